Context: an optimization exercise on an open-source flow, tuned for small area, a short achievable clock period and few clock cycles per item. The choices shown serve that exercise and are no tape-out recipe.
At most, simulation tests tie the RTL to the original design; equivalence was not proved.
Order is by start time. A run may have started before the one above it ended, and the first run may already hold edits.
The series may have gaps, and a smaller design here may also do less where the tests do not look.
Function not checked in runs 2 and 3: the RTL went through the layout flow alone.
Power is estimated from default activity; no workload was simulated.

--- config.mk ---
export PLATFORM = sky130hd
export DESIGN_NAME = radix_digit_emitter_unit
export DESIGN_NICKNAME = radix_digit_emitter_unit
export VERILOG_FILES = /design/flow/design.v
export SDC_FILE = /design/flow/constraint.sdc
export NUM_CORES = 4
export LEC_CHECK = 0
export CAP_MARGIN = 20
export CORE_MARGIN = 2
export CORE_UTILIZATION = 40
export SLEW_MARGIN = 20
--- constraint.sdc ---
create_clock -name core_clock -period 12.0 [get_ports {clk_i}]
set_input_delay 2.4000 -clock core_clock [delete_from_list [all_inputs] [get_ports {clk_i}]]
set_output_delay 2.4000 -clock core_clock [all_outputs]
set_load 0.01 [all_outputs]
--- design.v ---
`timescale 1ns / 1ps
package rdx_pkg;
  localparam int AlphabetSize = 16;
  localparam int CharW        = 8;
  localparam int DataW        = 32;
  localparam int DigitW       = $clog2(AlphabetSize);
  localparam int LenW         = 5;
  localparam int CfgIdxW      = 2;
  localparam int CfgDataW     = 64;
  localparam int BitsPerStep  = 8;
  localparam int StepsPerDiv  = DataW / BitsPerStep;
  localparam int StepW        = $clog2(StepsPerDiv);
  localparam int DepthW       = $clog2(DataW + 1);
  localparam logic [CharW-1:0] CharNul   = 8'h00;
  localparam logic [CharW-1:0] CharSpace = 8'h20;
  localparam logic [CharW-1:0] CharPlus  = 8'h2B;
  localparam logic [CharW-1:0] CharMinus = 8'h2D;
  localparam logic [CharW-1:0] CtrlLo    = 8'd9;
  localparam logic [CharW-1:0] CtrlHi    = 8'd13;
  localparam logic [LenW-1:0]  MinRadix  = 5'd2;
  typedef enum logic [CfgIdxW-1:0] {
    CfgAlphaLow   = 2'd0,
    CfgAlphaHigh  = 2'd1,
    CfgBaseLength = 2'd2
  } cfg_index_e;
  typedef struct packed {
    logic [AlphabetSize-1:0][CharW-1:0] alpha;
    logic [LenW-1:0]                    radix;
  } cfg_t;
  typedef struct packed {
    logic             invalid;
    logic             neg;
    logic [DataW-1:0] mag;
  } item_t;
  typedef enum logic [2:0] {
    StIdle,
    StInvalid,
    StSign,
    StDivide,
    StEmit
  } back_state_e;
endpackage
`timescale 1ns / 1ps
module rdx_front (
  input  logic                         clk_i,
  input  logic                         rst_ni,
  input  logic                         cfg_valid_i,
  output logic                         cfg_ready_o,
  input  logic [rdx_pkg::CfgIdxW-1:0]  cfg_index_i,
  input  logic [rdx_pkg::CfgDataW-1:0] cfg_data_i,
  input  logic                         in_valid_i,
  output logic                         in_ready_o,
  input  logic [rdx_pkg::DataW-1:0]    in_value_i,
  output logic                         q_valid_o,
  input  logic                         q_ready_i,
  output rdx_pkg::item_t               q_item_o,
  output rdx_pkg::cfg_t                cfg_o
);
  logic [rdx_pkg::CfgDataW-1:0] alpha_lo_q, alpha_lo_d;
  logic [rdx_pkg::CfgDataW-1:0] alpha_hi_q, alpha_hi_d;
  logic [rdx_pkg::LenW-1:0]     len_q, len_d;
  logic [rdx_pkg::AlphabetSize-1:0][rdx_pkg::CharW-1:0] alpha;
  logic                         alpha_ok;
  assign cfg_ready_o = 1'b1;
  always_comb begin
    alpha_lo_d = alpha_lo_q;
    alpha_hi_d = alpha_hi_q;
    len_d      = len_q;
    if (cfg_valid_i) begin
      unique case (cfg_index_i)
        rdx_pkg::CfgAlphaLow:   alpha_lo_d = cfg_data_i;
        rdx_pkg::CfgAlphaHigh:  alpha_hi_d = cfg_data_i;
        rdx_pkg::CfgBaseLength: len_d      = cfg_data_i[rdx_pkg::LenW-1:0];
        default: ;
      endcase
    end
  end
  always_ff @(posedge clk_i or negedge rst_ni) begin
    if (!rst_ni) begin
      alpha_lo_q <= '0;
      alpha_hi_q <= '0;
      len_q      <= '0;
    end else begin
      alpha_lo_q <= alpha_lo_d;
      alpha_hi_q <= alpha_hi_d;
      len_q      <= len_d;
    end
  end
  assign alpha = {alpha_hi_q, alpha_lo_q};
  always_comb begin
    logic [rdx_pkg::CharW-1:0] c;
    alpha_ok = (len_q >= rdx_pkg::MinRadix) &&
               (len_q <= rdx_pkg::LenW'(rdx_pkg::AlphabetSize));
    for (int i = 0; i < rdx_pkg::AlphabetSize; i++) begin
      c = alpha[i];
      if (rdx_pkg::LenW'(i) < len_q) begin
        if (c == rdx_pkg::CharNul || c == rdx_pkg::CharSpace ||
            c == rdx_pkg::CharPlus || c == rdx_pkg::CharMinus ||
            (c >= rdx_pkg::CtrlLo && c <= rdx_pkg::CtrlHi)) begin
          alpha_ok = 1'b0;
        end
        for (int j = i + 1; j < rdx_pkg::AlphabetSize; j++) begin
          if (rdx_pkg::LenW'(j) < len_q && alpha[j] == c) begin
            alpha_ok = 1'b0;
          end
        end
      end
    end
  end
  assign q_valid_o        = in_valid_i;
  assign in_ready_o       = q_ready_i;
  assign q_item_o.invalid = !alpha_ok;
  assign q_item_o.neg     = in_value_i[rdx_pkg::DataW-1];
  assign q_item_o.mag     = in_value_i[rdx_pkg::DataW-1] ?
                            (rdx_pkg::DataW'(0) - in_value_i) : in_value_i;
  assign cfg_o.alpha = alpha;
  assign cfg_o.radix = len_q;
endmodule
`timescale 1ns / 1ps
module rdx_queue (
  input  logic           clk_i,
  input  logic           rst_ni,
  input  logic           in_valid_i,
  output logic           in_ready_o,
  input  rdx_pkg::item_t in_item_i,
  output logic           out_valid_o,
  input  logic           out_ready_i,
  output rdx_pkg::item_t out_item_o
);
  logic [rdx_pkg::DataW+1:0] mem_q [2];
  logic           wr_ptr_q, wr_ptr_d;
  logic           rd_ptr_q, rd_ptr_d;
  logic [1:0]     cnt_q, cnt_d;
  logic           push, pop;
  assign in_ready_o  = (cnt_q != 2'd2);
  assign out_valid_o = (cnt_q != 2'd0);
  assign push        = in_valid_i && in_ready_o;
  assign pop         = out_valid_o && out_ready_i;
  assign out_item_o  = mem_q[rd_ptr_q];
  always_comb begin
    wr_ptr_d = push ? !wr_ptr_q : wr_ptr_q;
    rd_ptr_d = pop ? !rd_ptr_q : rd_ptr_q;
    cnt_d    = cnt_q + 2'(push) - 2'(pop);
  end
  always_ff @(posedge clk_i or negedge rst_ni) begin
    if (!rst_ni) begin
      wr_ptr_q <= 1'b0;
      rd_ptr_q <= 1'b0;
      cnt_q    <= '0;
    end else begin
      wr_ptr_q <= wr_ptr_d;
      rd_ptr_q <= rd_ptr_d;
      cnt_q    <= cnt_d;
    end
  end
  always_ff @(posedge clk_i) begin
    if (push) begin
      mem_q[wr_ptr_q] <= in_item_i;
    end
  end
endmodule
`timescale 1ns / 1ps
module rdx_back (
  input  logic                       clk_i,
  input  logic                       rst_ni,
  input  rdx_pkg::cfg_t              cfg_i,
  input  logic                       q_valid_i,
  output logic                       q_ready_o,
  input  rdx_pkg::item_t             q_item_i,
  output logic                       out_valid_o,
  input  logic                       out_ready_i,
  output logic [rdx_pkg::CharW-1:0]  out_char_o,
  output logic                       out_last_o,
  output logic                       out_inval_o
);
  rdx_pkg::back_state_e state_q, state_d;
  logic [rdx_pkg::DataW-1:0]  mag_q, mag_d;
  logic [rdx_pkg::DigitW-1:0] rem_q, rem_d;
  logic [rdx_pkg::StepW-1:0]  step_q, step_d;
  logic [rdx_pkg::DigitW-1:0] stack_q [rdx_pkg::DataW];
  logic [rdx_pkg::DepthW-1:0] depth_q, depth_d;
  logic                       out_valid_q, out_valid_d;
  logic [rdx_pkg::CharW-1:0]  out_char_q;
  logic                       out_last_q;
  logic                       out_inval_q;
  logic [rdx_pkg::DataW-1:0]  div_quot;
  logic [rdx_pkg::DigitW-1:0] div_rem;
  logic                       last_step;
  logic                       slot_free;
  logic                       take_item, div_run, push, pop;
  logic                       load_inval, load_sign, load_digit;
  assign slot_free = !out_valid_q || out_ready_i;
  assign last_step = (step_q == rdx_pkg::StepW'(rdx_pkg::StepsPerDiv - 1));
  always_comb begin
    logic [rdx_pkg::DataW-1:0]  d;
    logic [rdx_pkg::DigitW-1:0] r;
    logic [rdx_pkg::LenW-1:0]   t;
    d = mag_q;
    r = rem_q;
    for (int k = 0; k < rdx_pkg::BitsPerStep; k++) begin
      t = {r, d[rdx_pkg::DataW-1]};
      d = {d[rdx_pkg::DataW-2:0], 1'b0};
      if (t >= cfg_i.radix) begin
        t    = t - cfg_i.radix;
        d[0] = 1'b1;
      end
      r = t[rdx_pkg::DigitW-1:0];
    end
    div_quot = d;
    div_rem  = r;
  end
  always_comb begin
    state_d = state_q;
    unique case (state_q)
      rdx_pkg::StIdle: begin
        if (q_valid_i) begin
          priority if (q_item_i.invalid) state_d = rdx_pkg::StInvalid;
          else if (q_item_i.neg)         state_d = rdx_pkg::StSign;
          else                           state_d = rdx_pkg::StDivide;
        end
      end
      rdx_pkg::StInvalid: begin
        if (slot_free) state_d = rdx_pkg::StIdle;
      end
      rdx_pkg::StSign: begin
        if (slot_free) state_d = rdx_pkg::StDivide;
      end
      rdx_pkg::StDivide: begin
        if (last_step && div_quot == '0) state_d = rdx_pkg::StEmit;
      end
      rdx_pkg::StEmit: begin
        if (slot_free && depth_q == rdx_pkg::DepthW'(1)) state_d = rdx_pkg::StIdle;
      end
      default: state_d = rdx_pkg::StIdle;
    endcase
  end
  always_comb begin
    q_ready_o  = 1'b0;
    take_item  = 1'b0;
    div_run    = 1'b0;
    push       = 1'b0;
    pop        = 1'b0;
    load_inval = 1'b0;
    load_sign  = 1'b0;
    load_digit = 1'b0;
    unique case (state_q)
      rdx_pkg::StIdle: begin
        q_ready_o = 1'b1;
        take_item = q_valid_i;
      end
      rdx_pkg::StInvalid: load_inval = slot_free;
      rdx_pkg::StSign:    load_sign  = slot_free;
      rdx_pkg::StDivide: begin
        div_run = 1'b1;
        push    = last_step;
      end
      rdx_pkg::StEmit: begin
        load_digit = slot_free;
        pop        = slot_free;
      end
      default: ;
    endcase
  end
  always_comb begin
    mag_d   = mag_q;
    rem_d   = rem_q;
    step_d  = step_q;
    depth_d = depth_q;
    if (take_item) begin
      mag_d  = q_item_i.mag;
      rem_d  = '0;
      step_d = '0;
    end else if (div_run) begin
      mag_d  = div_quot;
      rem_d  = last_step ? '0 : div_rem;
      step_d = last_step ? '0 : step_q + rdx_pkg::StepW'(1);
    end
    if (push) depth_d = depth_q + rdx_pkg::DepthW'(1);
    else if (pop) depth_d = depth_q - rdx_pkg::DepthW'(1);
  end
  always_comb begin
    out_valid_d = out_valid_q;
    if (load_inval || load_sign || load_digit) out_valid_d = 1'b1;
    else if (out_ready_i) out_valid_d = 1'b0;
  end
  always_ff @(posedge clk_i or negedge rst_ni) begin
    if (!rst_ni) begin
      state_q     <= rdx_pkg::StIdle;
      step_q      <= '0;
      depth_q     <= '0;
      out_valid_q <= 1'b0;
    end else begin
      state_q     <= state_d;
      step_q      <= step_d;
      depth_q     <= depth_d;
      out_valid_q <= out_valid_d;
    end
  end
  always_ff @(posedge clk_i) begin
    mag_q <= mag_d;
    rem_q <= rem_d;
  end
  always_ff @(posedge clk_i) begin
    if (push) begin
      stack_q[0] <= div_rem;
      for (int k = 1; k < rdx_pkg::DataW; k++) stack_q[k] <= stack_q[k-1];
    end else if (pop) begin
      for (int k = 0; k < rdx_pkg::DataW - 1; k++) stack_q[k] <= stack_q[k+1];
    end
  end
  always_ff @(posedge clk_i) begin
    if (load_inval) begin
      out_char_q  <= rdx_pkg::CharNul;
      out_last_q  <= 1'b1;
      out_inval_q <= 1'b1;
    end else if (load_sign) begin
      out_char_q  <= rdx_pkg::CharMinus;
      out_last_q  <= 1'b0;
      out_inval_q <= 1'b0;
    end else if (load_digit) begin
      out_char_q  <= cfg_i.alpha[stack_q[0]];
      out_last_q  <= (depth_q == rdx_pkg::DepthW'(1));
      out_inval_q <= 1'b0;
    end
  end
  assign out_valid_o = out_valid_q;
  assign out_char_o  = out_char_q;
  assign out_last_o  = out_last_q;
  assign out_inval_o = out_inval_q;
endmodule
`timescale 1ns / 1ps
module radix_digit_emitter_unit (
  input  logic                         clk_i,
  input  logic                         rst_ni,
  input  logic                         cfg_valid_i,
  output logic                         cfg_ready_o,
  input  logic [rdx_pkg::CfgIdxW-1:0]  cfg_index_i,
  input  logic [rdx_pkg::CfgDataW-1:0] cfg_data_i,
  input  logic                         s_axis_tvalid,
  output logic                         s_axis_tready,
  input  logic [31:0]                  s_axis_tdata,    
  output logic                         m_axis_tvalid,
  input  logic                         m_axis_tready,
  output logic [7:0]                   m_axis_tdata,    
  output logic                         m_axis_tlast,
  output logic                         m_axis_tuser     
);
  rdx_pkg::cfg_t  cfg;
  rdx_pkg::item_t fq_item, qb_item;
  logic           fq_valid, fq_ready;
  logic           qb_valid, qb_ready;
  rdx_front u_front (
    .clk_i       (clk_i),
    .rst_ni      (rst_ni),
    .cfg_valid_i (cfg_valid_i),
    .cfg_ready_o (cfg_ready_o),
    .cfg_index_i (cfg_index_i),
    .cfg_data_i  (cfg_data_i),
    .in_valid_i  (s_axis_tvalid),
    .in_ready_o  (s_axis_tready),
    .in_value_i  (s_axis_tdata),
    .q_valid_o   (fq_valid),
    .q_ready_i   (fq_ready),
    .q_item_o    (fq_item),
    .cfg_o       (cfg)
  );
  rdx_queue u_queue (
    .clk_i       (clk_i),
    .rst_ni      (rst_ni),
    .in_valid_i  (fq_valid),
    .in_ready_o  (fq_ready),
    .in_item_i   (fq_item),
    .out_valid_o (qb_valid),
    .out_ready_i (qb_ready),
    .out_item_o  (qb_item)
  );
  rdx_back u_back (
    .clk_i       (clk_i),
    .rst_ni      (rst_ni),
    .cfg_i       (cfg),
    .q_valid_i   (qb_valid),
    .q_ready_o   (qb_ready),
    .q_item_i    (qb_item),
    .out_valid_o (m_axis_tvalid),
    .out_ready_i (m_axis_tready),
    .out_char_o  (m_axis_tdata),
    .out_last_o  (m_axis_tlast),
    .out_inval_o (m_axis_tuser)
  );
endmodule
--- run.sh ---
#!/bin/bash
# synth_recipe.tcl (not shown) runs the flow's synth.tcl, then flattens the netlist and writes it again
# the make line also repeats each setting of config.mk as NAME=value (left out here)
make -C /OpenROAD-flow-scripts/flow DESIGN_CONFIG=/design/flow/config.mk WORK_HOME=/design/flow/orfs CLKGATE_MAP_FILE= SYNTH_SCRIPT=/design/flow/synth_recipe.tcl finish
==> results_dict.tcl, run 1 <==
set metrics [dict create \
    vias_per_cell 5.851 \
    cts_tree "built" \
    dr.pass1.iters 8 \
    tightest_slew_ps 1167 \
    area_delta_synth_final_pct 12.48 \
    wire_per_inst_um 24.07 \
    yosys.cell_count.top_type "xnor2_1" \
    synth_sequential_area_ratio_pct 34.34 \
    critPathRequiredTime_ps 12460 \
    gp_congestion 0.9886 \
    dieArea_um2 81290 \
    max-slew-margin-rel_pct 22.18 \
    critPathArrivalTime_ps 11990 \
    endpoint_kind "flop" \
    final_nets 3463 \
    critPathMaxFanout 8 \
    hold_path_end "u_back.stack_q[31][1]$_DFFE_PP_" \
    min_path_cells 0 \
    synthTopCellsByArea "xnor2_1 (22%), edfxtp_1 (22%), dfrtp_1 (12%)" \
    drive_above_1_share_pct 13.79 \
    synth_comb_area_leader "XOR/XNOR gates" \
    fill_cells 7611 \
    syn-num-nets 3474 \
    startpoint_type "flop" \
    num_vias 25670 \
    layout_min_cycle_time_ps 11520 \
    yosys_warnings 4 \
    rr_startpoint "u_front.len_q[1]$_DFFE_PN0P_" \
    cts_root_buf "clkbuf_16" \
    reg2reg_slack_ps 480 \
    cts_buffers 44 \
    utilization_pct 45.23 \
    core_um2 78610 \
    synth_flop_cell "edfxtp_1" \
    clk_latency_ps 620 \
    min_period_over_period_pct 96.03 \
    synth_area_um2 31610 \
    synth_edf_count 228 \
    drcViolationCount 0 \
    cp_common_cell "a21o_1" \
    synthSimpleGateAreaFrac_pct 14.93 \
    clock.fmax_ghz 0.08678 \
    yosys.area.top_type_share_pct 21.83 \
    hpwl_um 66210 \
    grt_pass1_vias 24620 \
    yosys.area.top_type "xnor2_1" \
    synth_async_sr_flop_share_pct 38.11 \
    synthAdderAreaFrac_pct 2.367 \
    ys_top_cells_by_count "xnor2_1 (788), nand2_1 (416), xor2_1 (239), edfxtp_1 (228), nand4_1 (176)" \
    path_clk_slew_ps 70 \
    portBuffers 114 \
    r2r_end "u_back.state_q[1]$_DFFE_PN0P_" \
    grt_pass1_wl_um 158700 \
    min_from "u_back.stack_q[30][1]$_DFFE_PP_" \
    io_pins 116 \
    grt_max_degree 87 \
    antenna_found_initial 1 \
    floorplan.initialDensity_pct 40.21 \
    routed_wl_um 105600 \
    synth-seq-cells 391 \
    layout.area.seq_um2 10860 \
    hold_path.class "reg2reg" \
    cts.sinks 391 \
    cpPeakStageDelay_ps 460 \
    ant_nets 0 \
    dieHeight_um 285.1 \
    synthMuxAreaShare_pct 8.965 \
    finalSetupViolCount 0 \
    cts.path.max_buffers 3 \
    cp_slowest_cell "o31ai_1" \
    synth_xor_area_share_pct 28.46 \
    drv_cap 0 \
    grt.overflow.total 0 \
    grt_use_total_pct 25.41 \
    clock_skew_ps 38.76 \
    synth-compound-area-share_pct 5.850 \
    run_status "complete, no violations" \
    ys_types 76 \
    rr_worst_depth 57 \
    netlist_instances 3316 \
    htreeDepth 2 \
    path_class "reg2reg" \
    multi_input_area_um2 19320 \
    drtIter0Drc 2829 \
    final.setup.tns_ps 0 \
    hold_viol 0 \
    die_width_um 285.1 \
    slew_viol_final 0 \
    num_rows 103 \
    syn_avg_cell_area_um2 9.533 \
]
## area by class of cell
type	count	area share, %
flip-flops and latches	391	30.53
well taps	1050	3.695
clock buffers	50	3.188
inverters	49	0.5349
diodes	1	0.007038
multi-input cells	2536	54.35
clock inverters	27	0.9044
repair buffers	283	6.791
## cells in the final DEF, fill, tap and decap left out, drive strengths merged, types with 74 or more instances in the layout
master / count
dfrtp: 149
xnor2: 788
clkdlybuf4s50: 113
nand2: 416
nor4: 101
xor2: 239
edfxtp: 228
buf: 170
mux2: 137
nand4: 176
nor3: 74
## worst max-delay path: cells and delay by family (launching register included)
kind                     cells  cell delay, ps
AND/OR/NAND/NOR              9            1390
flip-flops                   1             390
adder cells (fa/ha/maj)      8            2320
multiplexers                 1             270
buffers and inverters        7             780
AO/OA/AOI/OAI               32            6210
## how the worst max path moves through the flow
| stage | startpoint | end | slack (ps) | cells past startpoint |
|---|---|---|---|---|
| final | u_front.len_q[1]$_DFFE_PN0P_ | u_back.state_q[1]$_DFFE_PN0P_ | 480 | 57 |
| after global routing | u_front.len_q[1]$_DFFE_PN0P_ | u_back.state_q[1]$_DFFE_PN0P_ | -110 | 58 |
| after CTS | u_front.len_q[1]$_DFFE_PN0P_ | u_back.state_q[2]$_DFFE_PN0P_ | 30 | 56 |
| after detailed placement | u_front.len_q[1]$_DFFE_PN0P_ | u_back.state_q[1]$_DFFE_PN0P_ | 10 | 56 |
| after global placement | u_front.len_q[1]$_DFFE_PN0P_ | u_back.state_q[1]$_DFFE_PN0P_ | 90 | 56 |
| after floorplan | u_front.len_q[1]$_DFFE_PN0P_ | u_back.state_q[1]$_DFFE_PN0P_ | 30 | 57 |
## timing repair
| action | in CTS | in global routing |
|---|---|---|
| setup endpoints to repair | 2 | 12 |
| setup buffers | 0 | 10 |
| pin swaps | 0 | 5 |
| hold buffers | 0 | 0 |
| gates resized for setup | 1 | 27 |
## metal layers
| layer | GRT usage (%) | vias to the layer above | routed length, um |
|---|---|---|---|
| met3 | 6.496 | 458 | 10600 |
| met1 | 33.97 | 12460 | 43600 |
| met2 | 37.18 | 1357 | 43900 |
| met5 | 0.5233 | - | 64 |
| met4 | 14.54 | 2 | 7408 |
| li1 | - | 11390 | - |
## sequential cells by signal, indices dropped and copies added (netlist names)
register,count
u_back.out_char_q,8
u_queue.rd_ptr_q,1
u_queue.wr_ptr_q,1
u_back.mag_q,32
u_front.alpha_hi_q,64
u_queue.cnt_q,2
u_front.len_q,5
u_back.depth_q,6
u_front.alpha_lo_q,64
u_back.state_q,3
u_back.out_valid_q,1
u_back.stack_q,128
u_back.out_inval_q,1
u_back.out_last_q,1
u_back.rem_q,4
u_back.step_q,2
u_queue.mem_q,68
## kinds of logic after synthesis
group | Yosys count
compound gates | 281
buf+inv | 389
flops | 391
fa+ha+maj | 55
simple gates | 956
other cells | 1
mux | 216
xor+xnor | 1027
## metrics by stage
stage | instance area [um2] | setup slack [ps] | instances | hold slack [ps]
final | 35560 | 476.5 | 4387 | 450.0
after global placement | 33900 | 88.39 | 4299 | 430.1
after CTS | 35360 | 31.62 | 4376 | 450.9
after global routing | 35550 | -113.5 | 4386 | 462.6
after detailed placement | 33900 | 14.69 | 4299 | 436.4
after floorplan | 31640 | 28.55 | 3316 | 426.2
Testbench counts, summed over its fixed seeds: cycles 116,254, items 2,304.
Power of run 1 is left out: the tool's default activity adds up to more than one toggle a clock period on the data nets, which glitch-free logic cannot reach.
==> run 2: changes to the inputs <==
==> design.v (replaced) <==
`timescale 1ns / 1ps
package rdx_pkg;
  localparam int CharW    = 8;
  localparam int DataW    = 32;
  localparam int CfgIdxW  = 2;
  localparam int CfgDataW = 64;
  localparam int NDig     = 20;
  localparam logic [CharW-1:0] CharNul   = 8'h00;
  localparam logic [CharW-1:0] CharMinus = 8'h2D;
  typedef enum logic [1:0] {
    KDigit   = 2'd0,
    KMinus   = 2'd1,
    KInvalid = 2'd2
  } kind_e;
  typedef enum logic [2:0] {
    EIdle,
    EInval,
    ESign,
    EPow,
    EConv,
    EDig
  } eng_state_e;
endpackage
`timescale 1ns / 1ps
module rdx_front (
  input  logic                         clk_i,
  input  logic                         rst_ni,
  input  logic                         cfg_valid_i,
  input  logic [rdx_pkg::CfgIdxW-1:0]  cfg_index_i,
  input  logic [rdx_pkg::CfgDataW-1:0] cfg_data_i,
  input  logic                         scan_en_i,
  input  logic [3:0]                   sel_i,
  output logic [rdx_pkg::CharW-1:0]    char_o,
  output logic [4:0]                   radix_o,
  output logic                         known_o,
  output logic                         valid_o
);
  logic [63:0] alo_q, ahi_q;
  logic        lo_w_q, hi_w_q;
  logic [4:0]  radix_q;
  logic [4:0]  pos_q, pos_d;
  logic        fail_q, fail_d;
  logic        wr_lo, wr_hi, wr_rx;
  logic [7:0]  alpha [16];
  logic [3:0]  idx;
  logic [7:0]  c;
  logic        bad, dup, step;
  logic        rin;
  assign wr_lo = cfg_valid_i && (cfg_index_i == 2'd0);
  assign wr_hi = cfg_valid_i && (cfg_index_i == 2'd1);
  assign wr_rx = cfg_valid_i && (cfg_index_i == 2'd2);
  always_ff @(posedge clk_i) begin
    if (wr_lo) alo_q <= cfg_data_i;
    if (wr_hi) ahi_q <= cfg_data_i;
  end
  always_ff @(posedge clk_i or negedge rst_ni) begin
    if (!rst_ni) begin
      lo_w_q  <= 1'b0;
      hi_w_q  <= 1'b0;
      radix_q <= '0;
      pos_q   <= '0;
      fail_q  <= 1'b0;
    end else begin
      if (wr_lo) lo_w_q <= 1'b1;
      if (wr_hi) hi_w_q <= 1'b1;
      if (wr_rx) radix_q <= cfg_data_i[4:0];
      pos_q  <= pos_d;
      fail_q <= fail_d;
    end
  end
  always_comb begin
    for (int i = 0; i < 8; i++) begin
      alpha[i]     = alo_q[8*i +: 8];
      alpha[8 + i] = ahi_q[8*i +: 8];
    end
  end
  assign idx    = scan_en_i ? pos_q[3:0] : sel_i;
  assign c      = alpha[idx];
  assign char_o = c;
  always_comb begin
    bad = (c == 8'h00) || (c == 8'h20) || (c == 8'h2B) || (c == 8'h2D) ||
          (c >= 8'd9 && c <= 8'd13) || (pos_q[3] ? !hi_w_q : !lo_w_q);
    dup = 1'b0;
    for (int j = 0; j < 15; j++) begin
      if (5'(j) < pos_q && alpha[j] == c) dup = 1'b1;
    end
  end
  assign step = scan_en_i && !fail_q && !pos_q[4];
  always_comb begin
    pos_d  = pos_q;
    fail_d = fail_q;
    if (step) begin
      if (bad || dup) fail_d = 1'b1;
      else            pos_d  = pos_q + 5'd1;
    end
    if (wr_hi && pos_q >= 5'd8) begin
      pos_d  = 5'd8;
      fail_d = 1'b0;
    end
    if (wr_lo) begin
      pos_d  = 5'd0;
      fail_d = 1'b0;
    end
  end
  assign rin     = (radix_q >= 5'd2) && (radix_q <= 5'd16);
  assign valid_o = rin && (pos_q >= radix_q);
  assign known_o = !rin || fail_q || (pos_q >= radix_q);
  assign radix_o = radix_q;
endmodule
`timescale 1ns / 1ps
module rdx_queue (
  input  logic                      clk_i,
  input  logic                      rst_ni,
  input  logic                      in_valid_i,
  output logic                      in_ready_o,
  input  logic [rdx_pkg::DataW-1:0] in_value_i,
  output logic                      out_valid_o,
  input  logic                      out_take_i,
  output logic [rdx_pkg::DataW-1:0] out_mag_o,
  output logic                      out_neg_o
);
  logic                      full_q, ok_q, neg_q;
  logic [rdx_pkg::DataW-1:0] val_q;
  logic                      accept;
  assign in_ready_o  = !full_q;
  assign accept      = in_valid_i && !full_q;
  assign out_valid_o = full_q && ok_q;
  assign out_mag_o   = val_q;
  assign out_neg_o   = neg_q;
  always_ff @(posedge clk_i or negedge rst_ni) begin
    if (!rst_ni) begin
      full_q <= 1'b0;
      ok_q   <= 1'b0;
    end else begin
      if (accept) begin
        full_q <= 1'b1;
        ok_q   <= !in_value_i[rdx_pkg::DataW-1];
      end else begin
        if (out_take_i) full_q <= 1'b0;
        if (full_q)     ok_q   <= 1'b1;
      end
    end
  end
  always_ff @(posedge clk_i) begin
    if (accept) begin
      val_q <= in_value_i;
      neg_q <= in_value_i[rdx_pkg::DataW-1];
    end else if (full_q && !ok_q) begin
      val_q <= rdx_pkg::DataW'(0) - val_q;
    end
  end
endmodule
`timescale 1ns / 1ps
module rdx_back (
  input  logic                      clk_i,
  input  logic                      rst_ni,
  input  logic [4:0]                radix_i,
  input  logic                      known_i,
  input  logic                      cfg_ok_i,
  input  logic                      q_valid_i,
  output logic                      q_take_o,
  input  logic [rdx_pkg::DataW-1:0] q_mag_i,
  input  logic                      q_neg_i,
  output logic                      scan_en_o,
  output logic [3:0]                sel_o,
  input  logic [rdx_pkg::CharW-1:0] char_i,
  output logic                      out_valid_o,
  input  logic                      out_ready_i,
  output logic [rdx_pkg::CharW-1:0] out_char_o,
  output logic                      out_last_o,
  output logic                      out_inval_o
);
  localparam int N = rdx_pkg::NDig;
  rdx_pkg::eng_state_e st_q, st_d;
  logic [31:0] mag_q;
  logic        neg_q, first_q;
  logic [4:0]  base_q;
  logic [5:0]  rem_q;
  logic        bit_q;
  logic [3:0]  dig_q [N];
  logic [N-1:0] act_q;
  logic        e_v_q;
  logic [1:0]  e_kind_q;
  logic [3:0]  e_dig_q;
  logic        e_last_q;
  logic        o_v_q, s_v_q;
  logic [9:0]  o_d_q, s_d_q;
  logic       pow2;
  logic [2:0] k;
  logic [3:0] kmask;
  logic [3:0] hp;
  logic       odd;
  always_comb begin
    pow2  = 1'b1;
    k     = 3'd4;
    kmask = 4'hF;
    unique case (radix_i)
      5'd2:    begin k = 3'd1; kmask = 4'h1; end
      5'd4:    begin k = 3'd2; kmask = 4'h3; end
      5'd8:    begin k = 3'd3; kmask = 4'h7; end
      5'd16:   begin k = 3'd4; kmask = 4'hF; end
      default: pow2 = 1'b0;
    endcase
  end
  assign hp  = radix_i[4:1];
  assign odd = radix_i[0];
  logic [4:0] msb;
  logic       nz;
  logic [4:0] base0;
  always_comb begin
    msb = '0;
    for (int i = 0; i < 32; i++) if (q_mag_i[i]) msb = 5'(i);
    nz = |q_mag_i;
  end
  always_comb begin
    unique case (k)
      3'd1:    base0 = msb;
      3'd2:    base0 = {msb[4:1], 1'b0};
      3'd3:    base0 = 5'((msb / 5'd3) * 5'd3);
      default: base0 = {msb[4:2], 2'b00};
    endcase
  end
  logic [35:0] ext;
  logic [3:0]  win;
  assign ext = {4'b0, mag_q};
  assign win = 4'(ext >> base_q);
  logic [N:0]   g, p, c;
  logic [3:0]   dig_n [N];
  logic [N-1:0] act_n;
  always_comb begin
    g[0] = bit_q;
    p[0] = 1'b0;
    for (int i = 0; i < N; i++) begin
      g[i+1] = (dig_q[i] > hp) || (!odd && dig_q[i] == hp);
      p[i+1] = odd && (dig_q[i] == hp);
    end
  end
  logic [N:0] gl [6];
  logic [N:0] pl [6];
  always_comb begin
    gl[0] = g;
    pl[0] = p;
    for (int l = 0; l < 5; l++) begin
      for (int i = 0; i <= N; i++) begin
        if (i >= (1 << l)) begin
          gl[l+1][i] = gl[l][i] | (pl[l][i] & gl[l][i - (1 << l)]);
          pl[l+1][i] = pl[l][i] & pl[l][i - (1 << l)];
        end else begin
          gl[l+1][i] = gl[l][i];
          pl[l+1][i] = pl[l][i];
        end
      end
    end
    c = gl[5];
  end
  always_comb begin
    for (int i = 0; i < N; i++) begin
      logic       co;
      logic [3:0] x0, x1;
      co = c[i+1];
      x0 = dig_q[i] - hp;
      x1 = dig_q[i] + ~hp;
      dig_n[i][0]   = c[i] ^ (co & odd);
      dig_n[i][3:1] = co ? ((odd && !c[i]) ? x1[2:0] : x0[2:0]) : dig_q[i][2:0];
    end
    act_n = act_q | c[N-1:0];
    act_n[0] = 1'b1;
  end
  logic [3:0] topdig;
  always_comb begin
    topdig = '0;
    for (int i = 0; i < N; i++) begin
      if (act_q[i] && (i == N - 1 || !act_q[(i + 1) % N])) topdig = topdig | dig_q[i];
    end
  end
  logic       adv;
  logic       it_v, it_last, fin;
  logic [1:0] it_kind;
  logic [3:0] it_dig;
  logic       xfer;
  assign adv = !e_v_q || !s_v_q;
  always_comb begin
    it_v    = 1'b0;
    it_kind = rdx_pkg::KDigit;
    it_dig  = '0;
    it_last = 1'b0;
    fin     = 1'b0;
    st_d    = st_q;
    unique case (st_q)
      rdx_pkg::EIdle: fin = 1'b1;
      rdx_pkg::EInval: begin
        it_v    = 1'b1;
        it_kind = rdx_pkg::KInvalid;
        it_last = 1'b1;
        fin     = 1'b1;
      end
      rdx_pkg::ESign: begin
        it_v    = 1'b1;
        it_kind = rdx_pkg::KMinus;
        st_d    = rdx_pkg::EPow;
      end
      rdx_pkg::EPow: begin
        it_v    = 1'b1;
        it_dig  = win & kmask;
        it_last = (base_q == 5'd0);
        fin     = it_last;
      end
      rdx_pkg::EConv: begin
        it_v    = first_q && neg_q;
        it_kind = rdx_pkg::KMinus;
        if (rem_q == 6'd1) st_d = rdx_pkg::EDig;
      end
      rdx_pkg::EDig: begin
        it_v    = 1'b1;
        it_dig  = topdig;
        it_last = !act_q[1];
        fin     = it_last;
      end
      default: fin = 1'b1;
    endcase
    if (fin) st_d = rdx_pkg::EIdle;
    xfer = fin && q_valid_i && known_i;
    if (xfer) begin
      if (!cfg_ok_i)    st_d = rdx_pkg::EInval;
      else if (pow2)    st_d = q_neg_i ? rdx_pkg::ESign : rdx_pkg::EPow;
      else              st_d = rdx_pkg::EConv;
    end
  end
  assign q_take_o = adv && xfer;
  always_ff @(posedge clk_i or negedge rst_ni) begin
    if (!rst_ni) begin
      st_q  <= rdx_pkg::EIdle;
      e_v_q <= 1'b0;
    end else if (adv) begin
      st_q  <= st_d;
      e_v_q <= it_v;
    end
  end
  always_ff @(posedge clk_i) begin
    if (adv) begin
      e_kind_q <= it_kind;
      e_dig_q  <= it_dig;
      e_last_q <= it_last;
      if (xfer) begin
        mag_q   <= q_mag_i;
        neg_q   <= q_neg_i;
        first_q <= 1'b1;
        base_q  <= pow2 ? base0 : (msb - 5'd1);
        rem_q   <= {1'b0, msb} + 6'd1;
        bit_q   <= nz;
        act_q   <= {{(N-1){1'b0}}, 1'b1};
        for (int i = 0; i < N; i++) dig_q[i] <= '0;
      end else begin
        unique case (st_q)
          rdx_pkg::EPow: base_q <= base_q - 5'(k);
          rdx_pkg::EConv: begin
            first_q <= 1'b0;
            base_q  <= base_q - 5'd1;
            rem_q   <= rem_q - 6'd1;
            bit_q   <= win[0];
            act_q   <= act_n;
            for (int i = 0; i < N; i++) dig_q[i] <= dig_n[i];
          end
          rdx_pkg::EDig: act_q <= act_q >> 1;
          default: ;
        endcase
      end
    end
  end
  logic [9:0] up_d;
  logic       push;
  assign sel_o     = e_dig_q;
  assign scan_en_o = !(e_v_q && e_kind_q == rdx_pkg::KDigit);
  always_comb begin
    unique case (e_kind_q)
      rdx_pkg::KDigit: up_d = {char_i, e_last_q, 1'b0};
      rdx_pkg::KMinus: up_d = {rdx_pkg::CharMinus, 1'b0, 1'b0};
      default:         up_d = {rdx_pkg::CharNul, 1'b1, 1'b1};
    endcase
  end
  assign push = e_v_q && !s_v_q;
  always_ff @(posedge clk_i or negedge rst_ni) begin
    if (!rst_ni) begin
      o_v_q <= 1'b0;
      s_v_q <= 1'b0;
    end else begin
      if (!o_v_q || out_ready_i) begin
        if (s_v_q)     begin o_v_q <= 1'b1; s_v_q <= 1'b0; end
        else if (push) o_v_q <= 1'b1;
        else           o_v_q <= 1'b0;
      end else if (push) begin
        s_v_q <= 1'b1;
      end
    end
  end
  always_ff @(posedge clk_i) begin
    if (!o_v_q || out_ready_i) begin
      if (s_v_q)     o_d_q <= s_d_q;
      else if (push) o_d_q <= up_d;
    end else if (push) begin
      s_d_q <= up_d;
    end
  end
  assign out_valid_o = o_v_q;
  assign out_char_o  = o_d_q[9:2];
  assign out_last_o  = o_d_q[1];
  assign out_inval_o = o_d_q[0];
endmodule
`timescale 1ns / 1ps
module radix_digit_emitter_unit (
  input  logic                         clk_i,
  input  logic                         rst_ni,
  input  logic                         cfg_valid_i,
  output logic                         cfg_ready_o,
  input  logic [rdx_pkg::CfgIdxW-1:0]  cfg_index_i,
  input  logic [rdx_pkg::CfgDataW-1:0] cfg_data_i,
  input  logic                         s_axis_tvalid,
  output logic                         s_axis_tready,
  input  logic [31:0]                  s_axis_tdata,    
  output logic                         m_axis_tvalid,
  input  logic                         m_axis_tready,
  output logic [7:0]                   m_axis_tdata,    
  output logic                         m_axis_tlast,
  output logic                         m_axis_tuser     
);
  logic [4:0]  radix;
  logic        known, cfg_ok;
  logic        scan_en;
  logic [3:0]  sel;
  logic [7:0]  char;
  logic        q_valid, q_take, q_neg;
  logic [31:0] q_mag;
  assign cfg_ready_o = 1'b1;
  rdx_front u_front (
    .clk_i       (clk_i),
    .rst_ni      (rst_ni),
    .cfg_valid_i (cfg_valid_i),
    .cfg_index_i (cfg_index_i),
    .cfg_data_i  (cfg_data_i),
    .scan_en_i   (scan_en),
    .sel_i       (sel),
    .char_o      (char),
    .radix_o     (radix),
    .known_o     (known),
    .valid_o     (cfg_ok)
  );
  rdx_queue u_queue (
    .clk_i       (clk_i),
    .rst_ni      (rst_ni),
    .in_valid_i  (s_axis_tvalid),
    .in_ready_o  (s_axis_tready),
    .in_value_i  (s_axis_tdata),
    .out_valid_o (q_valid),
    .out_take_i  (q_take),
    .out_mag_o   (q_mag),
    .out_neg_o   (q_neg)
  );
  rdx_back u_back (
    .clk_i       (clk_i),
    .rst_ni      (rst_ni),
    .radix_i     (radix),
    .known_i     (known),
    .cfg_ok_i    (cfg_ok),
    .q_valid_i   (q_valid),
    .q_take_o    (q_take),
    .q_mag_i     (q_mag),
    .q_neg_i     (q_neg),
    .scan_en_o   (scan_en),
    .sel_o       (sel),
    .char_i      (char),
    .out_valid_o (m_axis_tvalid),
    .out_ready_i (m_axis_tready),
    .out_char_o  (m_axis_tdata),
    .out_last_o  (m_axis_tlast),
    .out_inval_o (m_axis_tuser)
  );
endmodule
--- a/config.mk
+++ b/config.mk
@@ -6,4 +6,5 @@
 export NUM_CORES = 4
 export LEC_CHECK = 0
+export ABC_CLOCK_PERIOD_IN_PS = 3000
 export CAP_MARGIN = 20
 export CORE_MARGIN = 2
==> results_dict.tcl, run 2 <==
set metrics [dict create \
    worst_hold_slack_ps 458.1 \
    synthTopCellsByArea "edfxtp_1 (39%), ha_1 (6.0%), mux2i_1 (4.3%)" \
    cts_buffers 42 \
    path_class "reg2reg" \
    yosys.area.top_type "edfxtp_1" \
    cpPeakStageDelay_ps 710 \
    ys_top_cells_by_count "edfxtp_1 (334), nor2_1 (273), nand2_1 (193), a21oi_1 (139), ha_1 (124)" \
    ys_types 115 \
    fill_cells 6063 \
    clock_skew_ps 46.60 \
    synthMuxAreaShare_pct 7.764 \
    min_period_over_period_pct 54.94 \
    crit_chain "buf_4, ha_1, and3_1, o21ai_0, a31oi_1, buf_4, nor2_1, nor2_1, or4b_2, nand3_1, nand3_1, a21oi_1, a21oi_1, nor2_1, xnor2_1, ha_1, fa_1, xnor2_1, nor4b_1, a2111oi_0, a31oi_1, xnor2_1, nor2_1" \
    synth_comb_area_leader "simple AND/OR/NAND/NOR gates" \
    syn_avg_cell_area_um2 10.05 \
    hpwl_um 69600 \
    rsz0062_at_grt "false" \
    cts.sinks 355 \
    reg.largest.list "u_back.dig_q (80), u_front.ahi_q (64), u_front.alo_q (64)" \
    synth_async_sr_flop_share_pct 5.915 \
    synth-seq-cells 355 \
    cp_common_cell "nor2_1" \
    tightest_slew_ps 1026 \
    cp.depth 23 \
    antenna_found_initial 0 \
    core_um2 64230 \
    max-slew-margin-rel_pct 29.66 \
    rr_worst_depth 23 \
    cts.path.max_buffers 3 \
    endpoint_kind "flop" \
    dieArea_um2 66870 \
    dr.pass1.iters 9 \
    yosys_warnings 8 \
    drtIter0Drc 2554 \
    htreeDepth 2 \
    hold_viol 0 \
    clock.fmax_ghz 0.1517 \
    grt.overflow.total 0 \
    final.setup.tns_ps 0 \
    synth_edf_count 334 \
    drive_above_1_share_pct 8.505 \
    synth-compound-area-share_pct 17.96 \
    die_width_um 258.6 \
    num_rows 93 \
    portBuffers 114 \
    post-cts-setup-buffers 0 \
    area_delta_synth_final_pct 12.79 \
    synth_area_um2 25930 \
    yosys.area.top_type_share_pct 38.68 \
    netlist_instances 2580 \
    hold_path.class "reg2reg" \
    path_buf_inv 2 \
    grt_pass1_wl_um 145300 \
    critPathMaxFanout 42 \
    cts_hold_buf 0 \
    largest_register "u_back.dig_q" \
    final_nets 2886 \
    wire_per_inst_um 27.94 \
    startpoint_type "flop" \
    path_clk_slew_ps 60 \
    critPathRequiredTime_ps 12340 \
    grt_max_degree 67 \
    slew_viol_final 0 \
    min_path_cells 0 \
    crit_family "simple AND/OR/NAND/NOR gates" \
    ant_nets 0 \
    gp_congestion 1.008 \
    synthSimpleGateAreaFrac_pct 18.01 \
    synth_xor_area_share_pct 4.189 \
    cts_root_buf "clkbuf_16" \
    routed_wl_um 98460 \
    drcViolationCount 0 \
    critPathArrivalTime_ps 6930 \
    final_common_cell "edfxtp_1" \
    cp_slowest_cell "or4b_2" \
    run_status "complete, no violations" \
    diodes 0 \
    syn-num-nets 2829 \
    num_vias 22610 \
    synth_flop_cell "edfxtp_1" \
    finalSetupViolCount 0 \
    grt_use_total_pct 28.92 \
    synthAdderAreaFrac_pct 7.682 \
    io_pins 116 \
    dieHeight_um 258.6 \
    largest_reg_flops 80 \
    most-common-layout-cells "edfxtp_1 (334), nor2_1 (271), nand2_1 (192), a21oi_1 (137), ha_1 (124)" \
    vias_per_cell 6.417 \
    cts_tree "built" \
    drv_cap 0 \
    clk_latency_ps 620 \
    cts_resized 0 \
    grt_pass1_vias 21820 \
    floorplan.initialDensity_pct 40.37 \
    yosys.cell_count.top_type "edfxtp_1" \
    layout_min_cycle_time_ps 6592 \
    synth_sequential_area_ratio_pct 40.71 \
]
==> run 2: cell count changes in the layout (fill, tap and decap cells not counted), moves of 106 or more <==
cell	delta
nand4_1	-137
dfrtp_1	-129
xor2_1	-194
mux2_2	-109
nand2_1	-221
edfxtp_1	+106
xnor2_1	-709
buf_4	-122
nor2_1	+201
==> run 2: worst reg2reg max path: stages, from the launching register on <==
cell and delay, ps:
dfrtp_2 330, buf_4 580, ha_1 370, and3_1 150
o21ai_0 240, a31oi_1 130, buf_4 180, nor2_1 190
nor2_1 110, or4b_2 710, nand3_1 180, nand3_1 160
a21oi_1 430, a21oi_1 290, nor2_1 250, xnor2_1 100
ha_1 200, fa_1 380, xnor2_1 380, nor4b_1 100
a2111oi_0 440, a31oi_1 170, xnor2_1 170, nor2_1 60
==> run 2: layout make-up <==
class                           instances  area (um2)  area share [%]
Multi-Input combinational cell       2004       14500           49.56
Sequential cell                       355       10560           36.10
Timing Repair Buffer                  160        1486           5.083
Clock buffer                           59        1176           4.022
Tap cell                              855        1070           3.658
Inverter                               74       277.8          0.9498
Clock inverter                         17       182.7          0.6246
==> run 2: path summary, 6_finish.rpt <==
kind                                                     start                                 to  slack, ps
min in group asynchronous                               rst_ni     u_front.radix_q[3]$_DFFE_PN0P_       2160
worst min-delay path                   u_queue.neg_q$_DFFE_PP_             u_back.neg_q$_DFFE_PP_        460
worst min register to register         u_queue.neg_q$_DFFE_PP_             u_back.neg_q$_DFFE_PP_        460
worst max register to register  u_front.radix_q[1]$_DFFE_PN0P_  u_back.dig_q[16][3]$_SDFFCE_PP0P_       5410
max in group asynchronous                               rst_ni       u_front.pos_q[0]$_DFFE_PN0P_       9560
worst max-delay path            u_front.radix_q[1]$_DFFE_PN0P_  u_back.dig_q[16][3]$_SDFFCE_PP0P_       5410
==> run 2: cell families (layout without fill, tap and decap cells) <==
group	after synthesis	in the layout
adder cells (fa/ha/maj)	146	146
XOR/XNOR	124	124
other	1	1
flip-flops	355	355
AO/OA/AOI/OAI	653	653
multiplexers	171	171
AND/OR/NAND/NOR	909	909
buffers and inverters	221	310
==> run 2: per-stage QoR <==
stage,instance area [um2],setup slack [ps],util [%],cells
final,29250,5408,45.53,3524
after global routing,29250,4972,45.53,3524
after CTS,29250,5470,45.53,3524
after detailed placement,27890,5486,43.42,3448
after global placement,27870,5659,43.39,3448
after floorplan,25930,3529,-,2580
==> run 2: routing by layer <==
layer,track usage (%),part of all wire [%]
met1,38.23,40
met4,13.76,5.2
met2,47.08,47
met3,3.756,7.8
met5,0,0
Power of run 2 is not shown: the default activity estimate is doubtful for this run.
==> run 3: changes to the inputs <==
--- a/config.mk
+++ b/config.mk
@@ -6,5 +6,4 @@
 export NUM_CORES = 4
 export LEC_CHECK = 0
-export ABC_CLOCK_PERIOD_IN_PS = 3000
 export CAP_MARGIN = 20
 export CORE_MARGIN = 2
==> results_dict.tcl, run 3 <==
set metrics [dict create \
    run_status "complete, no violations" \
    diodes 0 \
    synth_area_um2 25930 \
    clk_latency_ps 620 \
    utilization_pct 45.53 \
    ys_types 115 \
    syn_avg_cell_area_um2 10.05 \
    num_vias 22610 \
    dieArea_um2 66870 \
    top_usage_layer "met2" \
    netlist_instances 2580 \
    final_nets 2886 \
    clock_skew_ps 46.60 \
    largest_reg_flops 80 \
    path_class "reg2reg" \
    synth_async_sr_flop_share_pct 5.915 \
    drv_cap 0 \
    die_width_um 258.6 \
    final_common_cell "edfxtp_1" \
    post-cts-setup-buffers 0 \
    critPathArrivalTime_ps 6930 \
    startpoint_type "flop" \
    gp_congestion 1.008 \
    core_um2 64230 \
    grt_use_total_pct 28.92 \
    met2_usage_pct 47.08 \
    ys_top_cells_by_count "edfxtp_1 (334), nor2_1 (273), nand2_1 (193), a21oi_1 (139), ha_1 (124)" \
    synth_flop_cell "edfxtp_1" \
    hold_viol 0 \
    yosys.cell_count.top_type "edfxtp_1" \
    routed_wl_um 98460 \
    path_clk_slew_ps 60 \
    crit_chain "buf_4, ha_1, and3_1, o21ai_0, a31oi_1, buf_4, nor2_1, nor2_1, or4b_2, nand3_1, nand3_1, a21oi_1, a21oi_1, nor2_1, xnor2_1, ha_1, fa_1, xnor2_1, nor4b_1, a2111oi_0, a31oi_1, xnor2_1, nor2_1" \
    critPathRequiredTime_ps 12340 \
    cts_hold_buf 0 \
    cp_common_cell "nor2_1" \
    cts_buffers 42 \
    clock.fmax_ghz 0.1517 \
    hpwl_um 69600 \
    yosys.area.top_type "edfxtp_1" \
    synthTopCellsByArea "edfxtp_1 (39%), ha_1 (6.0%), mux2i_1 (4.3%)" \
    synth-seq-cells 355 \
    cp_slowest_cell "or4b_2" \
    synth_edf_count 334 \
    cts_resized 0 \
    ant_nets 0 \
    hold_path.class "reg2reg" \
    wire_per_inst_um 27.94 \
    rsz0062_at_grt "false" \
    floorplan.initialDensity_pct 40.37 \
    min_period_over_period_pct 54.94 \
    path_buf_inv 2 \
    io_pins 116 \
    tightest_slew_ps 1026 \
    antenna_found_initial 0 \
    cts.sinks 355 \
    dieHeight_um 258.6 \
    reg.largest.list "u_back.dig_q (80), u_front.ahi_q (64), u_front.alo_q (64)" \
    dr.pass1.iters 9 \
    max-slew-margin-rel_pct 29.66 \
    crit_family "simple AND/OR/NAND/NOR gates" \
    drcViolationCount 0 \
    grt_pass1_wl_um 145300 \
    yosys.area.top_type_share_pct 38.68 \
    yosys_warnings 8 \
    endpoint_kind "flop" \
    vias_per_cell 6.417 \
    slew_viol_final 0 \
    use_met3_pct 3.756 \
    grt_pass1_vias 21820 \
    largest_register "u_back.dig_q" \
    num_rows 93 \
    layout_min_cycle_time_ps 6592 \
    syn-num-nets 2829 \
    drive_above_1_share_pct 8.505 \
    critPathMaxFanout 42 \
    grt_max_degree 67 \
    grt.overflow.total 0 \
    area_delta_synth_final_pct 12.79 \
    cts_tree "built" \
    finalSetupViolCount 0 \
    portBuffers 114 \
    cts.path.max_buffers 3 \
    cpPeakStageDelay_ps 710 \
    cts_root_buf "clkbuf_16" \
    gr-usage-met1_pct 38.23 \
    htreeDepth 2 \
    final.setup.tns_ps 0 \
    most-common-layout-cells "edfxtp_1 (334), nor2_1 (271), nand2_1 (192), a21oi_1 (137), ha_1 (124)" \
    synth_sequential_area_ratio_pct 40.71 \
    drtIter0Drc 2554 \
]
## run 3: cell counts in the layout (fill, tap and decap cells not counted)
No cell type changed its count.
## run 3: worst paths after layout
| check | start | end | slack (ps) | cells after the start |
|---|---|---|---|---|
| max | u_front.radix_q[1]$_DFFE_PN0P_ | u_back.dig_q[16][3]$_SDFFCE_PP0P_ | 5410 | 23 |
| min | u_queue.neg_q$_DFFE_PP_ | u_back.neg_q$_DFFE_PP_ | 460 | 0 |
| max reg2reg | u_front.radix_q[1]$_DFFE_PN0P_ | u_back.dig_q[16][3]$_SDFFCE_PP0P_ | 5410 | 23 |
| min reg2reg | u_queue.neg_q$_DFFE_PP_ | u_back.neg_q$_DFFE_PP_ | 460 | 0 |
| max in group asynchronous | rst_ni | u_front.pos_q[0]$_DFFE_PN0P_ | 9560 | 2 |
| min in group asynchronous | rst_ni | u_front.radix_q[3]$_DFFE_PN0P_ | 2160 | 2 |
## run 3: metrics by stage
stage	instance area [um2]	std cells	hold WS [ps]	setup slack [ps]
floorplan	25930	2580	420.8	3529
global placement	27870	3448	450.7	5659
detailed placement	27890	3448	451.0	5486
CTS	29250	3524	464.5	5470
global route	29250	3524	480.3	4972
finish	29250	3524	458.1	5408
## run 3: cells by family after synthesis
logic type                 count (synthesis)  synth area share, %
and+or+nand+nor                          909                18.01
AOI/OAI and AO/OA                        653                17.96
DFF                                      355                40.71
buffers and inverters                    221                3.677
muxes                                    171                7.764
adders and majority gates                146                7.682
xor gates and xnor gates                 124                4.189
other                                      1              0.01446
## run 3: cell type report
cell class                 instances  area [um2]
tap                              855        1070
timing repair buffer             160        1486
inverter                          74       277.8
clock buffer                      59        1176
sequential                       355       10560
clock inverter                    17       182.7
multi-input combinational       2004       14500
fill                            6063       34990
## run 3: layer usage
metal	vias to the layer above	share of wire, %
met5	-	0
met3	249	7.8
met1	11190	40
met2	1161	47
li1	10010	-
met4	0	5.2
## run 3: worst register-to-register path: cells and delay by family (launching register included)
family / cells / cell delay (ps)
simple gates: 9 / 1910
xor+xnor: 3 / 650
flops: 1 / 330
fa+ha+maj: 3 / 950
buf+inv: 2 / 760
compound gates: 6 / 1700
Power of run 3 is not shown: the default activity estimate is doubtful for this run.
==> run 4: changes to the inputs <==
--- a/design.v
+++ b/design.v
@@ -5,5 +5,5 @@
   localparam int CfgIdxW  = 2;
   localparam int CfgDataW = 64;
-  localparam int NDig     = 20;
+  localparam int NDig     = 14;
   localparam logic [CharW-1:0] CharNul   = 8'h00;
   localparam logic [CharW-1:0] CharMinus = 8'h2D;
@@ -33,4 +33,10 @@
   output logic [rdx_pkg::CharW-1:0]    char_o,
   output logic [4:0]                   radix_o,
+  output logic                         pow2_o,
+  output logic [2:0]                   k_o,
+  output logic [3:0]                   kmask_o,
+  output logic [3:0]                   hp_o,
+  output logic                         odd_o,
+  output logic                         tern_o,
   output logic                         known_o,
   output logic                         valid_o
@@ -39,4 +45,10 @@
   logic        lo_w_q, hi_w_q;
   logic [4:0]  radix_q;
+  logic        pow2_q, odd_q, tern_q;
+  logic [2:0]  k_q;
+  logic [3:0]  kmask_q, hp_q;
+  logic        pow2_d, odd_d, tern_d;
+  logic [2:0]  k_d;
+  logic [3:0]  kmask_d, hp_d;
   logic [4:0]  pos_q, pos_d;
   logic        fail_q, fail_d;
@@ -45,5 +57,8 @@
   logic [3:0]  idx;
   logic [7:0]  c;
-  logic        bad, dup, step;
+  logic        bad, dup;
+  logic        cv_q, cv_d;
+  logic [3:0]  cidx_q;
+  logic [7:0]  c_q;
   logic        rin;
   assign wr_lo = cfg_valid_i && (cfg_index_i == 2'd0);
@@ -54,4 +69,29 @@
     if (wr_hi) ahi_q <= cfg_data_i;
   end
+  always_comb begin
+    pow2_d  = 1'b1;
+    k_d     = 3'd4;
+    kmask_d = 4'hF;
+    unique case (cfg_data_i[4:0])
+      5'd2:    begin k_d = 3'd1; kmask_d = 4'h1; end
+      5'd4:    begin k_d = 3'd2; kmask_d = 4'h3; end
+      5'd8:    begin k_d = 3'd3; kmask_d = 4'h7; end
+      5'd16:   begin k_d = 3'd4; kmask_d = 4'hF; end
+      default: pow2_d = 1'b0;
+    endcase
+    tern_d = (cfg_data_i[4:0] == 5'd3);
+    hp_d   = tern_d ? 4'd4 : cfg_data_i[4:1];
+    odd_d  = cfg_data_i[0];
+  end
+  always_ff @(posedge clk_i) begin
+    if (wr_rx) begin
+      pow2_q  <= pow2_d;
+      k_q     <= k_d;
+      kmask_q <= kmask_d;
+      hp_q    <= hp_d;
+      odd_q   <= odd_d;
+      tern_q  <= tern_d;
+    end
+  end
   always_ff @(posedge clk_i or negedge rst_ni) begin
     if (!rst_ni) begin
@@ -61,4 +101,5 @@
       pos_q   <= '0;
       fail_q  <= 1'b0;
+      cv_q    <= 1'b0;
     end else begin
       if (wr_lo) lo_w_q <= 1'b1;
@@ -67,4 +108,5 @@
       pos_q  <= pos_d;
       fail_q <= fail_d;
+      cv_q   <= cv_d;
     end
   end
@@ -75,30 +117,45 @@
     end
   end
-  assign idx    = scan_en_i ? pos_q[3:0] : sel_i;
+  logic [3:0] nidx;
+  logic       fetch;
+  assign nidx  = cv_q ? (cidx_q + 4'd1) : pos_q[3:0];
+  assign fetch = scan_en_i && !fail_q && !pos_q[4] && !(cv_q && cidx_q == 4'd15);
+  assign idx    = scan_en_i ? nidx : sel_i;
   assign c      = alpha[idx];
   assign char_o = c;
   always_comb begin
-    bad = (c == 8'h00) || (c == 8'h20) || (c == 8'h2B) || (c == 8'h2D) ||
-          (c >= 8'd9 && c <= 8'd13) || (pos_q[3] ? !hi_w_q : !lo_w_q);
+    bad = (c_q == 8'h00) || (c_q == 8'h20) || (c_q == 8'h2B) || (c_q == 8'h2D) ||
+          (c_q >= 8'd9 && c_q <= 8'd13) || (cidx_q[3] ? !hi_w_q : !lo_w_q);
     dup = 1'b0;
     for (int j = 0; j < 15; j++) begin
-      if (5'(j) < pos_q && alpha[j] == c) dup = 1'b1;
+      if (4'(j) < cidx_q && alpha[j] == c_q) dup = 1'b1;
     end
   end
-  assign step = scan_en_i && !fail_q && !pos_q[4];
   always_comb begin
     pos_d  = pos_q;
     fail_d = fail_q;
-    if (step) begin
+    cv_d   = 1'b0;
+    if (cv_q && !fail_q) begin
       if (bad || dup) fail_d = 1'b1;
-      else            pos_d  = pos_q + 5'd1;
+      else            pos_d  = {1'b0, cidx_q} + 5'd1;
     end
-    if (wr_hi && pos_q >= 5'd8) begin
-      pos_d  = 5'd8;
-      fail_d = 1'b0;
+    if (fetch && !fail_d) cv_d = 1'b1;
+    if (wr_hi) begin
+      if (pos_d >= 5'd8) begin
+        pos_d  = 5'd8;
+        fail_d = 1'b0;
+      end
+      cv_d = 1'b0;
     end
     if (wr_lo) begin
       pos_d  = 5'd0;
       fail_d = 1'b0;
+      cv_d   = 1'b0;
+    end
+  end
+  always_ff @(posedge clk_i) begin
+    if (fetch) begin
+      c_q    <= c;
+      cidx_q <= nidx;
     end
   end
@@ -107,4 +164,10 @@
   assign known_o = !rin || fail_q || (pos_q >= radix_q);
   assign radix_o = radix_q;
+  assign pow2_o  = pow2_q;
+  assign k_o     = k_q;
+  assign kmask_o = kmask_q;
+  assign hp_o    = hp_q;
+  assign odd_o   = odd_q;
+  assign tern_o  = tern_q;
 endmodule
 `timescale 1ns / 1ps
@@ -155,5 +218,10 @@
   input  logic                      clk_i,
   input  logic                      rst_ni,
-  input  logic [4:0]                radix_i,
+  input  logic                      pow2_i,
+  input  logic [2:0]                k_i,
+  input  logic [3:0]                kmask_i,
+  input  logic [3:0]                hp_i,
+  input  logic                      odd_i,
+  input  logic                      tern_i,
   input  logic                      known_i,
   input  logic                      cfg_ok_i,
@@ -176,8 +244,9 @@
   logic        neg_q, first_q;
   logic [4:0]  base_q;
-  logic [5:0]  rem_q;
+  logic [4:0]  rem_q;
   logic        bit_q;
   logic [3:0]  dig_q [N];
   logic [N-1:0] act_q;
+  logic        lo_ph_q, top_q;
   logic        e_v_q;
   logic [1:0]  e_kind_q;
@@ -186,30 +255,43 @@
   logic        o_v_q, s_v_q;
   logic [9:0]  o_d_q, s_d_q;
-  logic       pow2;
+  logic       pow2, odd, tern;
   logic [2:0] k;
-  logic [3:0] kmask;
-  logic [3:0] hp;
-  logic       odd;
-  always_comb begin
-    pow2  = 1'b1;
-    k     = 3'd4;
-    kmask = 4'hF;
-    unique case (radix_i)
-      5'd2:    begin k = 3'd1; kmask = 4'h1; end
-      5'd4:    begin k = 3'd2; kmask = 4'h3; end
-      5'd8:    begin k = 3'd3; kmask = 4'h7; end
-      5'd16:   begin k = 3'd4; kmask = 4'hF; end
-      default: pow2 = 1'b0;
-    endcase
-  end
-  assign hp  = radix_i[4:1];
-  assign odd = radix_i[0];
+  logic [3:0] kmask, hp;
+  assign pow2  = pow2_i;
+  assign k     = k_i;
+  assign kmask = kmask_i;
+  assign hp    = hp_i;
+  assign odd   = odd_i;
+  assign tern  = tern_i;
   logic [4:0] msb;
   logic       nz;
   logic [4:0] base0;
   always_comb begin
-    msb = '0;
-    for (int i = 0; i < 32; i++) if (q_mag_i[i]) msb = 5'(i);
-    nz = |q_mag_i;
+    logic [15:0] v1;
+    logic [0:0]  i1 [16];
+    logic [7:0]  v2;
+    logic [1:0]  i2 [8];
+    logic [3:0]  v3;
+    logic [2:0]  i3 [4];
+    logic [1:0]  v4;
+    logic [3:0]  i4 [2];
+    for (int j = 0; j < 16; j++) begin
+      v1[j] = q_mag_i[2*j+1] | q_mag_i[2*j];
+      i1[j] = q_mag_i[2*j+1];
+    end
+    for (int j = 0; j < 8; j++) begin
+      v2[j] = v1[2*j+1] | v1[2*j];
+      i2[j] = v1[2*j+1] ? {1'b1, i1[2*j+1]} : {1'b0, i1[2*j]};
+    end
+    for (int j = 0; j < 4; j++) begin
+      v3[j] = v2[2*j+1] | v2[2*j];
+      i3[j] = v2[2*j+1] ? {1'b1, i2[2*j+1]} : {1'b0, i2[2*j]};
+    end
+    for (int j = 0; j < 2; j++) begin
+      v4[j] = v3[2*j+1] | v3[2*j];
+      i4[j] = v3[2*j+1] ? {1'b1, i3[2*j+1]} : {1'b0, i3[2*j]};
+    end
+    nz  = v4[1] | v4[0];
+    msb = v4[1] ? {1'b1, i4[1]} : {1'b0, i4[0]};
   end
   always_comb begin
@@ -217,21 +299,52 @@
       3'd1:    base0 = msb;
       3'd2:    base0 = {msb[4:1], 1'b0};
-      3'd3:    base0 = 5'((msb / 5'd3) * 5'd3);
+      3'd3: begin
+        unique case (msb)
+          5'd0, 5'd1, 5'd2:    base0 = 5'd0;
+          5'd3, 5'd4, 5'd5:    base0 = 5'd3;
+          5'd6, 5'd7, 5'd8:    base0 = 5'd6;
+          5'd9, 5'd10, 5'd11:  base0 = 5'd9;
+          5'd12, 5'd13, 5'd14: base0 = 5'd12;
+          5'd15, 5'd16, 5'd17: base0 = 5'd15;
+          5'd18, 5'd19, 5'd20: base0 = 5'd18;
+          5'd21, 5'd22, 5'd23: base0 = 5'd21;
+          5'd24, 5'd25, 5'd26: base0 = 5'd24;
+          5'd27, 5'd28, 5'd29: base0 = 5'd27;
+          default:             base0 = 5'd30;
+        endcase
+      end
       default: base0 = {msb[4:2], 2'b00};
     endcase
   end
-  logic [35:0] ext;
-  logic [3:0]  win;
-  assign ext = {4'b0, mag_q};
-  assign win = 4'(ext >> base_q);
+  logic [36:0] ext;
+  logic [4:0]  win;
+  assign ext = {4'b0, mag_q, 1'b0};
+  assign win = 5'(ext >> base_q);
   logic [N:0]   g, p, c;
   logic [3:0]   dig_n [N];
   logic [N-1:0] act_n;
+  function automatic logic [3:0] sub4(input logic [3:0] a, input logic [3:0] b,
+                                      input logic bin);
+    logic bw;
+    bw = bin;
+    for (int j = 0; j < 4; j++) begin
+      sub4[j] = a[j] ^ b[j] ^ bw;
+      bw      = (!a[j] && b[j]) || (!a[j] && bw) || (b[j] && bw);
+    end
+  endfunction
+  function automatic logic gt4(input logic [3:0] a, input logic [3:0] b);
+    gt4 = (a[3] && !b[3]) ||
+          (a[3] == b[3] && ((a[2] && !b[2]) ||
+          (a[2] == b[2] && ((a[1] && !b[1]) ||
+          (a[1] == b[1] && a[0] && !b[0])))));
+  endfunction
   always_comb begin
     g[0] = bit_q;
     p[0] = 1'b0;
     for (int i = 0; i < N; i++) begin
-      g[i+1] = (dig_q[i] > hp) || (!odd && dig_q[i] == hp);
-      p[i+1] = odd && (dig_q[i] == hp);
+      logic eq;
+      eq     = (dig_q[i] == hp);
+      g[i+1] = gt4(dig_q[i], hp) || (!odd && eq);
+      p[i+1] = odd && eq;
     end
   end
@@ -259,6 +372,6 @@
       logic [3:0] x0, x1;
       co = c[i+1];
-      x0 = dig_q[i] - hp;
-      x1 = dig_q[i] + ~hp;
+      x0 = sub4(dig_q[i], hp, 1'b0);
+      x1 = sub4(dig_q[i], hp, 1'b1);
       dig_n[i][0]   = c[i] ^ (co & odd);
       dig_n[i][3:1] = co ? ((odd && !c[i]) ? x1[2:0] : x0[2:0]) : dig_q[i][2:0];
@@ -274,4 +387,11 @@
     end
   end
+  logic [1:0] t_hi, t_lo;
+  logic       emit_hi;
+  always_comb begin
+    t_hi = (topdig >= 4'd6) ? 2'd2 : (topdig >= 4'd3) ? 2'd1 : 2'd0;
+    t_lo = 2'(topdig - 4'(t_hi) * 4'd3);
+  end
+  assign emit_hi = tern && !lo_ph_q && !(top_q && t_hi == 2'd0);
   logic       adv;
   logic       it_v, it_last, fin;
@@ -302,5 +422,5 @@
       rdx_pkg::EPow: begin
         it_v    = 1'b1;
-        it_dig  = win & kmask;
+        it_dig  = win[4:1] & kmask;
         it_last = (base_q == 5'd0);
         fin     = it_last;
@@ -309,10 +429,10 @@
         it_v    = first_q && neg_q;
         it_kind = rdx_pkg::KMinus;
-        if (rem_q == 6'd1) st_d = rdx_pkg::EDig;
+        if (rem_q == 5'd0) st_d = rdx_pkg::EDig;
       end
       rdx_pkg::EDig: begin
         it_v    = 1'b1;
-        it_dig  = topdig;
-        it_last = !act_q[1];
+        it_dig  = !tern ? topdig : emit_hi ? {2'b0, t_hi} : {2'b0, t_lo};
+        it_last = !act_q[1] && !emit_hi;
         fin     = it_last;
       end
@@ -346,8 +466,10 @@
         neg_q   <= q_neg_i;
         first_q <= 1'b1;
-        base_q  <= pow2 ? base0 : (msb - 5'd1);
-        rem_q   <= {1'b0, msb} + 6'd1;
+        base_q  <= pow2 ? base0 : msb;
+        rem_q   <= msb;
         bit_q   <= nz;
         act_q   <= {{(N-1){1'b0}}, 1'b1};
+        lo_ph_q <= 1'b0;
+        top_q   <= 1'b1;
         for (int i = 0; i < N; i++) dig_q[i] <= '0;
       end else begin
@@ -357,10 +479,14 @@
             first_q <= 1'b0;
             base_q  <= base_q - 5'd1;
-            rem_q   <= rem_q - 6'd1;
+            rem_q   <= rem_q - 5'd1;
             bit_q   <= win[0];
             act_q   <= act_n;
             for (int i = 0; i < N; i++) dig_q[i] <= dig_n[i];
           end
-          rdx_pkg::EDig: act_q <= act_q >> 1;
+          rdx_pkg::EDig: begin
+            top_q   <= 1'b0;
+            lo_ph_q <= emit_hi;
+            if (!emit_hi) act_q <= act_q >> 1;
+          end
           default: ;
         endcase
@@ -424,5 +550,7 @@
   output logic                         m_axis_tuser     
 );
-  logic [4:0]  radix;
+  logic        pow2, odd, tern;
+  logic [2:0]  k;
+  logic [3:0]  kmask, hp;
   logic        known, cfg_ok;
   logic        scan_en;
@@ -441,5 +569,11 @@
     .sel_i       (sel),
     .char_o      (char),
-    .radix_o     (radix),
+    .radix_o     (),
+    .pow2_o      (pow2),
+    .k_o         (k),
+    .kmask_o     (kmask),
+    .hp_o        (hp),
+    .odd_o       (odd),
+    .tern_o      (tern),
     .known_o     (known),
     .valid_o     (cfg_ok)
@@ -459,5 +593,10 @@
     .clk_i       (clk_i),
     .rst_ni      (rst_ni),
-    .radix_i     (radix),
+    .pow2_i      (pow2),
+    .k_i         (k),
+    .kmask_i     (kmask),
+    .hp_i        (hp),
+    .odd_i       (odd),
+    .tern_i      (tern),
     .known_i     (known),
     .cfg_ok_i    (cfg_ok),
==> flow/run.sh (new file) <==
#!/bin/bash
# Layout: the standard flow, unchanged, with a tighter target for the
# resizer's setup repair. With SETUP_SLACK_MARGIN=8 repair_timing keeps
# working until the paths have 8 ns of slack at the design's 12 ns clock,
# i.e. until they fit in about 4 ns. The clock, constraints and every other
# step are the standard ones; the layout is signed off at 12 ns as usual.
cp standard.sh standard.sh.log 2>/dev/null
export SETUP_SLACK_MARGIN=8
bash standard.sh > standard.log 2>&1
==> standard.sh (new file) <==
#!/bin/bash
# synth_recipe.tcl (not shown) runs the flow's synth.tcl, then flattens the netlist and writes it again
# the make line also repeats each setting of config.mk as NAME=value (left out here)
make -C /OpenROAD-flow-scripts/flow DESIGN_CONFIG=/design/flow/config.mk WORK_HOME=/design/flow/orfs CLKGATE_MAP_FILE= SYNTH_SCRIPT=/design/flow/synth_recipe.tcl "${@:-finish}"
removed: run.sh
==> results_dict.tcl, run 4 <==
set metrics [dict create \
    run_status "complete, no violations" \
    path_class "reg2reg" \
    netlist_instances 2031 \
    hpwl_um 44540 \
    gp_congestion 0.9286 \
    cts_tree "built" \
    leakage_uw 0.009199 \
    synth_async_sr_flop_share_pct 6.268 \
    routed_wl_um 65110 \
    yosys.area.top_type "edfxtp_1" \
    drtIter0Drc 1796 \
    synthSimpleGateAreaFrac_pct 14.04 \
    wire_per_inst_um 22.66 \
    hold_viol 0 \
    synth_edf_count 329 \
    cts_root_buf "clkbuf_16" \
    reg2reg_slack_ps 8090 \
    drv_cap 0 \
    cp_slowest_cell "edfxtp_1" \
    max-slew-margin-rel_pct 27.68 \
    layout.area.seq_um2 10430 \
    cts_buffers 42 \
    antenna_found_initial 1 \
    final_cell_area_um2 25260 \
    diodes 0 \
    multi_input_area_um2 10490 \
    layout_setup_ws_ps 8091 \
    portBuffers 114 \
    dieArea_um2 55550 \
    synth-seq-cells 351 \
    dieHeight_um 235.7 \
    worst_hold_slack_ps 465.6 \
    grt_use_total_pct 22.51 \
    vias_per_cell 5.936 \
    core_um2 52870 \
    clock.fmax_ghz 0.2558 \
    startpoint_type "flop" \
    power_switching_uw 3211 \
    min_period_over_period_pct 32.57 \
    synth_comb_area_leader "compound AO/OA/AOI/OAI gates" \
    synthAdderAreaFrac_pct 5.804 \
    most-common-layout-cells "edfxtp_1 (329), nor2_1 (198), a21oi_1 (157), nand2_1 (127), clkdlybuf4s50_1 (113)" \
    path_clk_slew_ps 70 \
    layout_min_cycle_time_ps 3909 \
    ant_nets 0 \
    power.total_uw 7415 \
    critPathMaxFanout 15 \
    cpPeakStageDelay_ps 400 \
    crit_chain "buf_12, clkinvlp_4, buf_4, ha_4, and4_4, a211o_1, o211a_1, a311o_2, a21o_4, o211ai_2, o21ai_1, a311o_1, xnor2_1, o21a_1" \
    syn_avg_cell_area_um2 10.57 \
    critPathRequiredTime_ps 12320 \
    synthMuxAreaShare_pct 5.075 \
    synth_sequential_area_ratio_pct 48.57 \
    cts.path.max_buffers 3 \
    finalSetupViolCount 0 \
    htreeDepth 2 \
    peakVddDrop_mv 0.1655 \
    yosys_warnings 12 \
    synth_area_um2 21470 \
    final_nets 2354 \
    fill_cells 4832 \
    dpl-instance-area_um2 23310 \
    grt_pass1_vias 16370 \
    yosys.cell_count.top_type "edfxtp_1" \
    final.setup.tns_ps 0 \
    critPathArrivalTime_ps 4230 \
    slew_viol_final 0 \
    clock_skew_ps 31.72 \
    area_delta_synth_final_pct 17.66 \
    drcViolationCount 0 \
    num_rows 84 \
    die_width_um 235.7 \
    dp_slack_ps 7057 \
    tightest_slew_ps 1057 \
    grt_pass1_wl_um 97710 \
    yosys.area.top_type_share_pct 46.01 \
    p_per_area_nw_per_um2 293.5 \
    floorplan.initialDensity_pct 40.62 \
    io_pins 116 \
    grt_max_degree 72 \
    p_clk_share_pct 17.0 \
    p_comb_share_pct 49.8 \
    reg.largest.list "u_front.ahi_q (64), u_front.alo_q (64), u_back.dig_q (56)" \
    ys_types 89 \
    synth-compound-area-share_pct 14.58 \
    rsz0062_at_grt "true" \
    p_int_uw 4204 \
    endpoint_kind "flop" \
    pwr-share-seq_pct 33.2 \
    synth_flop_cell "edfxtp_1" \
    clk_latency_ps 580 \
    hold_path.class "reg2reg" \
    cts.sinks 351 \
    synthTopCellsByArea "edfxtp_1 (46%), ha_1 (5.7%), xnor2_1 (4.5%)" \
    dr.pass1.iters 9 \
    ys_top_cells_by_count "edfxtp_1 (329), nor2_1 (203), a21oi_1 (160), nand2_1 (128), xnor2_1 (110)" \
    syn-num-nets 2233 \
    final_common_cell "edfxtp_1" \
    synth_xor_area_share_pct 8.239 \
    netSwitchingFraction_pct 43.30 \
    num_vias 17060 \
    grt.overflow.total 0 \
    cts_hold_buf 0 \
    drive_above_1_share_pct 10.80 \
]
[run 4: routing by layer]
layer | track usage, % | vias to the layer above | share of wire [%]
li1 | - | 7836 | -
met1 | 29.67 | 8268 | 42
met2 | 36.97 | 791 | 47
met3 | 3.295 | 158 | 6.9
met4 | 9.728 | 2 | 4.4
met5 | 0 | - | 0.020
[run 4: final cells by class]
cell class	instances	area share, %
Inverter	92	1.441
Timing Repair Buffer	183	7.072
Clock inverter	18	0.7528
Tap cell	688	3.407
Sequential cell	351	41.28
Clock buffer	59	4.536
Multi-Input combinational cell	1482	41.51
[run 4: kinds of logic (layout without fill, tap and decap cells)]
kind of cell | Yosys count | in the layout
simple gates | 623 | 623
buf+inv | 199 | 352
other cells | 1 | 1
mux | 82 | 82
fa+ha+maj | 99 | 99
flops | 351 | 351
xor+xnor | 202 | 202
compound gates | 474 | 475
[run 4: power groups by stage]
stage | registers [uW] | logic [uW] | clock network (uW)
final | 2460 | 3700 | 1260
after global routing | 2510 | 4040 | 1330
after CTS | 2500 | 3510 | 1280
after detailed placement | 2520 | 3440 | 0
after global placement | 2510 | 3380 | 0
after floorplan | 2210 | 2660 | 0
[run 4: path summary, 6_finish.rpt]
path	from	to	cells past startpoint
setup / recovery	u_front.hp_q[0]$_SDFFCE_PP0P_	u_back.dig_q[13][3]$_SDFFCE_PN0P_	14
hold / removal	u_front.lo_w_q$_DFFE_PN0P_	u_front.lo_w_q$_DFFE_PN0P_	1
hold reg to reg	u_front.lo_w_q$_DFFE_PN0P_	u_front.lo_w_q$_DFFE_PN0P_	1
max in group asynchronous	rst_ni	u_front.radix_q[1]$_DFFE_PN0P_	2
min in group asynchronous	rst_ni	u_back.st_q[2]$_DFFE_PN0P_	2
setup reg to reg	u_front.hp_q[0]$_SDFFCE_PP0P_	u_back.dig_q[13][3]$_SDFFCE_PN0P_	14
[run 4: critical path: cells and delay by family (launching register included)]
kind,cells,cell delay (ps)
compound gates,8,2240
buf+inv,3,450
flops,1,400
fa+ha+maj,1,250
simple gates,1,150
xor+xnor,1,130
[run 4: per-stage QoR]
step / cells / util (%)
floorplan: 2031 / -
CTS: 2843 / 47.03
finish: 2873 / 47.79
global placement: 2751 / 44.09
global route: 2873 / 47.79
detailed placement: 2751 / 44.09
[run 4: what timing repair did]
item,in CTS,in global routing
gates cloned,1,3
endpoints found under the setup margin,128,171
setup buffers,14,27
pin swaps,2,8
resized for setup,26,22
Testbench counts for the RTL of run 4, summed over its fixed seeds: cycles 47,482, items 2,304.
==> run 5: changes to the inputs <==
--- a/design.v
+++ b/design.v
@@ -18,7 +18,12 @@
     ESign,
     EPow,
-    EConv,
     EDig
-  } eng_state_e;
+  } emit_state_e;
+  typedef enum logic [1:0] {
+    CIdle,
+    CInit,
+    CConv,
+    CDone
+  } conv_state_e;
 endpackage
 `timescale 1ns / 1ps
@@ -62,10 +67,27 @@
   logic [7:0]  c_q;
   logic        rin;
-  assign wr_lo = cfg_valid_i && (cfg_index_i == 2'd0);
-  assign wr_hi = cfg_valid_i && (cfg_index_i == 2'd1);
-  assign wr_rx = cfg_valid_i && (cfg_index_i == 2'd2);
+  logic        cv_in_q;
+  logic [1:0]  ci_in_q;
+  logic [63:0] cd_in_q;
+  logic        rx_new_q;
+  always_ff @(posedge clk_i or negedge rst_ni) begin
+    if (!rst_ni) begin
+      cv_in_q  <= 1'b0;
+      rx_new_q <= 1'b0;
+    end else begin
+      cv_in_q  <= cfg_valid_i;
+      rx_new_q <= wr_rx;
+    end
+  end
   always_ff @(posedge clk_i) begin
-    if (wr_lo) alo_q <= cfg_data_i;
-    if (wr_hi) ahi_q <= cfg_data_i;
+    ci_in_q <= cfg_index_i;
+    cd_in_q <= cfg_data_i;
+  end
+  assign wr_lo = cv_in_q && (ci_in_q == 2'd0);
+  assign wr_hi = cv_in_q && (ci_in_q == 2'd1);
+  assign wr_rx = cv_in_q && (ci_in_q == 2'd2);
+  always_ff @(posedge clk_i) begin
+    if (wr_lo) alo_q <= cd_in_q;
+    if (wr_hi) ahi_q <= cd_in_q;
   end
   always_comb begin
@@ -73,5 +95,5 @@
     k_d     = 3'd4;
     kmask_d = 4'hF;
-    unique case (cfg_data_i[4:0])
+    unique case (radix_q)
       5'd2:    begin k_d = 3'd1; kmask_d = 4'h1; end
       5'd4:    begin k_d = 3'd2; kmask_d = 4'h3; end
@@ -80,17 +102,15 @@
       default: pow2_d = 1'b0;
     endcase
-    tern_d = (cfg_data_i[4:0] == 5'd3);
-    hp_d   = tern_d ? 4'd4 : cfg_data_i[4:1];
-    odd_d  = cfg_data_i[0];
+    tern_d = (radix_q == 5'd3);
+    hp_d   = tern_d ? 4'd4 : radix_q[4:1];
+    odd_d  = radix_q[0];
   end
   always_ff @(posedge clk_i) begin
-    if (wr_rx) begin
-      pow2_q  <= pow2_d;
-      k_q     <= k_d;
-      kmask_q <= kmask_d;
-      hp_q    <= hp_d;
-      odd_q   <= odd_d;
-      tern_q  <= tern_d;
-    end
+    pow2_q  <= pow2_d;
+    k_q     <= k_d;
+    kmask_q <= kmask_d;
+    hp_q    <= hp_d;
+    odd_q   <= odd_d;
+    tern_q  <= tern_d;
   end
   always_ff @(posedge clk_i or negedge rst_ni) begin
@@ -105,5 +125,5 @@
       if (wr_lo) lo_w_q <= 1'b1;
       if (wr_hi) hi_w_q <= 1'b1;
-      if (wr_rx) radix_q <= cfg_data_i[4:0];
+      if (wr_rx) radix_q <= cd_in_q[4:0];
       pos_q  <= pos_d;
       fail_q <= fail_d;
@@ -162,5 +182,5 @@
   assign rin     = (radix_q >= 5'd2) && (radix_q <= 5'd16);
   assign valid_o = rin && (pos_q >= radix_q);
-  assign known_o = !rin || fail_q || (pos_q >= radix_q);
+  assign known_o = !rx_new_q && (!rin || fail_q || (pos_q >= radix_q));
   assign radix_o = radix_q;
   assign pow2_o  = pow2_q;
@@ -206,8 +226,8 @@
   end
   always_ff @(posedge clk_i) begin
-    if (accept) begin
+    if (!full_q) begin
       val_q <= in_value_i;
       neg_q <= in_value_i[rdx_pkg::DataW-1];
-    end else if (full_q && !ok_q) begin
+    end else if (!ok_q) begin
       val_q <= rdx_pkg::DataW'(0) - val_q;
     end
@@ -240,13 +260,15 @@
 );
   localparam int N = rdx_pkg::NDig;
-  rdx_pkg::eng_state_e st_q, st_d;
-  logic [31:0] mag_q;
-  logic        neg_q, first_q;
-  logic [4:0]  base_q;
-  logic [4:0]  rem_q;
-  logic        bit_q;
-  logic [3:0]  dig_q [N];
-  logic [N-1:0] act_q;
-  logic        lo_ph_q, top_q;
+  rdx_pkg::emit_state_e est_q, est_d;
+  rdx_pkg::conv_state_e cst_q, cst_d;
+  logic [31:0]  mag_q;
+  logic         neg_q;
+  logic [4:0]   base_q;
+  logic         bit_q;
+  logic [3:0]   dig_q  [N];
+  logic [3:0]   edig_q [N];
+  logic [N-1:0] eact_q;
+  logic         eneg_q;
+  logic         lo_ph_q, top_q;
   logic        e_v_q;
   logic [1:0]  e_kind_q;
@@ -296,24 +318,28 @@
   end
   always_comb begin
-    unique case (k)
-      3'd1:    base0 = msb;
-      3'd2:    base0 = {msb[4:1], 1'b0};
-      3'd3: begin
-        unique case (msb)
-          5'd0, 5'd1, 5'd2:    base0 = 5'd0;
-          5'd3, 5'd4, 5'd5:    base0 = 5'd3;
-          5'd6, 5'd7, 5'd8:    base0 = 5'd6;
-          5'd9, 5'd10, 5'd11:  base0 = 5'd9;
-          5'd12, 5'd13, 5'd14: base0 = 5'd12;
-          5'd15, 5'd16, 5'd17: base0 = 5'd15;
-          5'd18, 5'd19, 5'd20: base0 = 5'd18;
-          5'd21, 5'd22, 5'd23: base0 = 5'd21;
-          5'd24, 5'd25, 5'd26: base0 = 5'd24;
-          5'd27, 5'd28, 5'd29: base0 = 5'd27;
-          default:             base0 = 5'd30;
-        endcase
-      end
-      default: base0 = {msb[4:2], 2'b00};
-    endcase
+    if (!pow2) begin
+      base0 = (msb >= 5'd3) ? (msb - 5'd3) : 5'd0;
+    end else begin
+      unique case (k)
+        3'd1:    base0 = msb;
+        3'd2:    base0 = {msb[4:1], 1'b0};
+        3'd3: begin
+          unique case (msb)
+            5'd0, 5'd1, 5'd2:    base0 = 5'd0;
+            5'd3, 5'd4, 5'd5:    base0 = 5'd3;
+            5'd6, 5'd7, 5'd8:    base0 = 5'd6;
+            5'd9, 5'd10, 5'd11:  base0 = 5'd9;
+            5'd12, 5'd13, 5'd14: base0 = 5'd12;
+            5'd15, 5'd16, 5'd17: base0 = 5'd15;
+            5'd18, 5'd19, 5'd20: base0 = 5'd18;
+            5'd21, 5'd22, 5'd23: base0 = 5'd21;
+            5'd24, 5'd25, 5'd26: base0 = 5'd24;
+            5'd27, 5'd28, 5'd29: base0 = 5'd27;
+            default:             base0 = 5'd30;
+          endcase
+        end
+        default: base0 = {msb[4:2], 2'b00};
+      endcase
+    end
   end
   logic [36:0] ext;
@@ -321,7 +347,28 @@
   assign ext = {4'b0, mag_q, 1'b0};
   assign win = 5'(ext >> base_q);
-  logic [N:0]   g, p, c;
-  logic [3:0]   dig_n [N];
-  logic [N-1:0] act_n;
+  logic [4:0] rh;
+  logic [1:0] i_d1;
+  logic [3:0] i_d0;
+  assign rh = {hp, odd};
+  always_comb begin
+    logic [5:0] x, r1, r2, r3;
+    x  = {2'b0, win[4:1]};
+    r1 = {1'b0, rh};
+    r2 = {rh, 1'b0};
+    r3 = {1'b0, rh} + {rh, 1'b0};
+    if (x >= r3) begin
+      i_d1 = 2'd3;
+      i_d0 = 4'(x - r3);
+    end else if (x >= r2) begin
+      i_d1 = 2'd2;
+      i_d0 = 4'(x - r2);
+    end else if (x >= r1) begin
+      i_d1 = 2'd1;
+      i_d0 = 4'(x - r1);
+    end else begin
+      i_d1 = 2'd0;
+      i_d0 = x[3:0];
+    end
+  end
   function automatic logic [3:0] sub4(input logic [3:0] a, input logic [3:0] b,
                                       input logic bin);
@@ -339,4 +386,7 @@
           (a[1] == b[1] && a[0] && !b[0])))));
   endfunction
+  logic [N:0]   g, p, c;
+  logic [3:0]   dig_n [N];
+  logic [N-1:0] act_h;
   always_comb begin
     g[0] = bit_q;
@@ -349,10 +399,10 @@
     end
   end
-  logic [N:0] gl [6];
-  logic [N:0] pl [6];
+  logic [N:0] gl [5];
+  logic [N:0] pl [5];
   always_comb begin
     gl[0] = g;
     pl[0] = p;
-    for (int l = 0; l < 5; l++) begin
+    for (int l = 0; l < 4; l++) begin
       for (int i = 0; i <= N; i++) begin
         if (i >= (1 << l)) begin
@@ -365,5 +415,5 @@
       end
     end
-    c = gl[5];
+    c = gl[4];
   end
   always_comb begin
@@ -377,12 +427,29 @@
       dig_n[i][3:1] = co ? ((odd && !c[i]) ? x1[2:0] : x0[2:0]) : dig_q[i][2:0];
     end
-    act_n = act_q | c[N-1:0];
-    act_n[0] = 1'b1;
   end
+  always_comb begin
+    logic [N-1:0] nzc;
+    for (int i = 0; i < N; i++) nzc[i] = |dig_q[i];
+    act_h[N-1] = nzc[N-1];
+    for (int i = N - 2; i >= 0; i--) act_h[i] = act_h[i+1] | nzc[i];
+    act_h[0] = 1'b1;
+  end
+  logic xfer, handoff, efree;
+  always_comb begin
+    cst_d = cst_q;
+    unique case (cst_q)
+      rdx_pkg::CInit: cst_d = (base_q == 5'd0) ? rdx_pkg::CDone : rdx_pkg::CConv;
+      rdx_pkg::CConv: if (base_q == 5'd0) cst_d = rdx_pkg::CDone;
+      rdx_pkg::CDone: if (efree) cst_d = rdx_pkg::CIdle;
+      default: ;
+    endcase
+    if (xfer && !pow2 && cfg_ok_i) cst_d = rdx_pkg::CInit;
+  end
+  assign handoff = (cst_q == rdx_pkg::CDone) && efree;
   logic [3:0] topdig;
   always_comb begin
     topdig = '0;
     for (int i = 0; i < N; i++) begin
-      if (act_q[i] && (i == N - 1 || !act_q[(i + 1) % N])) topdig = topdig | dig_q[i];
+      if (eact_q[i] && (i == N - 1 || !eact_q[(i + 1) % N])) topdig = topdig | edig_q[i];
     end
   end
@@ -394,9 +461,8 @@
   end
   assign emit_hi = tern && !lo_ph_q && !(top_q && t_hi == 2'd0);
-  logic       adv;
+  logic       adv, eneg_n;
   logic       it_v, it_last, fin;
   logic [1:0] it_kind;
   logic [3:0] it_dig;
-  logic       xfer;
   assign adv = !e_v_q || !s_v_q;
   always_comb begin
@@ -406,6 +472,6 @@
     it_last = 1'b0;
     fin     = 1'b0;
-    st_d    = st_q;
-    unique case (st_q)
+    est_d   = est_q;
+    unique case (est_q)
       rdx_pkg::EIdle: fin = 1'b1;
       rdx_pkg::EInval: begin
@@ -418,5 +484,5 @@
         it_v    = 1'b1;
         it_kind = rdx_pkg::KMinus;
-        st_d    = rdx_pkg::EPow;
+        est_d   = pow2 ? rdx_pkg::EPow : rdx_pkg::EDig;
       end
       rdx_pkg::EPow: begin
@@ -426,33 +492,38 @@
         fin     = it_last;
       end
-      rdx_pkg::EConv: begin
-        it_v    = first_q && neg_q;
-        it_kind = rdx_pkg::KMinus;
-        if (rem_q == 5'd0) st_d = rdx_pkg::EDig;
-      end
       rdx_pkg::EDig: begin
         it_v    = 1'b1;
         it_dig  = !tern ? topdig : emit_hi ? {2'b0, t_hi} : {2'b0, t_lo};
-        it_last = !act_q[1] && !emit_hi;
+        it_last = !eact_q[1] && !emit_hi;
         fin     = it_last;
       end
       default: fin = 1'b1;
     endcase
-    if (fin) st_d = rdx_pkg::EIdle;
-    xfer = fin && q_valid_i && known_i;
-    if (xfer) begin
-      if (!cfg_ok_i)    st_d = rdx_pkg::EInval;
-      else if (pow2)    st_d = q_neg_i ? rdx_pkg::ESign : rdx_pkg::EPow;
-      else              st_d = rdx_pkg::EConv;
-    end
-  end
-  assign q_take_o = adv && xfer;
+    if (fin) est_d = rdx_pkg::EIdle;
+    xfer = 1'b0;
+    if (q_valid_i && known_i) begin
+      if (!cfg_ok_i || pow2) xfer = fin && adv;
+      else                   xfer = (cst_q == rdx_pkg::CIdle) || handoff;
+    end
+    if (xfer && (!cfg_ok_i || pow2)) begin
+      if (!cfg_ok_i) est_d = rdx_pkg::EInval;
+      else           est_d = q_neg_i ? rdx_pkg::ESign : rdx_pkg::EPow;
+    end
+    if (handoff) est_d = eneg_n ? rdx_pkg::ESign : rdx_pkg::EDig;
+  end
+  assign eneg_n = neg_q;
+  assign efree  = fin && adv;
+  assign q_take_o = xfer;
   always_ff @(posedge clk_i or negedge rst_ni) begin
     if (!rst_ni) begin
-      st_q  <= rdx_pkg::EIdle;
+      est_q <= rdx_pkg::EIdle;
+      cst_q <= rdx_pkg::CIdle;
       e_v_q <= 1'b0;
-    end else if (adv) begin
-      st_q  <= st_d;
-      e_v_q <= it_v;
+    end else begin
+      cst_q <= cst_d;
+      if (adv) begin
+        est_q <= est_d;
+        e_v_q <= it_v;
+      end
     end
   end
@@ -462,36 +533,41 @@
       e_dig_q  <= it_dig;
       e_last_q <= it_last;
-      if (xfer) begin
-        mag_q   <= q_mag_i;
-        neg_q   <= q_neg_i;
-        first_q <= 1'b1;
-        base_q  <= pow2 ? base0 : msb;
-        rem_q   <= msb;
-        bit_q   <= nz;
-        act_q   <= {{(N-1){1'b0}}, 1'b1};
+      if (handoff) begin
+        for (int i = 0; i < N; i++) edig_q[i] <= dig_q[i];
+        eact_q  <= act_h;
+        eneg_q  <= neg_q;
         lo_ph_q <= 1'b0;
         top_q   <= 1'b1;
-        for (int i = 0; i < N; i++) dig_q[i] <= '0;
-      end else begin
-        unique case (st_q)
-          rdx_pkg::EPow: base_q <= base_q - 5'(k);
-          rdx_pkg::EConv: begin
-            first_q <= 1'b0;
-            base_q  <= base_q - 5'd1;
-            rem_q   <= rem_q - 5'd1;
-            bit_q   <= win[0];
-            act_q   <= act_n;
-            for (int i = 0; i < N; i++) dig_q[i] <= dig_n[i];
-          end
-          rdx_pkg::EDig: begin
-            top_q   <= 1'b0;
-            lo_ph_q <= emit_hi;
-            if (!emit_hi) act_q <= act_q >> 1;
-          end
-          default: ;
-        endcase
+      end else if (est_q == rdx_pkg::EDig) begin
+        top_q   <= 1'b0;
+        lo_ph_q <= emit_hi;
+        if (!emit_hi) eact_q <= eact_q >> 1;
       end
     end
   end
+  always_ff @(posedge clk_i) begin
+    if (xfer) begin
+      mag_q  <= q_mag_i;
+      neg_q  <= q_neg_i;
+      base_q <= base0;
+    end else if (est_q == rdx_pkg::EPow && adv) begin
+      base_q <= base_q - 5'(k);
+    end else if (cst_q == rdx_pkg::CInit || cst_q == rdx_pkg::CConv) begin
+      base_q <= base_q - 5'd1;
+    end
+    unique case (cst_q)
+      rdx_pkg::CInit: begin
+        bit_q <= win[0];
+        for (int i = 0; i < N; i++) dig_q[i] <= '0;
+        dig_q[0] <= i_d0;
+        dig_q[1] <= {2'b0, i_d1};
+      end
+      rdx_pkg::CConv: begin
+        bit_q <= win[0];
+        for (int i = 0; i < N; i++) dig_q[i] <= dig_n[i];
+      end
+      default: ;
+    endcase
+  end
   logic [9:0] up_d;
   logic       push;
@@ -521,10 +597,6 @@
   end
   always_ff @(posedge clk_i) begin
-    if (!o_v_q || out_ready_i) begin
-      if (s_v_q)     o_d_q <= s_d_q;
-      else if (push) o_d_q <= up_d;
-    end else if (push) begin
-      s_d_q <= up_d;
-    end
+    if (!o_v_q || out_ready_i) o_d_q <= s_v_q ? s_d_q : up_d;
+    if (!s_v_q)                s_d_q <= up_d;
   end
   assign out_valid_o = o_v_q;
==> flow/run.sh (replaced) <==
#!/bin/bash
# Layout: the standard flow, unchanged, with a tighter target for the
# resizer's setup repair. With SETUP_SLACK_MARGIN=8.5 repair_timing keeps
# working until the paths have 8.5 ns of slack at the design's 12 ns clock,
# i.e. until they fit in about 3.5 ns. The clock, constraints and every other
# step are the standard ones; the layout is signed off at 12 ns as usual.
cp standard.sh standard.sh.log 2>/dev/null
export SETUP_SLACK_MARGIN=8.5
bash standard.sh > standard.log 2>&1
==> results_dict.tcl, run 5 <==
set metrics [dict create \
    yosys_warnings 13 \
    critPathArrivalTime_ps 1330 \
    startpoint_type "flop" \
    cts.path.max_buffers 3 \
    clk_latency_ps 600 \
    yosys.area.top_type_share_pct 42.57 \
    path_class "reg2out" \
    final_nets 2682 \
    hold_path.class "reg2reg" \
    cts.sinks 471 \
    syn-num-nets 2446 \
    drtIter0Drc 1757 \
    grt_use_total_pct 23.23 \
    clock.fmax_ghz 0.2682 \
    portBuffers 114 \
    vias_per_cell 5.818 \
    cts_tree "built" \
    path_buf_inv 3 \
    io_pins 116 \
    synth_flop_cell "edfxtp_1" \
    dieArea_um2 64980 \
    max-slew-margin-rel_pct 38.87 \
    cp_slowest_cell "dfrtp_2" \
    yosys.cell_count.top_type "edfxtp_1" \
    synth_async_sr_flop_share_pct 5.520 \
    drcViolationCount 0 \
    grt_pass1_vias 18980 \
    die_width_um 254.9 \
    critPathMaxFanout 2 \
    crit_chain "buf_12, clkinvlp_4, buf_6" \
    syn_avg_cell_area_um2 11.34 \
    critPathRequiredTime_ps 9600 \
    synth-seq-cells 471 \
    wire_per_inst_um 23.08 \
    hpwl_um 51640 \
    most-common-layout-cells "edfxtp_1 (357), nand2_1 (160), nor2_1 (146), xnor2_1 (130), buf_4 (115)" \
    floorplan.initialDensity_pct 40.66 \
    min_period_over_period_pct 31.08 \
    gp_congestion 0.9518 \
    reg2reg_slack_ps 8360 \
    rsz0062_at_grt "true" \
    grt_max_degree 67 \
    finalSetupViolCount 0 \
    path_clk_slew_ps 60 \
    run_status "complete, no violations" \
    antenna_found_initial 0 \
    grt.overflow.total 0 \
    num_rows 91 \
    core_um2 61940 \
    hold_viol 0 \
    netlist_instances 2221 \
    synth_sequential_area_ratio_pct 52.15 \
    endpoint_kind "output pin" \
    ys_types 89 \
    cpPeakStageDelay_ps 420 \
    yosys.area.top_type "edfxtp_1" \
    clock_skew_ps 25.96 \
    final.setup.tns_ps 0 \
    synth_edf_count 357 \
    drive_above_1_share_pct 19.72 \
    drv_cap 0 \
    num_vias 19420 \
    htreeDepth 2 \
    dieHeight_um 254.9 \
    slew_viol_final 0 \
    cts_root_buf "clkbuf_16" \
    layout_min_cycle_time_ps 3729 \
    reg.largest.list "u_front.ahi_q (64), u_front.alo_q (64), u_front.cd_in_q (64)" \
    synthTopCellsByArea "edfxtp_1 (43%), dfxtp_1 (7.0%), ha_1 (5.8%)" \
    synth_area_um2 25180 \
    grt_pass1_wl_um 115500 \
    crit_family "flip-flops" \
    area_delta_synth_final_pct 24.58 \
    dr.pass1.iters 8 \
    routed_wl_um 77050 \
    final_common_cell "edfxtp_1" \
    ant_nets 0 \
    cts_buffers 52 \
    ys_top_cells_by_count "edfxtp_1 (357), nand2_1 (163), nor2_1 (155), xnor2_1 (132), ha_1 (117)" \
    tightest_slew_ps 917.0 \
]
==> run 5: what timing repair did <==
action	4_1_cts	5_1_grt
setup buffers	51	45
pin swaps	18	52
cloned	8	4
setup endpoints to repair	234	111
resized for setup	184	114
endpoints found under the hold margin	0	0
hold buffers	0	0
==> run 5: cell type report <==
type,count,area [um2]
fillers,5496,30570
flip-flops and latches,471,13150
multi-input cells,1555,12330
repair buffers,259,2550
clock buffers,68,1444
well taps,837,1047
inverters,117,520.5
clock inverters,29,319.1
repair inverters,1,8.758
diodes,1,2.502
==> run 5: worst paths after layout <==
check | start | to | cells past startpoint
worst max-delay path | u_queue.full_q$_DFFE_PN0P_ | s_axis_tready | 3
worst min-delay path | u_front.cd_in_q[39]$_DFF_P_ | u_front.alo_q[39]$_DFFE_PP_ | 0
worst max register to register | u_back.base_q[0]$_DFFE_PP_ | u_back.dig_q[0][0]$_DFFE_PP_ | 15
worst min register to register | u_front.cd_in_q[39]$_DFF_P_ | u_front.alo_q[39]$_DFFE_PP_ | 0
max in group asynchronous | rst_ni | u_back.o_v_q$_DFFE_PN0N_ | 2
min in group asynchronous | rst_ni | u_queue.ok_q$_DFFE_PN0P_ | 2
==> run 5: stage by stage <==
stage	utilization, %	hold slack [ps]	area [um2]	setup WS, ps	instances
after floorplan	-	403.7	25230	8434	2221
after global placement	44.16	413.9	27350	7404	3131
after detailed placement	44.19	412.1	27370	7313	3132
after CTS	48.99	425.2	30340	8246	3288
after global routing	50.65	439.8	31370	8222	3337
final	50.65	428.0	31370	8271	3338
==> run 5: layer usage <==
layer	vias to the layer above	wire [um]	global-route usage, %
met5	-	0	0
met4	0	2225	6.984
met3	158	5246	3.326
met2	799	36430	38.18
met1	9635	33150	31.84
li1	8830	-	-
==> run 5: worst register-to-register path, cell delays in order, from the launching register on <==
cell and delay, ps:
edfxtp_1 380, buf_12 170, buf_12 130, mux4_2 500, mux2i_1 180, mux4_2 320
ha_4 160, inv_2 60, fa_2 340, a21o_1 160, a21o_1 190, a21oi_2 180
nor3_4 80, a21oi_2 170, mux2_4 330, a21oi_2 130
==> run 5: kinds of logic (layout without fill, tap and decap cells) <==
logic type / Yosys count / after routing / share of synthesized area, %
flops: 471 / 471 / 52.15
mux: 115 / 115 / 5.947
buf+inv: 195 / 474 / 3.105
fa+ha+maj: 122 / 122 / 6.211
simple gates: 626 / 626 / 12.22
other cells: 1 / 2 / 0.01489
compound gates: 485 / 485 / 13.19
xor+xnor: 206 / 206 / 7.165
Testbench counts for the RTL of run 5, summed over its fixed seeds: cycles 38,627, items 2,304.
Power of run 5 is not shown: the default activity estimate is doubtful for this run.
==> run 6: changes to the inputs <==
--- a/design.v
+++ b/design.v
@@ -22,8 +22,15 @@
   typedef enum logic [1:0] {
     CIdle,
-    CInit,
     CConv,
     CDone
   } conv_state_e;
+  localparam int NPre = 6;
+  typedef enum logic [2:0] {
+    PIdle,
+    PLoad,
+    PInit,
+    PRun,
+    PStop
+  } pre_state_e;
 endpackage
 `timescale 1ns / 1ps
@@ -235,4 +242,71 @@
 endmodule
 `timescale 1ns / 1ps
+module rdx_step #(
+  parameter int N = 14
+) (
+  input  logic [4*N-1:0] dig_i,
+  input  logic           bit_i,
+  input  logic [3:0]     hp_i,
+  input  logic           odd_i,
+  output logic [4*N-1:0] dig_o
+);
+  function automatic logic [3:0] sub4(input logic [3:0] a, input logic [3:0] b,
+                                      input logic bin);
+    logic bw;
+    bw = bin;
+    for (int j = 0; j < 4; j++) begin
+      sub4[j] = a[j] ^ b[j] ^ bw;
+      bw      = (!a[j] && b[j]) || (!a[j] && bw) || (b[j] && bw);
+    end
+  endfunction
+  function automatic logic gt4(input logic [3:0] a, input logic [3:0] b);
+    gt4 = (a[3] && !b[3]) ||
+          (a[3] == b[3] && ((a[2] && !b[2]) ||
+          (a[2] == b[2] && ((a[1] && !b[1]) ||
+          (a[1] == b[1] && a[0] && !b[0])))));
+  endfunction
+  localparam int L = $clog2(N + 1);
+  logic [N:0] g, p, c;
+  logic [N:0] gl [L+1];
+  logic [N:0] pl [L+1];
+  always_comb begin
+    g[0] = bit_i;
+    p[0] = 1'b0;
+    for (int i = 0; i < N; i++) begin
+      logic eq;
+      eq     = (dig_i[4*i +: 4] == hp_i);
+      g[i+1] = gt4(dig_i[4*i +: 4], hp_i) || (!odd_i && eq);
+      p[i+1] = odd_i && eq;
+    end
+  end
+  always_comb begin
+    gl[0] = g;
+    pl[0] = p;
+    for (int l = 0; l < L; l++) begin
+      for (int i = 0; i <= N; i++) begin
+        if (i >= (1 << l)) begin
+          gl[l+1][i] = gl[l][i] | (pl[l][i] & gl[l][i - (1 << l)]);
+          pl[l+1][i] = pl[l][i] & pl[l][i - (1 << l)];
+        end else begin
+          gl[l+1][i] = gl[l][i];
+          pl[l+1][i] = pl[l][i];
+        end
+      end
+    end
+    c = gl[L];
+  end
+  always_comb begin
+    for (int i = 0; i < N; i++) begin
+      logic       co;
+      logic [3:0] d, x0, x1;
+      d  = dig_i[4*i +: 4];
+      co = c[i+1];
+      x0 = sub4(d, hp_i, 1'b0);
+      x1 = sub4(d, hp_i, 1'b1);
+      dig_o[4*i]         = c[i] ^ (co & odd_i);
+      dig_o[4*i+1 +: 3]  = co ? ((odd_i && !c[i]) ? x1[2:0] : x0[2:0]) : d[2:0];
+    end
+  end
+endmodule
 module rdx_back (
   input  logic                      clk_i,
@@ -260,15 +334,20 @@
 );
   localparam int N = rdx_pkg::NDig;
+  localparam int K = rdx_pkg::NPre;
   rdx_pkg::emit_state_e est_q, est_d;
   rdx_pkg::conv_state_e cst_q, cst_d;
+  rdx_pkg::pre_state_e  pst_q, pst_d;
   logic [31:0]  mag_q;
   logic         neg_q;
   logic [4:0]   base_q;
   logic         bit_q;
-  logic [3:0]   dig_q  [N];
+  logic [4*N-1:0] dig_q;
   logic [3:0]   edig_q [N];
   logic [N-1:0] eact_q;
   logic         eneg_q;
   logic         lo_ph_q, top_q;
+  logic [4*K-1:0] pdig_q;
+  logic [4:0]   pbase_q;
+  logic         pbit_q, pmore_q;
   logic        e_v_q;
   logic [1:0]  e_kind_q;
@@ -277,5 +356,5 @@
   logic        o_v_q, s_v_q;
   logic [9:0]  o_d_q, s_d_q;
-  logic       pow2, odd, tern;
+  logic       pow2, odd, tern, conv;
   logic [2:0] k;
   logic [3:0] kmask, hp;
@@ -286,7 +365,8 @@
   assign odd   = odd_i;
   assign tern  = tern_i;
+  assign conv  = known_i && cfg_ok_i && !pow2;
   logic [4:0] msb;
   logic       nz;
-  logic [4:0] base0;
+  logic [4:0] base0, pbase0;
   always_comb begin
     logic [15:0] v1;
@@ -318,33 +398,32 @@
   end
   always_comb begin
-    if (!pow2) begin
-      base0 = (msb >= 5'd3) ? (msb - 5'd3) : 5'd0;
-    end else begin
-      unique case (k)
-        3'd1:    base0 = msb;
-        3'd2:    base0 = {msb[4:1], 1'b0};
-        3'd3: begin
-          unique case (msb)
-            5'd0, 5'd1, 5'd2:    base0 = 5'd0;
-            5'd3, 5'd4, 5'd5:    base0 = 5'd3;
-            5'd6, 5'd7, 5'd8:    base0 = 5'd6;
-            5'd9, 5'd10, 5'd11:  base0 = 5'd9;
-            5'd12, 5'd13, 5'd14: base0 = 5'd12;
-            5'd15, 5'd16, 5'd17: base0 = 5'd15;
-            5'd18, 5'd19, 5'd20: base0 = 5'd18;
-            5'd21, 5'd22, 5'd23: base0 = 5'd21;
-            5'd24, 5'd25, 5'd26: base0 = 5'd24;
-            5'd27, 5'd28, 5'd29: base0 = 5'd27;
-            default:             base0 = 5'd30;
-          endcase
-        end
-        default: base0 = {msb[4:2], 2'b00};
-      endcase
-    end
+    unique case (k)
+      3'd1:    base0 = msb;
+      3'd2:    base0 = {msb[4:1], 1'b0};
+      3'd3: begin
+        unique case (msb)
+          5'd0, 5'd1, 5'd2:    base0 = 5'd0;
+          5'd3, 5'd4, 5'd5:    base0 = 5'd3;
+          5'd6, 5'd7, 5'd8:    base0 = 5'd6;
+          5'd9, 5'd10, 5'd11:  base0 = 5'd9;
+          5'd12, 5'd13, 5'd14: base0 = 5'd12;
+          5'd15, 5'd16, 5'd17: base0 = 5'd15;
+          5'd18, 5'd19, 5'd20: base0 = 5'd18;
+          5'd21, 5'd22, 5'd23: base0 = 5'd21;
+          5'd24, 5'd25, 5'd26: base0 = 5'd24;
+          5'd27, 5'd28, 5'd29: base0 = 5'd27;
+          default:             base0 = 5'd30;
+        endcase
+      end
+      default: base0 = {msb[4:2], 2'b00};
+    endcase
   end
-  logic [36:0] ext;
-  logic [4:0]  win;
-  assign ext = {4'b0, mag_q, 1'b0};
-  assign win = 5'(ext >> base_q);
+  assign pbase0 = (msb >= 5'd3) ? (msb - 5'd3) : 5'd0;
+  logic [36:0] ext, pext;
+  logic [4:0]  win, pwin;
+  assign ext  = {4'b0, mag_q, 1'b0};
+  assign win  = 5'(ext >> base_q);
+  assign pext = {4'b0, q_mag_i, 1'b0};
+  assign pwin = 5'(pext >> pbase_q);
   logic [4:0] rh;
   logic [1:0] i_d1;
@@ -353,5 +432,5 @@
   always_comb begin
     logic [5:0] x, r1, r2, r3;
-    x  = {2'b0, win[4:1]};
+    x  = {2'b0, pwin[4:1]};
     r1 = {1'b0, rh};
     r2 = {rh, 1'b0};
@@ -371,80 +450,72 @@
     end
   end
-  function automatic logic [3:0] sub4(input logic [3:0] a, input logic [3:0] b,
-                                      input logic bin);
-    logic bw;
-    bw = bin;
-    for (int j = 0; j < 4; j++) begin
-      sub4[j] = a[j] ^ b[j] ^ bw;
-      bw      = (!a[j] && b[j]) || (!a[j] && bw) || (b[j] && bw);
-    end
-  endfunction
-  function automatic logic gt4(input logic [3:0] a, input logic [3:0] b);
-    gt4 = (a[3] && !b[3]) ||
-          (a[3] == b[3] && ((a[2] && !b[2]) ||
-          (a[2] == b[2] && ((a[1] && !b[1]) ||
-          (a[1] == b[1] && a[0] && !b[0])))));
-  endfunction
-  logic [N:0]   g, p, c;
-  logic [3:0]   dig_n [N];
-  logic [N-1:0] act_h;
-  always_comb begin
-    g[0] = bit_q;
-    p[0] = 1'b0;
-    for (int i = 0; i < N; i++) begin
-      logic eq;
-      eq     = (dig_q[i] == hp);
-      g[i+1] = gt4(dig_q[i], hp) || (!odd && eq);
-      p[i+1] = odd && eq;
-    end
+  logic [4*K-1:0] pdig_n;
+  rdx_step #(.N(K)) u_pstep (
+    .dig_i (pdig_q),
+    .bit_i (pbit_q),
+    .hp_i  (hp),
+    .odd_i (odd),
+    .dig_o (pdig_n)
+  );
+  logic xfer, handoff, efree, pfull;
+  assign pfull = |pdig_q[4*(K-1) +: 4];
+  always_comb begin
+    pst_d = pst_q;
+    unique case (pst_q)
+      rdx_pkg::PIdle: if (q_valid_i && conv) pst_d = rdx_pkg::PInit;
+      rdx_pkg::PInit: pst_d = (pbase_q == 5'd0) ? rdx_pkg::PStop : rdx_pkg::PRun;
+      rdx_pkg::PRun:  if (pfull || pbase_q == 5'd0) pst_d = rdx_pkg::PStop;
+      default: ;
+    endcase
+    if (xfer) pst_d = rdx_pkg::PIdle;
   end
-  logic [N:0] gl [5];
-  logic [N:0] pl [5];
-  always_comb begin
-    gl[0] = g;
-    pl[0] = p;
-    for (int l = 0; l < 4; l++) begin
-      for (int i = 0; i <= N; i++) begin
-        if (i >= (1 << l)) begin
-          gl[l+1][i] = gl[l][i] | (pl[l][i] & gl[l][i - (1 << l)]);
-          pl[l+1][i] = pl[l][i] & pl[l][i - (1 << l)];
-        end else begin
-          gl[l+1][i] = gl[l][i];
-          pl[l+1][i] = pl[l][i];
+  always_ff @(posedge clk_i) begin
+    unique case (pst_q)
+      rdx_pkg::PIdle: pbase_q <= pbase0;
+      rdx_pkg::PInit: begin
+        pdig_q  <= '0;
+        pdig_q[3:0] <= i_d0;
+        pdig_q[5:4] <= i_d1;
+        pbit_q  <= pwin[0];
+        pbase_q <= pbase_q - 5'd1;
+        pmore_q <= (pbase_q != 5'd0);
+      end
+      rdx_pkg::PRun: begin
+        if (!pfull) begin
+          pdig_q  <= pdig_n;
+          pbit_q  <= pwin[0];
+          pbase_q <= pbase_q - 5'd1;
+          pmore_q <= (pbase_q != 5'd0);
         end
       end
-    end
-    c = gl[4];
-  end
-  always_comb begin
-    for (int i = 0; i < N; i++) begin
-      logic       co;
-      logic [3:0] x0, x1;
-      co = c[i+1];
-      x0 = sub4(dig_q[i], hp, 1'b0);
-      x1 = sub4(dig_q[i], hp, 1'b1);
-      dig_n[i][0]   = c[i] ^ (co & odd);
-      dig_n[i][3:1] = co ? ((odd && !c[i]) ? x1[2:0] : x0[2:0]) : dig_q[i][2:0];
-    end
-  end
-  always_comb begin
-    logic [N-1:0] nzc;
-    for (int i = 0; i < N; i++) nzc[i] = |dig_q[i];
-    act_h[N-1] = nzc[N-1];
-    for (int i = N - 2; i >= 0; i--) act_h[i] = act_h[i+1] | nzc[i];
-    act_h[0] = 1'b1;
+      default: ;
+    endcase
   end
-  logic xfer, handoff, efree;
+  logic [4*N-1:0] dig_n;
+  rdx_step #(.N(N)) u_step (
+    .dig_i (dig_q),
+    .bit_i (bit_q),
+    .hp_i  (hp),
+    .odd_i (odd),
+    .dig_o (dig_n)
+  );
   always_comb begin
     cst_d = cst_q;
     unique case (cst_q)
-      rdx_pkg::CInit: cst_d = (base_q == 5'd0) ? rdx_pkg::CDone : rdx_pkg::CConv;
       rdx_pkg::CConv: if (base_q == 5'd0) cst_d = rdx_pkg::CDone;
       rdx_pkg::CDone: if (efree) cst_d = rdx_pkg::CIdle;
       default: ;
     endcase
-    if (xfer && !pow2 && cfg_ok_i) cst_d = rdx_pkg::CInit;
+    if (xfer && conv) cst_d = pmore_q ? rdx_pkg::CConv : rdx_pkg::CDone;
   end
   assign handoff = (cst_q == rdx_pkg::CDone) && efree;
+  logic [N-1:0] act_h;
+  always_comb begin
+    logic [N-1:0] nzc;
+    for (int i = 0; i < N; i++) nzc[i] = |dig_q[4*i +: 4];
+    act_h[N-1] = nzc[N-1];
+    for (int i = N - 2; i >= 0; i--) act_h[i] = act_h[i+1] | nzc[i];
+    act_h[0] = 1'b1;
+  end
   logic [3:0] topdig;
   always_comb begin
@@ -461,5 +532,5 @@
   end
   assign emit_hi = tern && !lo_ph_q && !(top_q && t_hi == 2'd0);
-  logic       adv, eneg_n;
+  logic       adv;
   logic       it_v, it_last, fin;
   logic [1:0] it_kind;
@@ -503,15 +574,15 @@
     xfer = 1'b0;
     if (q_valid_i && known_i) begin
-      if (!cfg_ok_i || pow2) xfer = fin && adv;
-      else                   xfer = (cst_q == rdx_pkg::CIdle) || handoff;
+      if (!conv) xfer = fin && adv;
+      else       xfer = (pst_q == rdx_pkg::PRun || pst_q == rdx_pkg::PStop) &&
+                        (cst_q == rdx_pkg::CIdle || handoff);
     end
-    if (xfer && (!cfg_ok_i || pow2)) begin
+    if (xfer && !conv) begin
       if (!cfg_ok_i) est_d = rdx_pkg::EInval;
       else           est_d = q_neg_i ? rdx_pkg::ESign : rdx_pkg::EPow;
     end
-    if (handoff) est_d = eneg_n ? rdx_pkg::ESign : rdx_pkg::EDig;
+    if (handoff) est_d = neg_q ? rdx_pkg::ESign : rdx_pkg::EDig;
   end
-  assign eneg_n = neg_q;
-  assign efree  = fin && adv;
+  assign efree    = fin && adv;
   assign q_take_o = xfer;
   always_ff @(posedge clk_i or negedge rst_ni) begin
@@ -519,7 +590,9 @@
       est_q <= rdx_pkg::EIdle;
       cst_q <= rdx_pkg::CIdle;
+      pst_q <= rdx_pkg::PIdle;
       e_v_q <= 1'b0;
     end else begin
       cst_q <= cst_d;
+      pst_q <= pst_d;
       if (adv) begin
         est_q <= est_d;
@@ -534,5 +607,5 @@
       e_last_q <= it_last;
       if (handoff) begin
-        for (int i = 0; i < N; i++) edig_q[i] <= dig_q[i];
+        for (int i = 0; i < N; i++) edig_q[i] <= dig_q[4*i +: 4];
         eact_q  <= act_h;
         eneg_q  <= neg_q;
@@ -550,23 +623,17 @@
       mag_q  <= q_mag_i;
       neg_q  <= q_neg_i;
-      base_q <= base0;
+      base_q <= conv ? pbase_q : base0;
     end else if (est_q == rdx_pkg::EPow && adv) begin
       base_q <= base_q - 5'(k);
-    end else if (cst_q == rdx_pkg::CInit || cst_q == rdx_pkg::CConv) begin
+    end else if (cst_q == rdx_pkg::CConv) begin
       base_q <= base_q - 5'd1;
     end
-    unique case (cst_q)
-      rdx_pkg::CInit: begin
-        bit_q <= win[0];
-        for (int i = 0; i < N; i++) dig_q[i] <= '0;
-        dig_q[0] <= i_d0;
-        dig_q[1] <= {2'b0, i_d1};
-      end
-      rdx_pkg::CConv: begin
-        bit_q <= win[0];
-        for (int i = 0; i < N; i++) dig_q[i] <= dig_n[i];
-      end
-      default: ;
-    endcase
+    if (xfer) begin
+      bit_q <= pbit_q;
+      dig_q <= {{(4*(N-K)){1'b0}}, pdig_q};
+    end else if (cst_q == rdx_pkg::CConv) begin
+      bit_q <= win[0];
+      dig_q <= dig_n;
+    end
   end
   logic [9:0] up_d;
==> results_dict.tcl, run 6 <==
set metrics [dict create \
    synth_sequential_area_ratio_pct 47.65 \
    drcViolationCount 0 \
    dieArea_um2 74670 \
    yosys.area.top_type_share_pct 36.87 \
    finalSetupViolCount 0 \
    yosys.cell_count.top_type "edfxtp_1" \
    area_delta_synth_final_pct 23.04 \
    ys_types 101 \
    dieHeight_um 273.3 \
    io_pins 116 \
    drv_cap 0 \
    num_rows 98 \
    die_width_um 273.3 \
    final.setup.tns_ps 0 \
    htreeDepth 2 \
    hold_viol 0 \
    yosys.area.top_type "edfxtp_1" \
    clock.fmax_ghz 0.2681 \
    synth_edf_count 356 \
    rsz0062_at_grt "true" \
    num_vias 22750 \
    vias_per_cell 5.813 \
    drive_above_1_share_pct 20.65 \
    final_common_cell "edfxtp_1" \
    layout_min_cycle_time_ps 3730 \
    floorplan.initialDensity_pct 40.49 \
    most-common-layout-cells "edfxtp_1 (356), nand2_1 (204), nor2_1 (175), buf_4 (175), a21oi_1 (141)" \
    grt_use_total_pct 22.96 \
    critPathRequiredTime_ps 9600 \
    final_nets 3178 \
    path_class "reg2out" \
    clock_skew_ps 50.42 \
    netlist_instances 2654 \
    grt_pass1_wl_um 133300 \
    path_clk_slew_ps 70 \
    ys_top_cells_by_count "edfxtp_1 (356), nand2_1 (205), nor2_1 (191), a21oi_1 (156), ha_1 (154)" \
    diodes 0 \
    hpwl_um 59350 \
    grt_pass1_vias 22220 \
    syn_avg_cell_area_um2 10.93 \
    reg.largest.list "u_front.ahi_q (64), u_front.alo_q (64), u_front.cd_in_q (64)" \
    ant_nets 0 \
    core_um2 71610 \
    cts.path.max_buffers 3 \
    cts_tree "built" \
    startpoint_type "flop" \
    cts.sinks 505 \
    wire_per_inst_um 22.88 \
    drtIter0Drc 2404 \
    endpoint_kind "output pin" \
    grt_max_degree 83 \
    synth_async_sr_flop_share_pct 5.743 \
    slew_viol_final 0 \
    cts_buffers 56 \
    min_period_over_period_pct 31.08 \
    fill_cells 6411 \
    tightest_slew_ps 936.5 \
    run_status "complete, no violations" \
    antenna_found_initial 0 \
    critPathArrivalTime_ps 1330 \
    portBuffers 114 \
    critPathMaxFanout 2 \
    dr.pass1.iters 6 \
    cts_root_buf "clkbuf_16" \
    routed_wl_um 89550 \
    hold_path.class "reg2reg" \
    grt.overflow.total 0 \
    clk_latency_ps 660 \
    cts_hold_buf 0 \
    synth-seq-cells 505 \
    syn-num-nets 2916 \
    synthTopCellsByArea "edfxtp_1 (37%), dfxtp_1 (8.3%), ha_1 (6.6%)" \
    max-slew-margin-rel_pct 37.42 \
    synth_area_um2 29000 \
    synth_flop_cell "edfxtp_1" \
    gp_congestion 0.9471 \
    yosys_warnings 15 \
]
-- run 6: cell types whose count changed in the layout (fill, tap and decap cells not counted), sizes merged, moves of 25 or more --
cell	before	now
nor2	155	191
dfxtp	88	120
inv	112	137
xor2	74	102
o21ai	106	132
a21oi	107	165
buf	152	217
mux4	23	57
nand2	163	205
ha	117	154
-- run 6: repair_timing --
item	4_1_cts	5_1_grt
pin swaps	30	39
endpoints found under the setup margin	258	223
setup buffers	99	72
gates cloned	8	3
gates resized for setup	182	92
-- run 6: area by class of cell --
class	instances	area, um2	area share, %
flip-flops and latches	505	13840	38.79
inverters	137	571.8	1.603
clock inverters	39	392.9	1.101
clock buffers	67	1473	4.128
well taps	950	1189	3.331
multi-input cells	1889	15100	42.33
repair inverters	1	7.507	0.02104
repair buffers	326	3105	8.704
-- run 6: cells by family after synthesis --
family	count (synthesis)	synth area share, %
simple gates	744	12.75
other cells	1	0.01293
flops	505	47.65
mux	154	7.987
buf+inv	260	3.689
xor+xnor	231	6.977
compound gates	600	13.94
fa+ha+maj	159	6.990
-- run 6: through the flow --
stage	cells	util (%)	worst slack [ps]	hold slack, ps	cell area (um2)
2_1_floorplan	2654	-	8254	403.7	29130
3_3_place_gp	3626	43.44	7216	410.7	31100
4_1_cts	3839	48.25	8230	424.2	34550
6_report	3914	49.83	8270	421.6	35680
3_5_place_dp	3626	43.44	7128	412.7	31100
5_1_grt	3914	49.83	8170	438.9	35680
-- run 6: critical path: stages, from the launching register on --
cell	delay, ps
dfrtp_2	420
buf_12	130
clkinvlp_4	70
buf_6	100
-- run 6: worst paths after layout --
kind / from / to / slack [ps] / cells after the start
min in group asynchronous: rst_ni / u_front.radix_q[1]$_DFFE_PN0P_ / 1860 / 1
max reg2reg: u_queue.val_q[12]$_DFFE_PN_ / u_back.pdig_q[0]$_DFFE_PP_ / 8300 / 14
max: u_queue.full_q$_DFFE_PN0P_ / s_axis_tready / 8270 / 3
min reg2reg: u_front.cd_in_q[26]$_DFF_P_ / u_front.alo_q[26]$_DFFE_PP_ / 420 / 0
max in group asynchronous: rst_ni / u_queue.full_q$_DFFE_PN0P_ / 9480 / 1
min: u_front.cd_in_q[26]$_DFF_P_ / u_front.alo_q[26]$_DFFE_PP_ / 420 / 0
-- run 6: routing by layer --
layer  track usage (%)  share of wire (%)  routed length, um
met5                 0                  0                  0
met3             3.298                6.4               5775
met2             37.34                 47              41980
met4             7.190                3.2               2835
met1             31.65                 44              38960
Testbench counts for the RTL of run 6, summed over its fixed seeds: cycles 31,790, items 2,304.
Power of run 6 is not shown: the default activity estimate is doubtful for this run.
==> run 7: changes to the inputs <==
--- a/config.mk
+++ b/config.mk
@@ -8,4 +8,6 @@
 export CAP_MARGIN = 20
 export CORE_MARGIN = 2
-export CORE_UTILIZATION = 40
+export CORE_UTILIZATION = 50
+export CTS_CLUSTER_DIAMETER = 60
+export CTS_CLUSTER_SIZE = 30
 export SLEW_MARGIN = 20
==> results_dict.tcl, run 7 <==
set metrics [dict create \
    multi_input_area_um2 15380 \
    synth_area_um2 29000 \
    ant_nets 0 \
    cts.sinks 505 \
    fill_cells 4650 \
    layout_min_cycle_time_ps 3777 \
    critPathRequiredTime_ps 12440 \
    cts_tree "built" \
    worst_hold_slack_ps 436.0 \
    grt_max_degree 66 \
    dp_slack_ps 6562 \
    gp_congestion 0.9420 \
    yosys.cell_count.top_type "edfxtp_1" \
    clock_skew_ps 22.31 \
    cts_hold_buf 0 \
    wire_per_inst_um 24.31 \
    final_common_cell "edfxtp_1" \
    routed_wl_um 90500 \
    drive_above_1_share_pct 22.25 \
    num_rows 88 \
    min_period_over_period_pct 31.47 \
    htreeDepth 2 \
    ys_types 101 \
    synth_sequential_area_ratio_pct 47.65 \
    final_nets 3184 \
    floorplan.initialDensity_pct 50.45 \
    portBuffers 114 \
    layout.area.seq_um2 13830 \
    critPathArrivalTime_ps 4210 \
    grt_pass1_vias 22100 \
    cts.path.max_buffers 3 \
    grt_use_total_pct 29.18 \
    drv_cap 0 \
    grt_pass1_wl_um 134400 \
    ys_top_cells_by_count "edfxtp_1 (356), nand2_1 (205), nor2_1 (191), a21oi_1 (156), ha_1 (154)" \
    startpoint_type "flop" \
    drtIter0Drc 2317 \
    yosys_warnings 15 \
    finalSetupViolCount 0 \
    run_status "complete, no violations" \
    netlist_instances 2654 \
    antenna_found_initial 2 \
    grt.overflow.total 0 \
    critPathMaxFanout 8 \
    layout_setup_ws_ps 8223 \
    slew_viol_final 0 \
    synth_async_sr_flop_share_pct 5.743 \
    dr.pass1.iters 5 \
    reg.largest.list "u_front.ahi_q (64), u_front.alo_q (64), u_front.cd_in_q (64)" \
    path_class "reg2reg" \
    final_cell_area_um2 35820 \
    synth_edf_count 356 \
    synth_flop_cell "edfxtp_1" \
    cts_root_buf "clkbuf_16" \
    vias_per_cell 6.149 \
    die_width_um 244.8 \
    io_pins 116 \
    diodes 0 \
    core_um2 57480 \
    clock.fmax_ghz 0.2648 \
    dieHeight_um 244.8 \
    final.setup.tns_ps 0 \
    drcViolationCount 0 \
    yosys.area.top_type_share_pct 36.87 \
    yosys.area.top_type "edfxtp_1" \
    endpoint_kind "flop" \
    tightest_slew_ps 951.4 \
    hpwl_um 59370 \
    syn-num-nets 2916 \
    synth-seq-cells 505 \
    most-common-layout-cells "edfxtp_1 (356), nand2_1 (203), buf_4 (177), nor2_1 (172), a21oi_1 (138)" \
    area_delta_synth_final_pct 23.52 \
    dieArea_um2 59940 \
    rsz0062_at_grt "true" \
    hold_viol 0 \
    clk_latency_ps 600 \
    hold_path.class "reg2reg" \
    num_vias 22890 \
    max-slew-margin-rel_pct 36.42 \
    syn_avg_cell_area_um2 10.93 \
    dpl-instance-area_um2 30840 \
    synthTopCellsByArea "edfxtp_1 (37%), dfxtp_1 (8.3%), ha_1 (6.6%)" \
    path_clk_slew_ps 90 \
    cts_buffers 43 \
]
run 7: cell counts after synthesis:
Identical to the previous run, type by type.
run 7: cells by family after synthesis:
group | share of synthesized area [%]
buffers and inverters | 3.689
DFF | 47.65
and+or+nand+nor | 12.75
AOI/OAI and AO/OA | 13.94
xor gates and xnor gates | 6.977
other | 0.01293
adders and majority gates | 6.990
muxes | 7.987
run 7: final cells by class:
| class | count | share of cell area (%) |
|---|---|---|
| Clock buffer | 48 | 3.231 |
| Clock inverter | 32 | 1.296 |
| Inverter | 137 | 1.582 |
| Multi-Input combinational cell | 1889 | 42.94 |
| Sequential cell | 505 | 38.63 |
| Tap cell | 765 | 2.672 |
| Timing Repair Buffer | 344 | 9.600 |
| Timing Repair inverter | 2 | 0.05240 |
run 7: final timing paths:
| check | startpoint | endpoint | slack [ps] | cells after the start |
|---|---|---|---|---|
| setup / recovery | u_back.pbase_q[0]$_DFFE_PP_ | u_back.pdig_q[0]$_DFFE_PP_ | 8220 | 15 |
| hold / removal | u_front.cd_in_q[52]$_DFF_P_ | u_front.ahi_q[52]$_DFFE_PP_ | 440 | 0 |
| setup reg to reg | u_back.pbase_q[0]$_DFFE_PP_ | u_back.pdig_q[0]$_DFFE_PP_ | 8220 | 15 |
| hold reg to reg | u_front.cd_in_q[52]$_DFF_P_ | u_front.ahi_q[52]$_DFFE_PP_ | 440 | 0 |
| max in group asynchronous | rst_ni | u_front.radix_q[1]$_DFFE_PN0P_ | 9530 | 1 |
| min in group asynchronous | rst_ni | u_back.pst_q[2]$_DFFE_PN0P_ | 1890 | 1 |
run 7: worst max-delay path, stage by stage (launching register included):
cell	delay (ps)
edfxtp_1	450
buf_12	170
mux4_2	500
mux4_2	550
mux2i_4	260
ha_4	200
inv_4	40
fa_2	340
a21o_1	180
a21o_1	160
a21oi_2	170
nor3_4	80
a21oi_2	130
mux2i_1	220
nand2_1	90
o21ai_2	80
run 7: per-layer routing:
metal  global-route usage [%]  share of wire, %  wire length (um)  vias up
met5                        0             0.018                16        -
met4                    8.303               2.7              2437        4
met3                    4.253               7.6              6878      171
met2                    44.96                45             40770      993
met1                    42.86                45             40400    11310
li1                         -                 -                 -    10410
run 7: repair_timing:
action | in CTS | in global routing
pin swaps | 35 | 60
gates resized for setup | 193 | 141
cloned | 8 | 6
setup buffers | 87 | 103
endpoints found under the setup margin | 275 | 226
run 7: stage by stage:
stage | utilization [%] | instances
4_1_cts | 59.25 | 3613
6_report | 62.32 | 3722
3_3_place_gp | 53.66 | 3438
2_1_floorplan | - | 2654
3_5_place_dp | 53.66 | 3438
5_1_grt | 62.32 | 3722
Power of run 7 is not shown: the default activity estimate is doubtful for this run.
==> run 8: changes to the inputs <==
--- a/design.v
+++ b/design.v
@@ -349,4 +349,5 @@
   logic [4*K-1:0] pdig_q;
   logic [4:0]   pbase_q;
+  logic [3:0]   px_q;
   logic         pbit_q, pmore_q;
   logic        e_v_q;
@@ -432,5 +433,5 @@
   always_comb begin
     logic [5:0] x, r1, r2, r3;
-    x  = {2'b0, pwin[4:1]};
+    x  = {2'b0, px_q};
     r1 = {1'b0, rh};
     r2 = {rh, 1'b0};
@@ -463,6 +464,7 @@
     pst_d = pst_q;
     unique case (pst_q)
-      rdx_pkg::PIdle: if (q_valid_i && conv) pst_d = rdx_pkg::PInit;
-      rdx_pkg::PInit: pst_d = (pbase_q == 5'd0) ? rdx_pkg::PStop : rdx_pkg::PRun;
+      rdx_pkg::PIdle: if (q_valid_i && conv) pst_d = rdx_pkg::PLoad;
+      rdx_pkg::PLoad: pst_d = rdx_pkg::PInit;
+      rdx_pkg::PInit: pst_d = pmore_q ? rdx_pkg::PRun : rdx_pkg::PStop;
       rdx_pkg::PRun:  if (pfull || pbase_q == 5'd0) pst_d = rdx_pkg::PStop;
       default: ;
@@ -473,11 +475,14 @@
     unique case (pst_q)
       rdx_pkg::PIdle: pbase_q <= pbase0;
+      rdx_pkg::PLoad: begin
+        px_q    <= pwin[4:1];
+        pbit_q  <= pwin[0];
+        pbase_q <= pbase_q - 5'd1;
+        pmore_q <= (pbase_q != 5'd0);
+      end
       rdx_pkg::PInit: begin
         pdig_q  <= '0;
         pdig_q[3:0] <= i_d0;
         pdig_q[5:4] <= i_d1;
-        pbit_q  <= pwin[0];
-        pbase_q <= pbase_q - 5'd1;
-        pmore_q <= (pbase_q != 5'd0);
       end
       rdx_pkg::PRun: begin
==> flow/run.sh (replaced) <==
#!/bin/bash
# Layout: the standard flow (standard.sh), unchanged in its steps, with
# two settings passed to it:
#  - SETUP_SLACK_MARGIN=9: the resizer's setup repair keeps working until the
#    paths have 9 ns of slack at the design's 12 ns clock (about 3 ns), so the
#    layout is timed for speed although it is signed off at 12 ns as usual.
#  - BUFFER_PORTS_ARGS: every input and output port still gets its own
#    buffer, as in the standard flow, but a buf_2 instead of the delay cell
#    the flow picks by default.
# The clock, constraints, floorplan, power grid and all other steps are the
# standard ones. All tool output goes to standard.log and the ORFS logs.
cp standard.sh standard.sh.log 2>/dev/null
export SETUP_SLACK_MARGIN=9
export BUFFER_PORTS_ARGS="-buffer_cell sky130_fd_sc_hd__buf_2"
bash standard.sh > standard.log 2>&1
--- a/config.mk
+++ b/config.mk
@@ -6,8 +6,7 @@
 export NUM_CORES = 4
 export LEC_CHECK = 0
+export ABC_AREA = 1
 export CAP_MARGIN = 20
 export CORE_MARGIN = 2
-export CORE_UTILIZATION = 50
-export CTS_CLUSTER_DIAMETER = 60
-export CTS_CLUSTER_SIZE = 30
+export CORE_UTILIZATION = 40
 export SLEW_MARGIN = 20
==> results_dict.tcl, run 8 <==
set metrics [dict create \
    run_status "complete, no violations" \
    max-slew-margin-rel_pct 35.98 \
    vias_per_cell 5.425 \
    die_width_um 279.6 \
    portBuffers 114 \
    crit_chain "buf_12, clkinv_8, buf_12, buf_6" \
    path_clk_slew_ps 60 \
    grt_max_degree 68 \
    cp_common_cell "buf_12" \
    num_vias 27600 \
    r2r_end "u_back.dig_q[50]$_SDFFE_PP0P_" \
    layout_min_cycle_time_ps 3792 \
    floorplan.initialDensity_pct 40.21 \
    ys_top_cells_by_count "nand2_1 (998), inv_1 (453), edfxtp_1 (360), o21ai_0 (284), nor2_1 (281)" \
    synth_area_um2 30390 \
    hpwl_um 63550 \
    yosys.area.top_type_share_pct 35.57 \
    cts_buffers 56 \
    gp_congestion 0.9420 \
    startpoint_type "flop" \
    antenna_found_initial 2 \
    slew_viol_final 0 \
    rr_startpoint "u_front.hp_q[1]$_SDFF_PP0_" \
    path_class "reg2out" \
    routed_wl_um 98000 \
    hold_path.class "reg2reg" \
    grt.overflow.total 0 \
    htreeDepth 2 \
    drcViolationCount 0 \
    dr.pass1.iters 7 \
    cpPeakStageDelay_ps 390 \
    synth-seq-cells 509 \
    drtIter0Drc 2515 \
    rr_worst_depth 23 \
    ant_nets 0 \
    critPathArrivalTime_ps 1390 \
    synthTopCellsByArea "edfxtp_1 (36%), nand2_1 (12%), dfxtp_1 (7.9%)" \
    io_pins 116 \
    cts.sinks 509 \
    tightest_slew_ps 960.3 \
    worstSetupEndpoint "s_axis_tready" \
    grt_use_total_pct 23.41 \
    cp_slowest_cell "dfrtp_2" \
    clock_skew_ps 38.66 \
    clk_latency_ps 650 \
    diodes 0 \
    core_um2 75570 \
    area_delta_synth_final_pct 24.99 \
    yosys_warnings 15 \
    crit_family "flip-flops" \
    clock.fmax_ghz 0.2637 \
    fill_cells 7067 \
    yosys.cell_count.top_type "nand2_1" \
    final_nets 4323 \
    drive_above_1_share_pct 22.05 \
    hold_viol 0 \
    drv_cap 0 \
    final_common_cell "nand2_1" \
    dieHeight_um 279.6 \
    cts_root_buf "clkbuf_16" \
    synth_flop_cell "edfxtp_1" \
    critPathLaunch "u_queue.full_q$_DFFE_PN0P_" \
    netlist_instances 3744 \
    synth_async_sr_flop_share_pct 5.697 \
    finalSetupViolCount 0 \
    ys_types 66 \
    endpoint_kind "output pin" \
    cp.depth 4 \
    reg2reg_slack_ps 8700 \
    critPathMaxFanout 2 \
    dieArea_um2 78190 \
    min_period_over_period_pct 31.60 \
    grt_pass1_wl_um 143900 \
    synth_edf_count 360 \
    synth_sequential_area_ratio_pct 45.87 \
    cts.path.max_buffers 3 \
    most-common-layout-cells "nand2_1 (906), inv_1 (415), edfxtp_1 (360), o21ai_0 (242), nor2_1 (215)" \
    yosys.area.top_type "edfxtp_1" \
    cts_tree "built" \
    num_rows 101 \
    rsz0062_at_grt "true" \
    path_buf_inv 4 \
    wire_per_inst_um 19.26 \
    grt_pass1_vias 25320 \
    final.setup.tns_ps 0 \
    reg.largest.list "u_front.ahi_q (64), u_front.alo_q (64), u_front.cd_in_q (64)" \
    critPathRequiredTime_ps 9600 \
    syn-num-nets 4006 \
    syn_avg_cell_area_um2 8.117 \
]
-- run 8: changes by cell type after synthesis, sizes merged, moves of 30 or more --
cell,previous run,this run
mux4,57,0
nand2,205,1011
o21ai,132,322
nor2,191,289
nand3,56,263
inv,136,478
mux2,49,1
nor2b,30,0
xnor2,129,29
nand4,39,72
mux2i,48,8
-- run 8: cells by family (layout without fill, tap and decap cells) --
family	count (synthesis)	after routing	share of synthesized area (%)
AO/OA/AOI/OAI	612	612	11.55
XOR/XNOR	108	108	3.113
adder cells (fa/ha/maj)	159	159	6.670
buffers and inverters	584	946	7.596
flip-flops	509	509	45.87
multiplexers	9	9	0.3006
other	1	1	0.01234
AND/OR/NAND/NOR	1762	1765	24.89
-- run 8: through the flow --
step	util [%]	setup WS, ps	std cells	hold WS [ps]	cell area [um2]
floorplan	-	8832	3744	403.7	30460
global placement	42.26	7161	4763	405.8	31940
detailed placement	42.26	7214	4763	388.3	31940
CTS	46.41	8173	4934	416.9	35070
global route	50.26	8152	5087	437.1	37980
finish	50.26	8208	5087	422.2	37980
-- run 8: layout make-up --
cell class	count	area [um2]	area share [%]
repair buffers	354	2920	7.688
clock buffers	71	1570	4.134
inverters	484	1932	5.086
flip-flops and latches	509	13950	36.74
well taps	978	1224	3.222
clock inverters	35	360.3	0.9487
multi-input cells	2654	16010	42.14
repair inverters	2	16.27	0.04282
-- run 8: repair_timing --
item                                    4_1_cts  5_1_grt
endpoints found under the hold margin         0        0
setup buffers                                57      148
resized for setup                           140      445
hold buffers                                  0        0
endpoints found under the setup margin      279      245
gates cloned                                  8        5
pin swaps                                    19      182
-- run 8: metal layers --
layer	routed length (um)	global-route usage (%)	part of all wire, %
met1	42420	31.74	43
met2	45650	38.64	47
met3	6724	3.536	6.9
met4	3187	7.062	3.3
met5	10	0	0.010
-- run 8: how the worst min path moves through the flow --
stage                     cells past startpoint  slack [ps]                          end                      startpoint
after floorplan                               0         400  u_front.ahi_q[10]$_DFFE_PP_     u_front.cd_in_q[10]$_DFF_P_
after global placement                        0         410   u_front.hp_q[3]$_SDFF_PP0_  u_front.radix_q[4]$_DFFE_PN0P_
after detailed placement                      0         390   u_front.hp_q[3]$_SDFF_PP0_  u_front.radix_q[4]$_DFFE_PN0P_
after CTS                                     0         420   u_front.hp_q[3]$_SDFF_PP0_  u_front.radix_q[4]$_DFFE_PN0P_
after global routing                          0         440  u_front.alo_q[38]$_DFFE_PP_     u_front.cd_in_q[38]$_DFF_P_
final                                         0         420  u_front.ahi_q[38]$_DFFE_PP_     u_front.cd_in_q[38]$_DFF_P_
Testbench counts for the RTL of run 8, summed over its fixed seeds: cycles 32,215, items 2,304.
Power of run 8 is not shown: the default activity estimate is doubtful for this run.
==> run 9: changes to the inputs <==
==> flow/run.sh (replaced) <==
#!/bin/bash
# Layout: the standard flow (standard.sh), unchanged in its steps, with
# two settings passed to it:
#  - SETUP_SLACK_MARGIN=9.3: the resizer's setup repair keeps working until the
#    paths have 9.3 ns of slack at the design's 12 ns clock (about 2.7 ns), so the
#    layout is timed for speed although it is signed off at 12 ns as usual.
#  - BUFFER_PORTS_ARGS: every input and output port still gets its own
#    buffer, as in the standard flow, but a buf_2 instead of the delay cell
#    the flow picks by default.
# The clock, constraints, floorplan, power grid and all other steps are the
# standard ones. All tool output goes to standard.log and the ORFS logs.
cp standard.sh standard.sh.log 2>/dev/null
export SETUP_SLACK_MARGIN=9.3
export BUFFER_PORTS_ARGS="-buffer_cell sky130_fd_sc_hd__buf_2"
bash standard.sh > standard.log 2>&1
==> results_dict.tcl, run 9 <==
set metrics [dict create \
    clock_skew_ps 37.06 \
    ys_types 66 \
    layout_min_cycle_time_ps 3817 \
    rr_worst_depth 20 \
    endpoint_kind "output pin" \
    syn_avg_cell_area_um2 8.117 \
    grt_pass1_vias 26870 \
    drtIter0Drc 2733 \
    final_common_cell "nand2_1" \
    reg.largest.list "u_front.ahi_q (64), u_front.alo_q (64), u_front.cd_in_q (64)" \
    synthTopCellsByArea "edfxtp_1 (36%), nand2_1 (12%), dfxtp_1 (7.9%)" \
    r2r_end "u_back.dig_q[19]$_DFFE_PP_" \
    top_usage_layer "met2" \
    worstSetupEndpoint "s_axis_tready" \
    path_clk_slew_ps 60 \
    vias_per_cell 5.530 \
    max-slew-margin-rel_pct 32.83 \
    critPathRequiredTime_ps 9600 \
    cp_common_cell "buf_12" \
    met2_usage_pct 41.01 \
    ant_nets 0 \
    ys_top_cells_by_count "nand2_1 (998), inv_1 (453), edfxtp_1 (360), o21ai_0 (284), nor2_1 (281)" \
    cts_root_buf "clkbuf_16" \
    yosys.area.top_type "edfxtp_1" \
    syn-num-nets 4006 \
    synth_flop_cell "edfxtp_1" \
    critPathMaxFanout 2 \
    synth_async_sr_flop_share_pct 5.697 \
    netlist_instances 3744 \
    hold_path.class "reg2reg" \
    hold_viol 0 \
    gp_congestion 0.9875 \
    area_delta_synth_final_pct 37.10 \
    yosys.cell_count.top_type "nand2_1" \
    yosys.area.top_type_share_pct 35.57 \
    clk_latency_ps 650 \
    synth_comb_area_leader "simple AND/OR/NAND/NOR gates" \
    htreeDepth 2 \
    slew_viol_final 0 \
    cts.sinks 509 \
    crit_chain "buf_12, clkinv_8, buf_12, buf_6" \
    cts_tree "built" \
    critPathArrivalTime_ps 1420 \
    gr-usage-met1_pct 33.57 \
    cp_slowest_cell "dfrtp_2" \
    antenna_found_initial 1 \
    grt.overflow.total 0 \
    drive_above_1_share_pct 31.14 \
    critPathLaunch "u_queue.full_q$_DFFE_PN0P_" \
    synth_sequential_area_ratio_pct 45.87 \
    synth_area_um2 30390 \
    reg2reg_slack_ps 8770 \
    path_class "reg2out" \
    grt_use_total_pct 24.99 \
    synth-compound-area-share_pct 11.55 \
    synth_edf_count 360 \
    grt_pass1_wl_um 153300 \
    synthAdderAreaFrac_pct 6.670 \
    final.setup.tns_ps 0 \
    min_period_over_period_pct 31.81 \
    io_pins 116 \
    wire_per_inst_um 20.38 \
    synth_xor_area_share_pct 3.113 \
    final_nets 4492 \
    cts_buffers 56 \
    use_met3_pct 3.962 \
    cts.path.max_buffers 3 \
    rsz0062_at_grt "true" \
    startpoint_type "flop" \
    portBuffers 114 \
    synth-seq-cells 509 \
    num_rows 101 \
    rr_startpoint "u_front.hp_q[0]$_SDFF_PP0_" \
    floorplan.initialDensity_pct 40.21 \
    clock.fmax_ghz 0.2620 \
    dieHeight_um 279.6 \
    drcViolationCount 0 \
    num_vias 29070 \
    yosys_warnings 15 \
    synthSimpleGateAreaFrac_pct 24.89 \
    dieArea_um2 78190 \
    synthMuxAreaShare_pct 0.3006 \
    die_width_um 279.6 \
    core_um2 75570 \
    dr.pass1.iters 5 \
    hpwl_um 64290 \
    run_status "complete, no violations" \
    finalSetupViolCount 0 \
    grt_max_degree 64 \
    routed_wl_um 107200 \
    most-common-layout-cells "nand2_1 (819), inv_1 (386), edfxtp_1 (360), buf_4 (255), o21ai_0 (212)" \
    drv_cap 0 \
    tightest_slew_ps 1006 \
    cpPeakStageDelay_ps 390 \
]
[run 9: how the worst min path moves through the flow]
stage                                        endpoint  slack, ps  cells past startpoint                        start
after CTS                 u_front.alo_q[56]$_DFFE_PP_        420                      0  u_front.cd_in_q[56]$_DFF_P_
final                     u_front.alo_q[56]$_DFFE_PP_        420                      0  u_front.cd_in_q[56]$_DFF_P_
after floorplan           u_front.ahi_q[10]$_DFFE_PP_        400                      0  u_front.cd_in_q[10]$_DFF_P_
after global routing      u_front.alo_q[56]$_DFFE_PP_        430                      0  u_front.cd_in_q[56]$_DFF_P_
after detailed placement  u_front.alo_q[58]$_DFFE_PP_        410                      0  u_front.cd_in_q[58]$_DFF_P_
after global placement    u_front.ahi_q[55]$_DFFE_PP_        410                      0  u_front.cd_in_q[55]$_DFF_P_
[run 9: cell type report]
cell class / instances / area [um2]
tap: 978 / 1224
clock inverter: 45 / 548.0
inverter: 484 / 2024
timing repair buffer: 513 / 4731
sequential: 509 / 13960
timing repair inverter: 7 / 66.31
multi-input combinational: 2659 / 17680
antenna: 1 / 2.502
clock buffer: 61 / 1430
fill: 6566 / 33910
[run 9: kinds of logic (layout without fill, tap and decap cells)]
kind of cell,after synthesis,count (layout)
adder cells (fa/ha/maj),159,159
XOR/XNOR,108,108
buffers and inverters,584,1110
multiplexers,9,9
AO/OA/AOI/OAI,612,612
flip-flops,509,509
other,1,2
AND/OR/NAND/NOR,1762,1770
[run 9: routing by layer]
layer  vias up  part of all wire, %
li1      13600                    -
met1     13780                   41
met2      1366                   46
met3       330                  8.2
met4         0                  4.5
met5         -                    0
[run 9: what timing repair did]
action / CTS / global route
setup buffers: 214 / 138
setup endpoints to repair: 364 / 319
gates resized for setup: 466 / 490
hold buffers: 0 / 0
cloned: 21 / 16
pin swaps: 158 / 277
[run 9: per-stage QoR]
stage          worst slack, ps  cell area (um2)  hold WS, ps  utilization (%)  std cells
3_5_place_dp              7774            32490        412.0            43.00       4761
2_1_floorplan             8832            31090        403.7                -       3744
5_1_grt                   8142            41660        425.9            55.13       5256
6_report                  8183            41670        418.2            55.13       5257
3_3_place_gp              7932            32490        408.3            43.00       4761
4_1_cts                   8163            38380        417.7            50.79       5102
[run 9: critical path: cells and delay by family (launching register included)]
kind / cells / cell delay [ps]
buf+inv: 4 / 410
flops: 1 / 390
Power of run 9 is not shown: the default activity estimate is doubtful for this run.
==> run 10: changes to the inputs <==
--- a/design.v
+++ b/design.v
@@ -211,8 +211,9 @@
 );
   logic                      full_q, ok_q, neg_q;
+  logic                      rdy_q;
   logic [rdx_pkg::DataW-1:0] val_q;
   logic                      accept;
-  assign in_ready_o  = !full_q;
-  assign accept      = in_valid_i && !full_q;
+  assign in_ready_o  = rdy_q;
+  assign accept      = in_valid_i && rdy_q;
   assign out_valid_o = full_q && ok_q;
   assign out_mag_o   = val_q;
@@ -221,12 +222,18 @@
     if (!rst_ni) begin
       full_q <= 1'b0;
+      rdy_q  <= 1'b0;
       ok_q   <= 1'b0;
     end else begin
+      rdy_q <= !full_q;
       if (accept) begin
         full_q <= 1'b1;
+        rdy_q  <= 1'b0;
         ok_q   <= !in_value_i[rdx_pkg::DataW-1];
       end else begin
-        if (out_take_i) full_q <= 1'b0;
-        if (full_q)     ok_q   <= 1'b1;
+        if (out_take_i) begin
+          full_q <= 1'b0;
+          rdy_q  <= 1'b1;
+        end
+        if (full_q) ok_q <= 1'b1;
       end
     end
@@ -356,4 +363,5 @@
   logic        e_last_q;
   logic        o_v_q, s_v_q;
+  logic        o_e_q;
   logic [9:0]  o_d_q, s_d_q;
   logic       pow2, odd, tern, conv;
@@ -657,10 +665,11 @@
     if (!rst_ni) begin
       o_v_q <= 1'b0;
+      o_e_q <= 1'b1;
       s_v_q <= 1'b0;
     end else begin
-      if (!o_v_q || out_ready_i) begin
-        if (s_v_q)     begin o_v_q <= 1'b1; s_v_q <= 1'b0; end
-        else if (push) o_v_q <= 1'b1;
-        else           o_v_q <= 1'b0;
+      if (o_e_q || out_ready_i) begin
+        if (s_v_q)     begin o_v_q <= 1'b1; o_e_q <= 1'b0; s_v_q <= 1'b0; end
+        else if (push) begin o_v_q <= 1'b1; o_e_q <= 1'b0; end
+        else           begin o_v_q <= 1'b0; o_e_q <= 1'b1; end
       end else if (push) begin
         s_v_q <= 1'b1;
@@ -669,5 +678,5 @@
   end
   always_ff @(posedge clk_i) begin
-    if (!o_v_q || out_ready_i) o_d_q <= s_v_q ? s_d_q : up_d;
+    if (o_e_q || out_ready_i) o_d_q <= s_v_q ? s_d_q : up_d;
     if (!s_v_q)                s_d_q <= up_d;
   end
==> flow/run.sh (replaced) <==
#!/bin/bash
# Layout: the standard flow (standard.sh), unchanged in its steps, with
# two settings passed to it:
#  - SETUP_SLACK_MARGIN=8.6: the resizer's setup repair keeps working until the
#    paths have 8.6 ns of slack at the design's 12 ns clock (about 3.4 ns), so the
#    layout is timed for speed although it is signed off at 12 ns as usual.
#  - BUFFER_PORTS_ARGS: every input and output port still gets its own
#    buffer, as in the standard flow, but a buf_2 instead of the delay cell
#    the flow picks by default.
# The clock, constraints, floorplan, power grid and all other steps are the
# standard ones. All tool output goes to standard.log and the ORFS logs.
cp standard.sh standard.sh.log 2>/dev/null
export SETUP_SLACK_MARGIN=8.6
export BUFFER_PORTS_ARGS="-buffer_cell sky130_fd_sc_hd__buf_2"
bash standard.sh > standard.log 2>&1
==> results_dict.tcl, run 10 <==
set metrics [dict create \
    wire_per_inst_um 18.01 \
    gp_congestion 0.9423 \
    yosys.area.top_type "edfxtp_1" \
    drcViolationCount 0 \
    num_vias 26080 \
    routed_wl_um 89050 \
    synthTopCellsByArea "edfxtp_1 (35%), nand2_1 (12%), dfxtp_1 (7.9%)" \
    floorplan.initialDensity_pct 40.35 \
    final.setup.tns_ps 0 \
    cp.depth 1 \
    run_status "complete, no violations" \
    yosys.area.top_type_share_pct 35.33 \
    rsz0062_at_grt "true" \
    synth_area_um2 30600 \
    fill_cells 7472 \
    cts.path.max_buffers 3 \
    cts_buffers 56 \
    synth_edf_count 360 \
    synth-seq-cells 511 \
    drive_above_1_share_pct 11.90 \
    finalSetupViolCount 0 \
    placed_cells 4769 \
    path_clk_slew_ps 60 \
    critPathMaxFanout 2 \
    ys_types 65 \
    dr.pass1.iters 6 \
    startpoint_type "flop" \
    io_pins 116 \
    grt.overflow.total 0 \
    drtIter0Drc 2391 \
    cpPeakStageDelay_ps 380 \
    vias_per_cell 5.276 \
    final_common_cell "nand2_1" \
    hold_path.class "reg2reg" \
    yosys_warnings 15 \
    dieArea_um2 78720 \
    htreeDepth 2 \
    rr_startpoint "u_front.hp_q[2]$_SDFF_PP1_" \
    final_nets 4183 \
    hold_path_end "u_front.hp_q[3]$_SDFF_PP0_" \
    cts_tree "built" \
    min_period_over_period_pct 29.43 \
    cts_hold_buf 0 \
    hpwl_um 62810 \
    max-slew-margin-rel_pct 35.64 \
    cts.sinks 511 \
    syn-num-nets 4018 \
    path_class "reg2out" \
    crit_family "flip-flops" \
    yosys.cell_count.top_type "nand2_1" \
    min_path_cells 0 \
    grt_pass1_vias 24630 \
    grt_use_total_pct 22.08 \
    synth_sequential_area_ratio_pct 45.72 \
    ant_nets 0 \
    dieHeight_um 280.6 \
    min_from "u_front.radix_q[4]$_DFFE_PN0P_" \
    reg2reg_slack_ps 8790 \
    netlist_instances 3756 \
    tightest_slew_ps 965.5 \
    grt_max_degree 68 \
    layout_min_cycle_time_ps 3531 \
    instances_no_fill 4944 \
    clock.fmax_ghz 0.2832 \
    critPathRequiredTime_ps 9600 \
    diodes 0 \
    cts_root_buf "clkbuf_16" \
    path_buf_inv 1 \
    slew_viol_final 0 \
    rr_worst_depth 19 \
    area_delta_synth_final_pct 14.18 \
    core_um2 75820 \
    critPathArrivalTime_ps 1130 \
    antenna_found_initial 0 \
    endpoint_kind "output pin" \
    reg.largest.list "u_front.ahi_q (64), u_front.alo_q (64), u_front.cd_in_q (64)" \
    syn_avg_cell_area_um2 8.146 \
    hold_viol 0 \
    crit_chain "buf_2" \
    ys_top_cells_by_count "nand2_1 (985), inv_1 (462), edfxtp_1 (360), nor2_1 (291), o21ai_0 (291)" \
    grt_pass1_wl_um 137100 \
    num_rows 101 \
    drv_cap 0 \
    clock_skew_ps 22.92 \
    most-common-layout-cells "nand2_1 (978), inv_1 (456), edfxtp_1 (360), o21ai_0 (289), nor2_1 (277)" \
    clk_latency_ps 620 \
    portBuffers 114 \
    die_width_um 280.6 \
    utilization_pct 46.07 \
    r2r_end "u_back.dig_q[19]$_DFFE_PP_" \
    synth_flop_cell "edfxtp_1" \
    cp_slowest_cell "dfrtp_1" \
    synth_async_sr_flop_share_pct 6.067 \
]
[run 10: kinds of logic after synthesis]
family,Yosys count,share of synthesized area (%)
DFF,511,45.72
other,1,0.01226
muxes,7,0.2290
AOI/OAI and AO/OA,606,11.54
buffers and inverters,599,7.750
adders and majority gates,159,6.625
xor gates and xnor gates,113,3.235
and+or+nand+nor,1760,24.89
[run 10: worst max path at each step]
| stage | startpoint | to | slack, ps |
|---|---|---|---|
| after global placement | u_back.base_q[1]$_DFFE_PP_ | u_back.dig_q[11]$_DFFE_PP_ | 7620 |
| final | u_queue.rdy_q$_DFF_PN0_ | s_axis_tready | 8470 |
| after CTS | u_back.o_d_q[8]$_DFFE_PN_ | m_axis_tdata[6] | 8420 |
| after detailed placement | u_back.base_q[1]$_DFFE_PP_ | u_back.dig_q[11]$_DFFE_PP_ | 7580 |
| after global routing | u_back.o_d_q[8]$_DFFE_PN_ | m_axis_tdata[6] | 8400 |
| after floorplan | u_front.hp_q[1]$_SDFF_PP0_ | u_back.pdig_q[10]$_SDFFCE_PN0P_ | 8630 |
[run 10: stage by stage]
| step | cell area, um2 | hold slack (ps) | setup slack, ps |
|---|---|---|---|
| after global placement | 32100 | 393.7 | 7619 |
| after detailed placement | 32100 | 369.9 | 7580 |
| after CTS | 34270 | 402.8 | 8421 |
| final | 34930 | 398.8 | 8469 |
| after floorplan | 30610 | 403.7 | 8628 |
| after global routing | 34930 | 414.4 | 8396 |
[run 10: routing by layer]
metal	share of wire, %	wire, um	vias to the layer above	GRT usage (%)
li1	-	-	12940	-
met1	46	40660	12220	30.61
met2	46	41130	786	36.46
met3	5.7	5104	138	2.498
met4	2.4	2147	0	6.088
met5	0	0	-	0
[run 10: repair_timing]
action                     in CTS  in global routing
gates cloned                    3                  2
resized for setup              29                 46
setup buffers                   7                 60
setup endpoints to repair     218                154
pin swaps                       3                 10
[run 10: worst register-to-register path, cell delays in order, from the launching register on]
cell and delay (ps):
dfxtp_2 380, clkinvlp_4 110, buf_6 190, ha_1 370, nand2_1 150, nor2_4 70, a21oi_2 170, nand2_1 100
nand2_1 130, nand2_1 90, nand2_1 90, nand4_1 300, nor2_2 260, nand2_1 70, a21oi_1 180, nand2_1 70
nand2_1 50, o21ai_0 80, nand2_1 70, nand2_1 40
[run 10: cell type report]
type | instances | area (um2) | area share [%]
multi-input combinational | 2648 | 14460 | 41.39
sequential | 511 | 14000 | 40.08
inverter | 498 | 1889 | 5.408
clock buffer | 76 | 1578 | 4.516
tap | 978 | 1224 | 3.503
timing repair buffer | 206 | 1425 | 4.079
clock inverter | 27 | 359.1 | 1.028
Testbench counts for the RTL of run 10, summed over its fixed seeds: cycles 32,215, items 2,304.
Power of run 10 is not shown: the default activity estimate is doubtful for this run.
==> run 11: changes to the inputs <==
==> flow/run.sh (replaced) <==
#!/bin/bash
# Layout: the standard flow (standard.sh), unchanged in its steps, with
# two settings passed to it:
#  - SETUP_SLACK_MARGIN=8.5: the resizer's setup repair keeps working until the
#    paths have 8.5 ns of slack at the design's 12 ns clock (about 3.5 ns), so the
#    layout is timed for speed although it is signed off at 12 ns as usual.
#  - BUFFER_PORTS_ARGS: every input and output port still gets its own
#    buffer, as in the standard flow, but a buf_2 instead of the delay cell
#    the flow picks by default.
# The clock, constraints, floorplan, power grid and all other steps are the
# standard ones. All tool output goes to standard.log and the ORFS logs.
cp standard.sh standard.sh.log 2>/dev/null
export SETUP_SLACK_MARGIN=8.5
export BUFFER_PORTS_ARGS="-buffer_cell sky130_fd_sc_hd__buf_2"
bash standard.sh > standard.log 2>&1
--- a/config.mk
+++ b/config.mk
@@ -6,5 +6,4 @@
 export NUM_CORES = 4
 export LEC_CHECK = 0
-export ABC_AREA = 1
 export CAP_MARGIN = 20
 export CORE_MARGIN = 2
==> results_dict.tcl, run 11 <==
set metrics [dict create \
    dieArea_um2 73800 \
    dr.pass1.iters 6 \
    cp.depth 14 \
    htreeDepth 2 \
    grt_pass1_vias 21650 \
    yosys.area.top_type "edfxtp_1" \
    dp_slack_ps 6937 \
    r2r_end "u_back.base_q[1]$_DFFE_PP_" \
    finalSetupViolCount 0 \
    synth_edf_count 360 \
    floorplan.initialDensity_pct 40.23 \
    crit_chain "or4_4, or3_4, or3_4, nor2_8, o21ai_2, a311o_1, o221ai_4, buf_6, ha_4, mux2i_1, mux2_4, a211oi_4, a21oi_2, o221ai_2" \
    drtIter0Drc 1836 \
    min_period_over_period_pct 30.34 \
    num_vias 22080 \
    hpwl_um 58190 \
    min_from "u_front.cd_in_q[24]$_DFF_P_" \
    synth-seq-cells 511 \
    clock_skew_ps 55.70 \
    clk_latency_ps 640 \
    reg.largest.list "u_front.ahi_q (64), u_front.alo_q (64), u_front.cd_in_q (64)" \
    path_class "reg2reg" \
    fill_cells 6466 \
    utilization_pct 47.75 \
    cpPeakStageDelay_ps 560 \
    ys_types 88 \
    critPathArrivalTime_ps 4120 \
    layout_setup_ws_ps 8359 \
    area_delta_synth_final_pct 18.70 \
    synth_sequential_area_ratio_pct 48.81 \
    hold_viol 0 \
    syn_avg_cell_area_um2 10.89 \
    rsz0062_at_grt "true" \
    run_status "complete, no violations" \
    cts_root_buf "clkbuf_16" \
    synth_flop_cell "edfxtp_1" \
    syn-num-nets 2894 \
    cts_buffers 56 \
    wire_per_inst_um 22.51 \
    grt.overflow.total 0 \
    worst_hold_slack_ps 401.1 \
    endpoint_kind "flop" \
    tightest_slew_ps 938.3 \
    drv_cap 0 \
    reg2reg_slack_ps 8360 \
    hold_path.class "reg2reg" \
    yosys.cell_count.top_type "edfxtp_1" \
    cts.sinks 511 \
    cp_common_cell "or3_4" \
    drive_above_1_share_pct 20.27 \
    yosys.area.top_type_share_pct 37.72 \
    diodes 0 \
    min_path_cells 0 \
    gp_congestion 0.9647 \
    netlist_instances 2632 \
    critPathRequiredTime_ps 12480 \
    drcViolationCount 0 \
    grt_max_degree 67 \
    ys_top_cells_by_count "edfxtp_1 (360), nor2_1 (197), a21oi_1 (175), nand2_1 (167), ha_1 (154)" \
    leakage_uw 0.01270 \
    num_rows 98 \
    p_per_area_nw_per_um2 299.1 \
    most-common-layout-cells "edfxtp_1 (360), nor2_1 (184), a21oi_1 (165), nand2_1 (162), xnor2_1 (145)" \
    portBuffers 114 \
    layout_min_cycle_time_ps 3641 \
    grt_use_total_pct 22.49 \
    clock.fmax_ghz 0.2747 \
    vias_per_cell 5.802 \
    peakVddDrop_mv 0.1545 \
    slew_viol_final 0 \
    path_clk_slew_ps 60 \
    final_nets 3070 \
    final.setup.tns_ps 0 \
    synth_async_sr_flop_share_pct 6.067 \
    cts_tree "built" \
    synthTopCellsByArea "edfxtp_1 (38%), dfxtp_1 (8.4%), ha_1 (6.7%)" \
    path_buf_inv 1 \
    cts.path.max_buffers 3 \
    die_width_um 271.7 \
    cp_slowest_cell "or4_4" \
    rr_worst_depth 14 \
    io_pins 116 \
    dieHeight_um 271.7 \
    synth_area_um2 28660 \
    max-slew-margin-rel_pct 37.45 \
    core_um2 71240 \
    hold_path_end "u_front.ahi_q[24]$_DFFE_PP_" \
    placed_cells 3608 \
    antenna_found_initial 2 \
    critPathMaxFanout 7 \
    grt_pass1_wl_um 129400 \
    ant_nets 0 \
    routed_wl_um 85660 \
    startpoint_type "flop" \
    critPathLaunch "u_queue.val_q[24]$_DFFE_PN_" \
    rr_startpoint "u_queue.val_q[24]$_DFFE_PN_" \
    yosys_warnings 15 \
    crit_family "simple AND/OR/NAND/NOR gates" \
    instances_no_fill 3806 \
    cts_hold_buf 0 \
    final_common_cell "edfxtp_1" \
]
run 11: worst register-to-register path, stage by stage, from the launching register on:
cell and delay (ps):
edfxtp_1 400, or4_4 560, or3_4 360, or3_4 430, nor2_8 110, o21ai_2 60
a311o_1 380, o221ai_4 100, buf_6 140, ha_4 170, mux2i_1 80, mux2_4 280
a211oi_4 220, a21oi_2 60, o221ai_2 120
run 11: what timing repair did:
action / in CTS / in global routing
hold endpoints to repair: 0 / 0
pin swaps: 19 / 37
gates cloned: 3 / 2
resized for setup: 99 / 91
setup buffers: 49 / 38
endpoints found under the setup margin: 277 / 190
run 11: layout make-up:
class,count,area (um2),share of cell area [%]
clock buffer,74,1573,4.623
clock inverter,32,385.4,1.133
inverter,132,571.8,1.681
multi-input combinational,1875,14590,42.88
sequential,511,14000,41.17
tap,950,1189,3.494
timing repair buffer,231,1692,4.973
timing repair inverter,1,16.27,0.04782
run 11: worst max-delay path by stage:
stage                                    end  slack [ps]
2_1_floorplan     u_back.base_q[1]$_DFFE_PP_        8360
3_3_place_gp   u_back.dig_q[47]$_SDFFE_PP0P_        7060
3_5_place_dp   u_back.dig_q[47]$_SDFFE_PP0P_        6940
4_1_cts                      m_axis_tdata[0]        8380
5_1_grt           u_back.base_q[1]$_DFFE_PP_        8240
6_report          u_back.base_q[1]$_DFFE_PP_        8360
run 11: cell families (layout without fill, tap and decap cells):
family          after synthesis  after routing  share of synthesized area (%)
simple gates                720            720                          12.51
compound gates              618            618                          14.05
flops                       511            511                          48.81
buf+inv                     246            470                          3.362
xor+xnor                    236            236                          7.212
fa+ha+maj                   159            159                          7.073
mux                         141            141                          6.968
other cells                   1              1                        0.01309
run 11: power by group:
part           internal [uW]  switching, uW  leakage [uW]
registers               2710            617       0.00478
clock network           1040            751      0.000961
logic                   2140           2920       0.00695
run 11: routing by layer:
layer	vias to the layer above	track usage [%]	part of all wire, %
met1	10830	30.02	43
li1	10140	-	-
met3	234	2.972	5.9
met5	-	0	0.016
met4	2	8.965	4.2
met2	869	37.06	47
run 11: per-stage QoR:
| stage | total power [uW] | area (um2) |
|---|---|---|
| after global routing | 10780 | 34020 |
| final | 10180 | 34020 |
| after detailed placement | 7692 | 30260 |
| after CTS | 9890 | 33230 |
| after global placement | 7596 | 30240 |
| after floorplan | 6350 | 28750 |
==> run 12: changes to the inputs <==
--- a/design.v
+++ b/design.v
@@ -74,27 +74,10 @@
   logic [7:0]  c_q;
   logic        rin;
-  logic        cv_in_q;
-  logic [1:0]  ci_in_q;
-  logic [63:0] cd_in_q;
-  logic        rx_new_q;
-  always_ff @(posedge clk_i or negedge rst_ni) begin
-    if (!rst_ni) begin
-      cv_in_q  <= 1'b0;
-      rx_new_q <= 1'b0;
-    end else begin
-      cv_in_q  <= cfg_valid_i;
-      rx_new_q <= wr_rx;
-    end
-  end
-  always_ff @(posedge clk_i) begin
-    ci_in_q <= cfg_index_i;
-    cd_in_q <= cfg_data_i;
-  end
-  assign wr_lo = cv_in_q && (ci_in_q == 2'd0);
-  assign wr_hi = cv_in_q && (ci_in_q == 2'd1);
-  assign wr_rx = cv_in_q && (ci_in_q == 2'd2);
+  assign wr_lo = cfg_valid_i && (cfg_index_i == 2'd0);
+  assign wr_hi = cfg_valid_i && (cfg_index_i == 2'd1);
+  assign wr_rx = cfg_valid_i && (cfg_index_i == 2'd2);
   always_ff @(posedge clk_i) begin
-    if (wr_lo) alo_q <= cd_in_q;
-    if (wr_hi) ahi_q <= cd_in_q;
+    if (wr_lo) alo_q <= cfg_data_i;
+    if (wr_hi) ahi_q <= cfg_data_i;
   end
   always_comb begin
@@ -132,5 +115,5 @@
       if (wr_lo) lo_w_q <= 1'b1;
       if (wr_hi) hi_w_q <= 1'b1;
-      if (wr_rx) radix_q <= cd_in_q[4:0];
+      if (wr_rx) radix_q <= cfg_data_i[4:0];
       pos_q  <= pos_d;
       fail_q <= fail_d;
@@ -189,5 +172,5 @@
   assign rin     = (radix_q >= 5'd2) && (radix_q <= 5'd16);
   assign valid_o = rin && (pos_q >= radix_q);
-  assign known_o = !rx_new_q && (!rin || fail_q || (pos_q >= radix_q));
+  assign known_o = !rin || fail_q || (pos_q >= radix_q);
   assign radix_o = radix_q;
   assign pow2_o  = pow2_q;
==> flow/run.sh (replaced) <==
#!/bin/bash
# Layout: the standard flow (standard.sh), unchanged in its steps, with
# two settings passed to it:
#  - SETUP_SLACK_MARGIN=8.6: the resizer's setup repair keeps working until the
#    paths have 8.6 ns of slack at the design's 12 ns clock (about 3.4 ns), so the
#    layout is timed for speed although it is signed off at 12 ns as usual.
#  - BUFFER_PORTS_ARGS: every input and output port still gets its own
#    buffer, as in the standard flow, but a buf_2 instead of the delay cell
#    the flow picks by default.
# The clock, constraints, floorplan, power grid and all other steps are the
# standard ones. All tool output goes to standard.log and the ORFS logs.
cp standard.sh standard.sh.log 2>/dev/null
export SETUP_SLACK_MARGIN=8.6
export BUFFER_PORTS_ARGS="-buffer_cell sky130_fd_sc_hd__buf_2"
bash standard.sh > standard.log 2>&1
--- a/config.mk
+++ b/config.mk
@@ -6,4 +6,5 @@
 export NUM_CORES = 4
 export LEC_CHECK = 0
+export ABC_AREA = 1
 export CAP_MARGIN = 20
 export CORE_MARGIN = 2
==> results_dict.tcl, run 12 <==
set metrics [dict create \
    run_status "complete, no violations" \
    grt_use_total_pct 22.12 \
    dieArea_um2 75060 \
    synth_area_um2 29150 \
    critPathArrivalTime_ps 1140 \
    grt_pass1_vias 23860 \
    cp_slowest_cell "dfrtp_1" \
    placed_cells 4646 \
    yosys.cell_count.top_type "nand2_1" \
    cp.depth 1 \
    syn_avg_cell_area_um2 7.968 \
    antenna_found_initial 0 \
    gp_congestion 0.9459 \
    synth_flop_cell "edfxtp_1" \
    endpoint_kind "output pin" \
    synth_async_sr_flop_share_pct 6.546 \
    cts.path.max_buffers 3 \
    tightest_slew_ps 913.3 \
    min_period_over_period_pct 29.53 \
    crit_family "flip-flops" \
    finalSetupViolCount 0 \
    layout_setup_ws_ps 8457 \
    drtIter0Drc 2283 \
    cts_hold_buf 0 \
    portBuffers 114 \
    io_pins 116 \
    most-common-layout-cells "nand2_1 (978), inv_1 (442), edfxtp_1 (360), nor2_1 (273), o21ai_0 (257)" \
    netlist_instances 3659 \
    critPathRequiredTime_ps 9600 \
    drive_above_1_share_pct 11.21 \
    cts_buffers 52 \
    instances_no_fill 4786 \
    synth_sequential_area_ratio_pct 43.28 \
    cts_tree "built" \
    max-slew-margin-rel_pct 38.55 \
    p_per_area_nw_per_um2 281.5 \
    final_nets 4054 \
    worstSetupEndpoint "s_axis_tready" \
    layout_min_cycle_time_ps 3543 \
    synth_edf_count 360 \
    hpwl_um 60720 \
    clock.fmax_ghz 0.2822 \
    ys_top_cells_by_count "nand2_1 (989), inv_1 (447), edfxtp_1 (360), nor2_1 (295), o21ai_0 (259)" \
    final.setup.tns_ps 0 \
    num_rows 98 \
    clk_latency_ps 620 \
    yosys.area.top_type "edfxtp_1" \
    dr.pass1.iters 6 \
    startpoint_type "flop" \
    yosys_warnings 15 \
    path_clk_slew_ps 60 \
    vias_per_cell 5.295 \
    clock_skew_ps 26.32 \
    cpPeakStageDelay_ps 400 \
    core_um2 71850 \
    dieHeight_um 274.0 \
    synthTopCellsByArea "edfxtp_1 (37%), nand2_1 (13%), ha_1 (6.6%)" \
    path_class "reg2out" \
    peakVddDrop_mv 0.1531 \
    critPathLaunch "u_queue.rdy_q$_DFF_PN0_" \
    rr_startpoint "u_queue.val_q[23]$_DFFE_PN_" \
    syn-num-nets 3921 \
    yosys.area.top_type_share_pct 37.08 \
    rsz0062_at_grt "true" \
    final_common_cell "nand2_1" \
    die_width_um 274.0 \
    dp_slack_ps 7564 \
    floorplan.initialDensity_pct 40.57 \
    path_buf_inv 1 \
    crit_chain "buf_2" \
    r2r_end "u_back.base_q[1]$_DFFE_PP_" \
    rr_worst_depth 20 \
    drv_cap 0 \
    wire_per_inst_um 17.98 \
    area_delta_synth_final_pct 14.13 \
    reg2reg_slack_ps 8650 \
    drcViolationCount 0 \
    min_path_cells 0 \
    power.total_uw 9365 \
    ant_nets 0 \
    slew_viol_final 0 \
    num_vias 25340 \
    grt_pass1_wl_um 132300 \
    routed_wl_um 86040 \
    ys_types 70 \
    hold_path.class "reg2reg" \
    cts.sinks 443 \
    htreeDepth 2 \
    fill_cells 7177 \
    grt_max_degree 70 \
    critPathMaxFanout 2 \
    diodes 0 \
    reg.largest.list "u_front.ahi_q (64), u_front.alo_q (64)" \
    hold_viol 0 \
    leakage_uw 0.01468 \
    synth-seq-cells 443 \
    cts_root_buf "clkbuf_16" \
    grt.overflow.total 0 \
]
[run 12: metrics by stage]
stage	utilization (%)	instance area (um2)	hold slack (ps)
3_5_place_dp	42.64	30640	405.8
4_1_cts	45.60	32770	419.5
6_report	46.31	33270	413.6
3_3_place_gp	42.63	30630	405.0
2_1_floorplan	-	29190	411.7
5_1_grt	46.31	33270	428.9
[run 12: timing repair]
action / 4_1_cts / 5_1_grt
setup endpoints to repair: 293 / 192
gates resized for setup: 34 / 62
setup buffers: 9 / 28
pin swaps: 2 / 3
gates cloned: 1 / 4
[run 12: layer usage]
layer	vias to the layer above	part of all wire, %	track usage (%)	wire, um
met1	11860	46	31.08	39510
met2	742	46	36.42	39420
met5	-	0	0	0
met4	0	2.4	5.521	2086
li1	12610	-	-	-
met3	138	5.8	2.364	5024
[run 12: final cells by class]
type / instances / area [um2] / share of cell area (%)
Timing Repair Buffer: 178 / 1186 / 3.565
Tap cell: 950 / 1189 / 3.572
Clock inverter: 22 / 359.1 / 1.079
Sequential cell: 443 / 12630 / 37.96
Inverter: 469 / 1809 / 5.437
Clock buffer: 76 / 1548 / 4.651
Multi-Input combinational cell: 2648 / 14550 / 43.74
[run 12: worst min path at each step]
stage	to	from	slack, ps
2_1_floorplan	u_front.odd_q$_DFF_P_	u_front.radix_q[0]$_DFFE_PN0P_	410
3_3_place_gp	u_front.hp_q[3]$_SDFF_PP0_	u_front.radix_q[4]$_DFFE_PN0P_	400
3_5_place_dp	u_front.hp_q[3]$_SDFF_PP0_	u_front.radix_q[4]$_DFFE_PN0P_	410
4_1_cts	u_front.hp_q[3]$_SDFF_PP0_	u_front.radix_q[4]$_DFFE_PN0P_	420
5_1_grt	u_front.hp_q[3]$_SDFF_PP0_	u_front.radix_q[4]$_DFFE_PN0P_	430
6_report	u_front.hp_q[3]$_SDFF_PP0_	u_front.radix_q[4]$_DFFE_PN0P_	410
[run 12: report_power, final]
group | leakage [uW] | total, uW | switching, uW | internal [uW]
logic | 0.00954 | 4620 | 3100 | 1520
clock network | 0.000925 | 1750 | 690 | 1060
registers | 0.00421 | 2990 | 516 | 2480
[run 12: cell families (layout without fill, tap and decap cells)]
family	after synthesis	in the layout	synth area share [%]
AO/OA/AOI/OAI	591	591	11.88
AND/OR/NAND/NOR	1757	1759	25.91
buffers and inverters	570	745	7.776
other	1	1	0.01286
adder cells (fa/ha/maj)	159	159	6.953
flip-flops	443	443	43.28
multiplexers	9	9	0.3133
XOR/XNOR	129	129	3.875
Testbench counts for the RTL of run 12, summed over its fixed seeds: cycles 32,169, items 2,304.
==> run 13: changes to the inputs <==
--- a/config.mk
+++ b/config.mk
@@ -10,3 +10,5 @@
 export CORE_MARGIN = 2
 export CORE_UTILIZATION = 40
+export CTS_CLUSTER_DIAMETER = 150
+export CTS_CLUSTER_SIZE = 20
 export SLEW_MARGIN = 20
==> results_dict.tcl, run 13 <==
set metrics [dict create \
    run_status "complete, no violations" \
    reg.largest.list "u_front.ahi_q (64), u_front.alo_q (64)" \
    final_common_cell "nand2_1" \
    synth-seq-cells 443 \
    dr.pass1.iters 8 \
    drive_above_1_share_pct 10.40 \
    utilization_pct 44.88 \
    most-common-layout-cells "nand2_1 (977), inv_1 (440), edfxtp_1 (360), nor2_1 (271), o21ai_0 (259)" \
    antenna_found_initial 1 \
    yosys_warnings 15 \
    dieHeight_um 274.0 \
    synth_flop_cell "edfxtp_1" \
    leakage_uw 0.01419 \
    cts.path.max_buffers 3 \
    worstSetupEndpoint "s_axis_tready" \
    startpoint_type "flop" \
    diodes 0 \
    drtIter0Drc 2230 \
    peakVddDrop_mv 0.1535 \
    drcViolationCount 0 \
    p_int_uw 4444 \
    synthAdderAreaFrac_pct 6.952 \
    netlist_instances 3659 \
    synth_area_um2 29150 \
    path_buf_inv 1 \
    htreeDepth 1 \
    clock.fmax_ghz 0.2806 \
    pwr-share-seq_pct 34.7 \
    synthSimpleGateAreaFrac_pct 25.91 \
    p_comb_share_pct 54.1 \
    dieArea_um2 75060 \
    p_clk_share_pct 11.2 \
    fill_cells 7291 \
    layout_min_cycle_time_ps 3564 \
    synth_edf_count 360 \
    cts_hold_buf 0 \
    cts_tree "built" \
    synthTopCellsByArea "edfxtp_1 (37%), nand2_1 (13%), ha_1 (6.6%)" \
    cts.sinks 443 \
    endpoint_kind "output pin" \
    synth-compound-area-share_pct 11.88 \
    netSwitchingFraction_pct 48.30 \
    routed_wl_um 85570 \
    synth_async_sr_flop_share_pct 6.546 \
    cts_buffers 26 \
    grt_use_total_pct 21.81 \
    slew_viol_final 0 \
    synth_comb_area_leader "simple AND/OR/NAND/NOR gates" \
    drv_cap 0 \
    crit_chain "buf_2" \
    final.setup.tns_ps 0 \
    critPathRequiredTime_ps 9600 \
    ys_top_cells_by_count "nand2_1 (989), inv_1 (447), edfxtp_1 (360), nor2_1 (295), o21ai_0 (259)" \
    final_nets 4041 \
    area_delta_synth_final_pct 10.62 \
    die_width_um 274.0 \
    num_vias 25130 \
    portBuffers 114 \
    grt.overflow.total 0 \
    syn_avg_cell_area_um2 7.968 \
    yosys.cell_count.top_type "nand2_1" \
    hpwl_um 60720 \
    min_period_over_period_pct 29.70 \
    synth_xor_area_share_pct 3.875 \
    reg2reg_slack_ps 8640 \
    num_rows 98 \
    synth_sequential_area_ratio_pct 43.28 \
    gp_congestion 0.9459 \
    max-slew-margin-rel_pct 38.40 \
    critPathMaxFanout 2 \
    p_per_area_nw_per_um2 266.5 \
    wire_per_inst_um 18.02 \
    core_um2 71850 \
    rr_startpoint "u_front.c_q[1]$_DFFE_PP_" \
    clock_skew_ps 37.79 \
    path_clk_slew_ps 90 \
    r2r_end "u_front.fail_q$_DFF_PN0_" \
    worst_hold_slack_ps 415.6 \
    cp_slowest_cell "dfrtp_1" \
    rsz0062_at_grt "true" \
    cpPeakStageDelay_ps 410 \
    crit_family "flip-flops" \
    critPathArrivalTime_ps 1160 \
    yosys.area.top_type_share_pct 37.08 \
    clk_latency_ps 610 \
    hold_path.class "reg2reg" \
    floorplan.initialDensity_pct 40.57 \
    cp.depth 1 \
    cts_root_buf "clkbuf_16" \
    ys_types 70 \
    grt_pass1_vias 23500 \
    grt_pass1_wl_um 130500 \
    tightest_slew_ps 915.6 \
    hold_viol 0 \
    critPathLaunch "u_queue.rdy_q$_DFF_PN0_" \
    syn-num-nets 3921 \
    grt_max_degree 70 \
    power_switching_uw 4151 \
    ant_nets 0 \
    path_class "reg2out" \
    vias_per_cell 5.291 \
    synthMuxAreaShare_pct 0.3133 \
    finalSetupViolCount 0 \
    rr_worst_depth 12 \
    yosys.area.top_type "edfxtp_1" \
    io_pins 116 \
]
run 13: cell families (layout without fill, tap and decap cells):
family	Yosys count	in the layout
other	1	1
adders and majority gates	159	159
muxes	9	9
and+or+nand+nor	1757	1759
buffers and inverters	570	708
DFF	443	443
AOI/OAI and AO/OA	591	591
xor gates and xnor gates	129	129
run 13: area by class of cell:
cell class / count / area [um2] / share of cell area [%]
multi-input combinational: 2648 / 14570 / 45.17
tap: 950 / 1189 / 3.686
timing repair buffer: 191 / 1284 / 3.981
clock buffer: 46 / 747.0 / 2.316
inverter: 469 / 1809 / 5.610
sequential: 443 / 12630 / 39.16
clock inverter: 2 / 25.02 / 0.07759
run 13: worst min path at each step:
stage	cells past startpoint	slack [ps]	endpoint	start
final	0	420	u_front.hp_q[3]$_SDFF_PP0_	u_front.radix_q[4]$_DFFE_PN0P_
after global routing	0	440	u_front.hp_q[3]$_SDFF_PP0_	u_front.radix_q[4]$_DFFE_PN0P_
after CTS	0	420	u_front.hp_q[3]$_SDFF_PP0_	u_front.radix_q[4]$_DFFE_PN0P_
after detailed placement	0	410	u_front.hp_q[3]$_SDFF_PP0_	u_front.radix_q[4]$_DFFE_PN0P_
after global placement	0	400	u_front.hp_q[3]$_SDFF_PP0_	u_front.radix_q[4]$_DFFE_PN0P_
after floorplan	0	410	u_front.odd_q$_DFF_P_	u_front.radix_q[0]$_DFFE_PN0P_
run 13: repair_timing:
| item | in CTS | in global routing |
|---|---|---|
| gates cloned | 0 | 5 |
| pin swaps | 2 | 5 |
| setup buffers | 10 | 40 |
| resized for setup | 34 | 66 |
| setup endpoints to repair | 291 | 235 |
| hold endpoints to repair | 0 | 0 |
run 13: per-stage QoR:
stage / worst slack, ps / power (uW) / cells / area, um2
final: 8436 / 8595 / 4749 / 32250
after detailed placement: 7564 / 7307 / 4646 / 30640
after global placement: 7655 / 7282 / 4646 / 30630
after global routing: 8399 / 9320 / 4749 / 32250
after floorplan: 7940 / 6017 / 3659 / 29190
after CTS: 8399 / 8361 / 4704 / 31630
run 13: layer usage:
metal / up-vias / GRT usage [%] / share of wire [%]
met5: - / 0 / 0.012
met4: 2 / 5.420 / 2.4
met3: 116 / 2.583 / 5.8
met2: 707 / 35.64 / 46
met1: 11760 / 30.73 / 46
li1: 12540 / - / -
run 13: power by group through the flow:
stage / registers (uW) / logic, uW / clock network (uW)
floorplan: 2770 / 3250 / 0
global placement: 3070 / 4210 / 0
detailed placement: 3070 / 4240 / 0
CTS: 3010 / 4350 / 996
global route: 3040 / 5240 / 1040
finish: 2980 / 4650 / 965
==> run 14: changes to the inputs <==
--- a/design.v
+++ b/design.v
@@ -339,5 +339,4 @@
   logic [4*K-1:0] pdig_q;
   logic [4:0]   pbase_q;
-  logic [3:0]   px_q;
   logic         pbit_q, pmore_q;
   logic        e_v_q;
@@ -424,5 +423,5 @@
   always_comb begin
     logic [5:0] x, r1, r2, r3;
-    x  = {2'b0, px_q};
+    x  = {2'b0, pwin[4:1]};
     r1 = {1'b0, rh};
     r2 = {rh, 1'b0};
@@ -455,7 +454,6 @@
     pst_d = pst_q;
     unique case (pst_q)
-      rdx_pkg::PIdle: if (q_valid_i && conv) pst_d = rdx_pkg::PLoad;
-      rdx_pkg::PLoad: pst_d = rdx_pkg::PInit;
-      rdx_pkg::PInit: pst_d = pmore_q ? rdx_pkg::PRun : rdx_pkg::PStop;
+      rdx_pkg::PIdle: if (q_valid_i && conv) pst_d = rdx_pkg::PInit;
+      rdx_pkg::PInit: pst_d = (pbase_q == 5'd0) ? rdx_pkg::PStop : rdx_pkg::PRun;
       rdx_pkg::PRun:  if (pfull || pbase_q == 5'd0) pst_d = rdx_pkg::PStop;
       default: ;
@@ -466,14 +464,11 @@
     unique case (pst_q)
       rdx_pkg::PIdle: pbase_q <= pbase0;
-      rdx_pkg::PLoad: begin
-        px_q    <= pwin[4:1];
-        pbit_q  <= pwin[0];
-        pbase_q <= pbase_q - 5'd1;
-        pmore_q <= (pbase_q != 5'd0);
-      end
       rdx_pkg::PInit: begin
         pdig_q  <= '0;
         pdig_q[3:0] <= i_d0;
         pdig_q[5:4] <= i_d1;
+        pbit_q  <= pwin[0];
+        pbase_q <= pbase_q - 5'd1;
+        pmore_q <= (pbase_q != 5'd0);
       end
       rdx_pkg::PRun: begin
==> results_dict.tcl, run 14 <==
set metrics [dict create \
    path_clk_slew_ps 100 \
    cp_slowest_cell "dfrtp_1" \
    final_cell_area_um2 32450 \
    syn-num-nets 3916 \
    p_per_area_nw_per_um2 280.3 \
    portBuffers 114 \
    ys_types 71 \
    path_class "reg2out" \
    rr_startpoint "u_back.pbase_q[0]$_DFFE_PP_" \
    final_nets 4059 \
    die_width_um 273.2 \
    cts_hold_buf 0 \
    synth_area_um2 28990 \
    cts.path.max_buffers 3 \
    critPathArrivalTime_ps 1130 \
    synthTopCellsByArea "edfxtp_1 (37%), nand2_1 (12%), ha_1 (6.6%)" \
    tightest_slew_ps 852.6 \
    cts_root_buf "clkbuf_16" \
    final.setup.tns_ps 0 \
    ant_nets 0 \
    rsz0062_at_grt "true" \
    clk_latency_ps 610 \
    synth_edf_count 356 \
    drive_above_1_share_pct 11.64 \
    layout_min_cycle_time_ps 3531 \
    vias_per_cell 5.431 \
    yosys.area.top_type "edfxtp_1" \
    ys_top_cells_by_count "nand2_1 (965), inv_1 (431), edfxtp_1 (356), nor2_1 (293), o21ai_0 (275)" \
    placed_cells 4646 \
    slew_viol_final 0 \
    critPathRequiredTime_ps 9600 \
    synth-seq-cells 439 \
    min_period_over_period_pct 29.43 \
    synthSimpleGateAreaFrac_pct 25.80 \
    reg.largest.list "u_front.ahi_q (64), u_front.alo_q (64)" \
    core_um2 71610 \
    clock.fmax_ghz 0.2832 \
    wire_per_inst_um 19.46 \
    rr_worst_depth 22 \
    endpoint_kind "output pin" \
    netSwitchingFraction_pct 48.93 \
    floorplan.initialDensity_pct 40.49 \
    worst_hold_slack_ps 447.8 \
    hold_viol 0 \
    synth_sequential_area_ratio_pct 43.11 \
    grt_pass1_vias 24030 \
    most-common-layout-cells "nand2_1 (953), inv_1 (417), edfxtp_1 (356), nor2_1 (279), nand3_1 (260)" \
    grt_use_total_pct 23.91 \
    cp.depth 1 \
    max-slew-margin-rel_pct 43.16 \
    path_buf_inv 1 \
    grt_max_degree 68 \
    drcViolationCount 0 \
    yosys.area.top_type_share_pct 36.87 \
    cts_tree "built" \
    p_clk_share_pct 10.2 \
    drv_cap 0 \
    routed_wl_um 92770 \
    finalSetupViolCount 0 \
    synth_comb_area_leader "simple AND/OR/NAND/NOR gates" \
    leakage_uw 0.01412 \
    p_comb_share_pct 57.6 \
    synth-compound-area-share_pct 12.44 \
    num_vias 25890 \
    critPathLaunch "u_back.o_v_q$_DFFE_PN0N_" \
    grt.overflow.total 0 \
    startpoint_type "flop" \
    run_status "complete, no violations" \
    gp_congestion 0.9660 \
    yosys.cell_count.top_type "nand2_1" \
    hpwl_um 65830 \
    cts_buffers 25 \
    drtIter0Drc 2742 \
    io_pins 116 \
    clock_skew_ps 29.19 \
    netlist_instances 3654 \
    syn_avg_cell_area_um2 7.935 \
    instances_no_fill 4767 \
    htreeDepth 1 \
    r2r_end "u_back.pdig_q[1]$_DFFE_PP_" \
    pwr-share-seq_pct 32.2 \
    antenna_found_initial 3 \
    worstSetupEndpoint "m_axis_tvalid" \
    dr.pass1.iters 6 \
    crit_family "flip-flops" \
    num_rows 98 \
    area_delta_synth_final_pct 11.93 \
    synthMuxAreaShare_pct 0.3194 \
    crit_chain "buf_2" \
    p_int_uw 4645 \
    final_common_cell "nand2_1" \
    peakVddDrop_mv 0.1682 \
    yosys_warnings 15 \
    dieArea_um2 74650 \
    grt_pass1_wl_um 139200 \
    hold_path.class "reg2reg" \
    power.total_uw 9095 \
    reg2reg_slack_ps 8670 \
    synthAdderAreaFrac_pct 6.991 \
    synth_flop_cell "edfxtp_1" \
    critPathMaxFanout 2 \
    dieHeight_um 273.2 \
    synth_xor_area_share_pct 3.565 \
    dpl-instance-area_um2 30510 \
    power_switching_uw 4450 \
    cpPeakStageDelay_ps 380 \
    synth_async_sr_flop_share_pct 6.606 \
    cts.sinks 439 \
]
run 14: logic make-up (layout without fill, tap and decap cells):
kind of cell    after synthesis  in the layout
buf+inv                     566            726
fa+ha+maj                   159            159
xor+xnor                    118            118
compound gates              620            620
simple gates               1742           1744
flops                       439            439
mux                           9              9
other cells                   1              2
run 14: worst min-delay path by stage:
stage | startpoint | to | slack, ps | cells past startpoint
global route | u_back.s_d_q[6]$_DFF_P_ | u_back.s_d_q[6]$_DFF_P_ | 480 | 2
CTS | u_front.lo_w_q$_DFFE_PN0P_ | u_front.lo_w_q$_DFFE_PN0P_ | 450 | 2
floorplan | u_front.lo_w_q$_DFFE_PN0P_ | u_front.lo_w_q$_DFFE_PN0P_ | 410 | 2
detailed placement | u_front.lo_w_q$_DFFE_PN0P_ | u_front.lo_w_q$_DFFE_PN0P_ | 430 | 2
global placement | u_front.lo_w_q$_DFFE_PN0P_ | u_front.lo_w_q$_DFFE_PN0P_ | 420 | 2
finish | u_front.lo_w_q$_DFFE_PN0P_ | u_front.lo_w_q$_DFFE_PN0P_ | 450 | 2
run 14: layout make-up:
type | instances | area, um2
flip-flops and latches | 439 | 12510
repair buffers | 212 | 1609
well taps | 950 | 1189
clock buffers | 45 | 700.7
multi-input cells | 2651 | 14640
clock inverters | 1 | 8.758
fillers | 7198 | 39160
diodes | 1 | 2.502
repair inverters | 2 | 12.51
inverters | 466 | 1785
run 14: routing by layer:
layer	part of all wire (%)	track usage, %	vias up
li1	-	-	12620
met1	45	33.71	12090
met2	45	37.96	1001
met3	7.4	3.614	175
met4	3.2	6.946	0
met5	0	0	-
run 14: per-stage QoR:
step / utilization (%) / worst slack, ps
2_1_floorplan: - / 7940
3_3_place_gp: 42.61 / 7832
3_5_place_dp: 42.61 / 7724
4_1_cts: 44.11 / 8428
5_1_grt: 45.32 / 8419
6_report: 45.32 / 8469
run 14: power groups by stage:
stage / Clock (uW) / Sequential, uW / Combinational, uW
2_1_floorplan: 0 / 2730 / 3370
5_1_grt: 995 / 2990 / 5810
6_report: 927 / 2930 / 5240
3_3_place_gp: 0 / 2990 / 4480
3_5_place_dp: 0 / 2990 / 4490
4_1_cts: 951 / 2930 / 4690
run 14: what timing repair did:
item                                    CTS  global route
gates cloned                              5            10
endpoints found under the setup margin  329           178
gates resized for setup                  42           110
pin swaps                                 3            23
setup buffers                            20            39
Testbench counts for the RTL of run 14, summed over its fixed seeds: cycles 31,744, items 2,304.
==> run 15: changes to the inputs <==
--- a/design.v
+++ b/design.v
@@ -239,5 +239,6 @@
   input  logic [3:0]     hp_i,
   input  logic           odd_i,
-  output logic [4*N-1:0] dig_o
+  output logic [4*N-1:0] dig_o,
+  output logic           cout_o
 );
   function automatic logic [3:0] sub4(input logic [3:0] a, input logic [3:0] b,
@@ -286,4 +287,5 @@
     c = gl[L];
   end
+  assign cout_o = c[N];
   always_comb begin
     for (int i = 0; i < N; i++) begin
@@ -442,13 +444,15 @@
   end
   logic [4*K-1:0] pdig_n;
+  logic           pcout;
   rdx_step #(.N(K)) u_pstep (
-    .dig_i (pdig_q),
-    .bit_i (pbit_q),
-    .hp_i  (hp),
-    .odd_i (odd),
-    .dig_o (pdig_n)
+    .dig_i  (pdig_q),
+    .bit_i  (pbit_q),
+    .hp_i   (hp),
+    .odd_i  (odd),
+    .dig_o  (pdig_n),
+    .cout_o (pcout)
   );
   logic xfer, handoff, efree, pfull;
-  assign pfull = |pdig_q[4*(K-1) +: 4];
+  assign pfull = pcout;
   always_comb begin
     pst_d = pst_q;
@@ -485,9 +489,10 @@
   logic [4*N-1:0] dig_n;
   rdx_step #(.N(N)) u_step (
-    .dig_i (dig_q),
-    .bit_i (bit_q),
-    .hp_i  (hp),
-    .odd_i (odd),
-    .dig_o (dig_n)
+    .dig_i  (dig_q),
+    .bit_i  (bit_q),
+    .hp_i   (hp),
+    .odd_i  (odd),
+    .dig_o  (dig_n),
+    .cout_o ()
   );
   always_comb begin
==> results_dict.tcl, run 15 <==
set metrics [dict create \
    worst_hold_slack_ps 422.7 \
    ys_top_cells_by_count "nand2_1 (988), inv_1 (437), edfxtp_1 (356), nor2_1 (289), o21ai_0 (282)" \
    hpwl_um 60450 \
    path_buf_inv 1 \
    reg.largest.list "u_front.ahi_q (64), u_front.alo_q (64)" \
    yosys_warnings 15 \
    vias_per_cell 5.339 \
    drive_above_1_share_pct 11.28 \
    antenna_found_initial 3 \
    path_class "reg2out" \
    p_per_area_nw_per_um2 281.1 \
    syn-num-nets 3877 \
    cts_buffers 25 \
    drcViolationCount 0 \
    core_um2 71120 \
    num_vias 25290 \
    yosys.area.top_type_share_pct 37.39 \
    synth_comb_area_leader "simple AND/OR/NAND/NOR gates" \
    gp_congestion 0.9624 \
    clock_skew_ps 24.71 \
    final.setup.tns_ps 0 \
    finalSetupViolCount 0 \
    dieArea_um2 73640 \
    area_delta_synth_final_pct 12.50 \
    die_width_um 271.4 \
    cp_slowest_cell "dfrtp_1" \
    crit_family "flip-flops" \
    yosys.area.top_type "edfxtp_1" \
    peakVddDrop_mv 0.1923 \
    min_period_over_period_pct 29.39 \
    synth_xor_area_share_pct 3.400 \
    cts.sinks 439 \
    final_nets 4028 \
    cts_root_buf "clkbuf_16" \
    ys_types 65 \
    rsz0062_at_grt "true" \
    crit_chain "buf_2" \
    netlist_instances 3618 \
    clk_latency_ps 590 \
    dieHeight_um 271.4 \
    synthAdderAreaFrac_pct 6.958 \
    hold_path.class "reg2reg" \
    hold_viol 0 \
    multi_input_area_um2 14330 \
    synth-compound-area-share_pct 12.05 \
    slew_viol_final 0 \
    layout.area.seq_um2 12510 \
    cts_tree "built" \
    num_rows 98 \
    utilization_pct 45.23 \
    floorplan.initialDensity_pct 40.21 \
    synthMuxAreaShare_pct 0.2801 \
    wire_per_inst_um 18.12 \
    fill_cells 7112 \
    yosys.cell_count.top_type "nand2_1" \
    htreeDepth 1 \
    drv_cap 0 \
    clock.fmax_ghz 0.2836 \
    io_pins 116 \
    dr.pass1.iters 6 \
    leakage_uw 0.01404 \
    grt_use_total_pct 22.45 \
    critPathArrivalTime_ps 1130 \
    layout_min_cycle_time_ps 3527 \
    synth_sequential_area_ratio_pct 43.71 \
    routed_wl_um 85850 \
    most-common-layout-cells "nand2_1 (972), inv_1 (421), edfxtp_1 (356), nor2_1 (265), o21ai_0 (255)" \
    critPathMaxFanout 2 \
    path_clk_slew_ps 100 \
    run_status "complete, no violations" \
    synthSimpleGateAreaFrac_pct 25.95 \
    tightest_slew_ps 812.4 \
    final_common_cell "nand2_1" \
    synth_edf_count 356 \
    ant_nets 0 \
    grt_pass1_vias 23640 \
    grt_pass1_wl_um 132600 \
    synth_flop_cell "edfxtp_1" \
    cts_hold_buf 0 \
    synth_async_sr_flop_share_pct 6.606 \
    synth-seq-cells 439 \
    endpoint_kind "output pin" \
    portBuffers 114 \
    startpoint_type "flop" \
    synthTopCellsByArea "edfxtp_1 (37%), nand2_1 (13%), ha_1 (6.6%)" \
    syn_avg_cell_area_um2 7.903 \
    diodes 0 \
    drtIter0Drc 2493 \
    grt.overflow.total 0 \
    cts.path.max_buffers 3 \
    cpPeakStageDelay_ps 390 \
    grt_max_degree 68 \
    max-slew-margin-rel_pct 45.84 \
    critPathRequiredTime_ps 9600 \
    synth_area_um2 28590 \
]
==> run 15: timing repair <==
action,CTS,global route
endpoints found under the setup margin,326,192
gates resized for setup,63,111
pin swaps,4,16
setup buffers,13,60
endpoints found under the hold margin,0,0
gates cloned,5,4
==> run 15: cell families after synthesis <==
group                      Yosys count
muxes                                8
xor gates and xnor gates           111
buffers and inverters              556
AOI/OAI and AO/OA                  608
and+or+nand+nor                   1739
other                                1
adders and majority gates          156
DFF                                439
==> run 15: path summary, 6_finish.rpt <==
| check | start | endpoint | slack, ps | cells past startpoint |
|---|---|---|---|---|
| max | u_queue.rdy_q$_DFF_PN0_ | s_axis_tready | 8470 | 1 |
| min | u_front.radix_q[4]$_DFFE_PN0P_ | u_front.hp_q[3]$_SDFF_PP0_ | 420 | 0 |
| max reg2reg | u_back.pbase_q[0]$_DFFE_PP_ | u_back.pdig_q[1]$_DFFE_PP_ | 8700 | 18 |
| min reg2reg | u_front.radix_q[4]$_DFFE_PN0P_ | u_front.hp_q[3]$_SDFF_PP0_ | 420 | 0 |
| max in group asynchronous | rst_ni | u_front.hi_w_q$_DFFE_PN0P_ | 9570 | 1 |
| min in group asynchronous | rst_ni | u_queue.full_q$_DFFE_PN0P_ | 1860 | 1 |
==> run 15: metal layers <==
metal	global-route usage (%)	up-vias	share of wire, %
met5	0	-	0.026
met1	31.86	11780	45
met2	37.34	918	47
met3	1.840	125	6.0
li1	-	12460	-
met4	5.017	4	2.4
==> run 15: layout make-up <==
class,count,share of cell area (%)
inverters,459,5.512
multi-input cells,2625,44.55
well taps,950,3.695
flip-flops and latches,439,38.90
clock buffers,45,2.190
repair buffers,219,5.154
==> run 15: metrics by stage <==
stage	std cells	worst slack, ps	area (um2)	total power (uW)
floorplan	3618	7936	28650	6138
global placement	4609	7313	30130	7464
detailed placement	4609	7169	30130	7493
CTS	4672	8448	31280	8650
global route	4737	8436	32170	9764
finish	4737	8473	32170	9041
==> run 15: where the power goes <==
group          internal, uW  leakage (uW)  switching [uW]
logic                  1790       0.00953            3350
clock network           398      0.000335             512
registers              2480       0.00418             506
total                  4670        0.0140            4370
Testbench counts for the RTL of run 15, summed over its fixed seeds: cycles 31,535, items 2,304.
==> run 16: changes to the inputs <==
--- a/design.v
+++ b/design.v
@@ -25,5 +25,5 @@
     CDone
   } conv_state_e;
-  localparam int NPre = 6;
+  localparam int NPre = 5;
   typedef enum logic [2:0] {
     PIdle,
==> results_dict.tcl, run 16 <==
set metrics [dict create \
    run_status "complete, no violations" \
    synth_area_um2 28340 \
    max-slew-margin-rel_pct 36.67 \
    yosys_warnings 15 \
    grt_max_degree 68 \
    dp_slack_ps 7723 \
    critPathRequiredTime_ps 9600 \
    drtIter0Drc 2385 \
    critPathMaxFanout 2 \
    rr_worst_depth 18 \
    core_um2 70150 \
    min_period_over_period_pct 29.38 \
    synth_flop_cell "edfxtp_1" \
    ant_nets 0 \
    dieArea_um2 73000 \
    die_width_um 270.2 \
    hpwl_um 59310 \
    slew_viol_final 0 \
    io_pins 116 \
    cts_root_buf "clkbuf_16" \
    final_cell_area_um2 31820 \
    hold_path.class "reg2reg" \
    layout.area.seq_um2 12340 \
    finalSetupViolCount 0 \
    clock.fmax_ghz 0.2836 \
    cts.sinks 435 \
    cp_slowest_cell "dfrtp_1" \
    synth_edf_count 348 \
    floorplan.initialDensity_pct 40.40 \
    crit_chain "buf_2" \
    synth_async_sr_flop_share_pct 6.667 \
    gp_congestion 0.9502 \
    critPathLaunch "u_queue.rdy_q$_DFF_PN0_" \
    yosys.cell_count.top_type "nand2_1" \
    cts_tree "built" \
    clock_skew_ps 21.67 \
    endpoint_kind "output pin" \
    syn-num-nets 3814 \
    dieHeight_um 270.2 \
    wire_per_inst_um 18.15 \
    num_rows 97 \
    fill_cells 7104 \
    cts_buffers 25 \
    yosys.area.top_type_share_pct 36.87 \
    layout_setup_ws_ps 8475 \
    portBuffers 114 \
    grt.overflow.total 0 \
    routed_wl_um 84620 \
    critPathArrivalTime_ps 1130 \
    final_nets 3956 \
    htreeDepth 1 \
    reg.largest.list "u_front.ahi_q (64), u_front.alo_q (64)" \
    synthTopCellsByArea "edfxtp_1 (37%), nand2_1 (13%), ha_1 (6.4%)" \
    drcViolationCount 0 \
    cp.depth 1 \
    leakage_uw 0.01387 \
    worst_hold_slack_ps 449.4 \
    cpPeakStageDelay_ps 400 \
    reg2reg_slack_ps 8680 \
    r2r_end "u_back.pdig_q[3]$_DFFE_PP_" \
    cts.path.max_buffers 3 \
    dpl-instance-area_um2 29790 \
    area_delta_synth_final_pct 12.28 \
    grt_use_total_pct 22.10 \
    rr_startpoint "u_back.pbase_q[0]$_DFFE_PP_" \
    startpoint_type "flop" \
    ys_top_cells_by_count "nand2_1 (965), inv_1 (423), edfxtp_1 (348), nor2_1 (281), o21ai_0 (254)" \
    drv_cap 0 \
    synth_sequential_area_ratio_pct 43.53 \
    power.total_uw 8849 \
    num_vias 24630 \
    dr.pass1.iters 5 \
    yosys.area.top_type "edfxtp_1" \
    path_buf_inv 1 \
    multi_input_area_um2 14360 \
    hold_viol 0 \
    final.setup.tns_ps 0 \
    worstSetupEndpoint "s_axis_tready" \
    syn_avg_cell_area_um2 7.959 \
    synth-seq-cells 435 \
    path_clk_slew_ps 80 \
    ys_types 68 \
    grt_pass1_vias 23180 \
    path_class "reg2out" \
    clk_latency_ps 600 \
    crit_family "flip-flops" \
    final_common_cell "nand2_1" \
    layout_min_cycle_time_ps 3525 \
    grt_pass1_wl_um 129700 \
    most-common-layout-cells "nand2_1 (945), inv_1 (414), edfxtp_1 (348), nor2_1 (266), nand3_1 (240)" \
    netlist_instances 3561 \
    tightest_slew_ps 944.2 \
    p_per_area_nw_per_um2 278.1 \
    peakVddDrop_mv 0.1286 \
    antenna_found_initial 2 \
    rsz0062_at_grt "true" \
    vias_per_cell 5.284 \
    drive_above_1_share_pct 12.17 \
]
-- run 16: cell types whose count changed in the layout (fill, tap and decap cells not counted), sizes merged, moves of 10 or more --
| cell | before | now |
|---|---|---|
| a21oi | 147 | 122 |
| buf | 214 | 200 |
| nand2 | 1006 | 983 |
| nor3 | 55 | 45 |
| o21ai | 305 | 291 |
| o31ai | 5 | 15 |
| or2 | 29 | 44 |
-- run 16: logic make-up after synthesis --
| family | synth area share, % |
|---|---|
| simple gates | 26.46 |
| compound gates | 11.77 |
| buf+inv | 7.744 |
| flops | 43.53 |
| fa+ha+maj | 6.755 |
| xor+xnor | 3.399 |
| mux | 0.3179 |
| other cells | 0.01323 |
-- run 16: worst min-delay path by stage --
| stage | from | end | cells after the start |
|---|---|---|---|
| 6_report | u_back.s_d_q[8]$_DFF_P_ | u_back.s_d_q[8]$_DFF_P_ | 2 |
| 5_1_grt | u_back.s_d_q[8]$_DFF_P_ | u_back.s_d_q[8]$_DFF_P_ | 2 |
| 4_1_cts | u_back.s_d_q[8]$_DFF_P_ | u_back.s_d_q[8]$_DFF_P_ | 2 |
| 3_5_place_dp | u_front.radix_q[2]$_DFFE_PN0P_ | u_front.hp_q[1]$_SDFF_PP0_ | 0 |
| 3_3_place_gp | u_back.s_d_q[8]$_DFF_P_ | u_back.s_d_q[8]$_DFF_P_ | 2 |
| 2_1_floorplan | u_front.radix_q[0]$_DFFE_PN0P_ | u_front.odd_q$_DFF_P_ | 0 |
-- run 16: timing repair --
action                                  CTS  global route
endpoints found under the setup margin  351           313
hold buffers                              0             0
cloned                                    4             7
gates resized for setup                  77            95
pin swaps                                 9             9
setup buffers                            17            49
-- run 16: area by class of cell --
| cell class | count | share of cell area, % |
|---|---|---|
| Clock inverter | 2 | 0.04718 |
| Timing Repair inverter | 1 | 0.09437 |
| Tap cell | 940 | 3.696 |
| Clock buffer | 43 | 2.178 |
| Multi-Input combinational cell | 2585 | 45.12 |
| Inverter | 451 | 5.517 |
| Sequential cell | 435 | 38.79 |
| Timing Repair Buffer | 204 | 4.553 |
| Antenna cell | 1 | 0.007864 |
-- run 16: power breakdown --
group,internal [uW],switching [uW]
clock network,396,505
registers,2420,507
logic,1740,3290
-- run 16: through the flow --
step                cells  utilization, %
detailed placement   4539           42.47
global route         4661           45.36
floorplan            3561               -
finish               4662           45.36
CTS                  4605           44.12
global placement     4539           42.47
-- run 16: routing by layer --
layer,GRT usage (%),wire (um),up-vias
met5,0,13,-
met4,6.034,2274,2
met3,2.285,4825,125
met2,35.43,38340,773
met1,31.74,39170,11480
li1,-,-,12250
Testbench counts for the RTL of run 16, summed over its fixed seeds: cycles 31,874, items 2,304.
==> run 17: changes to the inputs <==
--- a/design.v
+++ b/design.v
@@ -25,5 +25,5 @@
     CDone
   } conv_state_e;
-  localparam int NPre = 5;
+  localparam int NPre = 6;
   typedef enum logic [2:0] {
     PIdle,
@@ -336,5 +336,5 @@
   logic [4*N-1:0] dig_q;
   logic [3:0]   edig_q [N];
-  logic [N-1:0] eact_q;
+  logic [3:0]   eidx_q;
   logic         eneg_q;
   logic         lo_ph_q, top_q;
@@ -506,18 +506,13 @@
   end
   assign handoff = (cst_q == rdx_pkg::CDone) && efree;
-  logic [N-1:0] act_h;
+  logic [3:0] top_h;
   always_comb begin
-    logic [N-1:0] nzc;
-    for (int i = 0; i < N; i++) nzc[i] = |dig_q[4*i +: 4];
-    act_h[N-1] = nzc[N-1];
-    for (int i = N - 2; i >= 0; i--) act_h[i] = act_h[i+1] | nzc[i];
-    act_h[0] = 1'b1;
+    top_h = '0;
+    for (int i = 1; i < N; i++) if (|dig_q[4*i +: 4]) top_h = 4'(i);
   end
   logic [3:0] topdig;
   always_comb begin
     topdig = '0;
-    for (int i = 0; i < N; i++) begin
-      if (eact_q[i] && (i == N - 1 || !eact_q[(i + 1) % N])) topdig = topdig | edig_q[i];
-    end
+    for (int i = 0; i < N; i++) if (eidx_q == 4'(i)) topdig = edig_q[i];
   end
   logic [1:0] t_hi, t_lo;
@@ -562,5 +557,5 @@
         it_v    = 1'b1;
         it_dig  = !tern ? topdig : emit_hi ? {2'b0, t_hi} : {2'b0, t_lo};
-        it_last = !eact_q[1] && !emit_hi;
+        it_last = (eidx_q == 4'd0) && !emit_hi;
         fin     = it_last;
       end
@@ -604,5 +599,5 @@
       if (handoff) begin
         for (int i = 0; i < N; i++) edig_q[i] <= dig_q[4*i +: 4];
-        eact_q  <= act_h;
+        eidx_q  <= top_h;
         eneg_q  <= neg_q;
         lo_ph_q <= 1'b0;
@@ -611,5 +606,5 @@
         top_q   <= 1'b0;
         lo_ph_q <= emit_hi;
-        if (!emit_hi) eact_q <= eact_q >> 1;
+        if (!emit_hi) eidx_q <= eidx_q - 4'd1;
       end
     end
==> results_dict.tcl, run 17 <==
set metrics [dict create \
    run_status "complete, no violations" \
    hold_path.class "reg2reg" \
    clk_latency_ps 610 \
    most-common-layout-cells "nand2_1 (681), inv_1 (383), edfxtp_1 (346), nor2_1 (214), o21ai_0 (187)" \
    cts_buffers 25 \
    dpl-instance-area_um2 28840 \
    wire_per_inst_um 20.28 \
    antenna_found_initial 2 \
    rsz0062_at_grt "true" \
    grt_pass1_wl_um 134700 \
    min_path_cells 0 \
    rr_startpoint "u_back.pbase_q[0]$_DFFE_PP_" \
    clock.fmax_ghz 0.2794 \
    netlist_instances 3220 \
    dr.pass1.iters 6 \
    ys_types 77 \
    hold_path_end "u_front.hp_q[1]$_SDFF_PP0_" \
    cts.path.max_buffers 3 \
    layout_setup_ws_ps 8421 \
    startpoint_type "flop" \
    yosys.area.top_type "edfxtp_1" \
    final.setup.tns_ps 0 \
    path_clk_slew_ps 90 \
    syn_avg_cell_area_um2 8.483 \
    htreeDepth 1 \
    crit_family "flip-flops" \
    cts_hold_buf 0 \
    cp.depth 1 \
    endpoint_kind "output pin" \
    path_buf_inv 1 \
    dieArea_um2 70390 \
    drv_cap 0 \
    portBuffers 114 \
    dp_slack_ps 7209 \
    critPathMaxFanout 2 \
    critPathRequiredTime_ps 9600 \
    syn-num-nets 3484 \
    finalSetupViolCount 0 \
    slew_viol_final 0 \
    synth_async_sr_flop_share_pct 6.760 \
    reg2reg_slack_ps 8520 \
    rr_worst_depth 21 \
    ant_nets 0 \
    io_pins 116 \
    cts_root_buf "clkbuf_16" \
    drcViolationCount 0 \
    min_from "u_front.radix_q[2]$_DFFE_PN0P_" \
    hold_viol 0 \
    num_vias 24430 \
    yosys_warnings 15 \
    final_nets 3775 \
    hpwl_um 57960 \
    synth-seq-cells 429 \
    area_delta_synth_final_pct 20.87 \
    grt_pass1_vias 23150 \
    gp_congestion 0.9693 \
    min_period_over_period_pct 29.82 \
    ys_top_cells_by_count "nand2_1 (710), inv_1 (424), edfxtp_1 (346), nor2_1 (259), o21ai_0 (253)" \
    floorplan.initialDensity_pct 40.53 \
    clock_skew_ps 27.65 \
    synth_area_um2 27310 \
    critPathArrivalTime_ps 1180 \
    grt_max_degree 47 \
    synth_sequential_area_ratio_pct 44.66 \
    grt_use_total_pct 24.31 \
    crit_chain "buf_6" \
    tightest_slew_ps 1182 \
    vias_per_cell 5.548 \
    routed_wl_um 89320 \
    max-slew-margin-rel_pct 21.19 \
    cpPeakStageDelay_ps 460 \
    yosys.cell_count.top_type "nand2_1" \
    critPathLaunch "u_queue.rdy_q$_DFF_PN0_" \
    reg.largest.list "u_front.ahi_q (64), u_front.alo_q (64)" \
    cts_tree "built" \
    num_rows 95 \
    synth_edf_count 346 \
    yosys.area.top_type_share_pct 38.04 \
    cts.sinks 429 \
    layout_min_cycle_time_ps 3579 \
    grt.overflow.total 0 \
    synth_flop_cell "edfxtp_1" \
    core_um2 67400 \
    cp_slowest_cell "dfrtp_2" \
    final_cell_area_um2 33010 \
    drtIter0Drc 2401 \
    drive_above_1_share_pct 19.38 \
    dieHeight_um 265.3 \
    r2r_end "u_back.pdig_q[2]$_DFFE_PP_" \
    synthTopCellsByArea "edfxtp_1 (38%), nand2_1 (9.8%), ha_1 (7.1%)" \
    die_width_um 265.3 \
    final_common_cell "nand2_1" \
    path_class "reg2out" \
]
[run 17: cell types whose count changed after synthesis, sizes merged, moves of 16 or more]
cell / delta
nand2: -253
nand3: -139
nor2: -33
nand4: -26
buf: -25
a221oi: +22
clkbuf: +18
a31oi: +17
o21ai: -17
xnor2: +16
[run 17: area by class of cell]
| class | instances | area, um2 |
|---|---|---|
| antenna | 1 | 2.502 |
| clock buffer | 43 | 693.2 |
| clock inverter | 3 | 22.52 |
| fill | 6361 | 34380 |
| inverter | 441 | 1760 |
| multi-input combinational | 2272 | 14210 |
| sequential | 429 | 12220 |
| tap | 873 | 1092 |
| timing repair buffer | 329 | 2846 |
| timing repair inverter | 13 | 172.7 |
[run 17: through the flow]
stage	hold WS, ps	std cells	util (%)
floorplan	411.7	3220	-
global placement	428.1	4139	42.80
detailed placement	409.3	4139	42.80
CTS	440.5	4318	46.85
global route	465.0	4403	48.98
finish	446.6	4404	48.99
[run 17: how the worst max path moves through the flow]
stage | endpoint | slack (ps)
6_report | s_axis_tready | 8420
5_1_grt | u_back.dig_q[23]$_DFFE_PP_ | 8260
4_1_cts | s_axis_tready | 8370
3_5_place_dp | u_back.dig_q[50]$_SDFFE_PP0P_ | 7210
3_3_place_gp | u_back.dig_q[50]$_SDFFE_PP0P_ | 7240
2_1_floorplan | u_front.ahi_q[0]$_DFFE_PP_ | 8010
[run 17: what timing repair did]
action                     4_1_cts  5_1_grt
pin swaps                       51       64
setup endpoints to repair      362      301
gates resized for setup        222      182
cloned                          29       14
setup buffers                  104       71
[run 17: cells by family after synthesis]
group / count (synthesis) / share of synthesized area [%]
buffers and inverters: 529 / 7.737
AO/OA/AOI/OAI: 686 / 15.57
flip-flops: 429 / 44.66
XOR/XNOR: 138 / 4.425
other: 1 / 0.01373
multiplexers: 9 / 0.3298
AND/OR/NAND/NOR: 1267 / 19.75
adder cells (fa/ha/maj): 161 / 7.513
[run 17: metal layers]
| layer | wire length, um | track usage, % | up-vias |
|---|---|---|---|
| li1 | - | - | 11660 |
| met1 | 38580 | 33.25 | 11530 |
| met2 | 41360 | 40.17 | 1066 |
| met3 | 6379 | 2.972 | 178 |
| met4 | 3006 | 7.696 | 0 |
| met5 | 0 | 0 | - |
Testbench counts for the RTL of run 17, summed over its fixed seeds: cycles 31,535, items 2,304.
Power of run 17 is not shown: the default activity estimate is doubtful for this run.

==> what the ideal ports hide <==
The flow's constraints put no driver on any port. The routed layouts listed below were extracted and timed again, unchanged, in two steps.
Step 1 assumes that a clkbuf_16 drives the clock port and a buf_2 every other input.
Step 2 moves the port delays by t, midway between the first and last clock arrival at a register: inputs arrive t later, outputs are due t later. That takes back most of the time a late clock gives input paths.
a / b / c = ideal / step 1 / step 2; a / b = the first two.
| run | t, ns | slack for setup (ns) | worst hold slack (ns) |
|---|---|---|---|
| run 1 | 0.668 | 0.477 / 0.477 / 0.477 | 0.450 / 0.450 / 0.450 |
| run 2 | 0.655 | 5.408 / 5.408 / 5.408 | 0.458 / 0.458 / 0.458 |
| run 3 | 0.655 | 5.408 / 5.408 / 5.408 | 0.458 / 0.458 / 0.458 |
| run 4 | 0.623 | 8.091 / 8.091 / 7.597 | 0.466 / 0.466 / 0.466 |
| run 5 | 0.653 | 8.271 / 8.209 / 8.211 | 0.428 / 0.428 / 0.428 |
| run 6 | 0.691 | 8.270 / 8.212 / 8.279 | 0.422 / 0.422 / 0.422 |
| run 7 | 0.655 | 8.223 / 8.211 / 8.223 | 0.436 / 0.436 / 0.436 |
| run 8 | 0.687 | 8.208 / 8.147 / 8.704 | 0.422 / 0.422 / 0.422 |
| run 9 | 0.695 | 8.183 / 8.116 / 8.766 | 0.418 / 0.418 / 0.418 |
| run 10 | 0.667 | 8.469 / 8.405 / 8.781 | 0.399 / 0.399 / 0.399 |
| run 11 | 0.680 | 8.359 / 8.359 / 8.359 | 0.401 / 0.401 / 0.401 |
| run 12 | 0.673 | 8.457 / 8.392 / 8.053 | 0.414 / 0.414 / 0.414 |
| run 13 | 0.661 | 8.436 / 8.370 / 8.054 | 0.416 / 0.416 / 0.416 |
| run 14 | 0.661 | 8.469 / 8.407 / 8.080 | 0.448 / 0.448 / 0.448 |
| run 15 | 0.641 | 8.473 / 8.409 / 8.126 | 0.423 / 0.423 / 0.423 |
| run 16 | 0.650 | 8.475 / 8.411 / 8.109 | 0.449 / 0.449 / 0.449 |
| run 17 | 0.652 | 8.421 / 8.360 / 8.214 | 0.447 / 0.447 / 0.447 |
After both steps setup and hold are still met in every run listed. The setup slack of run 4, which loses most, moves by 0.000 ns with the drivers and by -0.494 ns with both steps.
